From an optimization exercise on the open Yosys and OpenROAD flow, aimed at small area; shortcuts taken in it are not production practice. The RTL was checked by simulation tests, not by an equivalence proof against the original design. The runs stand in the order in which they began. Some may have run side by side, so a run need not build on the results above it, and the first need not be the original design. Some runs may be left out. An edit can pass the tests and still lose a function that they never use. In runs 17 and 18 the design's own scripts or RTL, not TritonCTS, make the clock network. The clock port is modelled as an ideal driver, which makes a skipped or thinned clock tree look cheaper than it is; a real chip needs a root buffer or a tree.

==> design.v <==
module conv_pixel_loader #(
  parameter int IMG_WIDTH  = 64,
  parameter int IMG_HEIGHT = 64,
  parameter int PIX_W      = 8
) (
  input  logic                          clk_clk,
  input  logic                          reset_reset_n,
  input  logic [PIX_W-1:0]              data_in,
  input  logic                          write_en,
  input  logic                          start_bit,
  input  logic                          reset_cnt,
  output logic [9*PIX_W-1:0]            window,
  output logic                          win_valid,
  output logic                          busy,
  output logic                          frame_done,
  output logic [$clog2(IMG_HEIGHT)-1:0] row_cnt,
  output logic [$clog2(IMG_WIDTH)-1:0]  col_cnt
);
  localparam int CW = $clog2(IMG_WIDTH);
  localparam int RW = $clog2(IMG_HEIGHT);
  typedef enum logic [1:0] {IDLE, LOAD, DONE} state_t;
  state_t           r_state, w_next;
  logic             r_we_q, r_st_q;
  logic             w_we_rise, w_st_rise;
  logic             w_start, w_accept, w_last;
  logic [CW-1:0]    r_col;
  logic [RW-1:0]    r_row;
  logic             r_win_valid;
  logic [PIX_W-1:0] r_lb_bot [IMG_WIDTH];
  logic [PIX_W-1:0] r_lb_top [IMG_WIDTH];
  logic [PIX_W-1:0] r_win    [9];
  logic [PIX_W-1:0] w_mid_out, w_top_out;
  assign w_we_rise = write_en & ~r_we_q;
  assign w_st_rise = start_bit & ~r_st_q;
  assign w_last    = (r_row == RW'(IMG_HEIGHT-1)) && (r_col == CW'(IMG_WIDTH-1));
  assign w_mid_out = r_lb_bot[IMG_WIDTH-1];
  assign w_top_out = r_lb_top[IMG_WIDTH-1];
  always_ff @(posedge clk_clk or negedge reset_reset_n) begin
    if (!reset_reset_n) begin
      r_we_q  <= 1'b0;
      r_st_q  <= 1'b0;
      r_state <= IDLE;
    end else begin
      r_we_q  <= write_en;
      r_st_q  <= start_bit;
      r_state <= w_next;
    end
  end
  always_comb begin
    w_next   = r_state;
    w_start  = 1'b0;
    w_accept = 1'b0;
    if (reset_cnt) begin
      w_next = IDLE;
    end else begin
      case (r_state)
        IDLE, DONE: begin
          if (w_st_rise) begin
            w_next  = LOAD;
            w_start = 1'b1;
          end
        end
        LOAD: begin
          if (w_we_rise) begin
            w_accept = 1'b1;
            if (w_last) w_next = DONE;
          end
        end
        default: w_next = IDLE;
      endcase
    end
  end
  always_ff @(posedge clk_clk or negedge reset_reset_n) begin
    if (!reset_reset_n) begin
      r_col       <= '0;
      r_row       <= '0;
      r_win_valid <= 1'b0;
    end else begin
      r_win_valid <= 1'b0;
      if (reset_cnt || w_start) begin
        r_col <= '0;
        r_row <= '0;
      end else if (w_accept) begin
        r_win_valid <= (r_row >= RW'(2)) && (r_col >= CW'(2));
        if (r_col == CW'(IMG_WIDTH-1)) begin
          r_col <= '0;
          r_row <= (r_row == RW'(IMG_HEIGHT-1)) ? '0 : r_row + 1'b1;
        end else begin
          r_col <= r_col + 1'b1;
        end
      end
    end
  end
  always_ff @(posedge clk_clk or negedge reset_reset_n) begin
    if (!reset_reset_n) begin
      for (int i = 0; i < IMG_WIDTH; i++) begin
        r_lb_bot[i] <= '0;
        r_lb_top[i] <= '0;
      end
      for (int k = 0; k < 9; k++) r_win[k] <= '0;
    end else if (w_accept) begin
      r_lb_bot[0] <= data_in;
      r_lb_top[0] <= w_mid_out;
      for (int i = 1; i < IMG_WIDTH; i++) begin
        r_lb_bot[i] <= r_lb_bot[i-1];
        r_lb_top[i] <= r_lb_top[i-1];
      end
      for (int r = 0; r < 3; r++) begin
        r_win[r*3+0] <= r_win[r*3+1];
        r_win[r*3+1] <= r_win[r*3+2];
      end
      r_win[2] <= w_top_out;
      r_win[5] <= w_mid_out;
      r_win[8] <= data_in;
    end
  end
  always_comb begin
    window = '0;
    for (int k = 0; k < 9; k++) window[(9-k)*PIX_W-1 -: PIX_W] = r_win[k];
  end
  assign win_valid  = r_win_valid;
  assign busy       = (r_state == LOAD);
  assign frame_done = (r_state == DONE);
  assign row_cnt    = r_row;
  assign col_cnt    = r_col;
endmodule
==> run.sh <==
#!/bin/bash
# synth_recipe.tcl (not shown) runs the flow's synth.tcl, then flattens the netlist and writes it again
# the make line also repeats each setting of config.mk as NAME=value (left out here)
make -C /OpenROAD-flow-scripts/flow DESIGN_CONFIG=/design/flow/config.mk WORK_HOME=/design/flow/orfs CLKGATE_MAP_FILE= SYNTH_SCRIPT=/design/flow/synth_recipe.tcl finish
==> config.mk <==
export PLATFORM = sky130hd
export DESIGN_NAME = conv_pixel_loader
export DESIGN_NICKNAME = conv_pixel_loader
export VERILOG_FILES = /design/flow/design.v
export SDC_FILE = /design/flow/constraint.sdc
export NUM_CORES = 4
export LEC_CHECK = 0
export CAP_MARGIN = 20
export CORE_MARGIN = 2
export CORE_UTILIZATION = 40
export SLEW_MARGIN = 20
==> constraint.sdc <==
create_clock -name core_clock -period 5.0 [get_ports {clk_clk}]
set_input_delay 1.0000 -clock core_clock [delete_from_list [all_inputs] [get_ports {clk_clk}]]
set_output_delay 1.0000 -clock core_clock [all_outputs]
set_load 0.01 [all_outputs]
==> results by group, run 1 <==
STA
  • Slew @ Worst Pin: 0.816 ns
  • Post-route setup TNS: 0 ns
  • Endpoints failing hold: 0
  • Final Max Tran Viols: 0
  • Slew HR: 45.6%
  • Fmax: 350 MHz
  • Setup violators final: 0
  • Tmin final: 2.86 ns
  • RSZ-0062 raised after global routing: false
  • Period utilisation layout: 57.1%
  • Layout Skew: 0.0210 ns

Logic synthesis
  • Yosys warnings: 4
  • Top-area cell type share of the netlist area: 66.6%
  • Area contributors post-synth: dfrtp_1, nand2_1, buf_2, clkbuf_1, buf_4
  • Synthesis-stage register bit count: 1065
  • Synthesized area: 0.0400 mm2
  • Count of cell types in the netlist: 37
  • Synth Area per Inst: 8.86 um2
  • Register area share after synthesis: 66.6%
  • Gate Count Post-Synth: 4520
  • Cell taking the most area after synthesis: dfrtp_1

Critical path
  • Startpoint class of the critical path: flip-flop
  • R2R Setup Slk: 2.72 ns
  • Worst EP arrival: 1.86 ns
  • Critical Path End Type: primary output
  • Reg-to-Reg End: r_col[1]$_DFFE_PN0P_
  • Slowest cell on the critical path: clkdlybuf4s50_1
  • CP bufs+invs: 1
  • Required @ worst endpoint: 4.00 ns
  • CP max stage delay: 0.58 ns
  • R2r worst-path depth: 5
  • Critical path origin: r_state[0]$_DFFE_PN0P_
  • Reg2reg start: r_state[1]$_DFFE_PN0P_
  • Worst Path Max Fanout: 6
  • CP top delay family: buffers and inverters
  • Worst path cell trace: nor2b_1 -> clkdlybuf4s50_1
  • Stages on the worst setup path: 2
  • WS Path Type: flip-flop to primary output
  • End of the critical path: frame_done

Routing
  • Detailed Route WL: 69200 um
  • DR vias: 26900
  • WL/cell: 11.7 um
  • Iter 0 DRT Violations: 2427
  • Routed Antenna Nets: 0
  • Via density: 4.54
  • # DRC: 0
  • Pre-Repair DR Iteration Count: 4

Floorplan
  • Rows: 116
  • DIE HEIGHT: 320 um
  • Starting Density: 40.2%
  • Die W: 320 um
  • Die area: 0.103 mm2
  • IO Pins: 100
  • Core Footprint: 0.0997 mm2

Run
  • Number of max-cap violations: 0

Clock network
  • Clock Sink Count: 1065
  • Post-CTS Resized: 0
  • Post-CTS Setup Bufs: 0
  • Max clock buf depth: 3
  • Root Driver: clkbuf_16
  • Inserted Clock Buffers: 107
  • # H-tree levels: 3
  • TritonCTS clock tree: built
  • Worst-path clk slew: 0.06 ns
  • Clock latency (worst-skew pair): 0.66 ns
  • Hold Buf Count CTS: 0

Cells and area
  • Most frequent cells in the layout: nand2_1, dfrtp_1, clkbuf_16
  • Layout area overhead: 14.1%
  • # diodes: 0
  • Ratio of cells with drive above 1 in the final layout: 4.65%
  • Final Net Count: 4552
  • Commonest non-fill, non-tap cell in the layout: nand2_1

Global route
  • Number of global-route vias before repair: 27100
  • Grt ovf: 0
  • All-Layer GR Usage: 14.0%
  • Largest net degree at the start of global routing: 157
  • Initial antenna violation count: 0
  • First-pass GRT wire length: 125000 um

Run status
  • Status: no timing/DRC/antenna violations

Hold path
  • Worst min-delay path category: input pin to async pin

Placed design
  • Half-perimeter wire length after placement: 37400 um
  • GPL Wtd Cong: 0.718
  • PortBufs: 99
[synth_stat cells]
| cell type | n |
|---|---|
| and4bb_1 | 1 |
| a311oi_1 | 1 |
| nand3_1 | 9 |
| o311ai_0 | 1 |
| nand2_1 | 3154 |
| nand4b_1 | 1 |
| buf_1 | 1 |
| or4_1 | 3 |
| nor4_4 | 1 |
| nor2_4 | 1 |
| a41oi_1 | 1 |
| xor2_1 | 1 |
| ha_1 | 4 |
| mux2i_1 | 2 |
| dfrtp_1 | 1065 |
| and2_1 | 1 |
| nor2_1 | 6 |
| nor3_1 | 5 |
| and3_1 | 4 |
| nand2_2 | 1 |
| o22ai_1 | 2 |
| clkbuf_1 | 107 |
| a21boi_0 | 1 |
| nand4bb_2 | 1 |
| inv_2 | 1 |
| inv_1 | 3 |
| a21oi_1 | 2 |
| a32o_1 | 2 |
| nor3b_1 | 2 |
| buf_4 | 19 |
| o21ai_0 | 5 |
| nand2b_1 | 1 |
| buf_2 | 106 |
| a31oi_1 | 1 |
| a211o_1 | 1 |
| a211oi_1 | 1 |
| nor2b_1 | 2 |
[logic make-up after synthesis]
logic type	synth area share, %
xor+xnor	0.0219
buf+inv	2.73
fa+ha+maj	0.125
mux	0.0500
simple gates	30.2
flops	66.6
compound gates	0.309
[worst min-delay path by stage]
stage | cells past startpoint | start | slack, ns | end
2_1_floorplan | 2 | r_lb_bot[33][0]$_DFFE_PN0P_ | 0.44 | r_lb_bot[34][0]$_DFFE_PN0P_
3_3_place_gp | 2 | r_lb_bot[40][4]$_DFFE_PN0P_ | 0.44 | r_lb_bot[41][4]$_DFFE_PN0P_
3_5_place_dp | 2 | r_lb_bot[11][3]$_DFFE_PN0P_ | 0.45 | r_lb_bot[12][3]$_DFFE_PN0P_
4_1_cts | 1 | reset_reset_n | 0.38 | r_lb_top[61][1]$_DFFE_PN0P_
5_1_grt | 1 | reset_reset_n | 0.42 | r_lb_top[61][1]$_DFFE_PN0P_
6_report | 1 | reset_reset_n | 0.38 | r_lb_top[61][1]$_DFFE_PN0P_
[area by class of cell]
class	instances	area (um2)
Tap cell	1298	1620
Clock inverter	42	418
Inverter	4	15.0
Timing Repair Buffer	139	1620
Clock buffer	153	3060
Sequential cell	1065	26700
Fill cell	9404	54000
Multi-Input combinational cell	3218	12300
[per-layer routing]
layer  vias to the layer above  GRT usage [%]  share of wire, %
li1                      13600              -                 -
met1                     12900           18.8                49
met2                       248           23.4                46
met3                       106           2.26               3.3
met4                         0           4.05               1.9
met5                         -              0                 0
[sequential cells by signal, indices dropped and copies added, names as in the netlist]
| register | cells |
|---|---|
| r_col | 6 |
| r_lb_bot | 512 |
| r_lb_top | 496 |
| r_row | 6 |
| r_st_q | 1 |
| r_state | 2 |
| r_we_q | 1 |
| r_win | 40 |
| r_win_valid | 1 |
[metrics by stage]
stage / instance area (um2) / std cells / hold WS (ns) / setup WS [ns] / utilization, %
after global routing: 45700 / 5919 / 0.419 / 2.06 / 45.8
final: 45700 / 5919 / 0.379 / 2.14 / 45.8
after floorplan: 40000 / 4520 / 0.439 / 2.87 / -
after detailed placement: 42200 / 5724 / 0.447 / 1.60 / 42.3
after global placement: 42200 / 5724 / 0.442 / 1.65 / 42.3
after CTS: 45700 / 5919 / 0.376 / 2.08 / 45.8
Power of run 1 is not shown: the default activity estimate is doubtful for this run.
==> inputs of run 2 (changes only) <==
==> design.v (replaced) <==
module conv_pixel_loader #(
  parameter int IMG_WIDTH  = 64,
  parameter int IMG_HEIGHT = 64,
  parameter int PIX_W      = 8
) (
  input  logic                          clk_clk,
  input  logic                          reset_reset_n,
  input  logic [PIX_W-1:0]              data_in,
  input  logic                          write_en,
  input  logic                          start_bit,
  input  logic                          reset_cnt,
  output logic [9*PIX_W-1:0]            window,
  output logic                          win_valid,
  output logic                          busy,
  output logic                          frame_done,
  output logic [$clog2(IMG_HEIGHT)-1:0] row_cnt,
  output logic [$clog2(IMG_WIDTH)-1:0]  col_cnt
);
  localparam int CW = $clog2(IMG_WIDTH);
  localparam int RW = $clog2(IMG_HEIGHT);
  localparam int NS = 2*IMG_WIDTH + 3;
  logic             r_we_q, r_st_q;
  logic             r_busy, r_done;
  logic             w_we_rise, w_st_rise;
  logic             w_start, w_accept, w_last;
  logic [CW-1:0]    r_col;
  logic [RW-1:0]    r_row;
  logic             r_win_valid;
  logic [PIX_W-1:0] r_sh [NS];
  assign w_we_rise = write_en & ~r_we_q;
  assign w_st_rise = start_bit & ~r_st_q;
  assign w_last    = (r_row == RW'(IMG_HEIGHT-1)) && (r_col == CW'(IMG_WIDTH-1));
  assign w_start   = ~reset_cnt & ~r_busy & w_st_rise;
  assign w_accept  = ~reset_cnt & r_busy & w_we_rise;
  always_ff @(posedge clk_clk or negedge reset_reset_n) begin
    if (!reset_reset_n) begin
      r_we_q <= 1'b0;
      r_st_q <= 1'b0;
      r_busy <= 1'b0;
      r_done <= 1'b0;
    end else begin
      r_we_q <= write_en;
      r_st_q <= start_bit;
      if (reset_cnt) begin
        r_busy <= 1'b0;
        r_done <= 1'b0;
      end else if (w_start) begin
        r_busy <= 1'b1;
        r_done <= 1'b0;
      end else if (w_accept && w_last) begin
        r_busy <= 1'b0;
        r_done <= 1'b1;
      end
    end
  end
  always_ff @(posedge clk_clk or negedge reset_reset_n) begin
    if (!reset_reset_n) begin
      r_col       <= '0;
      r_row       <= '0;
      r_win_valid <= 1'b0;
    end else begin
      r_win_valid <= w_accept && (r_row >= RW'(2)) && (r_col >= CW'(2));
      if (reset_cnt || w_start) begin
        r_col <= '0;
        r_row <= '0;
      end else if (w_accept) begin
        if (r_col == CW'(IMG_WIDTH-1)) begin
          r_col <= '0;
          r_row <= (r_row == RW'(IMG_HEIGHT-1)) ? '0 : r_row + 1'b1;
        end else begin
          r_col <= r_col + 1'b1;
        end
      end
    end
  end
  always_ff @(posedge clk_clk) begin
    if (w_accept) begin
      r_sh[0] <= data_in;
      for (int i = 1; i < NS; i++) r_sh[i] <= r_sh[i-1];
    end
  end
  assign window = {r_sh[2*IMG_WIDTH+2], r_sh[2*IMG_WIDTH+1], r_sh[2*IMG_WIDTH],
                   r_sh[IMG_WIDTH+2],   r_sh[IMG_WIDTH+1],   r_sh[IMG_WIDTH],
                   r_sh[2],             r_sh[1],             r_sh[0]};
  assign win_valid  = r_win_valid;
  assign busy       = r_busy;
  assign frame_done = r_done;
  assign row_cnt    = r_row;
  assign col_cnt    = r_col;
endmodule
==> results by group, run 2 <==
Run status
  • Status: no timing/DRC/antenna violations

Cells and area
  • Fillers: 6353 (-32%)
  • Commonest non-fill, non-tap cell in the layout: edfxtp_1
  • Most frequent cells in the layout: edfxtp_1, clkbuf_16, clkdlybuf4s50_1
  • # diodes: 0 (unchanged)
  • Max FFs per register: 1048 (+100%)
  • Layout area overhead: 18.7%
  • Most flop-heavy register: r_sh
  • Post-Layout Cell Count: 2504 (-58%)
  • Top Registers: r_sh (1048), r_col (6), r_row (6)
  • Post-route cell area: 0.0384 mm2 (-16%)
  • Final Net Count: 1376 (-70%)
  • Ratio of cells with drive above 1 in the final layout: 12.3% (+7.6 points)

Clock network
  • Max clock buf depth: 3 (unchanged)
  • TritonCTS clock tree: built
  • # H-tree levels: 3 (unchanged)
  • Clock Sink Count: 1065 (unchanged)
  • Hold Buf Count CTS: 0 (unchanged)
  • Clock latency (worst-skew pair): 0.64 ns (-0.02 ns)
  • Root Driver: clkbuf_16
  • Worst-path clk slew: 0.06 ns (about the same)
  • Post-CTS Setup Bufs: 0 (unchanged)
  • Post-CTS Resized: 0 (unchanged)
  • Inserted Clock Buffers: 103 (-3.7%)

STA
  • Slew @ Worst Pin: 0.766 ns (-0.0505 ns)
  • Post-route setup TNS: 0 ns (unchanged)
  • Setup violators final: 0 (unchanged)
  • Slew HR: 48.7% (+3.1 points)
  • Endpoints failing hold: 0 (unchanged)
  • Final Max Tran Viols: 0 (unchanged)
  • Layout Skew: 0.0161 ns (-0.00495 ns)
  • Period utilisation layout: 61.9% (+4.8 points)
  • Tmin final: 3.10 ns (+0.240 ns)
  • Fmax: 323 MHz (-7.8%)
  • RSZ-0062 raised after global routing: false

Logic synthesis
  • Cell taking the most area after synthesis: edfxtp_1
  • Post-synth EDFFs: 1048 (+1048)
  • Top-area cell type share of the netlist area: 97.2% (+31 points)
  • Synthesized area: 0.0324 mm2 (-19%)
  • Top cells by count, synth: edfxtp_1, dfrtp_1, nor2_1, nor3_1, a21oi_1
  • FFs w/ async S/R, synth: 1.60% (-98 points)
  • Top-count cell post-synth: edfxtp_1
  • Count of cell types in the netlist: 32 (-14%)
  • Synth Area per Inst: 28.4 um2 (+220%)
  • Register area share after synthesis: 98.6% (+32 points)
  • Synthesis-stage register bit count: 1065 (unchanged)
  • Yosys warnings: 2 (-2)
  • Primary FF master, synth: edfxtp_1
  • Gate Count Post-Synth: 1139 (-75%)
  • Area contributors post-synth: edfxtp_1, dfrtp_1, ha_1, nor2_1, nor3_1

Global route
  • Initial antenna violation count: 0 (unchanged)
  • Largest net degree at the start of global routing: 126 (-20%)
  • Grt ovf: 0 (unchanged)
  • First-pass GRT wire length: 60400 um (-52%)
  • All-Layer GR Usage: 8.95% (-5.0 points)
  • Number of global-route vias before repair: 11200 (-59%)

Placed design
  • Half-perimeter wire length after placement: 15900 um (-58%)
  • GPL Wtd Cong: 0.698 (-2.8%)
  • # placed instances: 2314 (-60%)
  • Post-Place Cell Area: 0.0350 mm2 (-17%)
  • PortBufs: 99 (unchanged)

Floorplan
  • DIE HEIGHT: 288 um (-10%)
  • Die area: 0.0832 mm2 (-19%)
  • Core Footprint: 0.0803 mm2 (-19%)
  • IO Pins: 100 (unchanged)
  • Die W: 288 um (-10%)
  • Starting Density: 40.3% (+0.15 points)
  • Rows: 104 (-10%)

Routing
  • Iter 0 DRT Violations: 925 (-62%)
  • Pre-Repair DR Iteration Count: 4 (unchanged)
  • WL/cell: 15.1 um (+29%)
  • Routed Antenna Nets: 0 (unchanged)
  • DR vias: 11200 (-58%)
  • Detailed Route WL: 37800 um (-45%)
  • Via density: 4.46 (-1.8%)
  • # DRC: 0 (unchanged)

Hold path
  • Worst min-delay path category: flip-flop to flip-flop
  • Worst Hold Depth: 0

Critical path
  • Worst Path Max Fanout: 125 (+119)
  • R2R Setup Slk: 2.42 ns (-0.30 ns)
  • WS Path Type: input pin to flip-flop
  • Startpoint class of the critical path: input pin
  • Worst EP arrival: 3.38 ns (+1.52 ns)
  • Required @ worst endpoint: 5.28 ns (+1.28 ns)
  • Critical Path End Type: flip-flop
  • R2r worst-path depth: 3 (-2)

Run
  • Number of max-cap violations: 0 (unchanged)
run 2: cell types whose count changed after synthesis, moves of 19 or more:
cell	before	now
dfrtp_1	1065	17
nand2_1	3154	5
clkbuf_1	107	2
buf_2	106	0
edfxtp_1	0	1048
buf_4	19	0
run 2: worst paths after layout:
check,endpoint,startpoint
min in group asynchronous,r_busy$_DFFE_PN0P_,reset_reset_n
min,r_sh[83][6]$_DFFE_PP_,r_sh[82][6]$_DFFE_PP_
max in group asynchronous,r_row[5]$_DFFE_PN0P_,reset_reset_n
max,r_sh[29][1]$_DFFE_PP_,reset_cnt
min reg2reg,r_sh[83][6]$_DFFE_PP_,r_sh[82][6]$_DFFE_PP_
max reg2reg,r_sh[29][1]$_DFFE_PP_,r_we_q$_DFF_PN0_
run 2: per-stage QoR:
| step | worst slack, ns | hold WS (ns) | utilization (%) |
|---|---|---|---|
| after floorplan | 0.0735 | 0.400 | - |
| after global placement | 1.28 | 0.401 | 43.5 |
| after detailed placement | 1.20 | 0.405 | 43.5 |
| after CTS | 1.91 | 0.409 | 47.8 |
| after global routing | 1.71 | 0.415 | 47.8 |
| final | 1.90 | 0.406 | 47.8 |
run 2: layout make-up:
type	instances	area [um2]	share of cell area (%)
Inverter	5	45.0	0.117
Timing Repair Buffer	118	1260	3.28
Sequential cell	1065	31900	83.1
Clock buffer	124	2730	7.11
Tap cell	1060	1330	3.45
Multi-Input combinational cell	66	428	1.11
Clock inverter	66	714	1.86
run 2: per-layer routing:
layer / global-route usage [%] / vias up / wire length (um)
met1: 13.8 / 5770 / 19500
li1: - / 5080 / -
met2: 11.8 / 223 / 15400
met3: 2.47 / 96 / 1710
met5: 0 / - / 0
met4: 4.08 / 0 / 1160
run 2: logic make-up after synthesis:
logic type               Yosys count  synth area share (%)
buffers and inverters              8                 0.116
flip-flops                      1065                  98.6
XOR/XNOR                           5                 0.135
AO/OA/AOI/OAI                     12                 0.244
adder cells (fa/ha/maj)            4                 0.155
AND/OR/NAND/NOR                   44                 0.758
multiplexers                       1                0.0309
run 2: worst max-delay path: stages:
cell and delay (ns):
clkdlybuf4s50_1 0.47, nand4bb_1 0.72, clkinv_16 0.60, buf_4 0.46
Power of run 2 is not shown: the default activity estimate is doubtful for this run.
==> inputs of run 3 (changes only) <==
--- a/design.v
+++ b/design.v
@@ -19,5 +19,5 @@
   localparam int CW = $clog2(IMG_WIDTH);
   localparam int RW = $clog2(IMG_HEIGHT);
-  localparam int NS = 2*IMG_WIDTH + 3;
+  localparam int NS = 2*IMG_WIDTH + 2;
   logic             r_we_q, r_st_q;
   logic             r_busy, r_done;
@@ -28,4 +28,5 @@
   logic             r_win_valid;
   logic [PIX_W-1:0] r_sh [NS];
+  logic [PIX_W-1:0] r_oldest;
   assign w_we_rise = write_en & ~r_we_q;
   assign w_st_rise = start_bit & ~r_st_q;
@@ -80,5 +81,6 @@
     end
   end
-  assign window = {r_sh[2*IMG_WIDTH+2], r_sh[2*IMG_WIDTH+1], r_sh[2*IMG_WIDTH],
+  always_ff @(posedge clk_clk) r_oldest <= r_sh[NS-1];
+  assign window = {r_oldest, r_sh[2*IMG_WIDTH+1], r_sh[2*IMG_WIDTH],
                    r_sh[IMG_WIDTH+2],   r_sh[IMG_WIDTH+1],   r_sh[IMG_WIDTH],
                    r_sh[2],             r_sh[1],             r_sh[0]};
--- a/config.mk
+++ b/config.mk
@@ -8,4 +8,7 @@
 export CAP_MARGIN = 20
 export CORE_MARGIN = 2
-export CORE_UTILIZATION = 40
+export CORE_UTILIZATION = 65
+export CTS_BUF_LIST = sky130_fd_sc_hd__clkbuf_8
+export CTS_CLUSTER_DIAMETER = 50
+export CTS_CLUSTER_SIZE = 20
 export SLEW_MARGIN = 20
==> results by group, run 3 <==
Run
  • Number of max-cap violations: 0 (unchanged)

Critical path
  • R2r worst-path depth: 4 (+1)
  • Worst Path Max Fanout: 29 (-77%)
  • Startpoint class of the critical path: input pin
  • Reg2reg start: r_we_q$_DFF_PN0_
  • R2R Setup Slk: 2.62 ns (+0.20 ns)
  • Reg-to-Reg End: r_sh[103][5]$_DFFE_PP_
  • Worst path cell trace: clkdlybuf4s50_1 -> nand4bb_4 -> clkinvlp_4 -> buf_4 -> buf_4
  • CP bufs+invs: 4 (+1)
  • Required @ worst endpoint: 5.33 ns (+0.05 ns)
  • CP max stage delay: 0.50 ns (-0.22 ns)
  • WS Path Type: input pin to flip-flop
  • CP top delay family: buffers and inverters
  • Critical Path End Type: flip-flop
  • Worst EP arrival: 3.11 ns (-0.27 ns)
  • Cell mode on critical path: buf_4
  • Slowest cell on the critical path: clkinvlp_4

STA
  • Tmin final: 2.78 ns (-0.317 ns)
  • Slew @ Worst Pin: 0.768 ns (+0.00231 ns)
  • Setup violators final: 0 (unchanged)
  • Endpoints failing hold: 0 (unchanged)
  • Layout Skew: 0.0244 ns (+0.00836 ns)
  • Post-route setup TNS: 0 ns (unchanged)
  • Period utilisation layout: 55.6% (-6.3 points)
  • Final Max Tran Viols: 0 (unchanged)
  • RSZ-0062 raised after global routing: false
  • Fmax: 360 MHz (+11%)
  • Slew HR: 48.6% (about the same)

Routing
  • Pre-Repair DR Iteration Count: 5 (+1)
  • Routed Antenna Nets: 0 (unchanged)
  • Uppermost layer routed: met4
  • # DRC: 0 (unchanged)
  • WL/cell: 17.0 um (+13%)
  • Detailed Route WL: 34700 um (-8.1%)
  • DR vias: 10700 (-4.3%)
  • WL met3: 1410 um (-18%)
  • Via density: 5.24 (+18%)
  • M1 wire length: 18200 um (-6.6%)
  • Wire length on met2: 14300 um (-7.6%)
  • Iter 0 DRT Violations: 919 (-0.65%)

Logic synthesis
  • Count of cell types in the netlist: 31 (-3.1%)
  • Yosys warnings: 2 (unchanged)
  • FFs w/ async S/R, synth: 1.60% (unchanged)
  • Area contributors post-synth: edfxtp_1, dfrtp_1, dfxtp_1, ha_1, nor3_1
  • Synthesized area: 0.0323 mm2 (-0.29%)
  • Post-synth EDFFs: 1040 (-0.76%)
  • Top-area cell type share of the netlist area: 96.8% (-0.46 points)
  • Cell taking the most area after synthesis: edfxtp_1
  • Gate Count Post-Synth: 1138 (-0.088%)
  • Synth Area per Inst: 28.4 um2 (-0.21%)
  • Register area share after synthesis: 98.6% (about the same)
  • Primary FF master, synth: edfxtp_1
  • Top cells by count, synth: edfxtp_1, dfrtp_1, dfxtp_1, nand2_1, nor2_1
  • Top-count cell post-synth: edfxtp_1
  • Synthesis-stage register bit count: 1065 (unchanged)

Global route
  • Largest net degree at the start of global routing: 151 (+20%)
  • Grt ovf: 0 (unchanged)
  • First-pass GRT wire length: 53400 um (-12%)
  • Number of global-route vias before repair: 9888 (-12%)
  • Initial antenna violation count: 0 (unchanged)
  • All-Layer GR Usage: 13.6% (+4.6 points)

Placed design
  • GPL Wtd Cong: 0.720 (+3.1%)
  • Half-perimeter wire length after placement: 15900 um (-0.11%)
  • PortBufs: 99 (unchanged)

Hold path
  • Worst Min Path Start: r_sh[129][4]$_DFFE_PP_
  • Worst Hold Depth: 0 (unchanged)
  • Worst min-delay path category: flip-flop to flip-flop
  • Hold EP: r_oldest[4]$_DFF_P_

Floorplan
  • Die area: 0.0514 mm2 (-38%)
  • Rows: 81 (-22%)
  • IO Pins: 100 (unchanged)
  • Die W: 227 um (-21%)
  • DIE HEIGHT: 227 um (-21%)
  • Starting Density: 65.9% (+26 points)
  • Core Footprint: 0.0490 mm2 (-39%)

Cells and area
  • Top Registers: r_sh (1040), r_oldest (8)
  • Max FFs per register: 1040 (-0.76%)
  • Multi-input gate area: 423 um2 (-1.2%)
  • Most flop-heavy register: r_sh
  • Final Net Count: 1346 (-2.2%)
  • # diodes: 0 (unchanged)
  • Commonest non-fill, non-tap cell in the layout: edfxtp_1
  • Ratio of cells with drive above 1 in the final layout: 9.45% (-2.8 points)
  • Sequential cell area: 0.0318 mm2 (-0.25%)
  • Layout area overhead: 11.1%
  • Fillers: 2760 (-57%)
  • Most frequent cells in the layout: edfxtp_1, clkdlybuf4s50_1, clkbuf_8

Clock network
  • Post-CTS Setup Bufs: 0 (unchanged)
  • Root Driver: clkbuf_8
  • Clock latency (worst-skew pair): 0.67 ns (+0.03 ns)
  • Hold Buf Count CTS: 0 (unchanged)
  • TritonCTS clock tree: built
  • Clock Sink Count: 1065 (unchanged)
  • Post-CTS Resized: 0 (unchanged)
  • Worst-path clk slew: 0.10 ns (+0.04 ns)
  • # H-tree levels: 3 (unchanged)
  • Max clock buf depth: 3 (unchanged)
  • Inserted Clock Buffers: 70 (-32%)

Run status
  • Status: no timing/DRC/antenna violations
[run 3: cell count changes in the layout (fill, tap and decap cells not counted), sizes merged, moves of 8 or more]
cell and delta:
bufinv -10, clkinv -32, inv +18, edfxtp -8, clkbuf -51, dfxtp +8
[run 3: cell families after synthesis]
| logic type | count (synthesis) | synth area share [%] |
|---|---|---|
| flip-flops | 1065 | 98.6 |
| AO/OA/AOI/OAI | 16 | 0.295 |
| adder cells (fa/ha/maj) | 4 | 0.155 |
| AND/OR/NAND/NOR | 43 | 0.779 |
| XOR/XNOR | 3 | 0.0814 |
| buffers and inverters | 7 | 0.0853 |
[run 3: layout make-up]
cell class,count,share of cell area [%]
Multi-Input combinational cell,66,1.18
Tap cell,664,2.32
Clock buffer,73,2.80
Clock inverter,45,1.13
Inverter,5,0.0629
Sequential cell,1065,88.8
Timing Repair Buffer,121,3.72
[run 3: how the worst max path moves through the flow]
stage,startpoint,endpoint,slack (ns),cells past startpoint
after detailed placement,reset_cnt,r_sh[101][5]$_DFFE_PP_,1.48,5
after global routing,reset_cnt,r_sh[111][5]$_DFFE_PP_,2.08,5
final,reset_cnt,r_sh[103][5]$_DFFE_PP_,2.22,5
after floorplan,reset_cnt,r_sh[0][0]$_DFFE_PP_,-12.40,3
after CTS,r_row[1]$_DFFE_PN0P_,row_cnt[1],2.16,1
after global placement,reset_cnt,r_sh[104][5]$_DFFE_PP_,1.53,5
[run 3: layer usage]
layer,vias to the layer above,GRT usage (%)
met3,65,3.67
met2,163,17.1
met5,-,0
met1,5514,23.0
li1,4951,-
met4,0,4.99
[run 3: stage by stage]
| step | hold WS, ns | utilization [%] | worst slack, ns | cell area (um2) | cells |
|---|---|---|---|---|---|
| finish | 0.378 | 73.2 | 2.22 | 35800 | 2039 |
| global route | 0.385 | 73.2 | 2.08 | 35800 | 2039 |
| CTS | 0.380 | 73.2 | 2.16 | 35800 | 2039 |
| detailed placement | 0.357 | 70.3 | 1.48 | 34400 | 1921 |
| global placement | 0.350 | 70.3 | 1.53 | 34400 | 1921 |
| floorplan | 0.400 | - | -12.40 | 32300 | 1138 |
Power of run 3 is not shown: the default activity estimate is doubtful for this run.
==> inputs of run 4 (changes only) <==
--- a/config.mk
+++ b/config.mk
@@ -9,6 +9,6 @@
 export CORE_MARGIN = 2
 export CORE_UTILIZATION = 65
-export CTS_BUF_LIST = sky130_fd_sc_hd__clkbuf_8
-export CTS_CLUSTER_DIAMETER = 50
-export CTS_CLUSTER_SIZE = 20
+export CTS_BUF_LIST = sky130_fd_sc_hd__clkbuf_16
+export CTS_CLUSTER_DIAMETER = 70
+export CTS_CLUSTER_SIZE = 35
 export SLEW_MARGIN = 20
==> results by group, run 4 <==
Run status
  • Status: no timing/DRC/antenna violations

Cells and area
  • Most flop-heavy register: r_sh
  • Layout area overhead: 10.8%
  • Commonest non-fill, non-tap cell in the layout: edfxtp_1
  • Most frequent cells in the layout: edfxtp_1, clkdlybuf4s50_1, clkbuf_16
  • Final Core Density: 73.0% (-0.19 points)
  • Ratio of cells with drive above 1 in the final layout: 6.86% (-2.6 points)
  • Max FFs per register: 1040 (unchanged)
  • # diodes: 0 (unchanged)
  • Final Net Count: 1317 (-2.2%)
  • Post-route cell area: 0.0357 mm2 (-0.27%)
  • Top Registers: r_sh (1040), r_oldest (8)

STA
  • Period utilisation layout: 57.3% (+1.7 points)
  • Slew HR: 48.5% (-0.17 points)
  • Endpoints failing hold: 0 (unchanged)
  • Setup violators final: 0 (unchanged)
  • Slew @ Worst Pin: 0.771 ns (+0.00260 ns)
  • Fmax: 349 MHz (-2.9%)
  • Tmin final: 2.86 ns (+0.0829 ns)
  • Layout Skew: 0.0214 ns (-0.00305 ns)
  • Post-route setup TNS: 0 ns (unchanged)
  • Final Max Tran Viols: 0 (unchanged)
  • RSZ-0062 raised after global routing: false

Routing
  • DR vias: 10500 (-1.6%)
  • # DRC: 0 (unchanged)
  • WL/cell: 17.3 um (+1.5%)
  • Pre-Repair DR Iteration Count: 4 (-1)
  • Detailed Route WL: 34400 um (-0.97%)
  • Routed Antenna Nets: 0 (unchanged)
  • Iter 0 DRT Violations: 930 (+1.2%)
  • Via density: 5.29 (+0.84%)

Critical path
  • Worst Path Max Fanout: 29 (unchanged)
  • Cell mode on critical path: buf_4
  • Worst path cell trace: clkdlybuf4s50_1 -> nand4bb_4 -> clkinvlp_4 -> buf_4 -> buf_4
  • CP max stage delay: 0.50 ns (about the same)
  • CP top delay family: buffers and inverters
  • CP bufs+invs: 4 (unchanged)
  • Required @ worst endpoint: 5.25 ns (-0.08 ns)
  • Critical Path End Type: flip-flop
  • Slowest cell on the critical path: clkinvlp_4
  • Worst EP arrival: 3.11 ns (about the same)
  • Startpoint class of the critical path: input pin
  • WS Path Type: input pin to flip-flop

Clock network
  • Root Driver: clkbuf_16
  • Clock Sink Count: 1065 (unchanged)
  • Post-CTS Setup Bufs: 0 (unchanged)
  • Hold Buf Count CTS: 0 (unchanged)
  • Max clock buf depth: 3 (unchanged)
  • # H-tree levels: 2 (-1)
  • Worst-path clk slew: 0.10 ns (about the same)
  • Inserted Clock Buffers: 41 (-41%)
  • Clock latency (worst-skew pair): 0.59 ns (-0.08 ns)
  • Post-CTS Resized: 0 (unchanged)
  • TritonCTS clock tree: built

Global route
  • Grt ovf: 0 (unchanged)
  • Initial antenna violation count: 0 (unchanged)
  • Number of global-route vias before repair: 9619 (-2.7%)
  • Largest net degree at the start of global routing: 151 (unchanged)
  • All-Layer GR Usage: 13.1% (-0.44 points)
  • First-pass GRT wire length: 52200 um (-2.2%)

Placed design
  • GPL Wtd Cong: 0.720 (unchanged)
  • PortBufs: 99 (unchanged)
  • Half-perimeter wire length after placement: 15900 um (unchanged)
  • Post-Place Cell Area: 0.0344 mm2 (unchanged)

Floorplan
  • Starting Density: 65.9% (unchanged)
  • Die area: 0.0514 mm2 (unchanged)
  • Die W: 227 um (unchanged)
  • IO Pins: 100 (unchanged)
  • DIE HEIGHT: 227 um (unchanged)
  • Core Footprint: 0.0490 mm2 (unchanged)
  • Rows: 81 (unchanged)

Logic synthesis
  • Yosys warnings: 2 (unchanged)
  • Post-synth EDFFs: 1040 (unchanged)
  • Top cells by count, synth: edfxtp_1, dfrtp_1, dfxtp_1, nand2_1, nor2_1
  • Cell taking the most area after synthesis: edfxtp_1
  • Top-area cell type share of the netlist area: 96.8% (unchanged)
  • FFs w/ async S/R, synth: 1.60% (unchanged)
  • Synthesis-stage register bit count: 1065 (unchanged)
  • Area contributors post-synth: edfxtp_1, dfrtp_1, dfxtp_1, ha_1, nor3_1
  • Primary FF master, synth: edfxtp_1
  • Gate Count Post-Synth: 1138 (unchanged)
  • Synth Area per Inst: 28.4 um2 (unchanged)
  • Synthesized area: 0.0323 mm2 (unchanged)
  • Top-count cell post-synth: edfxtp_1
  • Register area share after synthesis: 98.6% (unchanged)
  • Count of cell types in the netlist: 31 (unchanged)

Hold path
  • Worst min-delay path category: flip-flop to flip-flop

Run
  • Number of max-cap violations: 0 (unchanged)
[run 4: changes by cell type in the layout (fill, tap and decap cells not counted)]
cell,previous run,this run
inv_12,0,3
inv_8,4,1
clkbuf_8,73,0
clkbuf_16,0,41
clkinv_16,0,1
clkinvlp_4,7,3
clkinv_8,1,3
inv_1,17,8
clkinv_1,3,2
inv_6,4,5
bufinv_16,5,1
clkinv_2,7,4
[run 4: area by class of cell]
| class | instances | area, um2 |
|---|---|---|
| clock inverters | 28 | 288 |
| inverters | 5 | 22.5 |
| well taps | 664 | 831 |
| fillers | 2773 | 13200 |
| flip-flops and latches | 1065 | 31800 |
| multi-input cells | 66 | 423 |
| clock buffers | 41 | 1030 |
| repair buffers | 121 | 1330 |
[run 4: final timing paths]
kind	startpoint	endpoint	slack, ns	depth (start not counted)
setup / recovery	reset_cnt	r_sh[104][5]$_DFFE_PP_	2.14	5
max in group asynchronous	reset_reset_n	r_col[2]$_DFFE_PN0P_	3.66	1
min in group asynchronous	reset_reset_n	r_col[4]$_DFFE_PN0P_	0.84	1
hold reg to reg	r_sh[129][4]$_DFFE_PP_	r_oldest[4]$_DFF_P_	0.38	0
hold / removal	r_sh[129][4]$_DFFE_PP_	r_oldest[4]$_DFF_P_	0.38	0
setup reg to reg	r_we_q$_DFF_PN0_	r_sh[104][5]$_DFFE_PP_	2.61	4
[run 4: logic make-up (layout without fill, tap and decap cells)]
family          count (synthesis)  after routing  synth area share [%]
compound gates                 16             16                 0.295
xor+xnor                        3              3                0.0814
fa+ha+maj                       4              4                 0.155
buf+inv                         7            195                0.0853
flops                        1065           1065                  98.6
simple gates                   43             43                 0.779
[run 4: layer usage]
layer | track usage (%) | part of all wire (%) | up-vias
met4 | 4.67 | 2.1 | 0
met3 | 2.38 | 3.4 | 42
li1 | - | - | 4879
met5 | 0 | 0 | -
met2 | 17.1 | 41 | 133
met1 | 22.7 | 53 | 5470
[run 4: through the flow]
stage	setup WS, ns	hold slack [ns]	instances
global route	1.97	0.384	1990
detailed placement	1.48	0.357	1921
global placement	1.53	0.350	1921
finish	2.14	0.378	1990
floorplan	-12.40	0.400	1138
CTS	2.14	0.379	1990
Power of run 4 is not shown: the default activity estimate is doubtful for this run.
==> inputs of run 5 (changes only) <==
==> flow/run.sh (new file) <==
#!/bin/bash
# The standard layout, with two changes: the port buffers are the smallest buffer cell, and
# clock tree synthesis adds no dummy loads. make's full output goes to flow.log here; each ORFS
# step's own log is under orfs/logs/.
set -euo pipefail
CTS="-sink_clustering_enable -repair_clock_nets -dont_use_dummy_load"
CTS="$CTS -sink_clustering_size 35 -sink_clustering_max_diameter 70"
CTS="$CTS -buf_list sky130_fd_sc_hd__clkbuf_16"
bash standard.sh "CTS_ARGS=$CTS" \
  "BUFFER_PORTS_ARGS=-buffer_cell sky130_fd_sc_hd__buf_1" \
  finish > flow.log 2>&1
==> standard.sh (new file) <==
#!/bin/bash
# synth_recipe.tcl (not shown) runs the flow's synth.tcl, then flattens the netlist and writes it again
# the make line also repeats each setting of config.mk as NAME=value (left out here)
make -C /OpenROAD-flow-scripts/flow DESIGN_CONFIG=/design/flow/config.mk WORK_HOME=/design/flow/orfs CLKGATE_MAP_FILE= SYNTH_SCRIPT=/design/flow/synth_recipe.tcl "${@:-finish}"
--- a/config.mk
+++ b/config.mk
@@ -8,7 +8,4 @@
 export CAP_MARGIN = 20
 export CORE_MARGIN = 2
-export CORE_UTILIZATION = 65
-export CTS_BUF_LIST = sky130_fd_sc_hd__clkbuf_16
-export CTS_CLUSTER_DIAMETER = 70
-export CTS_CLUSTER_SIZE = 35
+export CORE_UTILIZATION = 70
 export SLEW_MARGIN = 20
removed: run.sh
==> results by group, run 5 <==
Clock network
  • TritonCTS clock tree: built
  • Max clock buf depth: 3 (unchanged)
  • # H-tree levels: 2 (unchanged)
  • Root Driver: clkbuf_16
  • Clock latency (worst-skew pair): 0.59 ns (about the same)
  • Worst-path clk slew: 0.10 ns (about the same)
  • Post-CTS Setup Bufs: 0 (unchanged)
  • Post-CTS Resized: 0 (unchanged)
  • Inserted Clock Buffers: 39 (-4.9%)
  • Hold Buf Count CTS: 0 (unchanged)
  • Clock Sink Count: 1065 (unchanged)

Global route
  • Initial antenna violation count: 1 (+1)
  • First-pass GRT wire length: 52000 um (-0.33%)
  • All-Layer GR Usage: 14.2% (+1.1 points)
  • Number of global-route vias before repair: 9544 (-0.78%)
  • Grt ovf: 0 (unchanged)
  • Largest net degree at the start of global routing: 144 (-4.6%)

Cells and area
  • Most frequent cells in the layout: edfxtp_1, buf_1, clkbuf_16
  • # diodes: 0 (unchanged)
  • Most flop-heavy register: r_sh
  • Commonest non-fill, non-tap cell in the layout: edfxtp_1
  • Top Registers: r_sh (1040), r_oldest (8)
  • Ratio of cells with drive above 1 in the final layout: 4.80% (-2.1 points)
  • Final Net Count: 1310 (-0.53%)
  • Layout area overhead: 7.15%
  • Post-route cell area: 0.0346 mm2 (-3.3%)
  • Max FFs per register: 1040 (unchanged)

Logic synthesis
  • FFs w/ async S/R, synth: 1.60% (unchanged)
  • Primary FF master, synth: edfxtp_1
  • Gate Count Post-Synth: 1138 (unchanged)
  • Synthesized area: 0.0323 mm2 (unchanged)
  • Top-area cell type share of the netlist area: 96.8% (unchanged)
  • Post-synth EDFFs: 1040 (unchanged)
  • Cell taking the most area after synthesis: edfxtp_1
  • Top cells by count, synth: edfxtp_1, dfrtp_1, dfxtp_1, nand2_1, nor2_1
  • Yosys warnings: 2 (unchanged)
  • Area contributors post-synth: edfxtp_1, dfrtp_1, dfxtp_1, ha_1, nor3_1
  • Register area share after synthesis: 98.6% (unchanged)
  • Synth Area per Inst: 28.4 um2 (unchanged)
  • Top-count cell post-synth: edfxtp_1
  • Count of cell types in the netlist: 31 (unchanged)
  • Synthesis-stage register bit count: 1065 (unchanged)

Placed design
  • Half-perimeter wire length after placement: 15700 um (-1.1%)
  • Post-Place Cell Area: 0.0336 mm2 (-2.4%)
  • PortBufs: 99 (unchanged)
  • GPL Wtd Cong: 0.746 (+3.6%)

STA
  • Tmin final: 2.63 ns (-0.234 ns)
  • Fmax: 380 MHz (+8.9%)
  • Slew @ Worst Pin: 0.943 ns (+0.172 ns)
  • Layout Skew: 0.0533 ns (+0.0319 ns)
  • Endpoints failing hold: 0 (unchanged)
  • Post-route setup TNS: 0 ns (unchanged)
  • Slew HR: 37.1% (-11 points)
  • Setup violators final: 0 (unchanged)
  • Final Max Tran Viols: 0 (unchanged)
  • RSZ-0062 raised after global routing: false
  • Period utilisation layout: 52.6% (-4.7 points)

Run
  • Number of max-cap violations: 0 (unchanged)

Hold path
  • Worst Hold Depth: 0 (unchanged)
  • Hold EP: r_oldest[3]$_DFF_P_
  • Worst min-delay path category: flip-flop to flip-flop
  • Worst Min Path Start: r_sh[129][3]$_DFFE_PP_

Critical path
  • WS Path Type: input pin to flip-flop
  • R2r worst-path depth: 3 (-1)
  • Reg2reg start: r_we_q$_DFF_PN0_
  • Critical Path End Type: flip-flop
  • Critical path origin: reset_cnt
  • Worst Path Max Fanout: 61 (+110%)
  • Reg-to-Reg End: r_sh[114][4]$_DFFE_PP_
  • Worst EP arrival: 2.84 ns (-0.27 ns)
  • Startpoint class of the critical path: input pin
  • R2R Setup Slk: 2.55 ns (-0.06 ns)
  • Required @ worst endpoint: 5.22 ns (-0.03 ns)

Floorplan
  • Rows: 78 (-3.7%)
  • Core Footprint: 0.0455 mm2 (-7.1%)
  • Starting Density: 70.9% (+5.0 points)
  • Die W: 219 um (-3.6%)
  • DIE HEIGHT: 219 um (-3.6%)
  • IO Pins: 100 (unchanged)
  • Die area: 0.0478 mm2 (-7.0%)

Routing
  • # DRC: 0 (unchanged)
  • DR vias: 10400 (-1.0%)
  • Pre-Repair DR Iteration Count: 4 (unchanged)
  • Iter 0 DRT Violations: 1074 (+15%)
  • WL/cell: 18.1 um (+5.1%)
  • Routed Antenna Nets: 0 (unchanged)
  • Via density: 5.51 (+4.2%)
  • Detailed Route WL: 34300 um (-0.15%)

Run status
  • Status: no timing/DRC/antenna violations
-- run 5: cell counts after synthesis --
No cell type changed its count.
-- run 5: cell type report --
cell class                      instances  area, um2
Tap cell                              600        751
Inverter                                5       22.5
Fill cell                            2424      10900
Timing Repair Buffer                  116        587
Multi-Input combinational cell         66        423
Clock buffer                           39        976
Sequential cell                      1065      31800
-- run 5: cell families (layout without fill, tap and decap cells) --
group	count (synthesis)	count (layout)	share of synthesized area, %
xor+xnor	3	3	0.0814
compound gates	16	16	0.295
buf+inv	7	160	0.0853
flops	1065	1065	98.6
simple gates	43	43	0.779
fa+ha+maj	4	4	0.155
-- run 5: per-stage QoR --
step	std cells	hold WS, ns	util, %	setup slack [ns]
final	1891	0.381	76.0	2.37
after global routing	1891	0.394	76.0	2.19
after CTS	1891	0.385	76.0	2.37
after detailed placement	1852	0.360	73.9	1.71
after global placement	1852	0.352	73.9	1.78
after floorplan	1138	0.400	-	-12.40
-- run 5: worst max-delay path by stage --
stage                             endpoint  cells past startpoint
finish              r_sh[114][4]$_DFFE_PP_                      4
global route        r_sh[117][4]$_DFFE_PP_                      4
CTS                 r_sh[108][4]$_DFFE_PP_                      4
detailed placement  r_sh[129][4]$_DFFE_PP_                      4
global placement    r_sh[128][7]$_DFFE_PP_                      4
floorplan             r_sh[0][0]$_DFFE_PP_                      3
-- run 5: per-layer routing --
metal	up-vias	GRT usage, %	wire [um]
met5	-	0	0
met4	0	4.50	735
met3	48	2.38	1130
met1	5372	25.0	17900
met2	152	18.8	14500
li1	4845	-	-
-- run 5: worst max-delay path, stage by stage --
cell and delay [ns]:
buf_1 0.11, nand4bb_4 0.33, clkinvlp_4 0.68, buf_4 0.70
Power of run 5 is not shown: the default activity estimate is doubtful for this run.
==> inputs of run 6 (changes only) <==
--- a/flow/run.sh
+++ b/flow/run.sh
@@ -5,5 +5,5 @@
 set -euo pipefail
 CTS="-sink_clustering_enable -repair_clock_nets -dont_use_dummy_load"
-CTS="$CTS -sink_clustering_size 35 -sink_clustering_max_diameter 70"
+CTS="$CTS -sink_clustering_size 40 -sink_clustering_max_diameter 60"
 CTS="$CTS -buf_list sky130_fd_sc_hd__clkbuf_16"
 bash standard.sh "CTS_ARGS=$CTS" \
--- a/config.mk
+++ b/config.mk
@@ -8,4 +8,4 @@
 export CAP_MARGIN = 20
 export CORE_MARGIN = 2
-export CORE_UTILIZATION = 70
+export CORE_UTILIZATION = 80
 export SLEW_MARGIN = 20
==> results by group, run 6 <==
Logic synthesis
  • Primary FF master, synth: edfxtp_1
  • Post-synthesis mux area share: 0% (unchanged)
  • FFs w/ async S/R, synth: 1.60% (unchanged)
  • Count of cell types in the netlist: 31 (unchanged)
  • Combinational family with the most area after synthesis: simple AND/OR/NAND/NOR gates
  • Compound-cell area share of the yosys netlist: 0.295% (unchanged)
  • Top-area cell type share of the netlist area: 96.8% (unchanged)
  • Yosys warnings: 2 (unchanged)
  • Adder-cell share of the synthesized area: 0.155% (unchanged)
  • Area contributors post-synth: edfxtp_1, dfrtp_1, dfxtp_1, ha_1, nor3_1
  • Synthesized area: 0.0323 mm2 (unchanged)
  • Gate Count Post-Synth: 1138 (unchanged)
  • Synth Area per Inst: 28.4 um2 (unchanged)
  • Cell taking the most area after synthesis: edfxtp_1
  • Synthesis-stage register bit count: 1065 (unchanged)
  • Register area share after synthesis: 98.6% (unchanged)
  • Top cells by count, synth: edfxtp_1, dfrtp_1, dfxtp_1, nand2_1, nor2_1
  • Xor and xnor fraction of the mapped netlist area: 0.0814% (unchanged)
  • Simple-Gate Fraction of Synth Area: 0.779% (unchanged)
  • Top-count cell post-synth: edfxtp_1
  • Post-synth EDFFs: 1040 (unchanged)

Placed design
  • GPL Wtd Cong: 0.717 (-3.9%)
  • PortBufs: 99 (unchanged)
  • Half-perimeter wire length after placement: 30600 um (+95%)

Run status
  • Exit stage: 3_5_place_dp
  • Error msg: [ERROR DPL-0033] detailed placement checks failed during check placement.
  • Status: aborted with a tool error

Floorplan
  • IO Pins: 100 (unchanged)
  • Starting Density: 81.2% (+10 points)
  • Die W: 205 um (-6.3%)
  • Rows: 73 (-6.4%)
  • DIE HEIGHT: 205 um (-6.3%)
-- run 6: cells by family after synthesis --
group                      Yosys count
AOI/OAI and AO/OA                   16
xor gates and xnor gates             3
adders and majority gates            4
buffers and inverters                7
DFF                               1065
and+or+nand+nor                     43
-- run 6: per-stage QoR --
step	std cells	area [um2]	hold WS, ns	setup WS [ns]
floorplan	1138	32300	0.400	-12.40
global placement	1781	33600	0.352	1.66
-- run 6: how the worst max path moves through the flow --
| stage | from | endpoint | depth (start not counted) |
|---|---|---|---|
| floorplan | reset_cnt | r_sh[0][0]$_DFFE_PP_ | 3 |
| global placement | reset_cnt | r_sh[129][3]$_DFFE_PP_ | 5 |
==> inputs of run 7 (changes only) <==
--- a/flow/run.sh
+++ b/flow/run.sh
@@ -5,6 +5,6 @@
 set -euo pipefail
 CTS="-sink_clustering_enable -repair_clock_nets -dont_use_dummy_load"
-CTS="$CTS -sink_clustering_size 40 -sink_clustering_max_diameter 60"
-CTS="$CTS -buf_list sky130_fd_sc_hd__clkbuf_16"
+CTS="$CTS -sink_clustering_size 20 -sink_clustering_max_diameter 45 -root_buf sky130_fd_sc_hd__clkbuf_16"
+CTS="$CTS -buf_list \"sky130_fd_sc_hd__clkbuf_8 sky130_fd_sc_hd__clkbuf_16\""
 bash standard.sh "CTS_ARGS=$CTS" \
   "BUFFER_PORTS_ARGS=-buffer_cell sky130_fd_sc_hd__buf_1" \
--- a/config.mk
+++ b/config.mk
@@ -8,4 +8,4 @@
 export CAP_MARGIN = 20
 export CORE_MARGIN = 2
-export CORE_UTILIZATION = 80
+export CORE_UTILIZATION = 70
 export SLEW_MARGIN = 20
==> results by group, run 7 <==
Placed design
  • PortBufs: 99 (unchanged)
  • Half-perimeter wire length after placement: 15700 um (-49%)
  • Worst slack, placed: 1.71 ns
  • GPL Wtd Cong: 0.746 (+4.1%)

Floorplan
  • Rows: 78 (+6.8%)
  • Starting Density: 70.9% (-10 points)
  • DIE HEIGHT: 219 um (+6.8%)
  • Die W: 219 um (+6.8%)
  • IO Pins: 100 (unchanged)

Run status
  • Error msg: [ERROR STA-0564] clock_tree_synthesis positional arguments not supported.
  • Exit stage: 4_1_cts
  • Status: aborted with a tool error

Logic synthesis
  • Synthesized area: 0.0323 mm2 (unchanged)
  • FFs w/ async S/R, synth: 1.60% (unchanged)
  • Post-synth EDFFs: 1040 (unchanged)
  • Count of cell types in the netlist: 31 (unchanged)
  • Cell taking the most area after synthesis: edfxtp_1
  • Top-count cell post-synth: edfxtp_1
  • Top cells by count, synth: edfxtp_1, dfrtp_1, dfxtp_1, nand2_1, nor2_1
  • Top-area cell type share of the netlist area: 96.8% (unchanged)
  • Synthesis-stage register bit count: 1065 (unchanged)
  • Yosys warnings: 2 (unchanged)
  • Synth Area per Inst: 28.4 um2 (unchanged)
  • Area contributors post-synth: edfxtp_1, dfrtp_1, dfxtp_1, ha_1, nor3_1
  • Primary FF master, synth: edfxtp_1
  • Register area share after synthesis: 98.6% (unchanged)
  • Gate Count Post-Synth: 1138 (unchanged)
-- run 7: cell counts after synthesis --
Identical to the previous run, type by type.
-- run 7: kinds of logic after synthesis --
group                    count (synthesis)  synth area share, %
AO/OA/AOI/OAI                           16                0.295
XOR/XNOR                                 3               0.0814
adder cells (fa/ha/maj)                  4                0.155
buffers and inverters                    7               0.0853
flip-flops                            1065                 98.6
AND/OR/NAND/NOR                         43                0.779
-- run 7: worst min path at each step --
stage,start,end,slack [ns],depth (start not counted)
global placement,r_sh[129][4]$_DFFE_PP_,r_oldest[4]$_DFF_P_,0.35,0
detailed placement,r_sh[129][3]$_DFFE_PP_,r_oldest[3]$_DFF_P_,0.36,0
floorplan,r_sh[99][0]$_DFFE_PP_,r_sh[100][0]$_DFFE_PP_,0.40,0
-- run 7: per-stage QoR --
stage | utilization, % | cell area, um2 | instances
floorplan | - | 32300 | 1138
global placement | 73.9 | 33600 | 1852
detailed placement | 73.9 | 33600 | 1852
==> inputs of run 8 (changes only) <==
--- a/flow/run.sh
+++ b/flow/run.sh
@@ -6,5 +6,5 @@
 CTS="-sink_clustering_enable -repair_clock_nets -dont_use_dummy_load"
 CTS="$CTS -sink_clustering_size 20 -sink_clustering_max_diameter 45 -root_buf sky130_fd_sc_hd__clkbuf_16"
-CTS="$CTS -buf_list \"sky130_fd_sc_hd__clkbuf_8 sky130_fd_sc_hd__clkbuf_16\""
+CTS="$CTS -buf_list {sky130_fd_sc_hd__clkbuf_8 sky130_fd_sc_hd__clkbuf_16}"
 bash standard.sh "CTS_ARGS=$CTS" \
   "BUFFER_PORTS_ARGS=-buffer_cell sky130_fd_sc_hd__buf_1" \
==> results by group, run 8 <==
Floorplan
  • Rows: 78 (unchanged)
  • Die area: 0.0478 mm2
  • Core Footprint: 0.0455 mm2
  • IO Pins: 100 (unchanged)
  • Starting Density: 70.9% (unchanged)
  • DIE HEIGHT: 219 um (unchanged)
  • Die W: 219 um (unchanged)

STA
  • Final Max Tran Viols: 0
  • Slew @ Worst Pin: 0.870 ns
  • Endpoints failing hold: 0
  • Slew HR: 41.9%
  • Tmin final: 2.65 ns
  • Fmax: 378 MHz
  • Post-route setup TNS: 0 ns
  • Setup violators final: 0
  • Period utilisation layout: 52.9%
  • Layout Skew: 0.0572 ns
  • RSZ-0062 raised after global routing: false

Global route
  • Initial antenna violation count: 0
  • All-Layer GR Usage: 15.6%
  • Grt ovf: 0
  • First-pass GRT wire length: 56000 um
  • Number of global-route vias before repair: 10200
  • Largest net degree at the start of global routing: 144

Placed design
  • GPL Wtd Cong: 0.746 (unchanged)
  • Half-perimeter wire length after placement: 15700 um (unchanged)
  • PortBufs: 99 (unchanged)

Cells and area
  • Commonest non-fill, non-tap cell in the layout: edfxtp_1
  • Multi-input gate area: 423 um2
  • Max FFs per register: 1040
  • # diodes: 0
  • Most frequent cells in the layout: edfxtp_1, buf_1, clkbuf_16
  • Top Registers: r_sh (1040), r_oldest (8)
  • Layout area overhead: 10.2%
  • Ratio of cells with drive above 1 in the final layout: 7.67%
  • Most flop-heavy register: r_sh
  • Sequential cell area: 0.0318 mm2
  • Final Net Count: 1349
  • Fillers: 2275

Critical path
  • Required @ worst endpoint: 5.23 ns
  • Startpoint class of the critical path: input pin
  • Worst Path Max Fanout: 61
  • WS Path Type: input pin to flip-flop
  • Worst EP arrival: 2.87 ns
  • Critical Path End Type: flip-flop

Run
  • Number of max-cap violations: 0

Logic synthesis
  • FFs w/ async S/R, synth: 1.60% (unchanged)
  • Count of cell types in the netlist: 31 (unchanged)
  • Area contributors post-synth: edfxtp_1, dfrtp_1, dfxtp_1, ha_1, nor3_1
  • Primary FF master, synth: edfxtp_1
  • Register area share after synthesis: 98.6% (unchanged)
  • Post-synth EDFFs: 1040 (unchanged)
  • Top-area cell type share of the netlist area: 96.8% (unchanged)
  • Gate Count Post-Synth: 1138 (unchanged)
  • Top cells by count, synth: edfxtp_1, dfrtp_1, dfxtp_1, nand2_1, nor2_1
  • Cell taking the most area after synthesis: edfxtp_1
  • Yosys warnings: 2 (unchanged)
  • Top-count cell post-synth: edfxtp_1
  • Synth Area per Inst: 28.4 um2 (unchanged)
  • Synthesized area: 0.0323 mm2 (unchanged)
  • Synthesis-stage register bit count: 1065 (unchanged)

Hold path
  • Worst min-delay path category: input pin to async pin

Routing
  • Via density: 5.53
  • Detailed Route WL: 36500 um
  • Pre-Repair DR Iteration Count: 5
  • DR vias: 10700
  • Routed Antenna Nets: 0
  • # DRC: 0
  • WL/cell: 18.9 um
  • Iter 0 DRT Violations: 1077

Clock network
  • Hold Buf Count CTS: 0
  • Clock Sink Count: 1065
  • # H-tree levels: 3
  • Inserted Clock Buffers: 78
  • Max clock buf depth: 3
  • Post-CTS Setup Bufs: 0
  • Root Driver: clkbuf_16
  • TritonCTS clock tree: built
  • Clock latency (worst-skew pair): 0.62 ns
  • Post-CTS Resized: 0
  • Worst-path clk slew: 0.06 ns

Run status
  • Status: no timing/DRC/antenna violations
## run 8: layout make-up
class                   count  share of cell area (%)
clock buffers              78                    5.49
inverters                   5                  0.0633
multi-input cells          66                    1.19
flip-flops and latches   1065                    89.5
well taps                 600                    2.11
repair buffers            116                    1.65
## run 8: kinds of logic after synthesis
| group | Yosys count | synth area share [%] |
|---|---|---|
| flip-flops | 1065 | 98.6 |
| buffers and inverters | 7 | 0.0853 |
| adder cells (fa/ha/maj) | 4 | 0.155 |
| AND/OR/NAND/NOR | 43 | 0.779 |
| XOR/XNOR | 3 | 0.0814 |
| AO/OA/AOI/OAI | 16 | 0.295 |
## run 8: routing by layer
layer	track usage (%)	routed length (um)	vias to the layer above
li1	-	-	4925
met1	25.8	18200	5479
met2	20.7	15700	196
met3	4.05	1640	75
met4	5.50	953	0
met5	0	0	-
## run 8: per-stage QoR
| stage | setup slack [ns] | area (um2) | utilization (%) | std cells | hold WS (ns) |
|---|---|---|---|---|---|
| 5_1_grt | 2.21 | 35600 | 78.2 | 1930 | 0.347 |
| 3_5_place_dp | 1.71 | 33600 | 73.9 | 1852 | 0.360 |
| 2_1_floorplan | -12.40 | 32300 | - | 1138 | 0.400 |
| 6_report | 2.35 | 35600 | 78.2 | 1930 | 0.353 |
| 4_1_cts | 2.38 | 35600 | 78.2 | 1930 | 0.375 |
| 3_3_place_gp | 1.78 | 33600 | 73.9 | 1852 | 0.352 |
## run 8: final timing paths
path                            slack (ns)  depth (start not counted)                      to              startpoint
worst max register to register        2.51                          3  r_sh[125][7]$_DFFE_PP_        r_we_q$_DFF_PN0_
max in group asynchronous             4.31                          1   r_win_valid$_DFF_PN0_           reset_reset_n
worst min-delay path                  0.35                          1    r_col[0]$_DFFE_PN0P_           reset_reset_n
min in group core_clock               0.37                          0     r_oldest[3]$_DFF_P_  r_sh[129][3]$_DFFE_PP_
worst max-delay path                  2.35                          4  r_sh[125][7]$_DFFE_PP_               reset_cnt
worst min register to register        0.37                          0     r_oldest[3]$_DFF_P_  r_sh[129][3]$_DFFE_PP_
## run 8: worst max-delay path, stage by stage
cell	delay [ns]
buf_1	0.11
nand4bb_4	0.33
clkinvlp_4	0.68
buf_4	0.71
Power of run 8 is not shown: the default activity estimate is doubtful for this run.
==> inputs of run 9 (changes only) <==
--- a/flow/run.sh
+++ b/flow/run.sh
@@ -5,6 +5,6 @@
 set -euo pipefail
 CTS="-sink_clustering_enable -repair_clock_nets -dont_use_dummy_load"
-CTS="$CTS -sink_clustering_size 20 -sink_clustering_max_diameter 45 -root_buf sky130_fd_sc_hd__clkbuf_16"
-CTS="$CTS -buf_list {sky130_fd_sc_hd__clkbuf_8 sky130_fd_sc_hd__clkbuf_16}"
+CTS="$CTS -sink_clustering_size 35 -sink_clustering_max_diameter 70"
+CTS="$CTS -buf_list sky130_fd_sc_hd__clkbuf_16"
 bash standard.sh "CTS_ARGS=$CTS" \
   "BUFFER_PORTS_ARGS=-buffer_cell sky130_fd_sc_hd__buf_1" \
--- a/config.mk
+++ b/config.mk
@@ -6,6 +6,6 @@
 export NUM_CORES = 4
 export LEC_CHECK = 0
-export CAP_MARGIN = 20
+export CAP_MARGIN = 5
 export CORE_MARGIN = 2
 export CORE_UTILIZATION = 70
-export SLEW_MARGIN = 20
+export SLEW_MARGIN = 5
==> results by group, run 9 <==
STA
  • Slew @ Worst Pin: 0.943 ns (+0.0730 ns)
  • Setup violators final: 0 (unchanged)
  • Post-route setup TNS: 0 ns (unchanged)
  • Period utilisation layout: 52.6% (-0.33 points)
  • Fmax: 380 MHz (+0.63%)
  • Final hold slack: 0.381 ns (+0.0279 ns)
  • Endpoints failing hold: 0 (unchanged)
  • Slew HR: 37.1% (-4.7 points)
  • Layout Skew: 0.0533 ns (-0.00390 ns)
  • Final Max Tran Viols: 0 (unchanged)
  • Tmin final: 2.63 ns (-0.0166 ns)
  • RSZ-0062 raised after global routing: false

Global route
  • All-Layer GR Usage: 14.2% (-1.4 points)
  • Initial antenna violation count: 1 (+1)
  • Number of global-route vias before repair: 9544 (-6.2%)
  • First-pass GRT wire length: 52000 um (-7.0%)
  • Largest net degree at the start of global routing: 144 (unchanged)
  • Grt ovf: 0 (unchanged)

Logic synthesis
  • Top-count cell post-synth: edfxtp_1
  • Synthesis-stage register bit count: 1065 (unchanged)
  • Post-synth EDFFs: 1040 (unchanged)
  • FFs w/ async S/R, synth: 1.60% (unchanged)
  • Synthesized area: 0.0323 mm2 (unchanged)
  • Top cells by count, synth: edfxtp_1, dfrtp_1, dfxtp_1, nand2_1, nor2_1
  • Yosys warnings: 2 (unchanged)
  • Synth Area per Inst: 28.4 um2 (unchanged)
  • Top-area cell type share of the netlist area: 96.8% (unchanged)
  • Primary FF master, synth: edfxtp_1
  • Count of cell types in the netlist: 31 (unchanged)
  • Register area share after synthesis: 98.6% (unchanged)
  • Area contributors post-synth: edfxtp_1, dfrtp_1, dfxtp_1, ha_1, nor3_1
  • Cell taking the most area after synthesis: edfxtp_1
  • Gate Count Post-Synth: 1138 (unchanged)

Cells and area
  • Most flop-heavy register: r_sh
  • Post-route cell area: 0.0346 mm2 (-2.7%)
  • Layout area overhead: 7.15%
  • Ratio of cells with drive above 1 in the final layout: 4.80% (-2.9 points)
  • Max FFs per register: 1040 (unchanged)
  • Commonest non-fill, non-tap cell in the layout: edfxtp_1
  • Top Registers: r_sh (1040), r_oldest (8)
  • # diodes: 0 (unchanged)
  • Final Net Count: 1310 (-2.9%)
  • Most frequent cells in the layout: edfxtp_1, buf_1, clkbuf_16

Routing
  • Detailed Route WL: 34300 um (-5.9%)
  • DR vias: 10400 (-2.4%)
  • # DRC: 0 (unchanged)
  • Pre-Repair DR Iteration Count: 4 (-1)
  • Routed Antenna Nets: 0 (unchanged)
  • Iter 0 DRT Violations: 1074 (-0.28%)
  • Via density: 5.51 (-0.40%)
  • WL/cell: 18.1 um (-4.0%)

Clock network
  • TritonCTS clock tree: built
  • Max clock buf depth: 3 (unchanged)
  • Clock latency (worst-skew pair): 0.59 ns (-0.03 ns)
  • Inserted Clock Buffers: 39 (-50%)
  • Clock Sink Count: 1065 (unchanged)
  • Post-CTS Resized: 0 (unchanged)
  • Hold Buf Count CTS: 0 (unchanged)
  • Post-CTS Setup Bufs: 0 (unchanged)
  • # H-tree levels: 2 (-1)
  • Worst-path clk slew: 0.10 ns (+0.04 ns)
  • Root Driver: clkbuf_16

Placed design
  • PortBufs: 99 (unchanged)
  • Post-Place Cell Area: 0.0336 mm2 (unchanged)
  • Half-perimeter wire length after placement: 15700 um (unchanged)
  • GPL Wtd Cong: 0.746 (unchanged)

Critical path
  • Required @ worst endpoint: 5.22 ns (about the same)
  • Critical Path End Type: flip-flop
  • Startpoint class of the critical path: input pin
  • WS Path Type: input pin to flip-flop
  • Worst EP arrival: 2.84 ns (-0.03 ns)
  • Worst Path Max Fanout: 61 (unchanged)

Floorplan
  • IO Pins: 100 (unchanged)
  • Core Footprint: 0.0455 mm2 (unchanged)
  • DIE HEIGHT: 219 um (unchanged)
  • Die W: 219 um (unchanged)
  • Rows: 78 (unchanged)
  • Starting Density: 70.9% (unchanged)
  • Die area: 0.0478 mm2 (unchanged)

Run status
  • Status: no timing/DRC/antenna violations

Run
  • Number of max-cap violations: 0 (unchanged)

Hold path
  • Worst min-delay path category: flip-flop to flip-flop
[run 9: cell counts after synthesis]
Identical to the previous run, type by type.
[run 9: area by class of cell]
type                       instances  area [um2]
clock buffer                      39         976
fill                            2424       10900
inverter                           5        22.5
multi-input combinational         66         423
sequential                      1065       31800
tap                              600         751
timing repair buffer             116         587
[run 9: critical path: stages]
cell and delay (ns):
buf_1 0.11, nand4bb_4 0.33, clkinvlp_4 0.68, buf_4 0.70
[run 9: routing by layer]
| metal | track usage [%] | vias up | routed length [um] |
|---|---|---|---|
| li1 | - | 4845 | - |
| met1 | 25.0 | 5372 | 17900 |
| met2 | 18.8 | 152 | 14500 |
| met3 | 2.38 | 48 | 1130 |
| met4 | 4.50 | 0 | 735 |
| met5 | 0 | - | 0 |
[run 9: cell families (layout without fill, tap and decap cells)]
family                     count (synthesis)  count (layout)  share of synthesized area, %
DFF                                     1065            1065                          98.6
xor gates and xnor gates                   3               3                        0.0814
AOI/OAI and AO/OA                         16              16                         0.295
buffers and inverters                      7             160                        0.0853
and+or+nand+nor                           43              43                         0.779
adders and majority gates                  4               4                         0.155
[run 9: final timing paths]
path	startpoint	end	slack (ns)	cells past startpoint
max in group asynchronous	reset_reset_n	r_col[3]$_DFFE_PN0P_	3.85	1
max	reset_cnt	r_sh[114][4]$_DFFE_PP_	2.37	4
min	r_sh[129][3]$_DFFE_PP_	r_oldest[3]$_DFF_P_	0.38	0
min reg2reg	r_sh[129][3]$_DFFE_PP_	r_oldest[3]$_DFF_P_	0.38	0
max reg2reg	r_we_q$_DFF_PN0_	r_sh[114][4]$_DFFE_PP_	2.55	3
min in group asynchronous	reset_reset_n	r_row[5]$_DFFE_PN0P_	0.53	1
[run 9: metrics by stage]
| stage | utilization (%) | setup slack (ns) | instances |
|---|---|---|---|
| global placement | 73.9 | 1.78 | 1852 |
| floorplan | - | -12.40 | 1138 |
| finish | 76.0 | 2.37 | 1891 |
| detailed placement | 73.9 | 1.71 | 1852 |
| CTS | 76.0 | 2.37 | 1891 |
| global route | 76.0 | 2.19 | 1891 |
Power of run 9 is not shown: the default activity estimate is doubtful for this run.
==> inputs of run 10 (changes only) <==
==> design.v (replaced) <==
module conv_pixel_loader #(
  parameter int IMG_WIDTH  = 64,
  parameter int IMG_HEIGHT = 64,
  parameter int PIX_W      = 8
) (
  input  logic                          clk_clk,
  input  logic                          reset_reset_n,
  input  logic [PIX_W-1:0]              data_in,
  input  logic                          write_en,
  input  logic                          start_bit,
  input  logic                          reset_cnt,
  output logic [9*PIX_W-1:0]            window,
  output logic                          win_valid,
  output logic                          busy,
  output logic                          frame_done,
  output logic [$clog2(IMG_HEIGHT)-1:0] row_cnt,
  output logic [$clog2(IMG_WIDTH)-1:0]  col_cnt
);
  localparam int CW = $clog2(IMG_WIDTH);
  localparam int RW = $clog2(IMG_HEIGHT);
  localparam int NS = 2*IMG_WIDTH + 2;
  logic             r_we_q, r_st_q;
  logic             r_busy, r_done;
  logic             w_we_rise, w_st_rise;
  logic             w_start, w_accept, w_clr;
  logic [CW-1:0]    r_col;
  logic [RW-1:0]    r_row;
  logic [RW+CW-1:0] w_pos, w_pos_next;
  logic             w_last_acc;
  logic             r_win_valid;
  logic [PIX_W-1:0] r_sh [NS];
  logic [PIX_W-1:0] r_oldest;
  assign w_we_rise = write_en & ~r_we_q;
  assign w_st_rise = start_bit & ~r_st_q;
  assign w_start   = ~reset_cnt & ~r_busy & w_st_rise;
  assign w_accept  = ~reset_cnt & r_busy & w_we_rise;
  assign w_clr     = reset_cnt | w_start;
  assign w_pos     = {r_row, r_col};
  generate
    if ((1 << CW) == IMG_WIDTH && (1 << RW) == IMG_HEIGHT) begin : g_pow2
      logic [RW+CW:0] w_carry;
      assign w_carry[0] = w_accept;
      for (genvar i = 0; i < RW+CW; i++) begin : g_carry
        assign w_carry[i+1] = w_carry[i] & w_pos[i];
      end
      assign w_pos_next = w_pos ^ w_carry[RW+CW-1:0];
      assign w_last_acc = w_carry[RW+CW];
    end else begin : g_any
      logic w_col_end, w_row_end;
      assign w_col_end  = (r_col == CW'(IMG_WIDTH-1));
      assign w_row_end  = (r_row == RW'(IMG_HEIGHT-1));
      assign w_last_acc = w_accept & w_col_end & w_row_end;
      always_comb begin
        w_pos_next = w_pos;
        if (w_accept) begin
          if (w_col_end) w_pos_next = {w_row_end ? RW'(0) : RW'(r_row + 1'b1), CW'(0)};
          else           w_pos_next = {r_row, CW'(r_col + 1'b1)};
        end
      end
    end
  endgenerate
  always_ff @(posedge clk_clk or negedge reset_reset_n) begin
    if (!reset_reset_n) begin
      r_we_q      <= 1'b0;
      r_st_q      <= 1'b0;
      r_busy      <= 1'b0;
      r_done      <= 1'b0;
      r_col       <= '0;
      r_row       <= '0;
      r_win_valid <= 1'b0;
    end else begin
      r_we_q         <= write_en;
      r_st_q         <= start_bit;
      r_busy         <= ~reset_cnt & (r_busy ? ~w_last_acc : w_st_rise);
      r_done         <= ~reset_cnt & (r_busy ? w_last_acc : r_done & ~w_st_rise);
      r_win_valid    <= w_accept & (r_row >= RW'(2)) & (r_col >= CW'(2));
      {r_row, r_col} <= w_clr ? '0 : w_pos_next;
    end
  end
  always_ff @(posedge clk_clk) begin
    if (w_accept) begin
      r_sh[0] <= data_in;
      for (int i = 1; i < NS; i++) r_sh[i] <= r_sh[i-1];
    end
  end
  always_ff @(posedge clk_clk) r_oldest <= r_sh[NS-1];
  assign window = {r_oldest,          r_sh[2*IMG_WIDTH+1], r_sh[2*IMG_WIDTH],
                   r_sh[IMG_WIDTH+2], r_sh[IMG_WIDTH+1],   r_sh[IMG_WIDTH],
                   r_sh[2],           r_sh[1],             r_sh[0]};
  assign win_valid  = r_win_valid;
  assign busy       = r_busy;
  assign frame_done = r_done;
  assign row_cnt    = r_row;
  assign col_cnt    = r_col;
endmodule
--- a/config.mk
+++ b/config.mk
@@ -6,6 +6,6 @@
 export NUM_CORES = 4
 export LEC_CHECK = 0
-export CAP_MARGIN = 5
+export CAP_MARGIN = 20
 export CORE_MARGIN = 2
 export CORE_UTILIZATION = 70
-export SLEW_MARGIN = 5
+export SLEW_MARGIN = 20
==> results by group, run 10 <==
Run status
  • Status: no timing/DRC/antenna violations

Logic synthesis
  • Top cells by count, synth: edfxtp_1, dfrtp_1, and2_1, ha_1, dfxtp_1
  • Combinational family with the most area after synthesis: adder cells
  • Area contributors post-synth: edfxtp_1, dfrtp_1, dfxtp_1, ha_1, and2_1
  • Cell taking the most area after synthesis: edfxtp_1
  • Simple-Gate Fraction of Synth Area: 0.401% (-0.38 points)
  • Adder-cell share of the synthesized area: 0.467% (+0.31 points)
  • Synthesis-stage register bit count: 1065 (unchanged)
  • Yosys warnings: 2 (unchanged)
  • Top-area cell type share of the netlist area: 97.2% (+0.40 points)
  • Register area share after synthesis: 99.0% (+0.40 points)
  • Count of cell types in the netlist: 15 (-52%)
  • Compound-cell area share of the yosys netlist: 0.0467% (-0.25 points)
  • Synthesized area: 0.0321 mm2 (-0.41%)
  • Post-synth EDFFs: 1040 (unchanged)
  • Primary FF master, synth: edfxtp_1
  • FFs w/ async S/R, synth: 1.60% (unchanged)
  • Gate Count Post-Synth: 1103 (-3.1%)
  • Top-count cell post-synth: edfxtp_1
  • Xor and xnor fraction of the mapped netlist area: 0% (-0.081 points)
  • Synth Area per Inst: 29.1 um2 (+2.8%)
  • Post-synthesis mux area share: 0.0311% (+0.031 points)

Clock network
  • Clock latency (worst-skew pair): 0.58 ns (about the same)
  • Worst-path clk slew: 0.11 ns (about the same)
  • # H-tree levels: 2 (unchanged)
  • Inserted Clock Buffers: 40 (+2.6%)
  • Post-CTS Resized: 0 (unchanged)
  • Hold Buf Count CTS: 0 (unchanged)
  • Max clock buf depth: 3 (unchanged)
  • Root Driver: clkbuf_16
  • TritonCTS clock tree: built
  • Clock Sink Count: 1065 (unchanged)
  • Post-CTS Setup Bufs: 0 (unchanged)

Floorplan
  • Starting Density: 70.8% (-0.14 points)
  • Die area: 0.0476 mm2 (-0.40%)
  • Rows: 78 (unchanged)
  • Die W: 218 um (-0.20%)
  • Core Footprint: 0.0454 mm2 (-0.21%)
  • IO Pins: 100 (unchanged)
  • DIE HEIGHT: 218 um (-0.20%)

STA
  • Setup violators final: 0 (unchanged)
  • Endpoints failing hold: 0 (unchanged)
  • Period utilisation layout: 62.7% (+10 points)
  • Slew @ Worst Pin: 1.04 ns (+0.0937 ns)
  • RSZ-0062 raised after global routing: false
  • Final Max Tran Viols: 0 (unchanged)
  • Slew HR: 30.9% (-6.2 points)
  • Layout Skew: 0.0639 ns (+0.0106 ns)
  • Fmax: 319 MHz (-16%)
  • Tmin final: 3.13 ns (+0.506 ns)

Critical path
  • Worst EP arrival: 3.34 ns (+0.50 ns)
  • Worst path cell trace: buf_1 -> and4bb_4 -> buf_4 -> buf_12
  • WS Path Type: input pin to flip-flop
  • R2r worst-path depth: 3 (unchanged)
  • Required @ worst endpoint: 5.21 ns (about the same)
  • Startpoint class of the critical path: input pin
  • Critical Path End Type: flip-flop
  • Slowest cell on the critical path: buf_4
  • Worst Path Max Fanout: 210 (+240%)
  • CP max stage delay: 0.83 ns (+0.13 ns)

Cells and area
  • Commonest non-fill, non-tap cell in the layout: edfxtp_1
  • Max FFs per register: 1040 (unchanged)
  • Final Core Density: 76.0% (about the same)
  • Final Net Count: 1276 (-2.6%)
  • Post-Layout Cell Count: 1849 (-2.2%)
  • # diodes: 0 (unchanged)
  • Ratio of cells with drive above 1 in the final layout: 4.88% (+0.081 points)
  • Top Registers: r_sh (1040), r_oldest (8)
  • Most flop-heavy register: r_sh
  • Layout area overhead: 7.30%
  • Most frequent cells in the layout: edfxtp_1, buf_1, clkbuf_16

Run
  • Number of max-cap violations: 0 (unchanged)

Hold path
  • Worst Hold Depth: 0 (unchanged)
  • Worst min-delay path category: flip-flop to flip-flop

Placed design
  • PortBufs: 99 (unchanged)
  • Half-perimeter wire length after placement: 14900 um (-5.2%)
  • # placed instances: 1809 (-2.3%)
  • GPL Wtd Cong: 0.713 (-4.4%)

Routing
  • Routed Antenna Nets: 0 (unchanged)
  • DR vias: 10200 (-2.4%)
  • Detailed Route WL: 32900 um (-4.1%)
  • Via density: 5.50 (-0.19%)
  • # DRC: 0 (unchanged)
  • WL/cell: 17.8 um (-1.9%)
  • Pre-Repair DR Iteration Count: 5 (+1)
  • Iter 0 DRT Violations: 866 (-19%)

Global route
  • First-pass GRT wire length: 50100 um (-3.7%)
  • Largest net degree at the start of global routing: 212 (+47%)
  • Initial antenna violation count: 1 (unchanged)
  • Grt ovf: 0 (unchanged)
  • All-Layer GR Usage: 13.7% (-0.59 points)
  • Number of global-route vias before repair: 9278 (-2.8%)
run 10: changes by cell type in the layout (fill, tap and decap cells not counted), sizes merged, moves of 3 or more:
| cell | previous run | this run |
|---|---|---|
| a21oi | 5 | 2 |
| and2 | 0 | 12 |
| buf | 116 | 107 |
| ha | 4 | 12 |
| inv | 4 | 1 |
| nand2 | 8 | 0 |
| nand3 | 7 | 0 |
| nor2 | 8 | 3 |
| nor3 | 7 | 2 |
| o21ai | 4 | 1 |
run 10: final timing paths:
check | endpoint | slack [ns] | startpoint
setup / recovery | r_sh[55][2]$_DFFE_PP_ | 1.87 | reset_cnt
hold / removal | r_sh[16][3]$_DFFE_PP_ | 0.34 | r_sh[15][3]$_DFFE_PP_
setup reg to reg | r_sh[55][2]$_DFFE_PP_ | 2.02 | r_busy$_DFF_PN0_
hold reg to reg | r_sh[16][3]$_DFFE_PP_ | 0.34 | r_sh[15][3]$_DFFE_PP_
max in group asynchronous | r_row[1]$_DFF_PN0_ | 3.91 | reset_reset_n
min in group asynchronous | r_col[5]$_DFF_PN0_ | 0.51 | reset_reset_n
run 10: cells by family (layout without fill, tap and decap cells):
kind of cell	Yosys count	in the layout
flip-flops	1065	1065
adder cells (fa/ha/maj)	12	12
AO/OA/AOI/OAI	3	3
buffers and inverters	2	148
AND/OR/NAND/NOR	20	20
multiplexers	1	1
run 10: layer usage:
layer  up-vias  wire (um)  global-route usage (%)
met2       134      13800                    18.2
met4         0        779                    4.65
met5         -          0                       0
met3        56       1290                    2.84
met1      5282      17000                    23.2
li1       4694          -                       -
run 10: cell type report:
class	count	area, um2
Inverter	1	3.75
Tap cell	600	751
Sequential cell	1065	31800
Clock buffer	40	1000
Timing Repair Buffer	107	473
Multi-Input combinational cell	36	435
Fill cell	2329	10900
run 10: worst max-delay path: cells and delay by family:
kind | cells | cell delay, ns
simple gates | 1 | 0.43
buf+inv | 3 | 1.72
run 10: per-stage QoR:
stage | cell area [um2] | hold slack [ns] | setup WS, ns | TNS, ns
after floorplan | 32300 | 0.400 | -6.93 | -5183.25
after global placement | 33500 | 0.352 | 1.31 | 0
after detailed placement | 33500 | 0.355 | 1.24 | 0
after CTS | 34500 | 0.340 | 1.89 | 0
after global routing | 34500 | 0.354 | 1.65 | 0
final | 34500 | 0.342 | 1.87 | 0
Power of run 10 is not shown: the default activity estimate is doubtful for this run.
==> inputs of run 11 (changes only) <==
==> flow/run.sh (replaced) <==
#!/bin/bash
# The standard layout, with three changes: the port buffers are the smallest buffer cell,
# clock tree synthesis adds no dummy loads, and after it flatten_clk.tcl takes out the tree's
# middle level so that the root buffer drives the leaf buffers. make's full output goes to flow.log here; each ORFS
# step's own log is under orfs/logs/.
set -euo pipefail
CTS="-sink_clustering_enable -repair_clock_nets -dont_use_dummy_load"
CTS="$CTS -sink_clustering_size 35 -sink_clustering_max_diameter 70"
CTS="$CTS -buf_list sky130_fd_sc_hd__clkbuf_16"
bash standard.sh "CTS_ARGS=$CTS" \
  "POST_CTS_TCL=$PWD/flow/flatten_clk.tcl" \
  "BUFFER_PORTS_ARGS=-buffer_cell sky130_fd_sc_hd__buf_1" \
  finish > flow.log 2>&1
==> flow/flatten_clk.tcl (new file) <==
# Take out the clock tree's middle level: the root buffer then drives the leaf buffers directly.
# Only buffers whose loads are all clock buffers are taken out, so every register keeps the
# same number of buffers (root, leaf) between it and the clock port.
set block [ord::get_db_block]
set clk_port_net [$block findNet clk_clk]
set roots {}
foreach it [$clk_port_net getITerms] {
  if {[$it isInputSignal] || [[$it getMTerm] getIoType] eq "INPUT"} { lappend roots [$it getInst] }
}
set removed 0
foreach root $roots {
  if {![string match "*clkbuf*" [[$root getMaster] getName]]} { continue }
  set root_net [[$root findITerm X] getNet]
  set mids {}
  foreach it [$root_net getITerms] {
    set inst [$it getInst]
    if {$inst eq $root} { continue }
    if {![string match "*clkbuf*" [[$inst getMaster] getName]]} { continue }
    set all_bufs 1
    set out [[$inst findITerm X] getNet]
    foreach lit [$out getITerms] {
      set li [$lit getInst]
      if {$li eq $inst} { continue }
      if {![string match "*clkbuf*" [[$li getMaster] getName]]} { set all_bufs 0 }
    }
    if {$all_bufs} { lappend mids $inst }
  }
  foreach mid $mids {
    set out [[$mid findITerm X] getNet]
    foreach lit [$out getITerms] {
      if {[$lit getInst] eq $mid} { continue }
      $lit disconnect
      $lit connect $root_net
    }
    [$mid findITerm A] disconnect
    [$mid findITerm X] disconnect
    odb::dbInst_destroy $mid
    odb::dbNet_destroy $out
    incr removed
  }
}
puts "flatten_clk: removed $removed middle clock buffers"
==> results by group, run 11 <==
Run status
  • Status: no timing/DRC/antenna violations

STA
  • Slew HR: 26.6% (-4.3 points)
  • Slew @ Worst Pin: 1.10 ns (+0.0649 ns)
  • RSZ-0062 raised after global routing: false
  • Final Max Tran Viols: 0 (unchanged)
  • Endpoints failing hold: 0 (unchanged)
  • Tmin final: 3.03 ns (-0.101 ns)
  • Period utilisation layout: 60.7% (-2.0 points)
  • Fmax: 330 MHz (+3.3%)
  • Layout Skew: 0.0650 ns (+0.00114 ns)
  • Setup violators final: 0 (unchanged)

Critical path
  • Required @ worst endpoint: 5.31 ns (+0.10 ns)
  • Worst EP arrival: 3.34 ns (about the same)
  • Startpoint class of the critical path: input pin
  • Worst Path Max Fanout: 211 (+0.48%)
  • CP max stage delay: 0.83 ns (about the same)
  • Slowest cell on the critical path: buf_4
  • Critical Path End Type: flip-flop
  • WS Path Type: input pin to flip-flop
  • Worst path cell trace: buf_1 -> and4bb_4 -> buf_4 -> buf_12
  • R2r worst-path depth: 3 (unchanged)

Routing
  • Iter 0 DRT Violations: 913 (+5.4%)
  • DR vias: 10200 (-0.14%)
  • Routed Antenna Nets: 0 (unchanged)
  • # DRC: 0 (unchanged)
  • Via density: 5.50 (about the same)
  • Pre-Repair DR Iteration Count: 5 (unchanged)
  • Detailed Route WL: 32700 um (-0.58%)
  • WL/cell: 17.7 um (-0.36%)

Clock network
  • Clock latency (worst-skew pair): 0.71 ns (+0.13 ns)
  • Clock Sink Count: 1065 (unchanged)
  • Worst-path clk slew: 0.11 ns (about the same)

Cells and area
  • # diodes: 0 (unchanged)
  • Layout area overhead: 6.99%
  • Max FFs per register: 1040 (unchanged)
  • Most frequent cells in the layout: edfxtp_1, buf_1, clkbuf_16
  • Ratio of cells with drive above 1 in the final layout: 4.58% (-0.31 points)
  • Most flop-heavy register: r_sh
  • Final Net Count: 1272 (-0.31%)
  • Commonest non-fill, non-tap cell in the layout: edfxtp_1
  • Top Registers: r_sh (1040), r_oldest (8)
  • Fillers: 2339 (+0.43%)
  • Post-route cell area: 0.0344 mm2 (-0.29%)

Logic synthesis
  • Top-area cell type share of the netlist area: 97.2% (unchanged)
  • Gate Count Post-Synth: 1103 (unchanged)
  • Synthesized area: 0.0321 mm2 (unchanged)
  • Yosys warnings: 2 (unchanged)
  • Cell taking the most area after synthesis: edfxtp_1
  • Area contributors post-synth: edfxtp_1, dfrtp_1, dfxtp_1, ha_1, and2_1
  • Synth Area per Inst: 29.1 um2 (unchanged)
  • FFs w/ async S/R, synth: 1.60% (unchanged)
  • Top-count cell post-synth: edfxtp_1
  • Primary FF master, synth: edfxtp_1
  • Post-synth EDFFs: 1040 (unchanged)
  • Synthesis-stage register bit count: 1065 (unchanged)
  • Top cells by count, synth: edfxtp_1, dfrtp_1, and2_1, ha_1, dfxtp_1
  • Register area share after synthesis: 99.0% (unchanged)
  • Count of cell types in the netlist: 15 (unchanged)

Placed design
  • Post-Place Cell Area: 0.0335 mm2 (unchanged)
  • PortBufs: 99 (unchanged)
  • Half-perimeter wire length after placement: 14900 um (unchanged)
  • GPL Wtd Cong: 0.713 (unchanged)

Global route
  • Number of global-route vias before repair: 9228 (-0.54%)
  • Initial antenna violation count: 1 (unchanged)
  • All-Layer GR Usage: 14.3% (+0.69 points)
  • First-pass GRT wire length: 49800 um (-0.70%)
  • Largest net degree at the start of global routing: 212 (unchanged)
  • Grt ovf: 0 (unchanged)

Floorplan
  • IO Pins: 100 (unchanged)
  • Die area: 0.0476 mm2 (unchanged)
  • Rows: 78 (unchanged)
  • Core Footprint: 0.0454 mm2 (unchanged)
  • Starting Density: 70.8% (unchanged)
  • Die W: 218 um (unchanged)
  • DIE HEIGHT: 218 um (unchanged)

Run
  • Number of max-cap violations: 0 (unchanged)

Hold path
  • Worst min-delay path category: flip-flop to flip-flop
  • Worst Hold Depth: 0 (unchanged)
-- run 11: per-layer routing --
metal,part of all wire (%),track usage (%),vias to the layer above
met3,3.2,4.09,40
met1,52,23.3,5285
met4,2.1,7.21,0
met2,43,18.2,138
met5,0,0,-
li1,-,-,4689
-- run 11: final timing paths --
check,startpoint,endpoint,slack (ns)
max in group asynchronous,reset_reset_n,r_row[1]$_DFF_PN0_,4.03
min,r_sh[15][3]$_DFFE_PP_,r_sh[16][3]$_DFFE_PP_,0.34
max reg2reg,r_busy$_DFF_PN0_,r_sh[20][7]$_DFFE_PP_,2.00
min reg2reg,r_sh[15][3]$_DFFE_PP_,r_sh[16][3]$_DFFE_PP_,0.34
max,reset_cnt,r_sh[20][7]$_DFFE_PP_,1.97
min in group asynchronous,reset_reset_n,r_col[4]$_DFF_PN0_,0.38
-- run 11: cells by family after synthesis --
family / after synthesis / synth area share [%]
multiplexers: 1 / 0.0312
AND/OR/NAND/NOR: 20 / 0.401
AO/OA/AOI/OAI: 3 / 0.0467
buffers and inverters: 2 / 0.0467
flip-flops: 1065 / 99.0
adder cells (fa/ha/maj): 12 / 0.467
-- run 11: layout make-up --
type | instances | area (um2) | share of cell area, %
multi-input combinational | 36 | 435 | 1.27
timing repair buffer | 107 | 473 | 1.38
clock buffer | 36 | 901 | 2.62
sequential | 1065 | 31800 | 92.5
inverter | 1 | 3.75 | 0.0109
tap | 600 | 751 | 2.18
-- run 11: worst max-delay path: cells and delay by family --
kind,cells,cell delay [ns]
simple gates,1,0.43
buf+inv,3,1.67
-- run 11: metrics by stage --
step                utilization, %  setup WS, ns  std cells  TNS [ns]  hold WS, ns
global placement              73.8          1.31       1809         0        0.352
detailed placement            73.8          1.24       1809         0        0.355
finish                        75.8          1.97       1845         0        0.343
floorplan                        -         -6.93       1103  -5183.25        0.400
global route                  75.8          1.80       1845         0        0.354
Power of run 11 is not shown: the default activity estimate is doubtful for this run.
==> inputs of run 12 (changes only) <==
==> flow/run.sh (replaced) <==
#!/bin/bash
# The standard layout, with four changes: the floorplan step removes synthesis's buffers
# instead of sizing cells up for timing it measures before the enable net is buffered; the port
# buffers are the smallest buffer cell; clock tree synthesis adds no dummy loads; and after it
# flatten_clk.tcl takes out the tree's middle level so that the root buffer drives the leaf
# buffers. make's full output goes to flow.log here; each ORFS step's own log is under
# orfs/logs/.
set -euo pipefail
CTS="-sink_clustering_enable -repair_clock_nets -dont_use_dummy_load"
CTS="$CTS -sink_clustering_size 35 -sink_clustering_max_diameter 70"
CTS="$CTS -buf_list sky130_fd_sc_hd__clkbuf_16"
bash standard.sh "CTS_ARGS=$CTS" \
  "POST_CTS_TCL=$PWD/flow/flatten_clk.tcl" \
  "REMOVE_ABC_BUFFERS=1" \
  "BUFFER_PORTS_ARGS=-buffer_cell sky130_fd_sc_hd__buf_1" \
  finish > flow.log 2>&1
==> results by group, run 12 <==
Logic synthesis
  • Top-count cell post-synth: edfxtp_1
  • Synthesized area: 0.0321 mm2 (unchanged)
  • Post-synth EDFFs: 1040 (unchanged)
  • Primary FF master, synth: edfxtp_1
  • Count of cell types in the netlist: 15 (unchanged)
  • FFs w/ async S/R, synth: 1.60% (unchanged)
  • Top-area cell type share of the netlist area: 97.2% (unchanged)
  • Synth Area per Inst: 29.1 um2 (unchanged)
  • Yosys warnings: 2 (unchanged)
  • Gate Count Post-Synth: 1103 (unchanged)
  • Area contributors post-synth: edfxtp_1, dfrtp_1, dfxtp_1, ha_1, and2_1
  • Cell taking the most area after synthesis: edfxtp_1
  • Top cells by count, synth: edfxtp_1, dfrtp_1, and2_1, ha_1, dfxtp_1
  • Synthesis-stage register bit count: 1065 (unchanged)
  • Register area share after synthesis: 99.0% (unchanged)

STA
  • Slew @ Worst Pin: 1.03 ns (-0.0762 ns)
  • RSZ-0062 raised after global routing: false
  • Layout Skew: 0.0721 ns (+0.00709 ns)
  • Slew HR: 31.6% (+5.1 points)
  • Endpoints failing hold: 0 (unchanged)
  • Post-route setup TNS: 0 ns (unchanged)
  • Fmax: 312 MHz (-5.2%)
  • Period utilisation layout: 64.0% (+3.3 points)
  • Tmin final: 3.20 ns (+0.167 ns)
  • Final Max Tran Viols: 0 (unchanged)
  • Setup violators final: 0 (unchanged)

Floorplan
  • Die area: 0.0476 mm2 (unchanged)
  • IO Pins: 100 (unchanged)
  • Core Footprint: 0.0454 mm2 (unchanged)
  • Die W: 218 um (unchanged)
  • Rows: 78 (unchanged)
  • DIE HEIGHT: 218 um (unchanged)
  • Starting Density: 70.8% (unchanged)

Clock network
  • Clock latency (worst-skew pair): 0.72 ns (about the same)
  • Clock Sink Count: 1065 (unchanged)
  • Worst-path clk slew: 0.11 ns (about the same)

Cells and area
  • Most flop-heavy register: r_sh
  • Layout area overhead: 6.70%
  • Max FFs per register: 1040 (unchanged)
  • Ratio of cells with drive above 1 in the final layout: 3.85% (-0.73 points)
  • Most frequent cells in the layout: edfxtp_1, buf_1, clkbuf_16
  • Top Registers: r_sh (1040), r_oldest (8)
  • # diodes: 0 (unchanged)
  • Commonest non-fill, non-tap cell in the layout: edfxtp_1
  • Final Net Count: 1274 (+0.16%)

Placed design
  • PortBufs: 99 (unchanged)
  • Half-perimeter wire length after placement: 14200 um (-4.4%)
  • GPL Wtd Cong: 0.744 (+4.3%)

Global route
  • Number of global-route vias before repair: 9116 (-1.2%)
  • Largest net degree at the start of global routing: 244 (+15%)
  • All-Layer GR Usage: 14.3% (-0.051 points)
  • Grt ovf: 0 (unchanged)
  • Initial antenna violation count: 0 (-1)
  • First-pass GRT wire length: 49800 um (about the same)

Critical path
  • WS Path Type: flip-flop to flip-flop
  • Required @ worst endpoint: 5.58 ns (+0.27 ns)
  • Critical Path End Type: flip-flop
  • Worst EP arrival: 3.78 ns (+0.44 ns)
  • R2R Setup Slk: 1.80 ns (-0.20 ns)
  • Worst Path Max Fanout: 5 (-98%)
  • Startpoint class of the critical path: flip-flop

Hold path
  • Worst min-delay path category: flip-flop to flip-flop

Routing
  • Via density: 5.43 (-1.3%)
  • DR vias: 10000 (-1.2%)
  • WL/cell: 17.7 um (about the same)
  • Routed Antenna Nets: 0 (unchanged)
  • Iter 0 DRT Violations: 958 (+4.9%)
  • # DRC: 0 (unchanged)
  • Pre-Repair DR Iteration Count: 6 (+1)
  • Detailed Route WL: 32800 um (+0.15%)

Run status
  • Status: no timing/DRC/antenna violations

Run
  • Number of max-cap violations: 0 (unchanged)
==> run 12: final timing paths <==
| check | start | endpoint | cells after the start |
|---|---|---|---|
| max in group asynchronous | reset_reset_n | r_col[5]$_DFF_PN0_ | 1 |
| hold reg to reg | r_sh[15][6]$_DFFE_PP_ | r_sh[16][6]$_DFFE_PP_ | 0 |
| min in group asynchronous | reset_reset_n | r_col[3]$_DFF_PN0_ | 1 |
| setup reg to reg | r_busy$_DFF_PN0_ | r_done$_DFF_PN0_ | 15 |
| hold / removal | r_sh[15][6]$_DFFE_PP_ | r_sh[16][6]$_DFFE_PP_ | 0 |
| setup / recovery | r_busy$_DFF_PN0_ | r_done$_DFF_PN0_ | 15 |
==> run 12: kinds of logic (layout without fill, tap and decap cells) <==
logic type | after synthesis | in the layout | synth area share, %
fa+ha+maj | 12 | 12 | 0.467
compound gates | 3 | 3 | 0.0467
mux | 1 | 1 | 0.0312
flops | 1065 | 1065 | 99.0
buf+inv | 2 | 146 | 0.0467
simple gates | 20 | 20 | 0.401
==> run 12: final cells by class <==
class | count | area, um2
Clock buffer | 36 | 901
Fill cell | 2374 | 11100
Inverter | 1 | 3.75
Multi-Input combinational cell | 36 | 308
Sequential cell | 1065 | 31800
Tap cell | 600 | 751
Timing Repair Buffer | 109 | 508
==> run 12: metal layers <==
metal  vias up  track usage (%)  routed length [um]
met5         -                0                   0
met4         0             7.14                 615
met3        36             3.74                 850
met2       110             18.2               13800
met1      5203             23.5               17500
li1       4685                -                   -
==> run 12: metrics by stage <==
| step | hold WS (ns) | cell area [um2] | utilization [%] | setup slack (ns) | std cells |
|---|---|---|---|---|---|
| 2_1_floorplan | 0.400 | 32100 | - | -24.17 | 1102 |
| 3_3_place_gp | 0.351 | 33400 | 73.5 | 1.17 | 1810 |
| 3_5_place_dp | 0.358 | 33400 | 73.5 | 1.07 | 1810 |
| 5_1_grt | 0.347 | 34300 | 75.6 | 1.55 | 1847 |
| 6_report | 0.342 | 34300 | 75.6 | 1.80 | 1847 |
==> run 12: critical path: stages (launching register included) <==
cell,delay [ns]
dfrtp_1,0.45
and4bb_4,0.26
ha_1,0.18
ha_1,0.18
ha_1,0.18
ha_1,0.18
ha_1,0.18
ha_1,0.17
ha_1,0.17
ha_1,0.18
ha_1,0.18
ha_1,0.17
ha_1,0.17
ha_1,0.19
mux2i_1,0.17
nor3_1,0.07
Power of run 12 is not shown: the default activity estimate is doubtful for this run.
==> inputs of run 13 (changes only) <==
==> flow/flatten_clk.tcl (replaced) <==
# Take out the clock tree's inner levels: the root buffer then drives the leaf buffers directly.
# An inner buffer is one below the root whose loads are all clock buffers; its loads move to its
# driver's net. Every register keeps the same two buffers (root, leaf) to the clock port.
set block [ord::get_db_block]
proc clk_buf {inst} { string match "*clkbuf*" [[$inst getMaster] getName] }
set roots {}
foreach it [[$block findNet clk_clk] getITerms] {
  if {[clk_buf [$it getInst]]} { lappend roots [$it getInst] }
}
set removed 0
foreach root $roots {
  set root_net [[$root findITerm X] getNet]
  set again 1
  while {$again} {
    set again 0
    foreach it [$root_net getITerms] {
      set mid [$it getInst]
      if {$mid eq $root || ![clk_buf $mid]} { continue }
      set out [[$mid findITerm X] getNet]
      set inner 1
      foreach lit [$out getITerms] {
        if {[$lit getInst] ne $mid && ![clk_buf [$lit getInst]]} { set inner 0 }
      }
      if {!$inner} { continue }
      foreach lit [$out getITerms] {
        if {[$lit getInst] eq $mid} { continue }
        $lit disconnect
        $lit connect $root_net
      }
      [$mid findITerm A] disconnect
      [$mid findITerm X] disconnect
      odb::dbInst_destroy $mid
      odb::dbNet_destroy $out
      incr removed
      set again 1
      break
    }
  }
}
puts "flatten_clk: removed $removed inner clock buffers"
==> results by group, run 13 <==
Critical path
  • Startpoint class of the critical path: flip-flop
  • R2R Setup Slk: 1.80 ns (about the same)
  • WS Path Type: flip-flop to flip-flop
  • Required @ worst endpoint: 5.58 ns (about the same)
  • Reg-to-Reg End: r_done$_DFF_PN0_
  • Critical Path End Type: flip-flop
  • Worst EP arrival: 3.78 ns (about the same)
  • Slowest cell on the critical path: dfrtp_1
  • R2r worst-path depth: 15 (unchanged)
  • Cell mode on critical path: ha_1
  • CP max stage delay: 0.45 ns (about the same)
  • Worst path cell trace: and4bb_4 -> ha_1 -> ha_1 -> ha_1 -> ha_1 -> ha_1 -> ha_1 -> ha_1 -> ha_1 -> ha_1 -> ha_1 -> ha_1 -> ha_1 -> mux2i_1 -> nor3_1
  • Worst Path Max Fanout: 5 (unchanged)
  • Reg2reg start: r_busy$_DFF_PN0_

Routing
  • Routed Antenna Nets: 0 (unchanged)
  • WL/cell: 17.7 um (unchanged)
  • Via density: 5.43 (unchanged)
  • Pre-Repair DR Iteration Count: 6 (unchanged)
  • # DRC: 0 (unchanged)
  • Detailed Route WL: 32800 um (unchanged)
  • DR vias: 10000 (unchanged)
  • Iter 0 DRT Violations: 958 (unchanged)

Floorplan
  • DIE HEIGHT: 218 um (unchanged)
  • Starting Density: 70.8% (unchanged)
  • IO Pins: 100 (unchanged)
  • Die W: 218 um (unchanged)
  • Die area: 0.0476 mm2 (unchanged)
  • Rows: 78 (unchanged)
  • Core Footprint: 0.0454 mm2 (unchanged)

Logic synthesis
  • Top-area cell type share of the netlist area: 97.2% (unchanged)
  • Gate Count Post-Synth: 1103 (unchanged)
  • Top cells by count, synth: edfxtp_1, dfrtp_1, and2_1, ha_1, dfxtp_1
  • Top-count cell post-synth: edfxtp_1
  • Synthesis-stage register bit count: 1065 (unchanged)
  • Cell taking the most area after synthesis: edfxtp_1
  • Synth Area per Inst: 29.1 um2 (unchanged)
  • Primary FF master, synth: edfxtp_1
  • Count of cell types in the netlist: 15 (unchanged)
  • FFs w/ async S/R, synth: 1.60% (unchanged)
  • Yosys warnings: 2 (unchanged)
  • Synthesized area: 0.0321 mm2 (unchanged)
  • Register area share after synthesis: 99.0% (unchanged)
  • Post-synth EDFFs: 1040 (unchanged)
  • Area contributors post-synth: edfxtp_1, dfrtp_1, dfxtp_1, ha_1, and2_1

Placed design
  • PortBufs: 99 (unchanged)
  • Half-perimeter wire length after placement: 14200 um (unchanged)
  • # placed instances: 1810 (unchanged)
  • GPL Wtd Cong: 0.744 (unchanged)
  • Worst slack, placed: 1.07 ns (unchanged)

Hold path
  • Worst Hold Depth: 0 (unchanged)
  • Worst min-delay path category: flip-flop to flip-flop
  • Hold EP: r_sh[16][6]$_DFFE_PP_
  • Worst Min Path Start: r_sh[15][6]$_DFFE_PP_

STA
  • Post-route setup TNS: 0 ns (unchanged)
  • Slew HR: 31.6% (unchanged)
  • Layout Skew: 0.0721 ns (unchanged)
  • Tmin final: 3.20 ns (unchanged)
  • Final Max Tran Viols: 0 (unchanged)
  • Final hold slack: 0.342 ns (unchanged)
  • Fin worst setup slack: 1.80 ns (unchanged)
  • Fmax: 312 MHz (unchanged)
  • Setup violators final: 0 (unchanged)
  • Slew @ Worst Pin: 1.03 ns (unchanged)
  • Endpoints failing hold: 0 (unchanged)
  • RSZ-0062 raised after global routing: false
  • Period utilisation layout: 64.0% (unchanged)

Clock network
  • Worst-path clk slew: 0.11 ns (about the same)
  • Clock latency (worst-skew pair): 0.72 ns (about the same)
  • Clock Sink Count: 1065 (unchanged)

Cells and area
  • # diodes: 0 (unchanged)
  • Sequential cell area: 0.0318 mm2 (unchanged)
  • Post-Layout Cell Count: 1847 (unchanged)
  • Top Registers: r_sh (1040), r_oldest (8)
  • Most frequent cells in the layout: edfxtp_1, buf_1, clkbuf_16
  • Commonest non-fill, non-tap cell in the layout: edfxtp_1
  • Multi-input gate area: 308 um2 (unchanged)
  • Max FFs per register: 1040 (unchanged)
  • Final Net Count: 1274 (unchanged)
  • Fillers: 2374 (unchanged)
  • Ratio of cells with drive above 1 in the final layout: 3.85% (unchanged)
  • Most flop-heavy register: r_sh
  • Layout area overhead: 6.70% (unchanged)

Global route
  • Number of global-route vias before repair: 9116 (unchanged)
  • First-pass GRT wire length: 49800 um (unchanged)
  • All-Layer GR Usage: 14.3% (unchanged)
  • Largest net degree at the start of global routing: 244 (unchanged)
  • Grt ovf: 0 (unchanged)
  • Initial antenna violation count: 0 (unchanged)

Run status
  • Status: no timing/DRC/antenna violations

Run
  • Number of max-cap violations: 0 (unchanged)
[run 13: worst max path at each step]
| stage | endpoint | slack, ns | cells after the start | from |
|---|---|---|---|---|
| final | r_done$_DFF_PN0_ | 1.80 | 15 | r_busy$_DFF_PN0_ |
| after global routing | r_sh[15][6]$_DFFE_PP_ | 1.55 | 4 | r_busy$_DFF_PN0_ |
| after detailed placement | r_sh[11][1]$_DFFE_PP_ | 1.07 | 5 | reset_cnt |
| after global placement | r_sh[18][1]$_DFFE_PP_ | 1.17 | 5 | reset_cnt |
| after floorplan | r_row[5]$_DFF_PN0_ | -24.17 | 14 | reset_cnt |
[run 13: final cells by class]
| cell class | instances | area share, % |
|---|---|---|
| Clock buffer | 36 | 2.63 |
| Sequential cell | 1065 | 92.8 |
| Inverter | 1 | 0.0109 |
| Multi-Input combinational cell | 36 | 0.898 |
| Timing Repair Buffer | 109 | 1.48 |
| Tap cell | 600 | 2.19 |
[run 13: worst max-delay path, delay by kind of cell (launching register included)]
| kind | cells | cell delay [ns] |
|---|---|---|
| adder cells (fa/ha/maj) | 12 | 2.13 |
| multiplexers | 1 | 0.17 |
| AND/OR/NAND/NOR | 2 | 0.33 |
| flip-flops | 1 | 0.45 |
[run 13: cell families (layout without fill, tap and decap cells)]
kind of cell               count (synthesis)  after routing  share of synthesized area, %
muxes                                      1              1                        0.0312
adders and majority gates                 12             12                         0.467
buffers and inverters                      2            146                        0.0467
DFF                                     1065           1065                          99.0
and+or+nand+nor                           20             20                         0.401
AOI/OAI and AO/OA                          3              3                        0.0467
[run 13: metrics by stage]
stage	utilization, %	cell area [um2]
final	75.6	34300
after global routing	75.6	34300
after detailed placement	73.5	33400
after global placement	73.5	33400
after floorplan	-	32100
[run 13: metal layers]
metal  track usage [%]  vias to the layer above  wire [um]
met5                 0                        -          0
met4              7.14                        0        615
met3              3.74                       36        850
met2              18.2                      110      13800
met1              23.5                     5203      17500
li1                  -                     4685          -
Power of run 13 is not shown: the default activity estimate is doubtful for this run.
==> inputs of run 14 (changes only) <==
--- a/flow/run.sh
+++ b/flow/run.sh
@@ -8,6 +8,6 @@
 set -euo pipefail
 CTS="-sink_clustering_enable -repair_clock_nets -dont_use_dummy_load"
-CTS="$CTS -sink_clustering_size 35 -sink_clustering_max_diameter 70"
-CTS="$CTS -buf_list sky130_fd_sc_hd__clkbuf_16"
+CTS="$CTS -sink_clustering_size 20 -sink_clustering_max_diameter 45 -root_buf sky130_fd_sc_hd__clkbuf_16"
+CTS="$CTS -buf_list sky130_fd_sc_hd__clkbuf_8"
 bash standard.sh "CTS_ARGS=$CTS" \
   "POST_CTS_TCL=$PWD/flow/flatten_clk.tcl" \
==> results by group, run 14 <==
Global route
  • Largest net degree at the start of global routing: 244 (unchanged)
  • Grt ovf: 0 (unchanged)
  • Initial antenna violation count: 0 (unchanged)
  • Number of global-route vias before repair: 9433 (+3.5%)
  • All-Layer GR Usage: 14.9% (+0.63 points)
  • First-pass GRT wire length: 50700 um (+2.0%)

STA
  • RSZ-0062 raised after global routing: false
  • Fin worst setup slack: 1.79 ns (-0.0109 ns)
  • Endpoints failing hold: 0 (unchanged)
  • Slew HR: 32.2% (+0.61 points)
  • Period utilisation layout: 64.2% (+0.22 points)
  • Tmin final: 3.21 ns (+0.0109 ns)
  • Layout Skew: 0.0432 ns (-0.0289 ns)
  • Setup violators final: 0 (unchanged)
  • Slew @ Worst Pin: 1.02 ns (-0.00915 ns)
  • Fmax: 311 MHz (-0.34%)
  • Post-route setup TNS: 0 ns (unchanged)
  • Final Max Tran Viols: 0 (unchanged)

Logic synthesis
  • Top cells by count, synth: edfxtp_1, dfrtp_1, and2_1, ha_1, dfxtp_1
  • Top-count cell post-synth: edfxtp_1
  • Top-area cell type share of the netlist area: 97.2% (unchanged)
  • Area contributors post-synth: edfxtp_1, dfrtp_1, dfxtp_1, ha_1, and2_1
  • Yosys warnings: 2 (unchanged)
  • FFs w/ async S/R, synth: 1.60% (unchanged)
  • Synthesized area: 0.0321 mm2 (unchanged)
  • Synthesis-stage register bit count: 1065 (unchanged)
  • Register area share after synthesis: 99.0% (unchanged)
  • Primary FF master, synth: edfxtp_1
  • Gate Count Post-Synth: 1103 (unchanged)
  • Count of cell types in the netlist: 15 (unchanged)
  • Post-synth EDFFs: 1040 (unchanged)
  • Synth Area per Inst: 29.1 um2 (unchanged)
  • Cell taking the most area after synthesis: edfxtp_1

Routing
  • Pre-Repair DR Iteration Count: 5 (-1)
  • Detailed Route WL: 33000 um (+0.68%)
  • DR vias: 10200 (+1.8%)
  • # DRC: 0 (unchanged)
  • Routed Antenna Nets: 0 (unchanged)
  • WL/cell: 17.5 um (-1.1%)
  • Via density: 5.43 (about the same)
  • Iter 0 DRT Violations: 971 (+1.4%)

Critical path
  • WS Path Type: flip-flop to flip-flop
  • Startpoint class of the critical path: flip-flop
  • R2R Setup Slk: 1.79 ns (about the same)
  • Required @ worst endpoint: 5.63 ns (+0.05 ns)
  • CP max stage delay: 0.45 ns (about the same)
  • Worst EP arrival: 3.85 ns (+0.07 ns)
  • Cell mode on critical path: ha_1
  • Critical Path End Type: flip-flop
  • Slowest cell on the critical path: dfrtp_1
  • Worst path cell trace: and4bb_4 -> ha_1 -> ha_1 -> ha_1 -> ha_1 -> ha_1 -> ha_1 -> ha_1 -> ha_1 -> ha_1 -> ha_1 -> ha_1 -> ha_1 -> mux2i_1 -> nor3_1
  • Worst Path Max Fanout: 5 (unchanged)

Cells and area
  • Commonest non-fill, non-tap cell in the layout: edfxtp_1
  • Most flop-heavy register: r_sh
  • Layout area overhead: 6.93%
  • Final Core Density: 75.7% (+0.16 points)
  • Final Net Count: 1308 (+2.7%)
  • Most frequent cells in the layout: edfxtp_1, buf_1, clkbuf_8
  • # diodes: 0 (unchanged)
  • Ratio of cells with drive above 1 in the final layout: 6.40% (+2.6 points)
  • Post-route cell area: 0.0344 mm2 (+0.22%)
  • Max FFs per register: 1040 (unchanged)
  • Top Registers: r_sh (1040), r_oldest (8)

Clock network
  • Clock latency (worst-skew pair): 0.76 ns (+0.04 ns)
  • Worst-path clk slew: 0.11 ns (about the same)
  • Clock Sink Count: 1065 (unchanged)

Hold path
  • Worst min-delay path category: input pin to async pin

Placed design
  • Half-perimeter wire length after placement: 14200 um (unchanged)
  • Worst slack, placed: 1.07 ns (unchanged)
  • Post-Place Cell Area: 0.0334 mm2 (unchanged)
  • PortBufs: 99 (unchanged)
  • GPL Wtd Cong: 0.744 (unchanged)

Floorplan
  • Rows: 78 (unchanged)
  • Die area: 0.0476 mm2 (unchanged)
  • Starting Density: 70.8% (unchanged)
  • Die W: 218 um (unchanged)
  • Core Footprint: 0.0454 mm2 (unchanged)
  • DIE HEIGHT: 218 um (unchanged)
  • IO Pins: 100 (unchanged)

Run status
  • Status: no timing/DRC/antenna violations

Run
  • Number of max-cap violations: 0 (unchanged)
run 14: cell count changes in the layout (fill, tap and decap cells not counted):
cell / before / now
clkbuf_16: 36 / 1
clkbuf_8: 0 / 69
run 14: worst max-delay path, delay by kind of cell, from the launching register on:
family	cells	cell delay (ns)
adders and majority gates	12	2.16
muxes	1	0.16
and+or+nand+nor	2	0.33
DFF	1	0.45
run 14: final timing paths:
kind	start	cells past startpoint	end
worst min register to register	r_sh[58][2]$_DFFE_PP_	0	r_sh[59][2]$_DFFE_PP_
min in group core_clock	start_bit	1	r_st_q$_DFF_PN0_
max in group asynchronous	reset_reset_n	1	r_col[3]$_DFF_PN0_
worst min-delay path	reset_reset_n	1	r_row[4]$_DFF_PN0_
worst max register to register	r_busy$_DFF_PN0_	15	r_done$_DFF_PN0_
worst max-delay path	r_busy$_DFF_PN0_	15	r_done$_DFF_PN0_
run 14: logic make-up after synthesis:
group / Yosys count / share of synthesized area (%)
adder cells (fa/ha/maj): 12 / 0.467
buffers and inverters: 2 / 0.0467
flip-flops: 1065 / 99.0
AO/OA/AOI/OAI: 3 / 0.0467
multiplexers: 1 / 0.0312
AND/OR/NAND/NOR: 20 / 0.401
run 14: layer usage:
layer / wire length [um] / GRT usage (%) / up-vias / part of all wire, %
met5: 0 / 0 / - / 0
met4: 609 / 7.55 / 0 / 1.8
met3: 1230 / 5.89 / 47 / 3.7
met2: 13700 / 17.7 / 171 / 42
met1: 17400 / 24.2 / 5247 / 53
li1: - / - / 4749 / -
run 14: layout make-up:
cell class | count | area [um2]
clock buffer | 70 | 975
fill | 2323 | 11000
inverter | 1 | 3.75
multi-input combinational | 36 | 308
sequential | 1065 | 31800
tap | 600 | 751
timing repair buffer | 109 | 508
run 14: per-stage QoR:
| step | hold slack [ns] | instances |
|---|---|---|
| after detailed placement | 0.358 | 1810 |
| after global routing | 0.284 | 1881 |
| after global placement | 0.351 | 1810 |
| after floorplan | 0.400 | 1102 |
| final | 0.345 | 1881 |
Power of run 14 is not shown: the default activity estimate is doubtful for this run.
==> inputs of run 15 (changes only) <==
--- a/flow/run.sh
+++ b/flow/run.sh
@@ -8,6 +8,6 @@
 set -euo pipefail
 CTS="-sink_clustering_enable -repair_clock_nets -dont_use_dummy_load"
-CTS="$CTS -sink_clustering_size 20 -sink_clustering_max_diameter 45 -root_buf sky130_fd_sc_hd__clkbuf_16"
-CTS="$CTS -buf_list sky130_fd_sc_hd__clkbuf_8"
+CTS="$CTS -sink_clustering_size 35 -sink_clustering_max_diameter 70"
+CTS="$CTS -buf_list sky130_fd_sc_hd__clkbuf_16"
 bash standard.sh "CTS_ARGS=$CTS" \
   "POST_CTS_TCL=$PWD/flow/flatten_clk.tcl" \
--- a/config.mk
+++ b/config.mk
@@ -8,4 +8,4 @@
 export CAP_MARGIN = 20
 export CORE_MARGIN = 2
-export CORE_UTILIZATION = 70
+export CORE_UTILIZATION = 75
 export SLEW_MARGIN = 20
==> results by group, run 15 <==
Run status
  • Status: no timing/DRC/antenna violations

Placed design
  • # placed instances: 1748 (-3.4%)
  • GPL Wtd Cong: 0.722 (-3.0%)
  • Half-perimeter wire length after placement: 13700 um (-3.6%)
  • PortBufs: 99 (unchanged)

STA
  • Final Max Tran Viols: 0 (unchanged)
  • Layout Skew: 0.0364 ns (-0.00684 ns)
  • Endpoints failing hold: 0 (unchanged)
  • Setup violators final: 0 (unchanged)
  • Slew HR: 32.7% (+0.48 points)
  • Post-route setup TNS: 0 ns (unchanged)
  • RSZ-0062 raised after global routing: false
  • Period utilisation layout: 66.0% (+1.7 points)
  • Fmax: 303 MHz (-2.6%)
  • Tmin final: 3.30 ns (+0.0861 ns)
  • Slew @ Worst Pin: 1.01 ns (-0.00719 ns)
  • Final hold slack: 0.212 ns (-0.133 ns)

Global route
  • Largest net degree at the start of global routing: 222 (-9.0%)
  • Grt ovf: 0 (unchanged)
  • Number of global-route vias before repair: 9328 (-1.1%)
  • All-Layer GR Usage: 16.1% (+1.2 points)
  • Initial antenna violation count: 0 (unchanged)
  • First-pass GRT wire length: 51500 um (+1.6%)

Cells and area
  • Layout area overhead: 6.55%
  • Post-Layout Cell Count: 1786 (-5.1%)
  • Fillers: 1910 (-18%)
  • Commonest non-fill, non-tap cell in the layout: edfxtp_1
  • Most flop-heavy register: r_sh
  • Most frequent cells in the layout: edfxtp_1, buf_1, clkbuf_16
  • Ratio of cells with drive above 1 in the final layout: 3.93% (-2.5 points)
  • Final Net Count: 1274 (-2.6%)
  • # diodes: 0 (unchanged)
  • Max FFs per register: 1040 (unchanged)
  • Top Registers: r_sh (1040), r_oldest (8)

Logic synthesis
  • Top cells by count, synth: edfxtp_1, dfrtp_1, and2_1, ha_1, dfxtp_1
  • Gate Count Post-Synth: 1103 (unchanged)
  • Primary FF master, synth: edfxtp_1
  • Area contributors post-synth: edfxtp_1, dfrtp_1, dfxtp_1, ha_1, and2_1
  • Cell taking the most area after synthesis: edfxtp_1
  • FFs w/ async S/R, synth: 1.60% (unchanged)
  • Top-area cell type share of the netlist area: 97.2% (unchanged)
  • Synthesized area: 0.0321 mm2 (unchanged)
  • Synth Area per Inst: 29.1 um2 (unchanged)
  • Top-count cell post-synth: edfxtp_1
  • Count of cell types in the netlist: 15 (unchanged)
  • Post-synth EDFFs: 1040 (unchanged)
  • Synthesis-stage register bit count: 1065 (unchanged)
  • Yosys warnings: 2 (unchanged)
  • Register area share after synthesis: 99.0% (unchanged)

Floorplan
  • Die area: 0.0445 mm2 (-6.6%)
  • DIE HEIGHT: 211 um (-3.3%)
  • Core Footprint: 0.0421 mm2 (-7.2%)
  • Die W: 211 um (-3.3%)
  • Starting Density: 76.3% (+5.5 points)
  • Rows: 75 (-3.8%)
  • IO Pins: 100 (unchanged)

Clock network
  • Clock latency (worst-skew pair): 0.70 ns (-0.06 ns)
  • Worst-path clk slew: 0.12 ns (about the same)
  • Clock Sink Count: 1065 (unchanged)

Critical path
  • Startpoint class of the critical path: flip-flop
  • Worst Path Max Fanout: 14 (+9)
  • WS Path Type: flip-flop to flip-flop
  • Worst EP arrival: 3.89 ns (+0.04 ns)
  • Critical Path End Type: flip-flop
  • Required @ worst endpoint: 5.59 ns (-0.04 ns)

Routing
  • Routed Antenna Nets: 0 (unchanged)
  • Pre-Repair DR Iteration Count: 5 (unchanged)
  • Via density: 5.68 (+4.6%)
  • DR vias: 10100 (-0.70%)
  • Iter 0 DRT Violations: 935 (-3.7%)
  • Detailed Route WL: 34300 um (+3.9%)
  • # DRC: 0 (unchanged)
  • WL/cell: 19.2 um (+9.4%)

Run
  • Number of max-cap violations: 0 (unchanged)

Hold path
  • Worst min-delay path category: input pin to async pin
==> run 15: cell counts after synthesis <==
Identical to the previous run, type by type.
==> run 15: kinds of logic (layout without fill, tap and decap cells) <==
| family | count (synthesis) | in the layout | synth area share (%) |
|---|---|---|---|
| adder cells (fa/ha/maj) | 12 | 12 | 0.467 |
| multiplexers | 1 | 1 | 0.0312 |
| AO/OA/AOI/OAI | 3 | 3 | 0.0467 |
| AND/OR/NAND/NOR | 20 | 20 | 0.401 |
| flip-flops | 1065 | 1065 | 99.0 |
| buffers and inverters | 2 | 146 | 0.0467 |
==> run 15: final timing paths <==
| check | startpoint | to | slack (ns) | cells past startpoint |
|---|---|---|---|---|
| setup / recovery | r_busy$_DFF_PN0_ | r_done$_DFF_PN0_ | 1.70 | 15 |
| hold / removal | reset_reset_n | r_we_q$_DFF_PN0_ | 0.21 | 1 |
| setup reg to reg | r_busy$_DFF_PN0_ | r_done$_DFF_PN0_ | 1.70 | 15 |
| hold reg to reg | r_sh[129][7]$_DFFE_PP_ | r_oldest[7]$_DFF_P_ | 0.38 | 0 |
| max in group asynchronous | reset_reset_n | r_col[5]$_DFF_PN0_ | 4.47 | 1 |
| min in group core_clock | r_sh[129][7]$_DFFE_PP_ | r_oldest[7]$_DFF_P_ | 0.38 | 0 |
==> run 15: worst max-delay path, cell delays in order (launching register included) <==
cell and delay, ns:
dfrtp_1 0.46, and4bb_4 0.32, ha_1 0.21, ha_1 0.18
ha_1 0.18, ha_1 0.17, ha_1 0.18, ha_1 0.18
ha_1 0.18, ha_1 0.19, ha_1 0.18, ha_1 0.18
ha_1 0.19, ha_1 0.20, mux2i_1 0.13, nor3_1 0.08
==> run 15: per-layer routing <==
| layer | track usage, % | vias to the layer above | wire length [um] |
|---|---|---|---|
| met4 | 6.19 | 0 | 520 |
| met2 | 21.8 | 165 | 15400 |
| met5 | 0 | - | 0 |
| met3 | 4.86 | 37 | 1180 |
| li1 | - | 4689 | - |
| met1 | 25.7 | 5252 | 17100 |
==> run 15: area by class of cell <==
cell class	instances	area, um2	share of cell area (%)
inverter	1	3.75	0.0110
tap	539	674	1.97
multi-input combinational	36	308	0.899
sequential	1065	31800	92.9
timing repair buffer	110	561	1.64
clock buffer	35	876	2.56
==> run 15: per-stage QoR <==
stage / setup slack [ns] / area, um2 / utilization, %
finish: 1.70 / 34200 / 81.3
floorplan: -24.17 / 32100 / -
detailed placement: 0.945 / 33300 / 79.0
global route: 1.50 / 34200 / 81.3
global placement: 1.05 / 33300 / 79.0
Power of run 15 is not shown: the default activity estimate is doubtful for this run.
==> inputs of run 16 (changes only) <==
--- a/config.mk
+++ b/config.mk
@@ -8,4 +8,4 @@
 export CAP_MARGIN = 20
 export CORE_MARGIN = 2
-export CORE_UTILIZATION = 75
+export CORE_UTILIZATION = 65
 export SLEW_MARGIN = 20
==> results by group, run 16 <==
Global route
  • Largest net degree at the start of global routing: 219 (-1.4%)
  • Grt ovf: 0 (unchanged)
  • Initial antenna violation count: 1 (+1)
  • Number of global-route vias before repair: 9077 (-2.7%)
  • All-Layer GR Usage: 13.1% (-3.0 points)
  • First-pass GRT wire length: 49200 um (-4.4%)

Floorplan
  • Starting Density: 65.8% (-10 points)
  • Die area: 0.0512 mm2 (+15%)
  • Core Footprint: 0.0488 mm2 (+16%)
  • DIE HEIGHT: 226 um (+7.3%)
  • Rows: 81 (+8.0%)
  • IO Pins: 100 (unchanged)
  • Die W: 226 um (+7.3%)

Placed design
  • Half-perimeter wire length after placement: 13900 um (+1.5%)
  • PortBufs: 99 (unchanged)
  • GPL Wtd Cong: 0.708 (-1.9%)

Logic synthesis
  • Primary FF master, synth: edfxtp_1
  • Synthesized area: 0.0321 mm2 (unchanged)
  • Xor and xnor fraction of the mapped netlist area: 0% (unchanged)
  • Gate Count Post-Synth: 1103 (unchanged)
  • Synth Area per Inst: 29.1 um2 (unchanged)
  • Top-area cell type share of the netlist area: 97.2% (unchanged)
  • Top cells by count, synth: edfxtp_1, dfrtp_1, and2_1, ha_1, dfxtp_1
  • Post-synth EDFFs: 1040 (unchanged)
  • Yosys warnings: 2 (unchanged)
  • Compound-cell area share of the yosys netlist: 0.0467% (unchanged)
  • Post-synthesis mux area share: 0.0311% (unchanged)
  • Cell taking the most area after synthesis: edfxtp_1
  • Register area share after synthesis: 99.0% (unchanged)
  • Simple-Gate Fraction of Synth Area: 0.401% (unchanged)
  • Count of cell types in the netlist: 15 (unchanged)
  • Combinational family with the most area after synthesis: adder cells
  • Synthesis-stage register bit count: 1065 (unchanged)
  • FFs w/ async S/R, synth: 1.60% (unchanged)
  • Top-count cell post-synth: edfxtp_1
  • Adder-cell share of the synthesized area: 0.467% (unchanged)
  • Area contributors post-synth: edfxtp_1, dfrtp_1, dfxtp_1, ha_1, and2_1

Routing
  • Via density: 5.26 (-7.4%)
  • DR vias: 10100 (-0.81%)
  • Pre-Repair DR Iteration Count: 4 (-1)
  • Iter 0 DRT Violations: 1000 (+7.0%)
  • # DRC: 0 (unchanged)
  • Routed Antenna Nets: 0 (unchanged)
  • Detailed Route WL: 32400 um (-5.4%)
  • WL/cell: 16.9 um (-12%)

Cells and area
  • Commonest non-fill, non-tap cell in the layout: edfxtp_1
  • # diodes: 0 (unchanged)
  • Ratio of cells with drive above 1 in the final layout: 4.00% (+0.074 points)
  • Max FFs per register: 1040 (unchanged)
  • Most flop-heavy register: r_sh
  • Most frequent cells in the layout: edfxtp_1, buf_1, clkbuf_16
  • Top Registers: r_sh (1040), r_oldest (8)
  • Layout area overhead: 7.09%
  • Final Net Count: 1276 (+0.16%)

Critical path
  • WS Path Type: flip-flop to flip-flop
  • CP max stage delay: 0.44 ns (-0.02 ns)
  • Required @ worst endpoint: 5.59 ns (about the same)
  • CP bufs+invs: 0 (unchanged)
  • Worst Path Max Fanout: 14 (unchanged)
  • Worst path cell trace: and4bb_4 -> ha_1 -> ha_1 -> ha_1 -> ha_1 -> ha_1 -> ha_1 -> ha_1 -> ha_1 -> ha_1 -> ha_1 -> ha_1 -> ha_1 -> and2_1
  • Startpoint class of the critical path: flip-flop
  • Cell mode on critical path: ha_1
  • Worst EP arrival: 3.86 ns (-0.03 ns)
  • Slowest cell on the critical path: dfrtp_1
  • Critical Path End Type: flip-flop
  • CP top delay family: adder cells

STA
  • Period utilisation layout: 65.4% (-0.56 points)
  • Final Max Tran Viols: 0 (unchanged)
  • Endpoints failing hold: 0 (unchanged)
  • Slew HR: 22.1% (-11 points)
  • Final hold slack: 0.347 ns (+0.135 ns)
  • Fmax: 306 MHz (+0.85%)
  • Tmin final: 3.27 ns (-0.0279 ns)
  • Layout Skew: 0.0406 ns (+0.00425 ns)
  • Post-route setup TNS: 0 ns (unchanged)
  • Slew @ Worst Pin: 1.17 ns (+0.160 ns)
  • Setup violators final: 0 (unchanged)
  • RSZ-0062 raised after global routing: false

Run
  • Number of max-cap violations: 0 (unchanged)

Clock network
  • Clock latency (worst-skew pair): 0.74 ns (+0.04 ns)
  • Clock Sink Count: 1065 (unchanged)
  • Worst-path clk slew: 0.12 ns (about the same)

Run status
  • Status: no timing/DRC/antenna violations

Hold path
  • Worst min-delay path category: input pin to async pin
-- run 16: cell count changes in the layout (fill, tap and decap cells not counted) --
cell	change
buf_4	+3
clkbuf_16	+3
buf_16	-2
buf_6	-2
buf_1	+1
clkbuf_2	-1
-- run 16: stage by stage --
stage	cells	utilization, %	setup WS (ns)	cell area, um2
floorplan	1102	-	-24.17	32100
global placement	1874	68.4	1.10	33400
detailed placement	1874	68.4	1.00	33400
global route	1913	70.4	1.49	34400
finish	1913	70.4	1.73	34400
-- run 16: cell type report --
cell class	count	area (um2)
Tap cell	664	831
Timing Repair Buffer	109	504
Inverter	1	3.75
Fill cell	2876	14400
Sequential cell	1065	31800
Clock buffer	38	951
Multi-Input combinational cell	36	308
-- run 16: metal layers --
metal | GRT usage, % | share of wire (%) | wire length [um] | vias to the layer above
met2 | 15.6 | 40 | 13000 | 126
met4 | 5.09 | 1.4 | 467 | 0
met5 | 0 | 0 | 0 | -
met1 | 22.0 | 55 | 17700 | 5209
li1 | - | - | - | 4691
met3 | 5.01 | 3.8 | 1230 | 35
-- run 16: final timing paths --
kind	from	end	slack [ns]	depth (start not counted)
max	r_busy$_DFF_PN0_	r_row[5]$_DFF_PN0_	1.73	14
min	reset_reset_n	r_col[1]$_DFF_PN0_	0.35	1
max reg2reg	r_busy$_DFF_PN0_	r_row[5]$_DFF_PN0_	1.73	14
min reg2reg	r_sh[129][5]$_DFFE_PP_	r_oldest[5]$_DFF_P_	0.38	0
max in group asynchronous	reset_reset_n	r_row[2]$_DFF_PN0_	4.07	1
min in group core_clock	r_sh[129][5]$_DFFE_PP_	r_oldest[5]$_DFF_P_	0.38	0
-- run 16: cell families after synthesis --
kind of cell    Yosys count
buf+inv                   2
fa+ha+maj                12
flops                  1065
compound gates            3
simple gates             20
mux                       1
Power of run 16 is not shown: the default activity estimate is doubtful for this run.
==> inputs of run 17 (changes only) <==
--- a/flow/run.sh
+++ b/flow/run.sh
@@ -11,5 +11,5 @@
 CTS="$CTS -buf_list sky130_fd_sc_hd__clkbuf_16"
 bash standard.sh "CTS_ARGS=$CTS" \
-  "POST_CTS_TCL=$PWD/flow/flatten_clk.tcl" \
+  "POST_CTS_TCL=$PWD/flow/post_cts.tcl" \
   "REMOVE_ABC_BUFFERS=1" \
   "BUFFER_PORTS_ARGS=-buffer_cell sky130_fd_sc_hd__buf_1" \
==> flow/post_cts.tcl (new file) <==
# After clock tree synthesis: flatten the tree, rebuild its leaf level, legalize the new buffers.
set here [file dirname [info script]]
source $here/flatten_clk.tcl
source $here/recluster.tcl
detailed_placement
check_placement -verbose
==> flow/recluster.tcl (new file) <==
# Rebuild the clock tree's leaf level: the register clock pins are split by recursive bisection
# into LEAF_GROUPS compact groups of nearly equal size, each driven by one leaf buffer placed at
# its group's centre, and the root buffer drives every leaf buffer. Run after flatten_clk.tcl.
set block [ord::get_db_block]
set leaf_master [[ord::get_db] findMaster sky130_fd_sc_hd__clkbuf_16]
set group_size 34

proc split_groups {pts k} {
  if {$k <= 1} { return [list $pts] }
  set xs [lmap p $pts {lindex $p 0}]
  set ys [lmap p $pts {lindex $p 1}]
  set dx [expr {[tcl::mathfunc::max {*}$xs] - [tcl::mathfunc::min {*}$xs]}]
  set dy [expr {[tcl::mathfunc::max {*}$ys] - [tcl::mathfunc::min {*}$ys]}]
  set sorted [lsort -integer -index [expr {$dx >= $dy ? 0 : 1}] $pts]
  set k1 [expr {$k / 2}]
  set cut [expr {int(round(double([llength $sorted]) * $k1 / $k))}]
  return [concat [split_groups [lrange $sorted 0 [expr {$cut - 1}]] $k1] \
                 [split_groups [lrange $sorted $cut end] [expr {$k - $k1}]]]
}

set roots {}
foreach it [[$block findNet clk_clk] getITerms] { lappend roots [$it getInst] }
if {[llength $roots] != 1 || ![string match "*clkbuf*" [[[lindex $roots 0] getMaster] getName]]} {
  error "recluster: expected one clock root buffer"
}
set root [lindex $roots 0]
set root_net [[$root findITerm X] getNet]

# The leaf buffers and the register clock pins they drive.
set leaves {}
set pts {}
foreach it [$root_net getITerms] {
  set inst [$it getInst]
  if {$inst eq $root} { continue }
  if {![string match "*clkbuf*" [[$inst getMaster] getName]]} { error "recluster: root drives [$inst getName]" }
  lappend leaves $inst
  foreach lit [[[$inst findITerm X] getNet] getITerms] {
    set s [$lit getInst]
    if {$s eq $inst} { continue }
    if {![[$s getMaster] isSequential]} { error "recluster: leaf drives [$s getName]" }
    set bb [$s getBBox]
    lappend pts [list [expr {([$bb xMin] + [$bb xMax]) / 2}] [expr {([$bb yMin] + [$bb yMax]) / 2}] $lit]
  }
}

foreach leaf $leaves {
  set net [[$leaf findITerm X] getNet]
  foreach lit [$net getITerms] { $lit disconnect }
  [$leaf findITerm A] disconnect
  odb::dbInst_destroy $leaf
  odb::dbNet_destroy $net
}

set k [expr {([llength $pts] + $group_size - 1) / $group_size}]
set i 0
set w [$leaf_master getWidth]
set h [$leaf_master getHeight]
foreach g [split_groups $pts $k] {
  set sx 0
  set sy 0
  foreach p $g { incr sx [lindex $p 0]; incr sy [lindex $p 1] }
  set n [llength $g]
  set buf [odb::dbInst_create $block $leaf_master "clkleaf_${i}"]
  set net [odb::dbNet_create $block "clkleafnet_${i}"]
  $net setSigType CLOCK
  [$buf findITerm A] connect $root_net
  [$buf findITerm X] connect $net
  foreach p $g { [lindex $p 2] connect $net }
  $buf setLocation [expr {$sx / $n - $w / 2}] [expr {$sy / $n - $h / 2}]
  $buf setPlacementStatus PLACED
  incr i
}
puts "recluster: [llength $pts] clock pins, $k leaf buffers (were [llength $leaves])"
--- a/config.mk
+++ b/config.mk
@@ -8,4 +8,4 @@
 export CAP_MARGIN = 20
 export CORE_MARGIN = 2
-export CORE_UTILIZATION = 65
+export CORE_UTILIZATION = 70
 export SLEW_MARGIN = 20
==> results by group, run 17 <==
Routing
  • WL/cell: 17.3 um (+2.4%)
  • # DRC: 0 (unchanged)
  • Detailed Route WL: 32000 um (-1.3%)
  • Iter 0 DRT Violations: 927 (-7.3%)
  • Via density: 5.41 (+2.9%)
  • Wire length on met2: 13500 um (+3.8%)
  • DR vias: 9984 (-0.77%)
  • Routed Antenna Nets: 0 (unchanged)
  • Pre-Repair DR Iteration Count: 4 (unchanged)
  • M1 wire length: 17100 um (-3.8%)
  • WL met3: 853 um (-31%)
  • Uppermost layer routed: met4

Logic synthesis
  • FFs w/ async S/R, synth: 1.60% (unchanged)
  • Synthesized area: 0.0321 mm2 (unchanged)
  • Yosys warnings: 2 (unchanged)
  • Top cells by count, synth: edfxtp_1, dfrtp_1, and2_1, ha_1, dfxtp_1
  • Synthesis-stage register bit count: 1065 (unchanged)
  • Gate Count Post-Synth: 1103 (unchanged)
  • Top-count cell post-synth: edfxtp_1
  • Primary FF master, synth: edfxtp_1
  • Post-synth EDFFs: 1040 (unchanged)
  • Register area share after synthesis: 99.0% (unchanged)
  • Area contributors post-synth: edfxtp_1, dfrtp_1, dfxtp_1, ha_1, and2_1
  • Count of cell types in the netlist: 15 (unchanged)
  • Top-area cell type share of the netlist area: 97.2% (unchanged)
  • Cell taking the most area after synthesis: edfxtp_1
  • Synth Area per Inst: 29.1 um2 (unchanged)

STA
  • Endpoints failing hold: 0 (unchanged)
  • Layout Skew: 0.0149 ns (-0.0257 ns)
  • Fmax: 312 MHz (+2.1%)
  • Final Max Tran Viols: 0 (unchanged)
  • Final hold slack: 0.380 ns (+0.0325 ns)
  • Post-route setup TNS: 0 ns (unchanged)
  • Setup violators final: 0 (unchanged)
  • RSZ-0062 raised after global routing: false
  • Slew HR: 31.0% (+8.9 points)
  • Tmin final: 3.20 ns (-0.0672 ns)
  • Slew @ Worst Pin: 1.04 ns (-0.134 ns)
  • Period utilisation layout: 64.1% (-1.3 points)

Clock network
  • Clock Sink Count: 1065 (unchanged)
  • Worst-path clk slew: 0.11 ns (about the same)
  • Clock latency (worst-skew pair): 0.67 ns (-0.07 ns)

Floorplan
  • DIE HEIGHT: 218 um (-3.6%)
  • Starting Density: 70.8% (+5.0 points)
  • Die W: 218 um (-3.6%)
  • Die area: 0.0476 mm2 (-7.0%)
  • Core Footprint: 0.0454 mm2 (-7.1%)
  • IO Pins: 100 (unchanged)
  • Rows: 78 (-3.7%)

Critical path
  • R2R Setup Slk: 1.80 ns (+0.07 ns)
  • Reg2reg start: r_busy$_DFF_PN0_
  • End of the critical path: r_done$_DFF_PN0_
  • Critical Path End Type: flip-flop
  • WS Path Type: flip-flop to flip-flop
  • R2r worst-path depth: 15 (+1)
  • Reg-to-Reg End: r_done$_DFF_PN0_
  • Startpoint class of the critical path: flip-flop
  • Worst EP arrival: 3.77 ns (-0.09 ns)
  • Worst Path Max Fanout: 5 (-9)
  • Required @ worst endpoint: 5.56 ns (-0.03 ns)
  • Critical path origin: r_busy$_DFF_PN0_

Cells and area
  • Commonest non-fill, non-tap cell in the layout: edfxtp_1
  • Ratio of cells with drive above 1 in the final layout: 3.62% (-0.39 points)
  • Final Net Count: 1271 (-0.39%)
  • Final Core Density: 75.4% (+4.9 points)
  • Max FFs per register: 1040 (unchanged)
  • Most frequent cells in the layout: edfxtp_1, buf_1, clkbuf_16
  • Layout area overhead: 6.46%
  • Most flop-heavy register: r_sh
  • Post-Layout Cell Count: 1844 (-3.6%)
  • # diodes: 0 (unchanged)
  • Top Registers: r_sh (1040), r_oldest (8)

Global route
  • Grt ovf: 0 (unchanged)
  • Largest net degree at the start of global routing: 244 (+11%)
  • All-Layer GR Usage: 13.8% (+0.72 points)
  • First-pass GRT wire length: 48700 um (-1.0%)
  • Initial antenna violation count: 0 (-1)
  • Number of global-route vias before repair: 8951 (-1.4%)

Placed design
  • # placed instances: 1810 (-3.4%)
  • GPL Wtd Cong: 0.744 (+5.1%)
  • PortBufs: 99 (unchanged)
  • Half-perimeter wire length after placement: 14200 um (+2.1%)

Run status
  • Status: no timing/DRC/antenna violations

Hold path
  • Worst min-delay path category: flip-flop to flip-flop

Run
  • Number of max-cap violations: 0 (unchanged)
[run 17: cell counts after synthesis]
No cell type changed its count.
[run 17: cell type report, without the clock buffers]
| type | count | area [um2] |
|---|---|---|
| sequential | 1065 | 31800 |
| tap | 600 | 751 |
| multi-input combinational | 36 | 308 |
| fill | 2364 | 11200 |
| buffer | 32 | 801 |
| inverter | 1 | 3.75 |
| timing repair buffer | 109 | 508 |
[run 17: metrics by stage]
stage / cell area (um2) / setup WS (ns)
2_1_floorplan: 32100 / -24.17
3_3_place_gp: 33400 / 1.17
3_5_place_dp: 33400 / 1.07
5_1_grt: 34200 / 1.57
6_report: 34200 / 1.80
[run 17: worst max-delay path: stages, from the launching register on]
cell,delay (ns)
dfrtp_1,0.46
and4bb_4,0.26
ha_1,0.18
ha_1,0.18
ha_1,0.18
ha_1,0.18
ha_1,0.18
ha_1,0.17
ha_1,0.17
ha_1,0.18
ha_1,0.18
ha_1,0.17
ha_1,0.17
ha_1,0.19
mux2i_1,0.16
nor3_1,0.06
[run 17: worst min path at each step]
stage | depth (start not counted) | slack, ns | to | start
2_1_floorplan | 0 | 0.40 | r_sh[100][0]$_DFFE_PP_ | r_sh[99][0]$_DFFE_PP_
3_3_place_gp | 0 | 0.35 | r_oldest[0]$_DFF_P_ | r_sh[129][0]$_DFFE_PP_
3_5_place_dp | 0 | 0.36 | r_oldest[1]$_DFF_P_ | r_sh[129][1]$_DFFE_PP_
5_1_grt | 0 | 0.39 | r_oldest[1]$_DFF_P_ | r_sh[129][1]$_DFFE_PP_
6_report | 0 | 0.38 | r_oldest[1]$_DFF_P_ | r_sh[129][1]$_DFFE_PP_
[run 17: kinds of logic after synthesis]
group                    synth area share [%]
adder cells (fa/ha/maj)                 0.467
multiplexers                           0.0312
flip-flops                               99.0
AO/OA/AOI/OAI                          0.0467
buffers and inverters                  0.0467
AND/OR/NAND/NOR                         0.401
[run 17: routing by layer]
metal / GRT usage [%] / vias up
li1: - / 4677
met1: 23.0 / 5151
met2: 17.9 / 121
met3: 3.41 / 35
met4: 6.12 / 0
met5: 0 / -
Power of run 17 is not shown: the default activity estimate is doubtful for this run.
==> inputs of run 18 (changes only) <==
--- a/flow/recluster.tcl
+++ b/flow/recluster.tcl
@@ -4,5 +4,5 @@
 set block [ord::get_db_block]
 set leaf_master [[ord::get_db] findMaster sky130_fd_sc_hd__clkbuf_16]
-set group_size 34
+set group_size 36
 
 proc split_groups {pts k} {
==> results by group, run 18 <==
STA
  • Tmin final: 3.21 ns (+0.00564 ns)
  • Final hold slack: 0.381 ns (+0.00108 ns)
  • Final Max Tran Viols: 0 (unchanged)
  • RSZ-0062 raised after global routing: false
  • Layout Skew: 0.0139 ns (-0.000957 ns)
  • Period utilisation layout: 64.2% (+0.11 points)
  • Post-route setup TNS: 0 ns (unchanged)
  • Endpoints failing hold: 0 (unchanged)
  • Setup violators final: 0 (unchanged)
  • Slew @ Worst Pin: 1.05 ns (+0.0195 ns)
  • Fmax: 312 MHz (-0.18%)
  • Slew HR: 29.7% (-1.3 points)

Logic synthesis
  • Post-synth EDFFs: 1040 (unchanged)
  • Top cells by count, synth: edfxtp_1, dfrtp_1, and2_1, ha_1, dfxtp_1
  • Synthesis-stage register bit count: 1065 (unchanged)
  • Top-area cell type share of the netlist area: 97.2% (unchanged)
  • Gate Count Post-Synth: 1103 (unchanged)
  • Synthesized area: 0.0321 mm2 (unchanged)
  • Yosys warnings: 2 (unchanged)
  • Synth Area per Inst: 29.1 um2 (unchanged)
  • Primary FF master, synth: edfxtp_1
  • Top-count cell post-synth: edfxtp_1
  • Area contributors post-synth: edfxtp_1, dfrtp_1, dfxtp_1, ha_1, and2_1
  • Count of cell types in the netlist: 15 (unchanged)
  • Register area share after synthesis: 99.0% (unchanged)
  • FFs w/ async S/R, synth: 1.60% (unchanged)
  • Cell taking the most area after synthesis: edfxtp_1

Cells and area
  • Multi-input gate area: 308 um2 (unchanged)
  • Post-route cell area: 0.0342 mm2 (-0.15%)
  • Sequential cell area: 0.0318 mm2 (unchanged)
  • Commonest non-fill, non-tap cell in the layout: edfxtp_1
  • Max FFs per register: 1040 (unchanged)
  • Most frequent cells in the layout: edfxtp_1, buf_1, clkbuf_16
  • Ratio of cells with drive above 1 in the final layout: 3.46% (-0.16 points)
  • # diodes: 0 (unchanged)
  • Fillers: 2376 (+0.51%)
  • Layout area overhead: 6.31%
  • Final Net Count: 1269 (-0.16%)
  • Most flop-heavy register: r_sh
  • Top Registers: r_sh (1040), r_oldest (8)

Routing
  • Detailed Route WL: 32100 um (+0.28%)
  • DR vias: 9977 (-0.070%)
  • Iter 0 DRT Violations: 900 (-2.9%)
  • WL/cell: 17.4 um (+0.39%)
  • Routed Antenna Nets: 0 (unchanged)
  • Via density: 5.42 (about the same)
  • Pre-Repair DR Iteration Count: 5 (+1)
  • # DRC: 0 (unchanged)

Placed design
  • PortBufs: 99 (unchanged)
  • Post-Place Cell Area: 0.0334 mm2 (unchanged)
  • Half-perimeter wire length after placement: 14200 um (unchanged)
  • GPL Wtd Cong: 0.744 (unchanged)

Global route
  • Met3 GRT Util: 3.79% (+0.38 points)
  • Grt ovf: 0 (unchanged)
  • Met1 track demand over resource: 23.5% (+0.56 points)
  • Busiest grt layer: met1
  • All-Layer GR Usage: 14.0% (+0.21 points)
  • M2 GR Usage: 17.7% (-0.20 points)
  • Initial antenna violation count: 0 (unchanged)
  • Number of global-route vias before repair: 8927 (-0.27%)
  • Largest net degree at the start of global routing: 244 (unchanged)
  • First-pass GRT wire length: 49100 um (+0.86%)

Floorplan
  • Die area: 0.0476 mm2 (unchanged)
  • Core Footprint: 0.0454 mm2 (unchanged)
  • DIE HEIGHT: 218 um (unchanged)
  • IO Pins: 100 (unchanged)
  • Starting Density: 70.8% (unchanged)
  • Rows: 78 (unchanged)
  • Die W: 218 um (unchanged)

Critical path
  • Stages on the worst setup path: 16 (+1)
  • CP max stage delay: 0.24 ns (-0.22 ns)
  • Startpoint class of the critical path: input pin
  • Worst EP arrival: 3.77 ns (about the same)
  • R2R Setup Slk: 1.79 ns (about the same)
  • Worst Path Max Fanout: 4 (-1)
  • End of the critical path: r_done$_DFF_PN0_
  • CP top delay family: adder cells
  • Slowest cell on the critical path: and4bb_4
  • Required @ worst endpoint: 5.56 ns (about the same)
  • Worst path cell trace: buf_1 -> and4bb_4 -> ha_1 -> ha_1 -> ha_1 -> ha_1 -> ha_1 -> ha_1 -> ha_1 -> ha_1 -> ha_1 -> ha_1 -> ha_1 -> ha_1 -> mux2i_1 -> nor3_1
  • Cell mode on critical path: ha_1
  • Reg-to-Reg End: r_done$_DFF_PN0_
  • R2r worst-path depth: 15 (unchanged)
  • Reg2reg start: r_busy$_DFF_PN0_
  • CP bufs+invs: 1 (+1)
  • Critical path origin: reset_cnt
  • Critical Path End Type: flip-flop
  • WS Path Type: input pin to flip-flop

Run status
  • Status: no timing/DRC/antenna violations

Hold path
  • Worst min-delay path category: flip-flop to flip-flop

Clock network
  • Worst-path clk slew: 0.12 ns (about the same)
  • Clock Sink Count: 1065 (unchanged)
  • Clock latency (worst-skew pair): 0.66 ns (about the same)

Run
  • Number of max-cap violations: 0 (unchanged)
==> run 18: cell counts after synthesis <==
Identical to the previous run, type by type.
==> run 18: cells by family after synthesis <==
| family | after synthesis | share of synthesized area [%] |
|---|---|---|
| muxes | 1 | 0.0312 |
| DFF | 1065 | 99.0 |
| and+or+nand+nor | 20 | 0.401 |
| adders and majority gates | 12 | 0.467 |
| AOI/OAI and AO/OA | 3 | 0.0467 |
| buffers and inverters | 2 | 0.0467 |
==> run 18: worst min-delay path by stage <==
stage                                       from                      to  slack (ns)  cells past startpoint
after floorplan            r_sh[99][0]$_DFFE_PP_  r_sh[100][0]$_DFFE_PP_        0.40                      0
after global placement    r_sh[129][0]$_DFFE_PP_     r_oldest[0]$_DFF_P_        0.35                      0
after detailed placement  r_sh[129][1]$_DFFE_PP_     r_oldest[1]$_DFF_P_        0.36                      0
after global routing      r_sh[129][1]$_DFFE_PP_     r_oldest[1]$_DFF_P_        0.39                      0
final                     r_sh[129][1]$_DFFE_PP_     r_oldest[1]$_DFF_P_        0.38                      0
==> run 18: layout make-up, without the clock buffers <==
class	count	area share, %
Timing Repair Buffer	109	1.49
Sequential cell	1065	93.1
Inverter	1	0.0110
Buffer	30	2.20
Multi-Input combinational cell	36	0.901
Tap cell	600	2.20
==> run 18: worst register-to-register path: stages (launching register included) <==
cell and delay (ns):
dfrtp_1 0.46, and4bb_4 0.26, ha_1 0.18, ha_1 0.18, ha_1 0.18, ha_1 0.18
ha_1 0.18, ha_1 0.17, ha_1 0.18, ha_1 0.18, ha_1 0.18, ha_1 0.17
ha_1 0.17, ha_1 0.19, mux2i_1 0.17, nor3_1 0.07
==> run 18: per-stage QoR <==
| stage | instances | utilization (%) | setup slack (ns) |
|---|---|---|---|
| after floorplan | 1102 | - | -24.17 |
| after global placement | 1810 | 73.5 | 1.17 |
| after detailed placement | 1810 | 73.5 | 1.07 |
| after global routing | 1842 | 75.3 | 1.57 |
| final | 1842 | 75.3 | 1.79 |
==> run 18: layer usage <==
| metal | part of all wire (%) | up-vias | wire, um |
|---|---|---|---|
| li1 | - | 4679 | - |
| met1 | 53 | 5160 | 17100 |
| met2 | 42 | 108 | 13600 |
| met3 | 2.7 | 30 | 872 |
| met4 | 1.7 | 0 | 548 |
| met5 | 0 | - | 0 |
Power of run 18 is not shown: the default activity estimate is doubtful for this run.

re-timing with driven ports:
The results above use ideal ports. As a check the final layouts listed here were re-extracted and re-timed, cells and wires unchanged. Step 1 (the two cells are an assumption about what drives the block):
set clk [get_ports {clk_clk}]
set_driving_cell -lib_cell sky130_fd_sc_hd__clkbuf_16 $clk
set_driving_cell -lib_cell sky130_fd_sc_hd__buf_2 [delete_from_list [all_inputs] $clk]
Step 2, shift: input delay + t, output delay - t, t = (earliest + latest rising clock arrival at the registers) / 2. This alone moves slack from input paths to output paths. Slacks: ideal ports / drivers / drivers and shift; pairs: ideal ports / drivers.
| run | shift t [ns] | setup slack, ns | worst slew at a driven data input, ns |
|---|---|---|---|
| run 1 | 0.714 | 2.143 / 2.082 / 1.688 | 0.08 |
| run 2 | 0.682 | 1.903 / 1.932 / 1.250 | 0.03 |
| run 3 | 0.714 | 2.220 / 2.182 / 1.532 | 0.04 |
| run 4 | 0.643 | 2.137 / 2.167 / 1.524 | 0.04 |
| run 5 | 0.621 | 2.371 / 2.407 / 1.786 | 0.03 |
| run 8 | 0.649 | 2.355 / 2.390 / 1.741 | 0.03 |
| run 9 | 0.621 | 2.371 / 2.407 / 1.786 | 0.03 |
| run 10 | 0.615 | 1.866 / 1.905 / 1.290 | 0.03 |
| run 11 | 0.740 | 1.966 / 1.998 / 1.266 | 0.03 |
| run 12 | 0.736 | 1.799 / 1.799 / 1.105 | 0.03 |
| run 13 | 0.736 | 1.799 / 1.799 / 1.105 | 0.03 |
| run 14 | 0.800 | 1.788 / 1.788 / 1.107 | 0.03 |
| run 15 | 0.742 | 1.702 / 1.702 / 1.043 | 0.03 |
| run 16 | 0.768 | 1.730 / 1.730 / 1.009 | 0.03 |
| run 17 | 0.716 | 1.797 / 1.797 / 1.119 | 0.03 |
| run 18 | 0.712 | 1.792 / 1.793 / 1.113 | 0.03 |
After both steps every run listed still meets setup and hold. The setup slack of run 16, which loses most, moves by 0.000 ns with the drivers and by -0.721 ns with both steps.
